What follows belongs to an exercise in optimizing a design on an open flow for small area; a production flow would make more cautious choices.
Only simulation tests tie the RTL to the original design; equivalence was not proved.
Order is by start time. A run may have started before the one above it ended, and the first run may already hold edits.
Not every run is shown, and edits may drop behaviour that the tests do not exercise.
Power is estimated from default activity; no workload was simulated.

===== flow/design.v =====
package mem_pkg;
	localparam int ADDR_W  = 32;	 
	localparam int SIZE_W  = 4;	 
	localparam int TXCNT_W = 4;	 
	localparam int BYTE_W  = 8;	 
	localparam logic [SIZE_W-1:0] SIZE_1DW = 4'd3;	 
	localparam logic [SIZE_W-1:0] SIZE_2DW = 4'd8;	 
	localparam logic [SIZE_W-1:0] SIZE_4DW = 4'd9;	 
	localparam logic [1:0] DP_IDLE      = 2'b00;	 
	localparam logic [1:0] DP_RD_ACTIVE = 2'b01;	 
	localparam logic [1:0] DP_WR_ACTIVE = 2'b10;	 
endpackage
`timescale 1ns/1ps
import mem_pkg::*;
module ap_fifo
#(
	parameter int AP_DEPTH = 4
)
(
	input  logic                      bus_if,
	input  logic                      reset_n_i,
	input  logic                      read_i,
	input  logic                      write_i,
	input  logic [mem_pkg::ADDR_W-1:0] addr_i,
	input  logic [mem_pkg::SIZE_W-1:0] size_i,
	input  logic                      pop_i,
	output logic                      grant_o,
	output logic                      head_read_o,
	output logic                      head_write_o,
	output logic [mem_pkg::ADDR_W-1:0] head_addr_o,
	output logic [mem_pkg::SIZE_W-1:0] head_size_o,
	output logic                      not_empty_o
);
	localparam int PTR_W = $clog2(AP_DEPTH);
	localparam int CNT_W = $clog2(AP_DEPTH + 1);
	logic              ent_read_r  [AP_DEPTH];	 
	logic              ent_write_r [AP_DEPTH];
	logic [ADDR_W-1:0] ent_addr_r  [AP_DEPTH];	 
	logic [SIZE_W-1:0] ent_size_r  [AP_DEPTH];	 
	logic [PTR_W-1:0]  wptr_r;
	logic [PTR_W-1:0]  rptr_r;
	logic [CNT_W-1:0]  count_r;	 
	logic              push_s;
	assign push_s = (read_i || write_i) && (count_r < CNT_W'(AP_DEPTH)) && !grant_o;
	always_ff @(posedge bus_if)
	begin
		if (!reset_n_i)
		begin
			wptr_r  <= '0;
			rptr_r  <= '0;
			count_r <= '0;
			grant_o <= 1'b0;
		end
		else
		begin
			if (push_s)
				wptr_r <= (wptr_r == PTR_W'(AP_DEPTH - 1)) ? '0 : wptr_r + 1'b1;	 
			if (pop_i)
				rptr_r <= (rptr_r == PTR_W'(AP_DEPTH - 1)) ? '0 : rptr_r + 1'b1;
			case ({push_s, pop_i})
				2'b10:   count_r <= count_r + 1'b1;	 
				2'b01:   count_r <= count_r - 1'b1;	 
				default: count_r <= count_r;		 
			endcase
			grant_o <= push_s;	 
		end
	end
	always_ff @(posedge bus_if)
	begin
		if (push_s)
		begin
			ent_read_r[wptr_r]  <= read_i;
			ent_write_r[wptr_r] <= write_i;
			ent_addr_r[wptr_r]  <= addr_i;
			ent_size_r[wptr_r]  <= size_i;
		end
	end
	assign head_read_o  = ent_read_r[rptr_r];
	assign head_write_o = ent_write_r[rptr_r];
	assign head_addr_o  = ent_addr_r[rptr_r];
	assign head_size_o  = ent_size_r[rptr_r];
	assign not_empty_o  = (count_r != '0);
endmodule
`timescale 1ns/1ps
import mem_pkg::*;
module ap_decode
#(
	parameter int MEM_DEPTH = 16,
	parameter int MEM_WIDTH = 8
)
(
	input  logic                        not_empty_i,
	input  logic [mem_pkg::ADDR_W-1:0]  head_addr_i,
	input  logic [mem_pkg::SIZE_W-1:0]  head_size_i,
	output logic [mem_pkg::ADDR_W-1:0]  start_addr_o,
	output logic [mem_pkg::TXCNT_W-1:0] txcnt_o,
	output logic                        ap_err_o
);
	localparam int MEM_BYTES = MEM_DEPTH * MEM_WIDTH;	 
	logic [ADDR_W-1:0] limit_s;	 
	always_comb
	begin
		start_addr_o = '0;
		txcnt_o      = '0;
		ap_err_o     = 1'b0;
		limit_s      = '0;
		if (not_empty_i)
		begin
			case (head_size_i)
				SIZE_1DW: txcnt_o = TXCNT_W'(1);
				SIZE_2DW: txcnt_o = TXCNT_W'(2);
				SIZE_4DW: txcnt_o = TXCNT_W'(4);
				default:  ap_err_o = 1'b1;	 
			endcase
			limit_s = ADDR_W'(MEM_BYTES) - ADDR_W'(txcnt_o) * ADDR_W'(MEM_WIDTH);
			if (head_addr_i > limit_s)
				ap_err_o = 1'b1;
			if (!ap_err_o)
				start_addr_o = head_addr_i;	 
		end
	end
endmodule
`timescale 1ns/1ps
import mem_pkg::*;
module dp_ctrl
#(
	parameter int MEM_DEPTH = 16,
	parameter int MEM_WIDTH = 8
)
(
	input  logic                                  bus_if,
	input  logic                                  reset_n_i,
	input  logic                                  not_empty_i,
	input  logic                                  head_read_i,
	input  logic                                  head_write_i,
	input  logic [mem_pkg::ADDR_W-1:0]            start_addr_i,
	input  logic [mem_pkg::TXCNT_W-1:0]           txcnt_i,
	input  logic                                  ap_err_i,
	input  logic                                  write_valid_i,
	input  logic [MEM_WIDTH*mem_pkg::BYTE_W-1:0]  write_data_i,
	output logic                                  pop_o,
	output logic                                  lane_we_o,
	output logic [$clog2(MEM_DEPTH)-1:0]          wr_index_o,
	output logic [$clog2(MEM_DEPTH)-1:0]          rd_index_o,
	output logic [MEM_WIDTH*mem_pkg::BYTE_W-1:0]  wr_data_o,
	output logic                                  rd_beat_o,
	output logic                                  err_next_o
);
	localparam int IDX_W = $clog2(MEM_DEPTH);
	localparam int OFS_W = $clog2(MEM_WIDTH);	 
	logic [1:0]         state_r;
	logic [1:0]         state_next_s;
	logic [ADDR_W-1:0]  addr_r;		 
	logic [ADDR_W-1:0]  addr_next_s;
	logic [TXCNT_W-1:0] txcnt_r;	 
	logic [TXCNT_W-1:0] txcnt_next_s;
	logic               err_r;		 
	logic               err_next_s;
	logic               finish_s;	 
	always_comb
	begin
		state_next_s = state_r;
		addr_next_s  = addr_r;
		txcnt_next_s = txcnt_r;
		err_next_s   = err_r;
		pop_o        = 1'b0;
		finish_s     = 1'b0;
		case (state_r)
			DP_IDLE:
				finish_s = 1'b1;	 
			DP_RD_ACTIVE:
			begin
				if (err_r)
					finish_s = 1'b1;	 
				else
				begin
					txcnt_next_s = txcnt_r - 1'b1;
					addr_next_s  = addr_r + ADDR_W'(MEM_WIDTH);
					finish_s     = (txcnt_r == TXCNT_W'(1));
				end
			end
			DP_WR_ACTIVE:
			begin
				if (err_r)
					finish_s = 1'b1;	 
				else if (write_valid_i)
				begin
					txcnt_next_s = txcnt_r - 1'b1;	 
					addr_next_s  = addr_r + ADDR_W'(MEM_WIDTH);
					finish_s     = (txcnt_r == TXCNT_W'(1));
				end
			end
			default:
				finish_s = 1'b1;
		endcase
		if (finish_s)
		begin
			if (not_empty_i)
			begin
				addr_next_s  = start_addr_i;
				txcnt_next_s = txcnt_i;
				err_next_s   = ap_err_i;
				pop_o        = 1'b1;	 
				if (head_read_i)
					state_next_s = DP_RD_ACTIVE;
				else if (head_write_i)
					state_next_s = DP_WR_ACTIVE;
			end
			else
			begin
				err_next_s   = 1'b0;
				state_next_s = DP_IDLE;
			end
		end
	end
	always_ff @(posedge bus_if)
	begin
		if (!reset_n_i)
		begin
			state_r <= DP_IDLE;
			addr_r  <= '0;
			txcnt_r <= '0;
			err_r   <= 1'b0;
		end
		else
		begin
			state_r <= state_next_s;
			addr_r  <= addr_next_s;
			txcnt_r <= txcnt_next_s;
			err_r   <= err_next_s;
		end
	end
	assign lane_we_o  = (state_r == DP_WR_ACTIVE) && !err_r && write_valid_i;
	assign wr_index_o = addr_r[OFS_W +: IDX_W];
	assign wr_data_o  = lane_we_o ? write_data_i : '0;	 
	assign rd_index_o = addr_next_s[OFS_W +: IDX_W];
	assign rd_beat_o  = (state_next_s == DP_RD_ACTIVE);
	assign err_next_o = err_next_s;
endmodule
`timescale 1ns/1ps
import mem_pkg::*;
module mem_lane
#(
	parameter int MEM_DEPTH = 16
)
(
	input  logic                         bus_if,
	input  logic                         reset_n_i,
	input  logic                         we_i,
	input  logic [$clog2(MEM_DEPTH)-1:0] wr_index_i,
	input  logic [mem_pkg::BYTE_W-1:0]   wr_byte_i,
	input  logic [$clog2(MEM_DEPTH)-1:0] rd_index_i,
	output logic [mem_pkg::BYTE_W-1:0]   rd_byte_o
);
	logic [BYTE_W-1:0] mem_r [MEM_DEPTH];	 
	always_ff @(posedge bus_if)
	begin
		if (!reset_n_i)
		begin
			for (int i = 0; i < MEM_DEPTH; i++)
				mem_r[i] <= '0;	 
		end
		else if (we_i)
			mem_r[wr_index_i] <= wr_byte_i;
	end
	assign rd_byte_o = mem_r[rd_index_i];	 
endmodule
`timescale 1ns/1ps
import mem_pkg::*;
module rd_resp
#(
	parameter int MEM_WIDTH = 8
)
(
	input  logic                                 bus_if,
	input  logic                                 reset_n_i,
	input  logic                                 rd_beat_i,
	input  logic                                 err_next_i,
	input  logic [MEM_WIDTH*mem_pkg::BYTE_W-1:0] lane_bytes_i,
	output logic                                 read_valid_o,
	output logic [MEM_WIDTH*mem_pkg::BYTE_W-1:0] read_data_o,
	output logic                                 error_o
);
	localparam int DATA_W = MEM_WIDTH * BYTE_W;	 
	always_ff @(posedge bus_if)
	begin
		if (!reset_n_i)
		begin
			read_valid_o <= 1'b0;
			read_data_o  <= '0;
			error_o      <= 1'b0;
		end
		else
		begin
			read_valid_o <= rd_beat_i;	 
			if (rd_beat_i && !err_next_i)
				read_data_o <= DATA_W'(lane_bytes_i);	 
			error_o <= err_next_i;
		end
	end
endmodule
`timescale 1ns/1ps
import mem_pkg::*;
module ip_mem_top
#(
	parameter int MEM_DEPTH = 16,
	parameter int MEM_WIDTH = 8,
	parameter int AP_DEPTH  = 4
)
(
	input  logic                                 bus_if,
	input  logic                                 reset_n_i,
	input  logic                                 read_i,
	input  logic                                 write_i,
	input  logic [mem_pkg::ADDR_W-1:0]           addr_i,
	input  logic [mem_pkg::SIZE_W-1:0]           size_i,
	input  logic                                 write_valid_i,
	input  logic [MEM_WIDTH*mem_pkg::BYTE_W-1:0] write_data_i,
	output logic                                 grant_o,
	output logic                                 read_valid_o,
	output logic [MEM_WIDTH*mem_pkg::BYTE_W-1:0] read_data_o,
	output logic                                 error_o
);
	localparam int IDX_W  = $clog2(MEM_DEPTH);
	localparam int DATA_W = MEM_WIDTH * BYTE_W;
	logic               head_read;
	logic               head_write;
	logic [ADDR_W-1:0]  head_addr;
	logic [SIZE_W-1:0]  head_size;
	logic               not_empty;
	logic               pop;
	logic [ADDR_W-1:0]  start_addr;
	logic [TXCNT_W-1:0] txcnt;
	logic               ap_err;
	logic               lane_we;
	logic [IDX_W-1:0]   wr_index;
	logic [IDX_W-1:0]   rd_index;
	logic [DATA_W-1:0]  wr_data;
	logic [DATA_W-1:0]  lane_bytes;
	logic [DATA_W-1:0]  rd_word;
	logic               rd_beat;
	logic               err_next;
	ap_fifo #(.AP_DEPTH(AP_DEPTH)) u_ap_fifo
	(
		.bus_if(bus_if), .reset_n_i(reset_n_i),
		.read_i(read_i), .write_i(write_i), .addr_i(addr_i), .size_i(size_i),
		.pop_i(pop), .grant_o(grant_o),
		.head_read_o(head_read), .head_write_o(head_write),
		.head_addr_o(head_addr), .head_size_o(head_size), .not_empty_o(not_empty)
	);
	ap_decode #(.MEM_DEPTH(MEM_DEPTH), .MEM_WIDTH(MEM_WIDTH)) u_ap_decode
	(
		.not_empty_i(not_empty), .head_addr_i(head_addr), .head_size_i(head_size),
		.start_addr_o(start_addr), .txcnt_o(txcnt), .ap_err_o(ap_err)
	);
	dp_ctrl #(.MEM_DEPTH(MEM_DEPTH), .MEM_WIDTH(MEM_WIDTH)) u_dp_ctrl
	(
		.bus_if(bus_if), .reset_n_i(reset_n_i),
		.not_empty_i(not_empty), .head_read_i(head_read), .head_write_i(head_write),
		.start_addr_i(start_addr), .txcnt_i(txcnt), .ap_err_i(ap_err),
		.write_valid_i(write_valid_i), .write_data_i(write_data_i),
		.pop_o(pop), .lane_we_o(lane_we), .wr_index_o(wr_index), .rd_index_o(rd_index),
		.wr_data_o(wr_data), .rd_beat_o(rd_beat), .err_next_o(err_next)
	);
	for (genvar g = 0; g < MEM_WIDTH; g++)
	begin : g_lane
		mem_lane #(.MEM_DEPTH(MEM_DEPTH)) u_lane
		(
			.bus_if(bus_if), .reset_n_i(reset_n_i), .we_i(lane_we),
			.wr_index_i(wr_index), .wr_byte_i(wr_data[g*BYTE_W +: BYTE_W]),
			.rd_index_i(rd_index), .rd_byte_o(lane_bytes[g*BYTE_W +: BYTE_W])
		);
	end
	assign rd_word = (lane_we && (wr_index == rd_index)) ? wr_data : lane_bytes;
	rd_resp #(.MEM_WIDTH(MEM_WIDTH)) u_rd_resp
	(
		.bus_if(bus_if), .reset_n_i(reset_n_i),
		.rd_beat_i(rd_beat), .err_next_i(err_next), .lane_bytes_i(rd_word),
		.read_valid_o(read_valid_o), .read_data_o(read_data_o), .error_o(error_o)
	);
endmodule

===== flow/run.sh =====
#!/bin/bash
# synth_recipe.tcl (not shown) runs the flow's synth.tcl, then flattens the netlist and writes it again
# the make line also repeats each setting of config.mk as NAME=value (left out here)
make -C /OpenROAD-flow-scripts/flow DESIGN_CONFIG=/design/flow/config.mk WORK_HOME=/design/flow/orfs CLKGATE_MAP_FILE= SYNTH_SCRIPT=/design/flow/synth_recipe.tcl finish

===== flow/config.mk =====
export PLATFORM = sky130hd
export DESIGN_NAME = ip_mem_top
export DESIGN_NICKNAME = ip_mem_top
export VERILOG_FILES = /design/flow/design.v
export SDC_FILE = /design/flow/constraint.sdc
export NUM_CORES = 4
export LEC_CHECK = 0
export CAP_MARGIN = 20
export CORE_MARGIN = 2
export CORE_UTILIZATION = 40
export SLEW_MARGIN = 20

===== flow/constraint.sdc =====
create_clock -name core_clock -period 6.5 [get_ports {bus_if}]
set_input_delay 1.3000 -clock core_clock [delete_from_list [all_inputs] [get_ports {bus_if}]]
set_output_delay 1.3000 -clock core_clock [all_outputs]
set_load 0.01 [all_outputs]

==> impl_metrics.ini, run 1 <==
[status]
status = timing/DRC/antenna clean

[clock_tree]
post_cts_resize_count = 0
cts_tree = done
max-clock-path-buffers = 3
numCtsBuffers = 138
cts_setup_buffers = 0
cts_num_sinks = 1262
cts-root-buf = clkbuf_16
clk_pin_slew_ps = 60
clk_latency_ps = 790
htreeDepth = 4
holdBufCountCts = 0

[global_routing]
grt_first_pass_wirelength_um = 246000
grt_pass1_vias = 37959
antenna_found_initial = 7
grt_start_max_net_pins = 136
grt-ovfl-total = 0
grt_usage_pct = 23.4

[layout]
ff_latch_area_um2 = 37000
syn_to_final_growth_pct = 14.6
design_area_um2 = 62800
drive_gt1_share_pct = 8.72
antenna_cells = 0
fill_cells = 12304
multiInputGateArea_um2 = 16200
nets = 5057

[synthesis]
synth_edf_count = 1176
synth_common_cells = 1176 x edfxtp_1, 1127 x nor2_1, 1126 x nand2_1
synth_compound_area_share_pct = 7.54
ys_seq_elements = 1262
synth-simple-area-share_pct = 20.3
synth_area_leader_cell = edfxtp_1
synth_area_um2 = 54800
syn_inst = 4939
synth.most_common_cell = edfxtp_1
synth_cell_type_count = 63
synth_mux_area_share_pct = 0.580
synthAdderAreaFrac_pct = 0.516
synth_top_area_share_pct = 64.4
seq_area_frac_synth_pct = 67.6
yosys_warnings = 5
synth_fp_nets = 5066
postSynthAreaPerCell_um2 = 11.1
ys.flop_type = edfxtp_1
synthXorXnorAreaFrac_pct = 0.0320
synth.area.top_cells = edfxtp_1 64%, nor2_1 7.7%, nand2_1 7.7%, dfxtp_1 3.1%, nand3_1 2.4%
synth_comb_area_leader = simple AND/OR/NAND/NOR gates
synthArstFlopShare_pct = 0

[placed_design]
io_buffer_count = 171
globalplace.congestion = 0.817
place_area_um2 = 58400
dpl_worst_slack_ps = 803
dp_hpwl_um = 90200

[critical_path]
cp_slowest_cell = and2_2
crit_path_end_kind = register
critPathBufInv = 2
start_kind = register
max_stage_delay_ps = 730
cp_cell_sequence = mux4_2, nor3b_1, nand2b_1, ha_1, ha_1, inv_1, ha_1, and3_1, o21a_1, o32ai_2, o2111ai_4, nor4b_2, o2111ai_4, and2_2, buf_4, o211ai_1, o2111ai_1, o221a_1
cp_max_fo = 21
path_class = register to register
worst-endpoint-required_ps = 7220
crit_family = simple AND/OR/NAND/NOR gates
cp_data_arrival_time_ps = 6410
cpMostUsedCell = ha_1

[job]
drv_cap = 0

[pwr]
p_leak_nw = 21.4
power_per_cell_area_nw_per_um2 = 358
peakVddDrop_mv = 0.263

[routing]
via_per_inst = 5.70
wl_met1_um = 67000
wl_met2_um = 77600
num_vias = 38899
ant_nets = 0
wl_met3_um = 16500
route.detailed.drc = 0
top_layer_used = met5
dr.first_iter.drc_count = 4807
wl_per_cell_um = 24.4
routed_wl_um = 166000
firstDrtPassIters = 6

[floorplan]
dieWidth_um = 374
fp-row-count = 135
die_area_um2 = 140000
io_pins = 172
initial_core_util_pct = 40.4
coreArea_um2 = 136000
die_y_um = 374

[timing]
setup_tns_ps = 0
clock_skew_ps = 56.9
final-setup-viol-count = 0
maxSlewHeadroom_pct = 17.0
timing.final.crit_share_pct = 87.6
worst_slack_ps = 805
final_hold_viol_count = 0
fmax_mhz = 176
maxSlewViolCount = 0
rsz0062_at_grt = no
period_minus_slack_ps = 5700
worst_pin_slew_ps = 1240

[hold_path]
min_path_type = register to register
[cell usage in the layout (no fill, tap or decap), types with 5 or more instances in the layout]
master           instances
a211oi_1                 8
a21oi_1                 12
a41oi_1                 63
and2_1                   6
and3_1                 131
buf_12                  21
buf_4                   95
clkbuf_1                43
clkbuf_16              139
clkbuf_8                19
clkdlybuf4s50_1        170
clkinv_1                16
clkinv_2                16
clkinv_8                 5
dfxtp_1                 86
edfxtp_1              1176
ha_1                    20
inv_1                   22
inv_6                    7
mux2i_1                  7
mux4_2                   9
nand2_1               1095
nand2_4                 31
nand3_1                261
nand4_1                  7
nor2_1                1124
nor3_1                  17
nor4_1                  16
nor4b_1                  6
o2111ai_1              127
o211ai_1                69
o211ai_2                61
o21ai_0                 13
o221a_1                 63
[registers in the layout (all words and copies together) (netlist names), 2 cells and up, named ones only]
signal                 flops
u_ap_fifo.wptr_r           2
u_rd_resp.read_data_o     64
u_dp_ctrl.state_r          2
g_lane.u_lane.mem_r     1024
u_ap_fifo.ent_size_r      16
u_ap_fifo.ent_read_r       4
u_ap_fifo.count_r          3
u_ap_fifo.ent_addr_r     128
u_dp_ctrl.addr_r           4
u_ap_fifo.rptr_r           2
u_ap_fifo.ent_write_r      4
u_dp_ctrl.txcnt_r          4
[through the flow]
step / util, % / cells / power (mW) / hold slack (ps)
after global routing: 46.3 / 6825 / 23.4 / 535
after detailed placement: 43.0 / 6571 / 14.9 / 472
after floorplan: - / 4939 / 13.0 / 454
final: 46.3 / 6825 / 22.5 / 487
after CTS: 46.2 / 6825 / 22.5 / 486
after global placement: 43.0 / 6571 / 14.9 / 480
[path summary, 6_finish.rpt]
check | startpoint | end | cells after the start | slack, ps
min reg2reg | u_ap_fifo.rptr_r[1] | register | 2 | 490
min | u_ap_fifo.rptr_r[1] | register | 2 | 490
max | register | u_rd_resp.read_data_o[33] | 18 | 800
max reg2reg | register | u_rd_resp.read_data_o[33] | 18 | 800
[routing by layer]
metal	up-vias	track usage, %
li1	17417	-
met1	19257	31.2
met2	1860	37.3
met3	351	5.87
met4	14	7.62
met5	-	0
[cells by family after synthesis]
family	count (synthesis)
buffers and inverters	460
and+or+nand+nor	2725
AOI/OAI and AO/OA	448
xor gates and xnor gates	2
muxes	20
adders and majority gates	22
DFF	1262
[layout make-up]
type | instances | share of cell area (%)
Clock buffer | 201 | 6.21
Multi-Input combinational cell | 3217 | 25.8
Sequential cell | 1262 | 59.0
Inverter | 24 | 0.143
Timing Repair Buffer | 287 | 4.53
Tap cell | 1781 | 3.55
Clock inverter | 53 | 0.809
[worst register-to-register path, cell delays in order (launching register included)]
cell       delay (ps)
dfxtp_1           560
mux4_2            570
nor3b_1           310
nand2b_1          130
ha_1              220
ha_1              280
inv_1              40
ha_1              270
and3_1            200
o21a_1            110
o32ai_2           370
o2111ai_4         320
nor4b_2           280
o2111ai_4         270
and2_2            740
buf_4             410
o211ai_1          150
o2111ai_1         180
o221a_1           250
[where the power goes]
part / switching [mW] / leakage (nW) / internal (mW)
sequential: 0.223 / 12.7 / 9.38
combinational: 3.61 / 6.52 / 1.59
clock: 3.30 / 2.16 / 4.37
total: 7.13 / 21.4 / 15.3
==> run 2: changes to the inputs <==
==> flow/design.v (replaced) <==
package mem_pkg;
	localparam int ADDR_W  = 32;	 
	localparam int SIZE_W  = 4;	 
	localparam int BYTE_W  = 8;	 
	localparam int IDX_W   = 4;	 
	localparam int DATA_W  = 64;	 
	localparam int DEPTH   = 16;	 
	localparam logic [SIZE_W-1:0] SIZE_1DW = 4'd3;	 
	localparam logic [SIZE_W-1:0] SIZE_2DW = 4'd8;	 
	localparam logic [SIZE_W-1:0] SIZE_4DW = 4'd9;	 
	localparam logic [1:0] LEN_ERR = 2'd2;
endpackage
`timescale 1ns/1ps
import mem_pkg::*;
module ap_fifo
#(
	parameter int AP_DEPTH = 4,
	parameter int ENT_W    = 7
)
(
	input  logic             bus_if,
	input  logic             reset_n_i,
	input  logic             req_i,
	input  logic [ENT_W-1:0] ent_i,
	input  logic             pop_i,
	output logic             grant_o,
	output logic [ENT_W-1:0] head_o,
	output logic             not_empty_o
);
	localparam int PTR_W = $clog2(AP_DEPTH);
	localparam int CNT_W = $clog2(AP_DEPTH + 1);
	logic [ENT_W-1:0] ent_r [AP_DEPTH];
	logic [PTR_W-1:0] wptr_r;
	logic [PTR_W-1:0] rptr_r;
	logic [CNT_W-1:0] count_r;
	logic             push_s;
	assign push_s = req_i && !count_r[CNT_W-1] && !grant_o;
	always_ff @(posedge bus_if)
	begin
		if (!reset_n_i)
		begin
			wptr_r  <= '0;
			rptr_r  <= '0;
			count_r <= '0;
			grant_o <= 1'b0;
		end
		else
		begin
			if (push_s)
				wptr_r <= wptr_r + 1'b1;
			if (pop_i)
				rptr_r <= rptr_r + 1'b1;
			case ({push_s, pop_i})
				2'b10:   count_r <= count_r + 1'b1;
				2'b01:   count_r <= count_r - 1'b1;
				default: count_r <= count_r;
			endcase
			grant_o <= push_s;
		end
	end
	always_ff @(posedge bus_if)
	begin
		if (push_s)
			ent_r[wptr_r] <= ent_i;
	end
	assign head_o      = ent_r[rptr_r];
	assign not_empty_o = (count_r != '0);
endmodule
`timescale 1ns/1ps
import mem_pkg::*;
module ap_decode
(
	input  logic [mem_pkg::ADDR_W-1:0] addr_i,
	input  logic [mem_pkg::SIZE_W-1:0] size_i,
	output logic [1:0]                 len_o,	 
	output logic [mem_pkg::IDX_W-1:0]  idx_o
);
	logic hi_zero;	 
	logic lo_zero;	 
	logic ok;
	assign hi_zero = (addr_i[ADDR_W-1:7] == '0);
	assign lo_zero = (addr_i[2:0] == 3'd0);
	assign idx_o   = addr_i[6:3];
	always_comb
	begin
		case (size_i)
			SIZE_1DW: begin len_o = 2'd0; ok = hi_zero && ((idx_o != 4'd15) || lo_zero); end
			SIZE_2DW: begin len_o = 2'd1; ok = hi_zero && ((idx_o < 4'd14) || (idx_o == 4'd14 && lo_zero)); end
			SIZE_4DW: begin len_o = 2'd3; ok = hi_zero && ((idx_o < 4'd12) || (idx_o == 4'd12 && lo_zero)); end
			default:  begin len_o = LEN_ERR; ok = 1'b0; end
		endcase
		if (!ok)
			len_o = LEN_ERR;
	end
endmodule
`timescale 1ns/1ps
import mem_pkg::*;
module dp_ctrl
(
	input  logic                      bus_if,
	input  logic                      reset_n_i,
	input  logic                      not_empty_i,
	input  logic                      head_rd_i,
	input  logic [1:0]                head_len_i,
	input  logic [mem_pkg::IDX_W-1:0] head_idx_i,
	input  logic                      write_valid_i,
	output logic                      pop_o,
	output logic                      we_o,		 
	output logic [mem_pkg::IDX_W-1:0] wr_idx_o,
	output logic [mem_pkg::IDX_W-1:0] rd_idx_o,	 
	output logic                      rd_load_o,	 
	output logic                      fwd_o,	 
	output logic                      read_valid_o,
	output logic                      error_o
);
	logic              v_r;		 
	logic              e_r;		 
	logic              w_r;		 
	logic [IDX_W-1:0]  idx_r;	 
	logic [1:0]        rem_r;	 
	logic              rd_s;	 
	logic              beat_s;
	logic              fin_s;
	logic              head_err;
	assign rd_s     = v_r && !e_r;
	assign we_o     = w_r && write_valid_i;
	assign beat_s   = rd_s || we_o;
	assign fin_s    = !(rd_s || w_r) || (beat_s && rem_r == 2'd0);
	assign pop_o    = fin_s && not_empty_i;
	assign head_err = (head_len_i == LEN_ERR);
	assign rd_idx_o  = fin_s ? head_idx_i : idx_r + 1'b1;
	assign rd_load_o = fin_s ? (not_empty_i && head_rd_i && !head_err) : rd_s;
	assign fwd_o     = we_o && (idx_r == head_idx_i);
	assign wr_idx_o  = idx_r;
	assign read_valid_o = v_r;
	assign error_o      = e_r;
	always_ff @(posedge bus_if)
	begin
		if (!reset_n_i)
		begin
			v_r <= 1'b0;
			e_r <= 1'b0;
			w_r <= 1'b0;
		end
		else if (fin_s)
		begin
			v_r <= not_empty_i && head_rd_i;
			e_r <= not_empty_i && head_err;
			w_r <= not_empty_i && !head_rd_i && !head_err;
		end
	end
	always_ff @(posedge bus_if)
	begin
		if (fin_s)
		begin
			idx_r <= head_idx_i;
			rem_r <= head_len_i;
		end
		else if (beat_s)
		begin
			idx_r <= idx_r + 1'b1;
			rem_r <= rem_r - 1'b1;
		end
	end
endmodule
`timescale 1ns/1ps
import mem_pkg::*;
module mem_lane
(
	input  logic                      bus_if,
	input  logic                      reset_n_i,
	input  logic                      we_i,
	input  logic [mem_pkg::IDX_W-1:0] wr_idx_i,
	input  logic [mem_pkg::DATA_W-1:0] wr_data_i,
	output logic [mem_pkg::DEPTH-1:0][mem_pkg::DATA_W-1:0] mem_o
);
	logic [DATA_W-1:0] mem_r [DEPTH];
	always_ff @(posedge bus_if)
	begin
		for (int i = 0; i < DEPTH; i++)
		begin
			if (!reset_n_i || (we_i && wr_idx_i == IDX_W'(i)))
				mem_r[i] <= reset_n_i ? wr_data_i : '0;
		end
	end
	for (genvar g = 0; g < DEPTH; g++)
	begin : g_out
		assign mem_o[g] = mem_r[g];
	end
endmodule
`timescale 1ns/1ps
import mem_pkg::*;
module rd_resp
(
	input  logic                       bus_if,
	input  logic                       reset_n_i,
	input  logic                       load_i,
	input  logic                       fwd_i,
	input  logic [mem_pkg::IDX_W-1:0]  idx_i,
	input  logic [mem_pkg::DEPTH-1:0][mem_pkg::DATA_W-1:0] mem_i,
	input  logic [mem_pkg::DATA_W-1:0] wr_data_i,
	output logic [mem_pkg::DATA_W-1:0] read_data_o
);
	logic [DATA_W-1:0] word_s;
	always_comb
	begin
		word_s = fwd_i ? wr_data_i : '0;
		for (int i = 0; i < DEPTH; i++)
			word_s = word_s | (mem_i[i] & {DATA_W{!fwd_i && idx_i == IDX_W'(i)}});
	end
	always_ff @(posedge bus_if)
	begin
		if (!reset_n_i || load_i)
			read_data_o <= reset_n_i ? word_s : '0;
	end
endmodule
`timescale 1ns/1ps
import mem_pkg::*;
module ip_mem_top
#(
	parameter int MEM_DEPTH = 16,
	parameter int MEM_WIDTH = 8,
	parameter int AP_DEPTH  = 4
)
(
	input  logic                                 bus_if,
	input  logic                                 reset_n_i,
	input  logic                                 read_i,
	input  logic                                 write_i,
	input  logic [mem_pkg::ADDR_W-1:0]           addr_i,
	input  logic [mem_pkg::SIZE_W-1:0]           size_i,
	input  logic                                 write_valid_i,
	input  logic [MEM_WIDTH*mem_pkg::BYTE_W-1:0] write_data_i,
	output logic                                 grant_o,
	output logic                                 read_valid_o,
	output logic [MEM_WIDTH*mem_pkg::BYTE_W-1:0] read_data_o,
	output logic                                 error_o
);
	logic [1:0]        len;
	logic [IDX_W-1:0]  idx;
	logic [6:0]        head;
	logic              not_empty;
	logic              pop;
	logic              we;
	logic [IDX_W-1:0]  wr_idx;
	logic [IDX_W-1:0]  rd_idx;
	logic              rd_load;
	logic              fwd;
	logic [DEPTH-1:0][DATA_W-1:0] mem;
	ap_decode u_ap_decode
	(
		.addr_i(addr_i), .size_i(size_i), .len_o(len), .idx_o(idx)
	);
	ap_fifo #(.AP_DEPTH(AP_DEPTH), .ENT_W(7)) u_ap_fifo
	(
		.bus_if(bus_if), .reset_n_i(reset_n_i),
		.req_i(read_i || write_i), .ent_i({read_i, len, idx}),
		.pop_i(pop), .grant_o(grant_o), .head_o(head), .not_empty_o(not_empty)
	);
	dp_ctrl u_dp_ctrl
	(
		.bus_if(bus_if), .reset_n_i(reset_n_i),
		.not_empty_i(not_empty), .head_rd_i(head[6]), .head_len_i(head[5:4]),
		.head_idx_i(head[3:0]), .write_valid_i(write_valid_i),
		.pop_o(pop), .we_o(we), .wr_idx_o(wr_idx), .rd_idx_o(rd_idx),
		.rd_load_o(rd_load), .fwd_o(fwd),
		.read_valid_o(read_valid_o), .error_o(error_o)
	);
	mem_lane u_mem
	(
		.bus_if(bus_if), .reset_n_i(reset_n_i), .we_i(we), .wr_idx_i(wr_idx),
		.wr_data_i(write_data_i), .mem_o(mem)
	);
	rd_resp u_rd_resp
	(
		.bus_if(bus_if), .reset_n_i(reset_n_i), .load_i(rd_load), .fwd_i(fwd),
		.idx_i(rd_idx), .mem_i(mem), .wr_data_i(write_data_i), .read_data_o(read_data_o)
	);
endmodule
==> run 2 against run 1 <==
Still clean on timing, DRC and antenna. Sequential power down 2.2%. Synthesized area fell by 23%. Clock power shrank 15%. Setup slack gained 1000 ps. Wire length fell by 29%. Clock skew is 21 ps lower. Fmax increased by 22%. Clock-buffer cell count decreased by 72. First-iteration DRC count fell by 35%. Critical path type is now input pin to register. Highest routed layer unchanged.
==> impl_metrics.ini, run 2 <==
[synthesis]
ys.flop_type = edfxtp_1
synth-simple-area-share_pct = 3.35
synthAdderAreaFrac_pct = 0.342
synth_area_leader_cell = edfxtp_1
synth_comb_area_leader = compound AO/OA/AOI/OAI gates
yosys_warnings = 6
synth.area.top_cells = edfxtp_1 79%, a22o_1 3.6%, a22oi_1 3.2%, a221oi_1 2.7%, and2_1 1.0%
synth_top_area_share_pct = 79.3
synthXorXnorAreaFrac_pct = 0.227
synth_edf_count = 1122
synth_common_cells = 1122 x edfxtp_1, 183 x a22oi_1, 173 x a22o_1
synth.most_common_cell = edfxtp_1
seq_area_frac_synth_pct = 80.0
synthArstFlopShare_pct = 0
synth_fp_nets = 2453
postSynthAreaPerCell_um2 = 18.2
synth_compound_area_share_pct = 13.9
ys_seq_elements = 1135
synth_area_um2 = 42500
syn_inst = 2337
synth_mux_area_share_pct = 0.468
synth_cell_type_count = 63

[layout]
ff_latch_area_um2 = 34000
drive_gt1_share_pct = 12.3
layout_common_cells = 1122 x edfxtp_1, 183 x a22oi_1, 173 x a22o_1
design_area_um2 = 49700
largest_reg_flops = 1024
antenna_cells = 0
reg_top3 = u_mem.mem_r x1024, u_rd_resp.read_data_o x64, u_ap_fifo.ent_r x28
fill_cells = 8651
final_common_cell = edfxtp_1
instances_no_fill = 4005
top_register = u_mem.mem_r
multiInputGateArea_um2 = 8020
nets = 2640
syn_to_final_growth_pct = 17.0

[clock_tree]
max-clock-path-buffers = 3
post_cts_resize_count = 0
htreeDepth = 3
clk_latency_ps = 710
numCtsBuffers = 109
cts_num_sinks = 1135
cts-root-buf = clkbuf_16
holdBufCountCts = 0
clk_pin_slew_ps = 60
cts_tree = done
cts_setup_buffers = 0

[timing]
timing.final.crit_share_pct = 71.8
maxSlewHeadroom_pct = 29.0
maxSlewViolCount = 0
worst_pin_slew_ps = 1060
clock_skew_ps = 36.2
final_hold_viol_count = 0
final-setup-viol-count = 0
setup_tns_ps = 0
rsz0062_at_grt = no
fmax_mhz = 214
period_minus_slack_ps = 4670

[routing]
via_per_inst = 6.09
routed_wl_um = 118000
ant_nets = 0
firstDrtPassIters = 6
wl_per_cell_um = 29.4
dr.first_iter.drc_count = 3102
route.detailed.drc = 0
num_vias = 24390

[placed_design]
globalplace.congestion = 0.793
place_area_um2 = 46000
place_inst = 3803
dp_hpwl_um = 62900
io_buffer_count = 171

[critical_path]
max_stage_delay_ps = 790
cp_slowest_cell = o22ai_4
crit_family = compound AO/OA/AOI/OAI gates
critPathBufInv = 3
start_kind = input pin
crit_path_end_kind = register
cp_cell_sequence = clkdlybuf4s50_1, o21ai_1, a211oi_1, o22ai_4, buf_4, nor2_2, buf_4, a22o_1, a221oi_1, a41oi_1
path_class = input pin to register
cpMostUsedCell = buf_4
worst-endpoint-required_ps = 6900
cp_max_fo = 33
cp_data_arrival_time_ps = 5070

[floorplan]
io_pins = 172
initial_core_util_pct = 40.3
coreArea_um2 = 105000
fp-row-count = 119
die_y_um = 330
dieWidth_um = 330
die_area_um2 = 109000

[global_routing]
antenna_found_initial = 5
grt_first_pass_wirelength_um = 167000
grt-ovfl-total = 0
grt_start_max_net_pins = 60
grt_pass1_vias = 24400
grt_usage_pct = 21.4

[pwr]
peakVddDrop_mv = 0.465
power_per_cell_area_nw_per_um2 = 448
p_leak_nw = 16.5

[job]
drv_cap = 0

[status]
status = timing/DRC/antenna clean

[hold_path]
min_path_type = register to register
run 2: cell types whose count changed in the layout (fill, tap and decap cells not counted), moves of 66 or more:
cell | before | now
a221oi_1 | 2 | 130
a22o_1 | 1 | 173
a22oi_1 | 2 | 183
and3_1 | 131 | 2
dfxtp_1 | 86 | 13
nand2_1 | 1095 | 96
nand3_1 | 261 | 7
nor2_1 | 1124 | 28
o2111ai_1 | 127 | 0
o211ai_1 | 69 | 3
run 2: cell families after synthesis:
group	count (synthesis)
XOR/XNOR	11
multiplexers	11
adder cells (fa/ha/maj)	11
AO/OA/AOI/OAI	710
flip-flops	1135
AND/OR/NAND/NOR	289
buffers and inverters	170
run 2: where the power goes:
group / internal (mW) / total [mW] / switching, mW
sequential: 9.01 / 9.39 / 0.380
clock: 3.80 / 6.53 / 2.73
combinational: 2.23 / 6.35 / 4.12
run 2: metrics by stage:
stage                     hold slack [ps]  power [mW]  setup WS, ps  util, %
after CTS                             532        22.3          1910     47.2
after global routing                  555        23.0          1620     47.2
after global placement                497        15.7          1140     43.6
final                                 516        22.3          1830     47.2
after floorplan                       472        13.1           652        -
after detailed placement              509        15.8          1190     43.7
run 2: cell type report:
cell class                      count  share of cell area, %
Sequential cell                  1135                   68.3
Multi-Input combinational cell   1032                   16.1
Clock buffer                      129                   5.64
Timing Repair Buffer              231                   4.50
Tap cell                         1391                   3.50
Clock inverter                     72                   1.77
Inverter                           15                  0.113
run 2: path summary, 6_finish.rpt:
check,startpoint,to,slack (ps),depth (start not counted)
max,write_valid_i,u_rd_resp.read_data_o[29],1830,10
min,u_dp_ctrl.v_r,u_dp_ctrl.v_r,520,2
max reg2reg,register,u_rd_resp.read_data_o[29],1980,10
min reg2reg,u_dp_ctrl.v_r,u_dp_ctrl.v_r,520,2
run 2: layer usage:
layer,part of all wire [%],track usage [%],vias to the layer above,wire length (um)
met5,0.060,0,-,71
met3,9.0,4.12,192,10600
met1,40,29.3,12646,47600
li1,-,-,10236,-
met4,2.6,6.54,10,3010
met2,48,34.8,1306,56500
run 2: tightest hold or removal path: cells and delay by family (launching register included):
kind	cells	cell delay, ps
DFF	1	340
AOI/OAI and AO/OA	1	60
and+or+nand+nor	1	70
==> run 3: changes to the inputs <==
--- a/flow/design.v
+++ b/flow/design.v
@@ -203,14 +203,18 @@
 );
 	logic [DATA_W-1:0] word_s;
+	logic [DEPTH:0] sel_s;	 
 	always_comb
 	begin
-		word_s = fwd_i ? wr_data_i : '0;
 		for (int i = 0; i < DEPTH; i++)
-			word_s = word_s | (mem_i[i] & {DATA_W{!fwd_i && idx_i == IDX_W'(i)}});
+			sel_s[i] = reset_n_i && !fwd_i && idx_i == IDX_W'(i);
+		sel_s[DEPTH] = reset_n_i && fwd_i;
+		word_s = wr_data_i & {DATA_W{sel_s[DEPTH]}};
+		for (int i = 0; i < DEPTH; i++)
+			word_s = word_s | (mem_i[i] & {DATA_W{sel_s[i]}});
 	end
 	always_ff @(posedge bus_if)
 	begin
 		if (!reset_n_i || load_i)
-			read_data_o <= reset_n_i ? word_s : '0;
+			read_data_o <= word_s;
 	end
 endmodule
--- a/flow/config.mk
+++ b/flow/config.mk
@@ -8,4 +8,7 @@
 export CAP_MARGIN = 20
 export CORE_MARGIN = 2
-export CORE_UTILIZATION = 40
+export CORE_UTILIZATION = 60
+export CTS_BUF_LIST = sky130_fd_sc_hd__clkbuf_8
+export CTS_CLUSTER_DIAMETER = 50
+export CTS_CLUSTER_SIZE = 16
 export SLEW_MARGIN = 20
==> run 3 against run 2 <==
Largest power group unchanged. Combinational power is 34% lower. Sequential share of layout area grew 3.9 points. Critical path type unchanged. Clock skew increased by 12 ps. Wire length is 5.9% lower. Worst hold slack better by 4.5 ps. Still clean. Clock power shrank 35%. Via count fell by 1.9%. Synthesized cell count increased by 0.94%. First-iteration DRC count increased by 3.2%. Register-to-register slack better by 220 ps. Clock-buffer cell count decreased by 28. Power shrank 20%.
==> impl_metrics.ini, run 3 <==
[status]
status = timing/DRC/antenna clean

[synthesis]
synth_top_area_share_pct = 80.3
seq_area_frac_synth_pct = 80.9
synth_cell_type_count = 60
synth_edf_count = 1122
ys_seq_elements = 1135
synth.area.top_cells = edfxtp_1 80%, a22oi_1 6.4%, a222oi_1 1.9%, nand2_1 1.8%, and2_1 1.2%
postSynthAreaPerCell_um2 = 17.8
ys.flop_type = edfxtp_1
synth_area_um2 = 42000
synth_fp_nets = 2475
synth_common_cells = 1122 x edfxtp_1, 360 x a22oi_1, 203 x nand2_1
yosys_warnings = 6
synthArstFlopShare_pct = 0
syn_inst = 2359
synth_area_leader_cell = edfxtp_1
synth.most_common_cell = edfxtp_1

[routing]
firstDrtPassIters = 6
routed_wl_um = 111000
wl_per_cell_um = 31.2
num_vias = 23921
route.detailed.drc = 0
dr.first_iter.drc_count = 3200
ant_nets = 0
via_per_inst = 6.73

[pwr]
power_per_cell_area_nw_per_um2 = 378
peakVddDrop_mv = 0.250
netSwitchingFraction_pct = 30.9
power_frac_seq_pct = 52.6
p_leak_nw = 16.5
intPower_mw = 12.3
clkPwrFrac_pct = 23.9
combPwrFrac_pct = 23.5
switchingPower_mw = 5.50

[job]
drv_cap = 0

[critical_path]
max_stage_delay_ps = 660
worst-endpoint-required_ps = 6970
critPathBufInv = 2
crit_family = compound AO/OA/AOI/OAI gates
cp_slowest_cell = a41o_1
crit_path_end_kind = register
start_kind = input pin
cp_max_fo = 25
path_class = input pin to register
cp_cell_sequence = clkdlybuf4s50_1, o21ai_1, a211oi_1, a41o_1, and2_2, buf_12, a222oi_1, nand2_1, or4_1
cp_data_arrival_time_ps = 5100

[layout]
final_common_cell = edfxtp_1
largest_reg_flops = 1024
ff_latch_area_um2 = 34000
syn_to_final_growth_pct = 12.1
multiInputGateArea_um2 = 7580
top_register = u_mem.mem_r
drive_gt1_share_pct = 10.3
nets = 2661
fill_cells = 4660
instances_no_fill = 3553
layout_common_cells = 1122 x edfxtp_1, 360 x a22oi_1, 187 x nand2_1
reg_top3 = u_mem.mem_r x1024, u_rd_resp.read_data_o x64, u_ap_fifo.ent_r x28

[timing]
rsz0062_at_grt = no
final_hold_viol_count = 0
setup_tns_ps = 0
timing.final.crit_share_pct = 71.2
worst_pin_slew_ps = 1160
final-setup-viol-count = 0
whs_ps = 520
maxSlewViolCount = 0
clock_skew_ps = 48.1
worst_slack_ps = 1870
maxSlewHeadroom_pct = 22.9
fmax_mhz = 216
period_minus_slack_ps = 4630

[floorplan]
io_pins = 172
dieWidth_um = 268
die_area_um2 = 72100
initial_core_util_pct = 60.9
die_y_um = 268
fp-row-count = 96
coreArea_um2 = 68900

[clock_tree]
max-clock-path-buffers = 3
cts_num_sinks = 1135
cts_setup_buffers = 0
post_cts_resize_count = 0
cts-root-buf = clkbuf_8
clk_pin_slew_ps = 100
clk_latency_ps = 750
htreeDepth = 3
holdBufCountCts = 0
cts_tree = done
numCtsBuffers = 101

[hold_path]
min_path_type = register to register

[global_routing]
antenna_found_initial = 2
grt-ovfl-total = 0
grt_first_pass_wirelength_um = 159000
grt_start_max_net_pins = 65
grt_usage_pct = 31.1
grt_pass1_vias = 23493

[placed_design]
globalplace.congestion = 0.829
dp_hpwl_um = 57400
place_inst = 3373
dpl_worst_slack_ps = 1280
io_buffer_count = 171
==> run 3: kinds of logic after synthesis <==
| family | share of synthesized area [%] |
|---|---|
| compound gates | 10.7 |
| mux | 0.400 |
| flops | 80.9 |
| buf+inv | 1.57 |
| fa+ha+maj | 0.346 |
| simple gates | 5.72 |
| xor+xnor | 0.304 |
==> run 3: layout make-up <==
class                      count  area share (%)
multi-input combinational   1072            16.1
clock buffer                 101            2.96
antenna                        3          0.0160
timing repair buffer         222            4.74
tap                          931            2.48
inverter                      13           0.104
sequential                  1135            72.2
clock inverter                76            1.37
==> run 3: metal layers <==
metal | share of wire [%] | track usage, % | vias to the layer above
met4 | 2.7 | 9.11 | 0
met3 | 11 | 6.47 | 188
met2 | 47 | 48.4 | 1430
met1 | 39 | 45.2 | 12244
li1 | - | - | 10059
met5 | 0 | 0 | -
==> run 3: metrics by stage <==
stage               instance area, um2  util [%]  total power, mW
global route                     47000      68.2             18.4
CTS                              47000      68.2             17.8
global placement                 45000      65.2             13.5
finish                           47000      68.2             17.8
detailed placement               45000      65.2             13.6
floorplan                        42000         -             11.7
==> run 3: power groups by stage <==
stage          combinational [mW]  sequential [mW]  clock (mW)
5_1_grt                      4.44             9.42        4.54
4_1_cts                      4.13             9.36        4.30
6_report                     4.18             9.35        4.24
3_3_place_gp                 4.04             9.50           0
2_1_floorplan                2.24             9.48           0
3_5_place_dp                 4.12             9.52           0
==> run 3: final timing paths <==
path,slack (ps),from,end,depth (start not counted)
setup reg to reg,2200,register,u_rd_resp.read_data_o[31],9
hold reg to reg,520,u_dp_ctrl.v_r,u_dp_ctrl.v_r,2
hold / removal,520,u_dp_ctrl.v_r,u_dp_ctrl.v_r,2
setup / recovery,1870,write_valid_i,u_rd_resp.read_data_o[31],9
==> run 3: tightest hold or removal path, cell delays in order, from the launching register on <==
cell and delay (ps):
dfxtp_1 350, nand2_1 60, a21boi_0 70
==> run 4: changes to the inputs <==
--- a/flow/config.mk
+++ b/flow/config.mk
@@ -9,6 +9,6 @@
 export CORE_MARGIN = 2
 export CORE_UTILIZATION = 60
-export CTS_BUF_LIST = sky130_fd_sc_hd__clkbuf_8
-export CTS_CLUSTER_DIAMETER = 50
-export CTS_CLUSTER_SIZE = 16
+export CTS_BUF_LIST = sky130_fd_sc_hd__clkbuf_16
+export CTS_CLUSTER_DIAMETER = 60
+export CTS_CLUSTER_SIZE = 30
 export SLEW_MARGIN = 20
==> run 4 against run 3 <==
Synthesized area is the same. Sequential share of layout area grew 0.056 points. Clock skew shrank 22 ps. Setup slack lost 83 ps. Global-route usage shrank 0.26 points. Combinational power is essentially flat. Sequential power is essentially flat. Critical path type unchanged. Critical endpoint unchanged. Largest power group unchanged.
==> impl_metrics.ini, run 4 <==
[routing]
via_per_inst = 6.80
route.detailed.drc = 0
routed_wl_um = 110000
num_vias = 23641
wl_per_cell_um = 31.7
firstDrtPassIters = 6
dr.first_iter.drc_count = 3383
ant_nets = 0

[pwr]
p_leak_nw = 16.4
power_per_cell_area_nw_per_um2 = 381
peakVddDrop_mv = 0.370

[timing]
timing.final.crit_share_pct = 72.5
clock_skew_ps = 26.4
whs_ps = 524
maxSlewHeadroom_pct = 23.3
final-setup-viol-count = 0
period_minus_slack_ps = 4710
final_hold_viol_count = 0
maxSlewViolCount = 0
fmax_mhz = 212
worst_pin_slew_ps = 1150
rsz0062_at_grt = no
setup_tns_ps = 0
worst_slack_ps = 1790

[floorplan]
initial_core_util_pct = 60.9
dieWidth_um = 268
fp-row-count = 96
io_pins = 172
die_y_um = 268
coreArea_um2 = 68900
die_area_um2 = 72100

[layout]
fill_cells = 4594
nets = 2617
ff_latch_area_um2 = 34000
syn_to_final_growth_pct = 12.0
reg_top3 = u_mem.mem_r x1024, u_rd_resp.read_data_o x64, u_ap_fifo.ent_r x28
multiInputGateArea_um2 = 7580
final_common_cell = edfxtp_1
antenna_cells = 0
largest_reg_flops = 1024
layout_common_cells = 1122 x edfxtp_1, 360 x a22oi_1, 187 x nand2_1
drive_gt1_share_pct = 8.18
top_register = u_mem.mem_r

[placed_design]
dpl_worst_slack_ps = 1280
dp_hpwl_um = 57400
globalplace.congestion = 0.829
io_buffer_count = 171

[critical_path]
worst-endpoint-required_ps = 6910
crit_path_end_kind = register
cp_data_arrival_time_ps = 5120
start_kind = input pin
ff2ff_setup_slack_ps = 2190
path_class = input pin to register
cp_max_fo = 25
startpoint = write_valid_i

[hold_path]
holdCritStartpoint = u_dp_ctrl.v_r
min_path_type = register to register

[clock_tree]
htreeDepth = 2
numCtsBuffers = 57
cts_tree = done
clk_latency_ps = 660
cts_setup_buffers = 0
max-clock-path-buffers = 3
clk_pin_slew_ps = 110
post_cts_resize_count = 0
cts-root-buf = clkbuf_16
holdBufCountCts = 0
cts_num_sinks = 1135

[global_routing]
grt_first_pass_wirelength_um = 157000
grt_pass1_vias = 23053
grt_start_max_net_pins = 65
grt_usage_pct = 30.8
antenna_found_initial = 0
grt-ovfl-total = 0

[synthesis]
synth_top_area_share_pct = 80.3
synth.area.top_cells = edfxtp_1 80%, a22oi_1 6.4%, a222oi_1 1.9%, nand2_1 1.8%, and2_1 1.2%
synth_area_leader_cell = edfxtp_1
ys_seq_elements = 1135
ys.flop_type = edfxtp_1
synth.most_common_cell = edfxtp_1
synth_cell_type_count = 60
syn_inst = 2359
yosys_warnings = 6
seq_area_frac_synth_pct = 80.9
synth_edf_count = 1122
synth_fp_nets = 2475
postSynthAreaPerCell_um2 = 17.8
synthArstFlopShare_pct = 0
synth_common_cells = 1122 x edfxtp_1, 360 x a22oi_1, 203 x nand2_1
synth_area_um2 = 42000

[job]
drv_cap = 0

[status]
status = timing/DRC/antenna clean
-- run 4: layout make-up --
class                      count  area share, %
multi-input combinational   1072           16.1
clock inverter                45           1.24
inverter                      13          0.104
sequential                  1135           72.3
clock buffer                  57           3.04
timing repair buffer         222           4.75
tap                          931           2.48
-- run 4: power breakdown --
part           total, mW  internal [mW]  leakage (nW)  switching [mW]
clock               4.35           1.84         0.980            2.50
sequential          9.35           9.03          11.5           0.328
combinational       4.18           1.51          3.91            2.67
total               17.9           12.4          16.4            5.50
-- run 4: through the flow --
step | std cells | power (mW) | area, um2 | utilization, %
floorplan | 2359 | 11.7 | 42000 | -
detailed placement | 3373 | 13.6 | 45000 | 65.2
finish | 3475 | 17.9 | 47000 | 68.1
global placement | 3373 | 13.5 | 45000 | 65.2
CTS | 3475 | 17.9 | 47000 | 68.1
global route | 3475 | 18.5 | 47000 | 68.1
-- run 4: critical path: stages --
cell and delay, ps:
clkdlybuf4s50_1 520, o21ai_1 570, a211oi_1 210, a41o_1 670, and2_2 580, buf_12 270, a222oi_1 360, nand2_1 150
or4_1 480
-- run 4: cells by family (layout without fill, tap and decap cells) --
| logic type | count (synthesis) | in the layout | synth area share [%] |
|---|---|---|---|
| adders and majority gates | 11 | 11 | 0.346 |
| xor gates and xnor gates | 12 | 12 | 0.304 |
| DFF | 1135 | 1135 | 80.9 |
| and+or+nand+nor | 481 | 481 | 5.72 |
| muxes | 8 | 8 | 0.400 |
| AOI/OAI and AO/OA | 560 | 560 | 10.7 |
| buffers and inverters | 152 | 337 | 1.57 |
-- run 4: final timing paths --
path                                    end  depth (start not counted)
setup reg to reg  u_rd_resp.read_data_o[31]                          9
setup / recovery  u_rd_resp.read_data_o[31]                          9
hold reg to reg               u_dp_ctrl.v_r                          2
hold / removal                u_dp_ctrl.v_r                          2
-- run 4: metal layers --
layer / GRT usage, % / routed length [um]
met1: 45.1 / 43500
met2: 48.6 / 52300
met3: 5.78 / 11500
met4: 7.84 / 2650
met5: 1.22 / 121
==> run 5: changes to the inputs <==
==> flow/flow/run.sh (new file) <==
#!/bin/bash
# Standard layout, with port buffers of the smallest size and a clock tree without dummy loads
set -o pipefail
cp standard.sh standard_sh.txt
export BUFFER_PORTS_ARGS="-buffer_cell sky130_fd_sc_hd__buf_1"
export CTS_ARGS="-sink_clustering_enable -repair_clock_nets -dont_use_dummy_load -sink_clustering_size 30 -sink_clustering_max_diameter 60 -buf_list sky130_fd_sc_hd__clkbuf_16"
bash standard.sh > standard.log 2>&1
==> flow/standard.sh (new file) <==
#!/bin/bash
# synth_recipe.tcl (not shown) runs the flow's synth.tcl, then flattens the netlist and writes it again
# the make line also repeats each setting of config.mk as NAME=value (left out here)
make -C /OpenROAD-flow-scripts/flow DESIGN_CONFIG=/design/flow/config.mk WORK_HOME=/design/flow/orfs CLKGATE_MAP_FILE= SYNTH_SCRIPT=/design/flow/synth_recipe.tcl "${@:-finish}"
--- a/flow/config.mk
+++ b/flow/config.mk
@@ -9,6 +9,3 @@
 export CORE_MARGIN = 2
 export CORE_UTILIZATION = 60
-export CTS_BUF_LIST = sky130_fd_sc_hd__clkbuf_16
-export CTS_CLUSTER_DIAMETER = 60
-export CTS_CLUSTER_SIZE = 30
 export SLEW_MARGIN = 20
removed: flow/run.sh
==> run 5 against run 4 <==
Setup slack improved by 160 ps. Sequential cell count unchanged. Non-clock buffer count increased by 6. Utilization decreased by 2.3 points. Power decreased by 5.2%. Fmax increased by 3.5%. Sequential power about the same. Largest power group unchanged. Highest routed layer is now met4.
==> impl_metrics.ini, run 5 <==
[pwr]
power_per_cell_area_nw_per_um2 = 373
p_leak_nw = 15.7
peakVddDrop_mv = 0.286

[synthesis]
synthArstFlopShare_pct = 0
ys_seq_elements = 1135
ys.flop_type = edfxtp_1
synth.most_common_cell = edfxtp_1
synth_area_leader_cell = edfxtp_1
synth_fp_nets = 2475
synth_edf_count = 1122
synth_cell_type_count = 60
seq_area_frac_synth_pct = 80.9
synth_area_um2 = 42000
yosys_warnings = 6
synth.area.top_cells = edfxtp_1 80%, a22oi_1 6.4%, a222oi_1 1.9%, nand2_1 1.8%, and2_1 1.2%
synth_common_cells = 1122 x edfxtp_1, 360 x a22oi_1, 203 x nand2_1
synth_top_area_share_pct = 80.3
syn_inst = 2359
postSynthAreaPerCell_um2 = 17.8

[layout]
top_register = u_mem.mem_r
layout_common_cells = 1122 x edfxtp_1, 360 x a22oi_1, 187 x nand2_1
syn_to_final_growth_pct = 8.27
largest_reg_flops = 1024
utilization_pct = 65.9
nets = 2626
drive_gt1_share_pct = 6.98
antenna_cells = 0
fill_cells = 4791
design_area_um2 = 45400
final_common_cell = edfxtp_1
reg_top3 = u_mem.mem_r x1024, u_rd_resp.read_data_o x64, u_ap_fifo.ent_r x28

[timing]
fmax_mhz = 219
final-setup-viol-count = 0
clock_skew_ps = 62.8
rsz0062_at_grt = no
worst_pin_slew_ps = 1090
period_minus_slack_ps = 4560
maxSlewHeadroom_pct = 27.0
timing.final.crit_share_pct = 70.1
maxSlewViolCount = 0
final_hold_viol_count = 0
setup_tns_ps = 0
worst_slack_ps = 1940

[critical_path]
start_kind = input pin
cp_data_arrival_time_ps = 5060
worst-endpoint-required_ps = 7000
crit_path_end_kind = register
r2r_cells = 11
cp_max_fo = 41
path_class = input pin to register

[clock_tree]
post_cts_resize_count = 0
clk_latency_ps = 680
htreeDepth = 2
clk_pin_slew_ps = 80
cts_setup_buffers = 0
max-clock-path-buffers = 3
cts-root-buf = clkbuf_16
holdBufCountCts = 0
numCtsBuffers = 60
cts_num_sinks = 1135
cts_tree = done

[placed_design]
io_buffer_count = 171
dpl_worst_slack_ps = 1470
dp_hpwl_um = 57000
place_area_um2 = 43900
globalplace.congestion = 0.871

[floorplan]
io_pins = 172
dieWidth_um = 268
initial_core_util_pct = 60.9
fp-row-count = 96
coreArea_um2 = 68900
die_area_um2 = 72100
die_y_um = 268

[routing]
dr.first_iter.drc_count = 3050
firstDrtPassIters = 9
via_per_inst = 6.80
route.detailed.drc = 0
routed_wl_um = 108000
num_vias = 23372
ant_nets = 0
wl_per_cell_um = 31.5

[job]
drv_cap = 0

[global_routing]
grt_start_max_net_pins = 65
grt_pass1_vias = 22850
grt-ovfl-total = 0
antenna_found_initial = 0
grt_usage_pct = 30.3
grt_first_pass_wirelength_um = 154000

[hold_path]
min_path_cells = 2
min_path_type = register to register

[status]
status = timing/DRC/antenna clean
## run 5: power by group
| part | switching, mW | internal, mW |
|---|---|---|
| Clock | 2.11 | 1.63 |
| Combinational | 2.65 | 1.23 |
| Sequential | 0.307 | 9.03 |
## run 5: routing by layer
metal | up-vias | share of wire (%) | track usage, %
li1 | 9923 | - | -
met1 | 12089 | 41 | 45.5
met2 | 1220 | 47 | 47.9
met3 | 140 | 9.9 | 4.65
met4 | 0 | 1.9 | 6.50
met5 | - | 0 | 0
## run 5: final cells by class
| cell class | count | area (um2) | share of cell area [%] |
|---|---|---|---|
| sequential | 1135 | 34000 | 74.7 |
| multi-input combinational | 1072 | 7580 | 16.7 |
| clock buffer | 60 | 1500 | 3.31 |
| timing repair buffer | 228 | 1180 | 2.60 |
| tap | 931 | 1160 | 2.56 |
| inverter | 13 | 48.8 | 0.107 |
## run 5: logic make-up after synthesis
group / count (synthesis) / synth area share (%)
flip-flops: 1135 / 80.9
AND/OR/NAND/NOR: 481 / 5.72
adder cells (fa/ha/maj): 11 / 0.346
XOR/XNOR: 12 / 0.304
AO/OA/AOI/OAI: 560 / 10.7
multiplexers: 8 / 0.400
buffers and inverters: 152 / 1.57
## run 5: through the flow
step                      power [mW]  cells  hold slack [ps]
final                           17.0   3439              513
after CTS                       16.9   3438              509
after global placement          13.2   3378              497
after global routing            17.5   3439              530
after floorplan                 11.7   2359              478
after detailed placement        13.3   3378              499
## run 5: worst max-delay path, cell delays in order
cell and delay (ps):
buf_1 150, o21ai_1 520, nand2_1 400, o2bb2ai_4 810
buf_4 390, and3_2 240, buf_4 670, a222oi_1 260
nand3_1 140, or3_1 110
## run 5: path summary, 6_finish.rpt
| path | end | startpoint | slack, ps |
|---|---|---|---|
| worst min register to register | u_dp_ctrl.v_r | u_dp_ctrl.v_r | 510 |
| worst min-delay path | u_dp_ctrl.v_r | u_dp_ctrl.v_r | 510 |
| worst max register to register | u_rd_resp.read_data_o[61] | u_dp_ctrl.rem_r[0] | 2210 |
| worst max-delay path | u_rd_resp.read_data_o[61] | write_valid_i | 1940 |
==> run 6: changes to the inputs <==
==> flow/flow/run.sh (replaced) <==
#!/bin/bash
# Standard layout, with port buffers of the smallest size and a clock tree without dummy loads
set -o pipefail
cp standard.sh standard_sh.txt
export BUFFER_PORTS_ARGS="-buffer_cell sky130_fd_sc_hd__buf_1"
export CTS_ARGS="-sink_clustering_enable -repair_clock_nets -dont_use_dummy_load -sink_clustering_size 18 -sink_clustering_max_diameter 50 -buf_list sky130_fd_sc_hd__clkbuf_8"
bash standard.sh > standard.log 2>&1
==> run 6 against run 5 <==
Still clean. Wire length grew 0.52%. Register-to-register slack gained 20 ps. Global-route usage grew 0.23 points. Sequential share of layout area grew 0.29 points. Fmax grew 1.2%. First-iteration DRC count grew 2.6%. Critical path type unchanged. Clock power shrank 8.0%. Critical endpoint unchanged. Cell count grew 1.1%.
==> impl_metrics.ini, run 6 <==
[global_routing]
grt_usage_pct = 30.5
antenna_found_initial = 1
grt-ovfl-total = 0
grt_first_pass_wirelength_um = 156000
grt_pass1_vias = 23174
grt_start_max_net_pins = 65

[synthesis]
synth_edf_count = 1122
synth_common_cells = 1122 x edfxtp_1, 360 x a22oi_1, 203 x nand2_1
synthArstFlopShare_pct = 0
seq_area_frac_synth_pct = 80.9
synth_cell_type_count = 60
synth.area.top_cells = edfxtp_1 80%, a22oi_1 6.4%, a222oi_1 1.9%, nand2_1 1.8%, and2_1 1.2%
syn_inst = 2359
synth_top_area_share_pct = 80.3
postSynthAreaPerCell_um2 = 17.8
ys.flop_type = edfxtp_1
synth_area_leader_cell = edfxtp_1
synth.most_common_cell = edfxtp_1
ys_seq_elements = 1135
synth_area_um2 = 42000
yosys_warnings = 6
synth_fp_nets = 2475

[critical_path]
start_kind = input pin
worst-endpoint-required_ps = 7090
max_stage_delay_ps = 830
cp_cell_sequence = buf_1, o21ai_1, nand2_1, o2bb2ai_4, buf_4, and3_2, buf_4, a222oi_1, nand3_1, or3_1
cpMostUsedCell = buf_4
crit_family = compound AO/OA/AOI/OAI gates
cp_data_arrival_time_ps = 5090
path_class = input pin to register
cp_max_fo = 41
cp_slowest_cell = o2bb2ai_4
critPathBufInv = 3
crit_path_end_kind = register

[layout]
nets = 2662
reg_top3 = u_mem.mem_r x1024, u_rd_resp.read_data_o x64, u_ap_fifo.ent_r x28
drive_gt1_share_pct = 8.29
top_register = u_mem.mem_r
layout_common_cells = 1122 x edfxtp_1, 360 x a22oi_1, 187 x nand2_1
instances_no_fill = 3476
largest_reg_flops = 1024
final_common_cell = edfxtp_1
syn_to_final_growth_pct = 7.84

[routing]
dr.first_iter.drc_count = 3130
via_per_inst = 6.80
ant_nets = 0
firstDrtPassIters = 9
num_vias = 23646
route.detailed.drc = 0
wl_per_cell_um = 31.3
routed_wl_um = 109000

[timing]
period_minus_slack_ps = 4500
final-setup-viol-count = 0
setup_tns_ps = 0
maxSlewHeadroom_pct = 27.1
worst_pin_slew_ps = 1090
fmax_mhz = 222
rsz0062_at_grt = no
timing.final.crit_share_pct = 69.2
clock_skew_ps = 84.5
maxSlewViolCount = 0
final_hold_viol_count = 0

[hold_path]
min_path_type = register to register

[clock_tree]
clk_latency_ps = 740
post_cts_resize_count = 0
cts_num_sinks = 1135
cts_setup_buffers = 0
cts-root-buf = clkbuf_8
cts_tree = done
clk_pin_slew_ps = 80
numCtsBuffers = 96
max-clock-path-buffers = 3
htreeDepth = 3
holdBufCountCts = 0

[pwr]
power_per_cell_area_nw_per_um2 = 368
peakVddDrop_mv = 0.287
netSwitchingFraction_pct = 30.6
switchingPower_mw = 5.09
p_leak_nw = 15.7
clkPwrFrac_pct = 20.7
power_frac_seq_pct = 56.0
combPwrFrac_pct = 23.3
intPower_mw = 11.6

[floorplan]
die_y_um = 268
dieWidth_um = 268
fp-row-count = 96
io_pins = 172
die_area_um2 = 72100
initial_core_util_pct = 60.9
coreArea_um2 = 68900

[placed_design]
dp_hpwl_um = 57000
io_buffer_count = 171
place_inst = 3378
globalplace.congestion = 0.871

[job]
drv_cap = 0

[status]
status = timing/DRC/antenna clean
-- run 6: cell counts after synthesis --
Identical to the previous run, type by type.
-- run 6: cells by family after synthesis --
family / synth area share, %
flops: 80.9
compound gates: 10.7
simple gates: 5.72
buf+inv: 1.57
xor+xnor: 0.304
fa+ha+maj: 0.346
mux: 0.400
-- run 6: area by class of cell --
cell class                 count  area [um2]
multi-input combinational   1072        7580
fill                        4837       23700
timing repair buffer         228        1180
clock buffer                  96        1320
antenna                        1        2.50
inverter                      13        48.8
sequential                  1135       34000
tap                          931        1160
-- run 6: layer usage --
| layer | global-route usage [%] | wire, um | vias up |
|---|---|---|---|
| li1 | - | - | 9983 |
| met1 | 46.4 | 45100 | 12180 |
| met2 | 47.8 | 51100 | 1303 |
| met3 | 3.68 | 10400 | 180 |
| met4 | 7.93 | 2270 | 0 |
| met5 | 0 | 0 | - |
-- run 6: final timing paths --
path	cells past startpoint	end	slack [ps]	from
setup / recovery	10	u_rd_resp.read_data_o[61]	2000	write_valid_i
hold / removal	2	u_dp_ctrl.v_r	520	u_dp_ctrl.v_r
setup reg to reg	11	u_rd_resp.read_data_o[61]	2230	u_dp_ctrl.rem_r[0]
hold reg to reg	2	u_dp_ctrl.v_r	520	u_dp_ctrl.v_r
-- run 6: worst min-delay path: stages, from the launching register on --
cell and delay [ps]:
dfxtp_1 330, nand2_1 60, a21boi_0 70
-- run 6: power groups by stage --
stage | logic [mW] | clock network (mW) | registers, mW
after global routing | 4.15 | 3.72 | 9.39
after floorplan | 2.24 | 0 | 9.48
after CTS | 3.84 | 3.48 | 9.33
final | 3.89 | 3.44 | 9.33
after detailed placement | 3.83 | 0 | 9.50
after global placement | 3.76 | 0 | 9.48
-- run 6: metrics by stage --
step,setup slack (ps),area (um2),power [mW],util [%],hold slack [ps]
floorplan,689,42000,11.7,-,478
global placement,1620,43900,13.2,63.7,497
detailed placement,1470,43900,13.3,63.7,499
CTS,2220,45200,16.6,65.6,508
global route,1840,45200,17.3,65.6,530
finish,2000,45200,16.7,65.6,515
==> run 7: changes to the inputs <==
==> flow/flow/run.sh (replaced) <==
#!/bin/bash
# Standard synthesis, then the combinational logic re-mapped for area by ABC (registers kept
# as the standard synthesis made them), then the standard layout with port buffers of the
# smallest size and a clock tree without dummy loads.
set -euo pipefail
HERE=$(pwd)
FLOWDIR=$HERE/flow
RES=$HERE/orfs/results/$FLOW_PLATFORM/ip_mem_top/base
YOSYS=$FLOW_HOME/../tools/install/yosys/bin/yosys
LIB=$FLOW_HOME/platforms/$FLOW_PLATFORM/lib/sky130_fd_sc_hd__tt_025C_1v80.lib

export BUFFER_PORTS_ARGS="-buffer_cell sky130_fd_sc_hd__buf_1"
export CTS_ARGS="-sink_clustering_enable -repair_clock_nets -dont_use_dummy_load -sink_clustering_size 18 -sink_clustering_max_diameter 50 -buf_list sky130_fd_sc_hd__clkbuf_8"

bash standard.sh synth > synth.log 2>&1

cp $RES/1_2_yosys.v $HERE/std_synth.v
DONT_USE=$(sed -n '/^export DONT_USE_CELLS/,/^#/p' $FLOW_HOME/platforms/$FLOW_PLATFORM/config.mk | grep -o 'sky130_fd_sc_hd__[a-z0-9_]*' | sed 's/^/-dont_use /' | tr '\n' ' ')
cat > remap.ys <<EOS
read_liberty -ignore_miss_func $LIB
read_verilog $HERE/std_synth.v
hierarchy -top $FLOW_TOP
blackbox $(cat $FLOWDIR/seq_cells.txt)
flatten
delete t:\$scopeinfo
opt_clean
tee -o $HERE/remap_before.txt stat -liberty $LIB
abc -liberty $LIB $DONT_USE -script $FLOWDIR/area.abc
opt_clean -purge
hilomap -singleton -hicell sky130_fd_sc_hd__conb_1 HI -locell sky130_fd_sc_hd__conb_1 LO
insbuf -buf sky130_fd_sc_hd__buf_4 A X
opt_clean -purge
check
tee -o $HERE/remap_after.txt stat -liberty $LIB
select $FLOW_TOP
write_verilog -noattr -noexpr -nohex -nodec -selected $HERE/remap.v
EOS
$YOSYS -s remap.ys > remap.log 2>&1
cp $HERE/remap.v $RES/1_2_yosys.v
rm -f $RES/1_synth.odb $RES/1_synth.sdc

bash standard.sh finish > standard.log 2>&1
==> flow/flow/area.abc (new file) <==
&get -n
&st
&dch -f
&nf -a -p -R 1000
&put
mfs2 -a
&get -n
&st
&dch -f
&nf -a -p -R 1000
&put
mfs2 -a
&get -n
&st
&dch -f
&nf -a -p -R 1000
&put
topo
==> flow/flow/seq_cells.txt (new file) <==
sky130_fd_sc_hd__dfbbn_1 sky130_fd_sc_hd__dfbbn_2 sky130_fd_sc_hd__dfbbp_1 sky130_fd_sc_hd__dfrbp_1 sky130_fd_sc_hd__dfrbp_2 sky130_fd_sc_hd__dfrtn_1 sky130_fd_sc_hd__dfrtp_1 sky130_fd_sc_hd__dfrtp_2 sky130_fd_sc_hd__dfrtp_4 sky130_fd_sc_hd__dfsbp_1 sky130_fd_sc_hd__dfsbp_2 sky130_fd_sc_hd__dfstp_1 sky130_fd_sc_hd__dfstp_2 sky130_fd_sc_hd__dfstp_4 sky130_fd_sc_hd__dfxbp_1 sky130_fd_sc_hd__dfxbp_2 sky130_fd_sc_hd__dfxtp_1 sky130_fd_sc_hd__dfxtp_2 sky130_fd_sc_hd__dfxtp_4 sky130_fd_sc_hd__dlclkp_1 sky130_fd_sc_hd__dlclkp_2 sky130_fd_sc_hd__dlclkp_4 sky130_fd_sc_hd__dlrbn_1 sky130_fd_sc_hd__dlrbn_2 sky130_fd_sc_hd__dlrbp_1 sky130_fd_sc_hd__dlrbp_2 sky130_fd_sc_hd__dlrtn_1 sky130_fd_sc_hd__dlrtn_2 sky130_fd_sc_hd__dlrtn_4 sky130_fd_sc_hd__dlrtp_1 sky130_fd_sc_hd__dlrtp_2 sky130_fd_sc_hd__dlrtp_4 sky130_fd_sc_hd__dlxbn_1 sky130_fd_sc_hd__dlxbn_2 sky130_fd_sc_hd__dlxbp_1 sky130_fd_sc_hd__dlxtn_1 sky130_fd_sc_hd__dlxtn_2 sky130_fd_sc_hd__dlxtn_4 sky130_fd_sc_hd__dlxtp_1 sky130_fd_sc_hd__edfxbp_1 sky130_fd_sc_hd__edfxtp_1 sky130_fd_sc_hd__lpflow_inputisolatch_1 sky130_fd_sc_hd__sdfbbn_1 sky130_fd_sc_hd__sdfbbn_2 sky130_fd_sc_hd__sdfbbp_1 sky130_fd_sc_hd__sdfrbp_1 sky130_fd_sc_hd__sdfrbp_2 sky130_fd_sc_hd__sdfrtn_1 sky130_fd_sc_hd__sdfrtp_1 sky130_fd_sc_hd__sdfrtp_2 sky130_fd_sc_hd__sdfrtp_4 sky130_fd_sc_hd__sdfsbp_1 sky130_fd_sc_hd__sdfsbp_2 sky130_fd_sc_hd__sdfstp_1 sky130_fd_sc_hd__sdfstp_2 sky130_fd_sc_hd__sdfstp_4 sky130_fd_sc_hd__sdfxbp_1 sky130_fd_sc_hd__sdfxbp_2 sky130_fd_sc_hd__sdfxtp_1 sky130_fd_sc_hd__sdfxtp_2 sky130_fd_sc_hd__sdfxtp_4 sky130_fd_sc_hd__sdlclkp_1 sky130_fd_sc_hd__sdlclkp_2 sky130_fd_sc_hd__sdlclkp_4 sky130_fd_sc_hd__sedfxbp_1 sky130_fd_sc_hd__sedfxbp_2 sky130_fd_sc_hd__sedfxtp_1 sky130_fd_sc_hd__sedfxtp_2 sky130_fd_sc_hd__sedfxtp_4
==> run 7 against run 6 <==
Still clean on timing, DRC and antenna. Die area fell by 3.3%. Critical endpoint unchanged. Utilization grew 1.3 points. Sequential power about the same. Sequential cell count unchanged. Synthesized area down 3.3%. Wire length up 3.0%. Non-clock buffer count up 31. Via count down 0.67%. Critical path type is now register to register. Sequential share of layout area is 0.59 points higher.
==> impl_metrics.ini, run 7 <==
[floorplan]
die_y_um = 264
dieWidth_um = 264
fp-row-count = 95
die_area_um2 = 69700
initial_core_util_pct = 60.5
coreArea_um2 = 67000
io_pins = 172

[critical_path]
worst-endpoint-required_ps = 6950
cp_max_fo = 31
path_class = register to register
cp_data_arrival_time_ps = 5060
cp_slowest_cell = o21ai_0
max_stage_delay_ps = 960
cp_cell_sequence = mux4_2, xnor2_1, nand3_1, o21ai_0, nor2b_4, buf_12, a222oi_1, nand3_1, a21oi_1, o211ai_1, a221oi_1, nand3_1
crit_path_end_kind = register
cpMostUsedCell = nand3_1
start_kind = register
critPathBufInv = 1
crit_family = compound AO/OA/AOI/OAI gates

[pwr]
power_per_cell_area_nw_per_um2 = 370
peakVddDrop_mv = 0.262
p_leak_nw = 14.8

[routing]
route.detailed.drc = 0
via_per_inst = 7.11
num_vias = 23487
routed_wl_um = 112000
firstDrtPassIters = 6
dr.first_iter.drc_count = 3394
ant_nets = 0
wl_per_cell_um = 34.0

[timing]
clock_skew_ps = 84.4
fmax_mhz = 217
maxSlewHeadroom_pct = 24.3
maxSlewViolCount = 0
final-setup-viol-count = 0
worst_pin_slew_ps = 1120
timing.final.crit_share_pct = 70.8
whs_ps = 458
period_minus_slack_ps = 4600
rsz0062_at_grt = no
setup_tns_ps = 0
final_hold_viol_count = 0

[synthesis]
syn_inst = 2077
synth_fp_nets = 2182
yosys_warnings = 6
postSynthAreaPerCell_um2 = 19.5
synth_area_um2 = 40600

[placed_design]
place_inst = 3208
io_buffer_count = 171
globalplace.congestion = 0.784
dp_hpwl_um = 58500

[global_routing]
grt_usage_pct = 32.4
grt_first_pass_wirelength_um = 160000
grt_pass1_vias = 23356
antenna_found_initial = 2
grt_start_max_net_pins = 57
grt-ovfl-total = 0

[clock_tree]
post_cts_resize_count = 0
clk_latency_ps = 740
max-clock-path-buffers = 3
cts-root-buf = clkbuf_8
holdBufCountCts = 0
cts_num_sinks = 1135
numCtsBuffers = 93
cts_tree = done
htreeDepth = 3
clk_pin_slew_ps = 100
cts_setup_buffers = 0

[job]
drv_cap = 0

[layout]
drive_gt1_share_pct = 9.35
top_register = u_mem.mem_r
largest_reg_flops = 1024
reg_top3 = u_mem.mem_r x1024, u_rd_resp.read_data_o x64, u_ap_fifo.ent_r x28
utilization_pct = 67.0
fill_cells = 4580
nets = 2536
syn_to_final_growth_pct = 10.7
instances_no_fill = 3303
layout_common_cells = 1122 x edfxtp_1, 241 x a22oi_1, 170 x buf_1
final_common_cell = edfxtp_1

[hold_path]
min_path_type = register to register

[status]
status = timing/DRC/antenna clean
[run 7: report_power, final]
group / total (mW) / switching [mW] / leakage (nW) / internal [mW]
Sequential: 9.32 / 0.296 / 11.5 / 9.02
Clock: 3.40 / 2.13 / 0.669 / 1.28
Combinational: 3.87 / 2.63 / 2.64 / 1.24
Total: 16.6 / 5.05 / 14.8 / 11.5
[run 7: stage by stage]
step                      area (um2)  power [mW]  setup slack (ps)
after floorplan                40600        11.5              -237
after global placement         43600        13.2              1470
after detailed placement       43600        13.3              1380
after CTS                      44900        16.6              1950
after global routing           44900        17.2              1570
final                          44900        16.6              1900
[run 7: path summary, 6_finish.rpt]
check	from	end	slack, ps	cells past startpoint
max	register	u_rd_resp.read_data_o[61]	1900	12
min	u_ap_fifo.rptr_r[1]	u_ap_fifo.rptr_r[1]	460	1
max reg2reg	register	u_rd_resp.read_data_o[61]	1900	12
min reg2reg	u_ap_fifo.rptr_r[1]	u_ap_fifo.rptr_r[1]	460	1
[run 7: final cells by class]
class	instances	area (um2)	share of cell area, %
inverters	2	7.51	0.0167
repair buffers	259	1610	3.60
multi-input cells	940	6940	15.5
flip-flops and latches	1135	34000	75.6
diodes	1	2.50	0.00557
clock buffers	93	1280	2.85
well taps	873	1090	2.43
[run 7: routing by layer]
layer  track usage [%]  vias up  part of all wire (%)
met5                 0        -                     0
met4              7.82        0                   2.0
met1              47.1    12248                    40
li1                  -     9678                     -
met3              5.45      168                    10
met2              52.2     1393                    48
==> run 8: changes to the inputs <==
--- a/flow/flow/run.sh
+++ b/flow/flow/run.sh
@@ -8,4 +8,5 @@
 RES=$HERE/orfs/results/$FLOW_PLATFORM/ip_mem_top/base
 YOSYS=$FLOW_HOME/../tools/install/yosys/bin/yosys
+PERIOD_PS=$(awk "BEGIN{printf \"%d\", $FLOW_PERIOD_NS*1000}")
 LIB=$FLOW_HOME/platforms/$FLOW_PLATFORM/lib/sky130_fd_sc_hd__tt_025C_1v80.lib
 
@@ -26,5 +27,5 @@
 opt_clean
 tee -o $HERE/remap_before.txt stat -liberty $LIB
-abc -liberty $LIB $DONT_USE -script $FLOWDIR/area.abc
+abc -liberty $LIB $DONT_USE -constr $FLOWDIR/abc.constr -D $PERIOD_PS -script $FLOWDIR/area.abc
 opt_clean -purge
 hilomap -singleton -hicell sky130_fd_sc_hd__conb_1 HI -locell sky130_fd_sc_hd__conb_1 LO
==> flow/flow/abc.constr (new file) <==
set_driving_cell sky130_fd_sc_hd__buf_1
set_load 5
--- a/flow/flow/area.abc
+++ b/flow/flow/area.abc
@@ -17,2 +17,6 @@
 &put
 topo
+stime -c
+buffer -c
+upsize -c
+dnsize -c
==> run 8 against run 7 <==
First-iteration DRC count fell by 4.4%. Clock skew shrank 19 ps. Cell area grew 0.18%. Clock power is 2% higher. Utilization shrank 1.3 points. Power is 0.79% higher. Critical path type is now input pin to register. Largest power group unchanged.
==> impl_metrics.ini, run 8 <==
[clock_tree]
post_cts_resize_count = 0
max-clock-path-buffers = 3
holdBufCountCts = 0
htreeDepth = 3
cts_num_sinks = 1135
clk_latency_ps = 740
cts-root-buf = clkbuf_8
cts_setup_buffers = 0
cts_tree = done
clk_pin_slew_ps = 60
numCtsBuffers = 97

[routing]
routed_wl_um = 113000
route.detailed.drc = 0
ant_nets = 0
wl_per_cell_um = 34.2
dr.first_iter.drc_count = 3246
via_per_inst = 7.07
firstDrtPassIters = 8
num_vias = 23348

[timing]
fmax_mhz = 237
final_hold_viol_count = 0
maxSlewViolCount = 0
period_minus_slack_ps = 4210
final-setup-viol-count = 0
rsz0062_at_grt = no
whs_ps = 441
worst_slack_ps = 2290
timing.final.crit_share_pct = 64.8
worst_pin_slew_ps = 1050
clock_skew_ps = 65.3
maxSlewHeadroom_pct = 30.1

[layout]
top_register = u_mem.mem_r
nets = 2527
syn_to_final_growth_pct = 8.77
utilization_pct = 65.7
drive_gt1_share_pct = 9.96
layout_common_cells = 1122 x edfxtp_1, 239 x a22oi_1, 170 x buf_1
final_common_cell = edfxtp_1
reg_top3 = u_mem.mem_r x1024, u_rd_resp.read_data_o x64, u_ap_fifo.ent_r x28
instances_no_fill = 3303
largest_reg_flops = 1024

[critical_path]
cp_max_fo = 23
ff2ff_setup_slack_ps = 2340
crit_path_end_kind = register
start_kind = input pin
path_class = input pin to register
worst-endpoint-required_ps = 7060
cp_data_arrival_time_ps = 4770

[status]
status = timing/DRC/antenna clean

[placed_design]
globalplace.congestion = 0.803
dpl_worst_slack_ps = 1610
dp_hpwl_um = 57000
place_inst = 3204
io_buffer_count = 171

[global_routing]
grt_usage_pct = 32.1
grt_start_max_net_pins = 65
grt-ovfl-total = 0
grt_first_pass_wirelength_um = 161000
grt_pass1_vias = 23235
antenna_found_initial = 3

[floorplan]
die_area_um2 = 71000
io_pins = 172
initial_core_util_pct = 60.4
dieWidth_um = 267
die_y_um = 267
coreArea_um2 = 68500
fp-row-count = 96

[hold_path]
min_path_type = register to register

[synthesis]
postSynthAreaPerCell_um2 = 18.7
yosys_warnings = 6
syn_inst = 2213
synth_area_um2 = 41300
synth_fp_nets = 2318

[job]
drv_cap = 0

[pwr]
power_per_cell_area_nw_per_um2 = 372
p_leak_nw = 14.9
peakVddDrop_mv = 0.296
[run 8: cell type report]
type / count / area [um2]
inverters: 2 / 7.51
multi-input cells: 940 / 7080
fillers: 4727 / 23500
repair buffers: 246 / 1490
flip-flops and latches: 1135 / 34000
clock buffers: 97 / 1340
well taps: 882 / 1100
diodes: 1 / 2.50
[run 8: where the power goes]
group / leakage [nW] / internal (mW) / switching [mW]
Clock: 0.697 / 1.33 / 2.14
Combinational: 2.67 / 1.26 / 2.68
Sequential: 11.5 / 9.02 / 0.290
[run 8: per-stage QoR]
stage	total power, mW	area [um2]	TNS (ps)
3_3_place_gp	13.3	43600	0
5_1_grt	17.3	45000	0
6_report	16.7	45000	0
3_5_place_dp	13.4	43600	0
2_1_floorplan	11.7	41300	-251220
4_1_cts	16.7	44900	0
[run 8: path summary, 6_finish.rpt]
path / start / to / depth (start not counted)
setup / recovery: write_valid_i / u_rd_resp.read_data_o[5] / 13
hold / removal: u_ap_fifo.rptr_r[1] / register / 1
setup reg to reg: register / u_rd_resp.read_data_o[39] / 12
hold reg to reg: u_ap_fifo.rptr_r[1] / register / 1
[run 8: critical path: stages]
cell and delay, ps:
buf_1 80, nor2_1 100, nand2_1 220, nand3_1 380, nand2_1 240, o22ai_4 560
buf_4 400, nor2b_4 460, buf_4 480, a22oi_1 160, nand4_1 160, a221oi_1 60
nand3_1 120
[run 8: routing by layer]
metal / global-route usage, % / vias up / routed length (um)
met5: 0.832 / - / 106
met4: 10.2 / 6 / 3210
met3: 5.54 / 204 / 11700
met2: 51.8 / 1352 / 54300
met1: 45.4 / 12126 / 43700
li1: - / 9660 / -
==> run 9: changes to the inputs <==
==> flow/flow/run.sh (replaced) <==
#!/bin/bash
# Standard layout, with port buffers of the smallest size and a clock tree without dummy loads
set -o pipefail
cp standard.sh standard_sh.txt
export BUFFER_PORTS_ARGS="-buffer_cell sky130_fd_sc_hd__buf_1"
export CTS_ARGS="-sink_clustering_enable -repair_clock_nets -dont_use_dummy_load -sink_clustering_size 10 -sink_clustering_max_diameter 40 -buf_list sky130_fd_sc_hd__clkbuf_4"
bash standard.sh > standard.log 2>&1
removed: flow/flow/abc.constr
removed: flow/flow/area.abc
removed: flow/flow/seq_cells.txt
==> run 9 against run 8 <==
Sequential cell count stayed put. Utilization is 0.39 points lower. Clock-buffer cell count is 50 higher. Global-route usage is 1.3 points lower. Synthesized cell count is 6.6% higher. Cell count is 6.8% higher. Cell area is 0.10% higher. Register-to-register slack worse by 30 ps. Largest power group unchanged. Highest routed layer is now met4.
==> impl_metrics.ini, run 9 <==
[status]
status = timing/DRC/antenna clean

[synthesis]
synthArstFlopShare_pct = 0
synth_top_area_share_pct = 80.3
synth.area.top_cells = edfxtp_1 80%, a22oi_1 6.4%, a222oi_1 1.9%, nand2_1 1.8%, and2_1 1.2%
synth_cell_type_count = 60
seq_area_frac_synth_pct = 80.9
postSynthAreaPerCell_um2 = 17.8
synth_area_leader_cell = edfxtp_1
ys.flop_type = edfxtp_1
synth.most_common_cell = edfxtp_1
synth_area_um2 = 42000
synth_fp_nets = 2475
ys_seq_elements = 1135
synth_common_cells = 1122 x edfxtp_1, 360 x a22oi_1, 203 x nand2_1
synth_edf_count = 1122
syn_inst = 2359
yosys_warnings = 6

[routing]
dr.first_iter.drc_count = 3146
firstDrtPassIters = 8
num_vias = 23993
routed_wl_um = 109000
route.detailed.drc = 0
wl_per_cell_um = 31.0
ant_nets = 0
via_per_inst = 6.80

[job]
drv_cap = 0

[clock_tree]
cts_setup_buffers = 0
numCtsBuffers = 147
max-clock-path-buffers = 3
cts_tree = done
holdBufCountCts = 0
cts_num_sinks = 1135
clk_latency_ps = 1040
cts-root-buf = clkbuf_4
htreeDepth = 4
clk_pin_slew_ps = 80
post_cts_resize_count = 0

[global_routing]
grt_first_pass_wirelength_um = 157000
grt_pass1_vias = 23665
antenna_found_initial = 3
grt_usage_pct = 30.9
grt-ovfl-total = 0
grt_start_max_net_pins = 65

[pwr]
peakVddDrop_mv = 0.283
power_per_cell_area_nw_per_um2 = 364
p_leak_nw = 15.7

[critical_path]
cp_slowest_cell = o2bb2ai_4
cp_data_arrival_time_ps = 5040
max_stage_delay_ps = 840
crit_path_end_kind = register
start_kind = register
cpMostUsedCell = buf_4
worst-endpoint-required_ps = 7340
path_class = register to register
critPathBufInv = 3
cp_cell_sequence = inv_1, ha_1, o21ai_1, nand2_1, o2bb2ai_4, buf_4, and3_2, buf_4, a222oi_1, and3_1, nand4_1
cp_max_fo = 41
crit_family = compound AO/OA/AOI/OAI gates

[layout]
drive_gt1_share_pct = 10.1
ff_latch_area_um2 = 34000
syn_to_final_growth_pct = 7.29
instances_no_fill = 3528
fill_cells = 4921
design_area_um2 = 45000
layout_common_cells = 1122 x edfxtp_1, 360 x a22oi_1, 187 x nand2_1
largest_reg_flops = 1024
reg_top3 = u_mem.mem_r x1024, u_rd_resp.read_data_o x64, u_ap_fifo.ent_r x28
nets = 2712
top_register = u_mem.mem_r
multiInputGateArea_um2 = 7580
final_common_cell = edfxtp_1

[floorplan]
fp-row-count = 96
die_area_um2 = 72100
dieWidth_um = 268
coreArea_um2 = 68900
initial_core_util_pct = 60.9
die_y_um = 268
io_pins = 172

[timing]
timing.final.crit_share_pct = 64.5
final-setup-viol-count = 0
period_minus_slack_ps = 4190
worst_pin_slew_ps = 1090
worst_slack_ps = 2310
maxSlewViolCount = 0
clock_skew_ps = 123
setup_tns_ps = 0
fmax_mhz = 238
final_hold_viol_count = 0
rsz0062_at_grt = no
maxSlewHeadroom_pct = 27.2

[placed_design]
io_buffer_count = 171
place_inst = 3378
dpl_worst_slack_ps = 1470
dp_hpwl_um = 57000
globalplace.congestion = 0.871
place_area_um2 = 43900

[hold_path]
min_path_type = register to register
run 9: changes by cell type in the layout (fill, tap and decap cells not counted), sizes merged, moves of 34 or more:
cell	previous run	this run
nand2	71	205
a22oi	241	361
a221oi	99	7
clkbuf	98	148
nand3	79	31
o21ai	46	10
or4	1	35
run 9: where the power goes:
part           switching (mW)  internal [mW]  leakage (nW)
clock                    2.14           1.04         0.676
sequential              0.304           9.02          11.5
combinational            2.66           1.23          3.48
run 9: logic make-up after synthesis:
logic type / count (synthesis) / synth area share, %
XOR/XNOR: 12 / 0.304
flip-flops: 1135 / 80.9
buffers and inverters: 152 / 1.57
adder cells (fa/ha/maj): 11 / 0.346
AO/OA/AOI/OAI: 560 / 10.7
AND/OR/NAND/NOR: 481 / 5.72
multiplexers: 8 / 0.400
run 9: per-layer routing:
layer / vias up / wire length [um] / global-route usage, %
met5: - / 0 / 0
met4: 0 / 2430 / 8.86
met3: 209 / 11000 / 4.75
met2: 1388 / 51200 / 48.0
met1: 12265 / 44800 / 46.2
li1: 10131 / - / -
run 9: worst paths after layout:
path / startpoint / to / slack (ps) / cells past startpoint
max: u_dp_ctrl.rem_r[0] / u_rd_resp.read_data_o[44] / 2310 / 11
min: u_dp_ctrl.v_r / u_dp_ctrl.v_r / 510 / 2
max reg2reg: u_dp_ctrl.rem_r[0] / u_rd_resp.read_data_o[44] / 2310 / 11
min reg2reg: u_dp_ctrl.v_r / u_dp_ctrl.v_r / 510 / 2
run 9: area by class of cell:
| class | instances | area share (%) |
|---|---|---|
| flip-flops and latches | 1135 | 75.4 |
| multi-input cells | 1072 | 16.8 |
| well taps | 931 | 2.59 |
| repair buffers | 227 | 2.56 |
| clock buffers | 147 | 2.45 |
| inverters | 13 | 0.108 |
| diodes | 3 | 0.0167 |
run 9: per-stage QoR:
step	hold slack, ps	power [mW]	util (%)
2_1_floorplan	478	11.7	-
3_3_place_gp	497	13.2	63.7
3_5_place_dp	499	13.3	63.7
4_1_cts	505	16.4	65.3
5_1_grt	529	17.0	65.3
6_report	506	16.4	65.3
run 9: worst register-to-register path, delay by kind of cell, from the launching register on:
family	cells	cell delay [ps]
buf+inv	3	1100
compound gates	3	1470
flops	1	350
fa+ha+maj	1	250
simple gates	4	900
==> run 10: changes to the inputs <==
==> flow/flow/run.sh (replaced) <==
#!/bin/bash
# Standard synthesis, then the combinational logic re-mapped for area by ABC (registers kept
# as the standard synthesis made them), then the standard layout with port buffers of the
# smallest size and a clock tree without dummy loads.
set -euo pipefail
HERE=$(pwd)
FLOWDIR=$HERE/flow
RES=$HERE/orfs/results/$FLOW_PLATFORM/ip_mem_top/base
YOSYS=$FLOW_HOME/../tools/install/yosys/bin/yosys
LIB=$FLOW_HOME/platforms/$FLOW_PLATFORM/lib/sky130_fd_sc_hd__tt_025C_1v80.lib

export BUFFER_PORTS_ARGS="-buffer_cell sky130_fd_sc_hd__buf_1"
export CTS_ARGS="-sink_clustering_enable -repair_clock_nets -dont_use_dummy_load -sink_clustering_size 10 -sink_clustering_max_diameter 40 -buf_list sky130_fd_sc_hd__clkbuf_4"

bash standard.sh synth > synth.log 2>&1

cp $RES/1_2_yosys.v $HERE/std_synth.v
DONT_USE=$(sed -n '/^export DONT_USE_CELLS/,/^#/p' $FLOW_HOME/platforms/$FLOW_PLATFORM/config.mk | grep -o 'sky130_fd_sc_hd__[a-z0-9_]*' | sed 's/^/-dont_use /' | tr '\n' ' ')
cat > remap.ys <<EOS
read_liberty -ignore_miss_func $LIB
read_verilog $HERE/std_synth.v
hierarchy -top $FLOW_TOP
blackbox $(cat $FLOWDIR/seq_cells.txt)
flatten
delete t:\$scopeinfo
opt_clean
tee -o $HERE/remap_before.txt stat -liberty $LIB
abc -liberty $LIB $DONT_USE -script $FLOWDIR/area.abc
opt_clean -purge
hilomap -singleton -hicell sky130_fd_sc_hd__conb_1 HI -locell sky130_fd_sc_hd__conb_1 LO
insbuf -buf sky130_fd_sc_hd__buf_4 A X
opt_clean -purge
check
tee -o $HERE/remap_after.txt stat -liberty $LIB
select $FLOW_TOP
write_verilog -noattr -noexpr -nohex -nodec -selected $HERE/remap.v
EOS
$YOSYS -s remap.ys > remap.log 2>&1
cp $HERE/remap.v $RES/1_2_yosys.v
rm -f $RES/1_synth.odb $RES/1_synth.sdc

bash standard.sh finish > standard.log 2>&1
==> flow/flow/area.abc (new file) <==
&get -n
&st
&dch -f
&nf -a -p -R 1000
&put
mfs2 -a
&get -n
&st
&dch -f
&nf -a -p -R 1000
&put
mfs2 -a
&get -n
&st
&dch -f
&nf -a -p -R 1000
&put
topo
==> flow/flow/seq_cells.txt (new file) <==
sky130_fd_sc_hd__dfbbn_1 sky130_fd_sc_hd__dfbbn_2 sky130_fd_sc_hd__dfbbp_1 sky130_fd_sc_hd__dfrbp_1 sky130_fd_sc_hd__dfrbp_2 sky130_fd_sc_hd__dfrtn_1 sky130_fd_sc_hd__dfrtp_1 sky130_fd_sc_hd__dfrtp_2 sky130_fd_sc_hd__dfrtp_4 sky130_fd_sc_hd__dfsbp_1 sky130_fd_sc_hd__dfsbp_2 sky130_fd_sc_hd__dfstp_1 sky130_fd_sc_hd__dfstp_2 sky130_fd_sc_hd__dfstp_4 sky130_fd_sc_hd__dfxbp_1 sky130_fd_sc_hd__dfxbp_2 sky130_fd_sc_hd__dfxtp_1 sky130_fd_sc_hd__dfxtp_2 sky130_fd_sc_hd__dfxtp_4 sky130_fd_sc_hd__dlclkp_1 sky130_fd_sc_hd__dlclkp_2 sky130_fd_sc_hd__dlclkp_4 sky130_fd_sc_hd__dlrbn_1 sky130_fd_sc_hd__dlrbn_2 sky130_fd_sc_hd__dlrbp_1 sky130_fd_sc_hd__dlrbp_2 sky130_fd_sc_hd__dlrtn_1 sky130_fd_sc_hd__dlrtn_2 sky130_fd_sc_hd__dlrtn_4 sky130_fd_sc_hd__dlrtp_1 sky130_fd_sc_hd__dlrtp_2 sky130_fd_sc_hd__dlrtp_4 sky130_fd_sc_hd__dlxbn_1 sky130_fd_sc_hd__dlxbn_2 sky130_fd_sc_hd__dlxbp_1 sky130_fd_sc_hd__dlxtn_1 sky130_fd_sc_hd__dlxtn_2 sky130_fd_sc_hd__dlxtn_4 sky130_fd_sc_hd__dlxtp_1 sky130_fd_sc_hd__edfxbp_1 sky130_fd_sc_hd__edfxtp_1 sky130_fd_sc_hd__lpflow_inputisolatch_1 sky130_fd_sc_hd__sdfbbn_1 sky130_fd_sc_hd__sdfbbn_2 sky130_fd_sc_hd__sdfbbp_1 sky130_fd_sc_hd__sdfrbp_1 sky130_fd_sc_hd__sdfrbp_2 sky130_fd_sc_hd__sdfrtn_1 sky130_fd_sc_hd__sdfrtp_1 sky130_fd_sc_hd__sdfrtp_2 sky130_fd_sc_hd__sdfrtp_4 sky130_fd_sc_hd__sdfsbp_1 sky130_fd_sc_hd__sdfsbp_2 sky130_fd_sc_hd__sdfstp_1 sky130_fd_sc_hd__sdfstp_2 sky130_fd_sc_hd__sdfstp_4 sky130_fd_sc_hd__sdfxbp_1 sky130_fd_sc_hd__sdfxbp_2 sky130_fd_sc_hd__sdfxtp_1 sky130_fd_sc_hd__sdfxtp_2 sky130_fd_sc_hd__sdfxtp_4 sky130_fd_sc_hd__sdlclkp_1 sky130_fd_sc_hd__sdlclkp_2 sky130_fd_sc_hd__sdlclkp_4 sky130_fd_sc_hd__sedfxbp_1 sky130_fd_sc_hd__sedfxbp_2 sky130_fd_sc_hd__sedfxtp_1 sky130_fd_sc_hd__sedfxtp_2 sky130_fd_sc_hd__sedfxtp_4
--- a/flow/config.mk
+++ b/flow/config.mk
@@ -6,6 +6,6 @@
 export NUM_CORES = 4
 export LEC_CHECK = 0
-export CAP_MARGIN = 20
+export CAP_MARGIN = 5
 export CORE_MARGIN = 2
 export CORE_UTILIZATION = 60
-export SLEW_MARGIN = 20
+export SLEW_MARGIN = 5
==> run 10 against run 9 <==
Still clean. Fmax shrank 6.6%. Global-route usage increased by 1.9 points. Setup slack lost 300 ps. Register-to-register slack got worse by 300 ps. Power decreased by 0.45%. Cell count is 5.0% lower. Clock-buffer cell count decreased by 5. Worst hold slack got worse by 51 ps. Via count decreased by 0.83%. Critical endpoint is now u_rd_resp.read_data_o[61]. Largest cell class unchanged. Highest routed layer unchanged.
==> impl_metrics.ini, run 10 <==
[pwr]
clkPwrFrac_pct = 19.3
power_per_cell_area_nw_per_um2 = 366
switchingPower_mw = 5.06
intPower_mw = 11.3
combPwrFrac_pct = 23.6
netSwitchingFraction_pct = 31.0
power_frac_seq_pct = 57.0
p_leak_nw = 14.8
peakVddDrop_mv = 0.243

[layout]
layout_common_cells = 1122 x edfxtp_1, 241 x a22oi_1, 170 x buf_1
reg_top3 = u_mem.mem_r x1024, u_rd_resp.read_data_o x64, u_ap_fifo.ent_r x28
top_register = u_mem.mem_r
nets = 2584
largest_reg_flops = 1024
final_common_cell = edfxtp_1
utilization_pct = 66.6
drive_gt1_share_pct = 11.1
syn_to_final_growth_pct = 10.1

[routing]
num_vias = 23794
route.detailed.drc = 0
wl_per_cell_um = 33.6
ant_nets = 0
firstDrtPassIters = 7
routed_wl_um = 113000
dr.first_iter.drc_count = 3462
via_per_inst = 7.10

[placed_design]
io_buffer_count = 171
globalplace.congestion = 0.784
dp_hpwl_um = 58500

[synthesis]
postSynthAreaPerCell_um2 = 19.5
synth_area_um2 = 40600
syn_inst = 2077
synth_fp_nets = 2182
yosys_warnings = 6

[clock_tree]
clk_latency_ps = 1030
cts_setup_buffers = 0
cts-root-buf = clkbuf_4
cts_tree = done
cts_num_sinks = 1135
numCtsBuffers = 142
max-clock-path-buffers = 3
post_cts_resize_count = 0
htreeDepth = 4
holdBufCountCts = 0
clk_pin_slew_ps = 110

[critical_path]
ff2ff_setup_slack_ps = 2010
cp_data_arrival_time_ps = 5250
start_kind = register
r2r_cells = 12
worst-endpoint-required_ps = 7260
path_class = register to register
cp_max_fo = 31
crit_path_end_kind = register

[timing]
final-setup-viol-count = 0
worst_pin_slew_ps = 1270
clock_skew_ps = 84.1
whs_ps = 455
maxSlewHeadroom_pct = 15.3
rsz0062_at_grt = no
timing.final.crit_share_pct = 69.1
fmax_mhz = 223
period_minus_slack_ps = 4490
final_hold_viol_count = 0
maxSlewViolCount = 0

[global_routing]
antenna_found_initial = 3
grt_first_pass_wirelength_um = 162000
grt-ovfl-total = 0
grt_start_max_net_pins = 57
grt_pass1_vias = 23746
grt_usage_pct = 32.8

[hold_path]
min_path_cells = 1
min_path_type = register to register

[floorplan]
dieWidth_um = 264
io_pins = 172
die_y_um = 264
die_area_um2 = 69700
coreArea_um2 = 67000
fp-row-count = 95
initial_core_util_pct = 60.5

[job]
drv_cap = 0

[status]
status = timing/DRC/antenna clean
run 10: power groups by stage:
stage | Clock, mW | Combinational [mW] | Sequential [mW]
detailed placement | 0 | 3.83 | 9.48
finish | 3.16 | 3.86 | 9.31
global placement | 0 | 3.77 | 9.46
floorplan | 0 | 1.93 | 9.54
global route | 3.45 | 4.12 | 9.38
CTS | 3.19 | 3.84 | 9.32
run 10: layout make-up:
class	count	area, um2
inverters	2	7.51
multi-input cells	940	6940
clock buffers	142	1070
diodes	1	2.50
flip-flops and latches	1135	34000
fillers	4657	22400
well taps	873	1090
repair buffers	258	1590
run 10: worst paths after layout:
kind,from,to
setup reg to reg,register,u_rd_resp.read_data_o[61]
hold / removal,u_ap_fifo.rptr_r[1],u_ap_fifo.rptr_r[1]
hold reg to reg,u_ap_fifo.rptr_r[1],u_ap_fifo.rptr_r[1]
setup / recovery,register,u_rd_resp.read_data_o[61]
run 10: critical path, stage by stage, from the launching register on:
cell,delay (ps)
dfxtp_1,620
mux4_2,630
xnor2_1,180
nand3_1,250
o21ai_0,910
nor2b_4,400
buf_12,330
a222oi_1,270
nand3_1,110
a21oi_1,130
o211ai_1,100
a221oi_1,220
nand3_1,110
run 10: per-layer routing:
layer,global-route usage [%],up-vias,routed length (um)
li1,-,9848,-
met1,47.4,12302,43400
met2,53.1,1462,54700
met3,5.99,182,12600
met4,7.37,0,1990
met5,0,-,0
run 10: through the flow:
stage	cells	power [mW]	setup TNS (ps)	instance area, um2	setup slack (ps)
5_1_grt	3351	16.9	0	44600	1620
3_5_place_dp	3208	13.3	0	43600	1380
3_3_place_gp	3208	13.2	0	43600	1470
4_1_cts	3350	16.4	0	44600	1930
6_report	3351	16.3	0	44600	2010
2_1_floorplan	2077	11.5	-231600	40600	-237
==> run 11: changes to the inputs <==
--- a/flow/config.mk
+++ b/flow/config.mk
@@ -6,6 +6,6 @@
 export NUM_CORES = 4
 export LEC_CHECK = 0
-export CAP_MARGIN = 5
+export CAP_MARGIN = 20
 export CORE_MARGIN = 2
 export CORE_UTILIZATION = 60
-export SLEW_MARGIN = 5
+export SLEW_MARGIN = 20
==> run 11 against run 10 <==
Sequential cell count is the same. Setup slack lost 51 ps. Critical path depth did not move. Largest cell class unchanged. Sequential share of layout area barely moved. Sequential power about the same. Die area stayed put. Highest routed layer unchanged. Cell area barely moved. Clock-buffer cell count fell by 1. Fmax is 1.1% lower. Clock power hardly changed. Power is essentially flat.
==> impl_metrics.ini, run 11 <==
[status]
status = timing/DRC/antenna clean

[routing]
dr.first_iter.drc_count = 3366
routed_wl_um = 113000
ant_nets = 0
via_per_inst = 7.14
num_vias = 23940
firstDrtPassIters = 8
route.detailed.drc = 0
wl_per_cell_um = 33.6

[floorplan]
fp-row-count = 95
coreArea_um2 = 67000
initial_core_util_pct = 60.5
die_area_um2 = 69700
dieWidth_um = 264
die_y_um = 264
io_pins = 172

[critical_path]
r2r_cells = 12
cp_slowest_cell = o21ai_0
ff2ff_setup_slack_ps = 1960
cp_cell_sequence = mux4_2, xnor2_1, nand3_1, o21ai_0, nor2b_4, buf_12, a222oi_1, nand3_1, a21oi_1, o211ai_1, a221oi_1, nand3_1
crit_path_end_kind = register
path_class = register to register
worst-endpoint-required_ps = 7240
start_kind = register
cp_max_fo = 31
cp_data_arrival_time_ps = 5280
cpMostUsedCell = nand3_1
max_stage_delay_ps = 930
r2r_end = u_rd_resp.read_data_o[61]

[timing]
fmax_mhz = 220
setup_tns_ps = 0
maxSlewHeadroom_pct = 26.3
whs_ps = 453
worst_slack_ps = 1960
rsz0062_at_grt = no
final-setup-viol-count = 0
period_minus_slack_ps = 4540
timing.final.crit_share_pct = 69.9
clock_skew_ps = 80.5
worst_pin_slew_ps = 1100
maxSlewViolCount = 0
final_hold_viol_count = 0

[global_routing]
grt_first_pass_wirelength_um = 162000
grt_start_max_net_pins = 57
grt_usage_pct = 32.8
grt_pass1_vias = 23804
antenna_found_initial = 2
grt-ovfl-total = 0

[layout]
largest_reg_flops = 1024
top_register = u_mem.mem_r
layout_common_cells = 1122 x edfxtp_1, 241 x a22oi_1, 170 x buf_1
reg_top3 = u_mem.mem_r x1024, u_rd_resp.read_data_o x64, u_ap_fifo.ent_r x28
nets = 2584
syn_to_final_growth_pct = 10.2
utilization_pct = 66.6
final_common_cell = edfxtp_1
drive_gt1_share_pct = 11.1

[hold_path]
min_path_cells = 1
hold_end = u_ap_fifo.rptr_r[1]
holdCritStartpoint = u_ap_fifo.rptr_r[1]
min_path_type = register to register

[clock_tree]
numCtsBuffers = 141
max-clock-path-buffers = 3
holdBufCountCts = 0
cts_tree = done
post_cts_resize_count = 0
clk_pin_slew_ps = 100
cts-root-buf = clkbuf_4
cts_num_sinks = 1135
cts_setup_buffers = 0
htreeDepth = 4
clk_latency_ps = 1010

[placed_design]
dp_hpwl_um = 58500
io_buffer_count = 171
dpl_worst_slack_ps = 1380
globalplace.congestion = 0.784

[job]
drv_cap = 0

[pwr]
p_leak_nw = 14.8
power_per_cell_area_nw_per_um2 = 366
peakVddDrop_mv = 0.240

[synthesis]
synth_fp_nets = 2182
yosys_warnings = 6
syn_inst = 2077
postSynthAreaPerCell_um2 = 19.5
synth_area_um2 = 40600
-- run 11: cell types whose count changed in the layout (fill, tap and decap cells not counted), sizes merged --
cell and delta:
clkbuf -1, buf +1
-- run 11: worst max path at each step --
stage / from / to / cells after the start
finish: register / u_rd_resp.read_data_o[61] / 12
global route: register / u_rd_resp.read_data_o[61] / 12
CTS: register / u_rd_resp.read_data_o[61] / 12
detailed placement: write_valid_i / u_rd_resp.read_data_o[34] / 14
global placement: write_valid_i / u_rd_resp.read_data_o[34] / 14
floorplan: write_valid_i / u_mem.mem_r[12][0] / 3
-- run 11: cell type report --
cell class / count / area, um2
flip-flops and latches: 1135 / 34000
clock buffers: 141 / 1060
multi-input cells: 940 / 6940
repair buffers: 259 / 1610
fillers: 4658 / 22400
diodes: 1 / 2.50
well taps: 873 / 1090
inverters: 2 / 7.51
-- run 11: metrics by stage --
stage	area, um2	instances	total power [mW]
finish	44700	3351	16.3
global route	44700	3351	16.9
CTS	44600	3349	16.3
detailed placement	43600	3208	13.3
global placement	43600	3208	13.2
floorplan	40600	2077	11.5
-- run 11: layer usage --
| layer | GRT usage, % | wire length (um) | vias up |
|---|---|---|---|
| li1 | - | - | 9842 |
| met5 | 0 | 0 | - |
| met1 | 47.1 | 43600 | 12425 |
| met2 | 52.3 | 54200 | 1484 |
| met3 | 6.50 | 12400 | 189 |
| met4 | 8.89 | 2410 | 0 |
-- run 11: power by group --
group	internal (mW)	leakage [nW]	switching [mW]	total, mW
registers	9.02	11.5	0.295	9.31
logic	1.24	2.64	2.63	3.87
clock network	1.00	0.649	2.15	3.15
total	11.3	14.8	5.07	16.3
-- run 11: critical path: cells and delay by family, from the launching register on --
family | cells | cell delay (ps)
AOI/OAI and AO/OA | 5 | 1650
xor gates and xnor gates | 1 | 190
buffers and inverters | 1 | 320
DFF | 1 | 620
muxes | 1 | 630
and+or+nand+nor | 4 | 890
==> run 12: changes to the inputs <==
--- a/flow/flow/run.sh
+++ b/flow/flow/run.sh
@@ -40,3 +40,3 @@
 rm -f $RES/1_synth.odb $RES/1_synth.sdc
 
-bash standard.sh finish > standard.log 2>&1
+bash standard.sh MATCH_CELL_FOOTPRINT=0 finish > standard.log 2>&1
==> run 12 against run 11 <==
Still clean. Fmax unchanged. Synthesized cell count unchanged. Clock skew unchanged. Cell count unchanged. Clock power about the same. Utilization unchanged. Register-to-register slack about the same. Largest power group unchanged.
==> impl_metrics.ini, run 12 <==
[status]
status = timing/DRC/antenna clean

[synthesis]
synth_fp_nets = 2182
postSynthAreaPerCell_um2 = 19.5
yosys_warnings = 6
syn_inst = 2077
synth_area_um2 = 40600

[placed_design]
dpl_worst_slack_ps = 1380
io_buffer_count = 171
dp_hpwl_um = 58500
globalplace.congestion = 0.784

[clock_tree]
holdBufCountCts = 0
cts_tree = done
cts_setup_buffers = 0
post_cts_resize_count = 0
max-clock-path-buffers = 3
htreeDepth = 4
numCtsBuffers = 141
clk_latency_ps = 1010
clk_pin_slew_ps = 100
cts-root-buf = clkbuf_4
cts_num_sinks = 1135

[global_routing]
grt_usage_pct = 32.8
top_usage_layer = met2
grt_start_max_net_pins = 57
grt_pass1_vias = 23804
met1_usage_pct = 47.1
antenna_found_initial = 2
grt_first_pass_wirelength_um = 162000
grt_use_met3_pct = 6.50
grt-ovfl-total = 0
grt_use_met2_pct = 52.3

[layout]
reg_top3 = u_mem.mem_r x1024, u_rd_resp.read_data_o x64, u_ap_fifo.ent_r x28
multiInputGateArea_um2 = 6940
top_register = u_mem.mem_r
syn_to_final_growth_pct = 10.2
final_common_cell = edfxtp_1
nets = 2584
layout_common_cells = 1122 x edfxtp_1, 241 x a22oi_1, 170 x buf_1
largest_reg_flops = 1024
drive_gt1_share_pct = 11.1
ff_latch_area_um2 = 34000
fill_cells = 4658

[hold_path]
min_path_type = register to register

[routing]
ant_nets = 0
firstDrtPassIters = 8
route.detailed.drc = 0
via_per_inst = 7.14
routed_wl_um = 113000
wl_per_cell_um = 33.6
dr.first_iter.drc_count = 3366
num_vias = 23940

[pwr]
power_per_cell_area_nw_per_um2 = 366
p_leak_nw = 14.8
finalPower_mw = 16.3
peakVddDrop_mv = 0.240

[critical_path]
cp_max_fo = 31
cpMostUsedCell = nand3_1
cp_data_arrival_time_ps = 5280
ff2ff_setup_slack_ps = 1960
max_stage_delay_ps = 930
cp_slowest_cell = o21ai_0
path_class = register to register
cp_cell_sequence = mux4_2, xnor2_1, nand3_1, o21ai_0, nor2b_4, buf_12, a222oi_1, nand3_1, a21oi_1, o211ai_1, a221oi_1, nand3_1
r2r_cells = 12
worst-endpoint-required_ps = 7240
start_kind = register
endpoint = u_rd_resp.read_data_o[61]
crit_path_end_kind = register
r2r_end = u_rd_resp.read_data_o[61]

[timing]
whs_ps = 453
maxSlewHeadroom_pct = 26.3
maxSlewViolCount = 0
timing.final.crit_share_pct = 69.9
clock_skew_ps = 80.5
fmax_mhz = 220
rsz0062_at_grt = no
worst_slack_ps = 1960
setup_tns_ps = 0
period_minus_slack_ps = 4540
final-setup-viol-count = 0
worst_pin_slew_ps = 1100
final_hold_viol_count = 0

[job]
drv_cap = 0

[floorplan]
die_y_um = 264
io_pins = 172
die_area_um2 = 69700
coreArea_um2 = 67000
fp-row-count = 95
dieWidth_um = 264
initial_core_util_pct = 60.5
## run 12: critical path: cells and delay by family (launching register included)
family	cells	cell delay, ps
compound gates	5	1650
xor+xnor	1	190
buf+inv	1	320
flops	1	620
mux	1	630
simple gates	4	890
## run 12: worst min-delay path by stage
stage | start | endpoint | depth (start not counted)
CTS | u_ap_fifo.rptr_r[1] | u_ap_fifo.rptr_r[1] | 1
global placement | u_ap_fifo.rptr_r[1] | register | 1
detailed placement | u_ap_fifo.rptr_r[1] | u_ap_fifo.rptr_r[1] | 1
global route | u_ap_fifo.rptr_r[1] | u_ap_fifo.rptr_r[1] | 1
floorplan | u_ap_fifo.rptr_r[1] | register | 1
finish | u_ap_fifo.rptr_r[1] | u_ap_fifo.rptr_r[1] | 1
## run 12: area by class of cell
class	instances	area share [%]
sequential	1135	76.0
timing repair buffer	259	3.61
tap	873	2.45
multi-input combinational	940	15.5
clock buffer	141	2.37
antenna	1	0.00560
inverter	2	0.0168
## run 12: metal layers
metal / vias up / share of wire (%) / wire length, um
met4: 0 / 2.1 / 2410
li1: 9842 / - / -
met3: 189 / 11 / 12400
met2: 1484 / 48 / 54200
met5: - / 0 / 0
met1: 12425 / 39 / 43600
## run 12: through the flow
stage / area (um2) / utilization (%) / cells
after floorplan: 40600 / - / 2077
after global placement: 43600 / 65.0 / 3208
after detailed placement: 43600 / 65.0 / 3208
after CTS: 44600 / 66.6 / 3349
after global routing: 44700 / 66.6 / 3351
final: 44700 / 66.6 / 3351
## run 12: power by group
group	switching (mW)	internal, mW	total [mW]
registers	0.295	9.02	9.31
logic	2.63	1.24	3.87
clock network	2.15	1.00	3.15
==> run 13: changes to the inputs <==
--- a/flow/flow/run.sh
+++ b/flow/flow/run.sh
@@ -40,3 +40,3 @@
 rm -f $RES/1_synth.odb $RES/1_synth.sdc
 
-bash standard.sh MATCH_CELL_FOOTPRINT=0 finish > standard.log 2>&1
+bash standard.sh MATCH_CELL_FOOTPRINT=0 RECOVER_POWER=100 finish > standard.log 2>&1
==> run 13 against run 12 <==
The layout now fails its checks (capacitance limit, slew limit). Fmax is 20% lower. Register-to-register slack worse by 1000 ps. Worst hold slack better by 4.9 ps. Critical endpoint is now u_mem.mem_r[15][18]. Largest power group unchanged. Highest routed layer unchanged.
==> impl_metrics.ini, run 13 <==
[routing]
firstDrtPassIters = 6
wl_per_cell_um = 33.7
routed_wl_um = 113000
num_vias = 23878
via_per_inst = 7.13
dr.first_iter.drc_count = 3436
ant_nets = 0
route.detailed.drc = 0

[global_routing]
grt_first_pass_wirelength_um = 162000
antenna_found_initial = 2
grt_usage_pct = 32.8
grt-ovfl-total = 0
grt_pass1_vias = 23804
grt_start_max_net_pins = 57

[critical_path]
cp_cell_sequence = buf_1, and2_0, nand3_1, o21ai_0, clkbuf_2
critPathBufInv = 2
start_kind = input pin
r2r_cells = 4
regToRegStartpoint = u_dp_ctrl.w_r
endpoint = u_mem.mem_r[15][18]
max_stage_delay_ps = 2290
r2r_end = u_mem.mem_r[15][18]
cp_slowest_cell = o21ai_0
path_class = input pin to register
cp_data_arrival_time_ps = 6230
cp_max_fo = 54
worst-endpoint-required_ps = 7050
startpoint = write_valid_i
ff2ff_setup_slack_ps = 960
path_depth = 5
crit_family = compound AO/OA/AOI/OAI gates
crit_path_end_kind = register

[floorplan]
fp-row-count = 95
io_pins = 172
dieWidth_um = 264
coreArea_um2 = 67000
initial_core_util_pct = 60.5
die_area_um2 = 69700
die_y_um = 264

[clock_tree]
cts_tree = done
holdBufCountCts = 0
htreeDepth = 4
max-clock-path-buffers = 3
numCtsBuffers = 141
cts_setup_buffers = 0
cts_num_sinks = 1135
clk_latency_ps = 1010
post_cts_resize_count = 0
clk_pin_slew_ps = 90
cts-root-buf = clkbuf_4

[timing]
clock_skew_ps = 79.0
rsz0062_at_grt = no
maxSlewViolCount = 763
timing.final.crit_share_pct = 87.4
period_minus_slack_ps = 5680
fmax_mhz = 176
maxSlewHeadroom_pct = -215
worst_pin_slew_ps = 4680
setup_tns_ps = 0
final_hold_viol_count = 0
final-setup-viol-count = 0

[pwr]
power_per_cell_area_nw_per_um2 = 367
p_leak_nw = 14.7
peakVddDrop_mv = 0.241

[layout]
layout_common_cells = 1122 x edfxtp_1, 241 x a22oi_1, 168 x buf_1
reg_top3 = u_mem.mem_r x1024, u_rd_resp.read_data_o x64, u_ap_fifo.ent_r x28
nets = 2584
drive_gt1_share_pct = 9.89
instances_no_fill = 3351
largest_reg_flops = 1024
top_register = u_mem.mem_r
final_common_cell = edfxtp_1
syn_to_final_growth_pct = 9.41

[synthesis]
yosys_warnings = 6
synth_area_um2 = 40600
synth_fp_nets = 2182
syn_inst = 2077
postSynthAreaPerCell_um2 = 19.5

[job]
drv_cap = 27

[placed_design]
globalplace.congestion = 0.784
io_buffer_count = 171
place_inst = 3208
dp_hpwl_um = 58500

[hold_path]
min_path_type = register to register

[status]
check.faults = capacitance limit, slew limit
status = finished with violations
run 13: per-layer routing:
layer | track usage (%) | vias up | part of all wire (%)
met3 | 6.50 | 196 | 11
met1 | 47.1 | 12356 | 39
li1 | - | 9841 | -
met5 | 0 | - | 0
met2 | 52.3 | 1485 | 48
met4 | 8.89 | 0 | 2.1
run 13: report_power, final:
part	leakage [nW]	switching (mW)	internal, mW
combinational	2.53	2.58	1.23
clock	0.649	2.15	1.00
sequential	11.5	0.296	9.04
total	14.7	5.03	11.3
run 13: how the worst min path moves through the flow:
| stage | start | end | slack [ps] | cells after the start |
|---|---|---|---|---|
| floorplan | u_ap_fifo.rptr_r[1] | register | 410 | 1 |
| global placement | u_ap_fifo.rptr_r[1] | register | 420 | 1 |
| detailed placement | u_ap_fifo.rptr_r[1] | u_ap_fifo.rptr_r[1] | 450 | 1 |
| CTS | u_ap_fifo.rptr_r[1] | u_ap_fifo.rptr_r[1] | 460 | 1 |
| global route | u_ap_fifo.rptr_r[1] | u_ap_fifo.rptr_r[1] | 500 | 1 |
| finish | u_ap_fifo.rptr_r[1] | u_ap_fifo.rptr_r[1] | 460 | 1 |
run 13: metrics by stage:
stage                     utilization, %  power (mW)  hold WS (ps)  cell area [um2]  setup slack (ps)
after global routing                66.2        16.9           498            44400               830
after detailed placement            65.0        13.3           448            43600              1380
after CTS                           66.6        16.3           462            44600              1960
after floorplan                        -        11.5           412            40600              -237
final                               66.2        16.3           458            44400               820
after global placement              65.0        13.2           423            43600              1470
run 13: area by class of cell:
type / count / area [um2]
diodes: 1 / 2.50
clock buffers: 141 / 1060
repair buffers: 259 / 1510
flip-flops and latches: 1135 / 34000
well taps: 873 / 1090
fillers: 4704 / 22700
multi-input cells: 940 / 6750
inverters: 2 / 7.51
==> run 14: changes to the inputs <==
--- a/flow/flow/run.sh
+++ b/flow/flow/run.sh
@@ -40,3 +40,3 @@
 rm -f $RES/1_synth.odb $RES/1_synth.sdc
 
-bash standard.sh MATCH_CELL_FOOTPRINT=0 RECOVER_POWER=100 finish > standard.log 2>&1
+bash standard.sh finish > standard.log 2>&1
--- a/flow/config.mk
+++ b/flow/config.mk
@@ -9,3 +9,4 @@
 export CORE_MARGIN = 2
 export CORE_UTILIZATION = 60
+export GPL_TIMING_DRIVEN = 0
 export SLEW_MARGIN = 20
==> run 14 against run 13 <==
The run now finishes clean. Fmax is 18% higher. Utilization is 4.7 points higher. Clock power about the same. Setup slack better by 850 ps. Via count increased by 1.3%. Worst hold slack got worse by 16 ps. Cell area up 7.1%. Die area stayed put. Combinational power increased by 17%. Clock skew rose by 12 ps. Sequential share of layout area is 5.1 points lower. Critical path depth grew 9. Critical path type is now register to register. Largest cell class unchanged. Largest power group unchanged. Highest routed layer unchanged.
==> impl_metrics.ini, run 14 <==
[pwr]
power_per_cell_area_nw_per_um2 = 355
finalPower_mw = 16.9
p_leak_nw = 15.9
peakVddDrop_mv = 0.241

[synthesis]
postSynthAreaPerCell_um2 = 19.5
syn_inst = 2077
synth_area_um2 = 40600
synth_fp_nets = 2182
yosys_warnings = 6

[global_routing]
grt-ovfl-total = 0
grt_start_max_net_pins = 30
grt_usage_pct = 32.8
grt_first_pass_wirelength_um = 163000
antenna_found_initial = 2
grt_pass1_vias = 24141

[routing]
via_per_inst = 7.08
route.detailed.drc = 0
dr.first_iter.drc_count = 3369
routed_wl_um = 112000
wl_per_cell_um = 32.9
firstDrtPassIters = 6
num_vias = 24178
ant_nets = 0

[placed_design]
place_inst = 3268
globalplace.congestion = 0.775
place_area_um2 = 46400
dp_hpwl_um = 71200
io_buffer_count = 171

[critical_path]
cp_data_arrival_time_ps = 5530
max_stage_delay_ps = 830
crit_family = compound AO/OA/AOI/OAI gates
path_class = register to register
cp_cell_sequence = mux4_2, xnor2_1, nand3_1, o21ai_4, nor2b_4, buf_12, buf_16, buf_12, a222oi_1, nand3_1, a221oi_1, nand2_1, a21oi_1, o211ai_1
worst-endpoint-required_ps = 7200
critPathBufInv = 3
cp_max_fo = 19
start_kind = register
cp_slowest_cell = o21ai_4
crit_path_end_kind = register

[clock_tree]
holdBufCountCts = 0
clk_latency_ps = 1020
cts_tree = done
htreeDepth = 4
cts_num_sinks = 1135
numCtsBuffers = 144
post_cts_resize_count = 0
max-clock-path-buffers = 3
clk_pin_slew_ps = 90
cts_setup_buffers = 0
cts-root-buf = clkbuf_4

[floorplan]
die_area_um2 = 69700
dieWidth_um = 264
initial_core_util_pct = 60.5
io_pins = 172
die_y_um = 264
fp-row-count = 95
coreArea_um2 = 67000

[layout]
final_common_cell = edfxtp_1
design_area_um2 = 47500
fill_cells = 4194
top_register = u_mem.mem_r
multiInputGateArea_um2 = 6990
ff_latch_area_um2 = 34000
drive_gt1_share_pct = 13.3
largest_reg_flops = 1024
instances_no_fill = 3415
syn_to_final_growth_pct = 17.2
reg_top3 = u_mem.mem_r x1024, u_rd_resp.read_data_o x64, u_ap_fifo.ent_r x28
layout_common_cells = 1122 x edfxtp_1, 241 x a22oi_1, 170 x buf_1
nets = 2646

[status]
status = timing/DRC/antenna clean

[timing]
timing.final.crit_share_pct = 74.4
rsz0062_at_grt = no
final-setup-viol-count = 0
final_hold_viol_count = 0
maxSlewViolCount = 0
worst_pin_slew_ps = 1100
clock_skew_ps = 91.5
maxSlewHeadroom_pct = 25.6
fmax_mhz = 207
period_minus_slack_ps = 4830

[hold_path]
min_path_type = register to register

[job]
drv_cap = 0
-- run 14: worst register-to-register path, stage by stage, from the launching register on --
cell,delay [ps]
dfxtp_1,620
mux4_2,640
xnor2_1,170
nand3_1,330
o21ai_4,830
nor2b_4,350
buf_12,290
buf_16,180
buf_12,180
a222oi_1,270
nand3_1,110
a221oi_1,250
nand2_1,90
a21oi_1,140
o211ai_1,130
-- run 14: cell type report --
class	count	share of cell area [%]
Antenna cell	3	0.0158
Multi-Input combinational cell	940	14.7
Clock buffer	144	2.27
Timing Repair Buffer	318	9.24
Inverter	2	0.0158
Sequential cell	1135	71.4
Tap cell	873	2.30
-- run 14: final timing paths --
path                              end  slack, ps                start  cells after the start
max          u_rd_resp.read_data_o[1]       1670             register                     14
min               u_ap_fifo.rptr_r[1]        440  u_ap_fifo.rptr_r[1]                      1
min reg2reg       u_ap_fifo.rptr_r[1]        440  u_ap_fifo.rptr_r[1]                      1
max reg2reg  u_rd_resp.read_data_o[1]       1670             register                     14
-- run 14: metrics by stage --
step	worst slack, ps	hold WS, ps	setup TNS, ps	utilization (%)
detailed placement	932	430	0	69.3
global route	1420	469	0	70.9
finish	1670	442	0	70.9
floorplan	-237	412	-231600	-
global placement	-18230	429	-	63.1
CTS	1470	442	0	70.9
-- run 14: routing by layer --
layer | share of wire (%) | up-vias | global-route usage [%]
li1 | - | 10003 | -
met1 | 38 | 12370 | 46.9
met2 | 49 | 1558 | 52.6
met3 | 10 | 247 | 5.21
met4 | 2.8 | 0 | 10.8
met5 | 0 | - | 0
-- run 14: report_power, final --
| group | switching (mW) | internal (mW) | total [mW] |
|---|---|---|---|
| clock | 2.15 | 1.02 | 3.17 |
| combinational | 2.76 | 1.68 | 4.45 |
| sequential | 0.270 | 9.01 | 9.28 |
==> run 15: changes to the inputs <==
--- a/flow/config.mk
+++ b/flow/config.mk
@@ -9,4 +9,4 @@
 export CORE_MARGIN = 2
 export CORE_UTILIZATION = 60
-export GPL_TIMING_DRIVEN = 0
+export PLACE_DENSITY = 0.5
 export SLEW_MARGIN = 20
==> run 15 against run 14 <==
Still clean on timing, DRC and antenna. Critical path depth is 2 lower. Sequential share of layout area is 4.6 points higher. Synthesized cell count stayed put. Die area stayed put. Clock power hardly changed. Via count is 0.98% lower. Highest routed layer unchanged.
==> impl_metrics.ini, run 15 <==
[clock_tree]
clk_latency_ps = 1010
max-clock-path-buffers = 3
numCtsBuffers = 141
holdBufCountCts = 0
cts_setup_buffers = 0
post_cts_resize_count = 0
cts-root-buf = clkbuf_4
cts_tree = done
cts_num_sinks = 1135
htreeDepth = 4
clk_pin_slew_ps = 100

[critical_path]
cp_cell_sequence = mux4_2, xnor2_1, nand3_1, o21ai_0, nor2b_4, buf_12, a222oi_1, nand3_1, a21oi_1, o211ai_1, a221oi_1, nand3_1
cp_data_arrival_time_ps = 5280
max_stage_delay_ps = 930
cp_max_fo = 31
crit_path_end_kind = register
cp_slowest_cell = o21ai_0
start_kind = register
path_class = register to register
ff2ff_setup_slack_ps = 1960
critPathBufInv = 1
cpMostUsedCell = nand3_1
crit_family = compound AO/OA/AOI/OAI gates
worst-endpoint-required_ps = 7240

[global_routing]
grt_usage_pct = 32.8
grt-ovfl-total = 0
grt_pass1_vias = 23804
antenna_found_initial = 2
grt_start_max_net_pins = 57
grt_first_pass_wirelength_um = 162000

[pwr]
intPower_mw = 11.3
netSwitchingFraction_pct = 31.0
power_per_cell_area_nw_per_um2 = 366
peakVddDrop_mv = 0.240
power_frac_seq_pct = 57.0
clkPwrFrac_pct = 19.3
p_leak_nw = 14.8
combPwrFrac_pct = 23.7
switchingPower_mw = 5.07

[routing]
wl_per_cell_um = 33.6
dr.first_iter.drc_count = 3366
route.detailed.drc = 0
firstDrtPassIters = 8
routed_wl_um = 113000
via_per_inst = 7.14
ant_nets = 0
num_vias = 23940

[status]
status = timing/DRC/antenna clean

[layout]
top_register = u_mem.mem_r
utilization_pct = 66.6
reg_top3 = u_mem.mem_r x1024, u_rd_resp.read_data_o x64, u_ap_fifo.ent_r x28
syn_to_final_growth_pct = 10.2
drive_gt1_share_pct = 11.1
final_common_cell = edfxtp_1
nets = 2584
layout_common_cells = 1122 x edfxtp_1, 241 x a22oi_1, 170 x buf_1
largest_reg_flops = 1024
instances_no_fill = 3351
fill_cells = 4658

[hold_path]
min_path_type = register to register
holdCritStartpoint = u_ap_fifo.rptr_r[1]

[placed_design]
globalplace.congestion = 0.784
io_buffer_count = 171
place_inst = 3208
dp_hpwl_um = 58500

[floorplan]
dieWidth_um = 264
die_y_um = 264
fp-row-count = 95
initial_core_util_pct = 60.5
coreArea_um2 = 67000
die_area_um2 = 69700
io_pins = 172

[synthesis]
synth_fp_nets = 2182
yosys_warnings = 6
syn_inst = 2077
postSynthAreaPerCell_um2 = 19.5
synth_area_um2 = 40600

[job]
drv_cap = 0

[timing]
whs_ps = 453
period_minus_slack_ps = 4540
clock_skew_ps = 80.5
timing.final.crit_share_pct = 69.9
maxSlewHeadroom_pct = 26.3
worst_pin_slew_ps = 1100
rsz0062_at_grt = no
fmax_mhz = 220
maxSlewViolCount = 0
final_hold_viol_count = 0
final-setup-viol-count = 0
[run 15: worst paths after layout]
check                               to  cells past startpoint
max          u_rd_resp.read_data_o[61]                     12
max reg2reg  u_rd_resp.read_data_o[61]                     12
min                u_ap_fifo.rptr_r[1]                      1
min reg2reg        u_ap_fifo.rptr_r[1]                      1
[run 15: power groups by stage]
stage / Combinational, mW / Sequential [mW] / Clock [mW]
after global placement: 3.77 / 9.46 / 0
after floorplan: 1.93 / 9.54 / 0
after CTS: 3.84 / 9.32 / 3.18
after detailed placement: 3.83 / 9.48 / 0
final: 3.87 / 9.31 / 3.15
after global routing: 4.13 / 9.38 / 3.44
[run 15: worst register-to-register path, cell delays in order, from the launching register on]
cell,delay [ps]
dfxtp_1,620
mux4_2,630
xnor2_1,190
nand3_1,260
o21ai_0,930
nor2b_4,400
buf_12,330
a222oi_1,290
nand3_1,120
a21oi_1,140
o211ai_1,100
a221oi_1,220
nand3_1,110
[run 15: area by class of cell]
cell class	instances	area (um2)	share of cell area [%]
antenna	1	2.50	0.00560
clock buffer	141	1060	2.37
inverter	2	7.51	0.0168
multi-input combinational	940	6940	15.5
sequential	1135	34000	76.0
tap	873	1090	2.45
timing repair buffer	259	1610	3.61
[run 15: metrics by stage]
| stage | setup TNS (ps) | instance area [um2] | setup WS (ps) | power [mW] |
|---|---|---|---|---|
| 6_report | 0 | 44700 | 1960 | 16.3 |
| 5_1_grt | 0 | 44700 | 1610 | 16.9 |
| 4_1_cts | 0 | 44600 | 1960 | 16.3 |
| 3_5_place_dp | 0 | 43600 | 1380 | 13.3 |
| 3_3_place_gp | 0 | 43600 | 1470 | 13.2 |
| 2_1_floorplan | -231600 | 40600 | -237 | 11.5 |
[run 15: routing by layer]
layer | track usage (%) | up-vias | part of all wire, %
met4 | 8.89 | 0 | 2.1
met5 | 0 | - | 0
met3 | 6.50 | 189 | 11
met1 | 47.1 | 12425 | 39
li1 | - | 9842 | -
met2 | 52.3 | 1484 | 48
==> run 16: changes to the inputs <==
--- a/flow/config.mk
+++ b/flow/config.mk
@@ -9,4 +9,4 @@
 export CORE_MARGIN = 2
 export CORE_UTILIZATION = 60
-export PLACE_DENSITY = 0.5
+export PLACE_DENSITY = 0.75
 export SLEW_MARGIN = 20
==> run 16 against run 15 <==
Still clean. Sequential share of layout area grew 0.20 points. Critical path depth is 1 lower. Combinational power fell by 1%. Worst hold slack better by 29 ps. Die area is the same. Synthesized cell count is the same. Critical path type unchanged.
==> impl_metrics.ini, run 16 <==
[synthesis]
synth_area_um2 = 40600
postSynthAreaPerCell_um2 = 19.5
yosys_warnings = 6
syn_inst = 2077
synth_fp_nets = 2182

[critical_path]
worst-endpoint-required_ps = 7200
cp_max_fo = 17
path_class = register to register
r2r_end = u_rd_resp.read_data_o[54]
crit_path_end_kind = register
ff2ff_setup_slack_ps = 1930
start_kind = register
cp_data_arrival_time_ps = 5270
r2r_cells = 11

[status]
status = timing/DRC/antenna clean

[clock_tree]
cts_num_sinks = 1135
post_cts_resize_count = 0
cts_tree = done
max-clock-path-buffers = 3
numCtsBuffers = 140
holdBufCountCts = 0
htreeDepth = 4
clk_latency_ps = 1010
clk_pin_slew_ps = 80
cts-root-buf = clkbuf_4
cts_setup_buffers = 0

[global_routing]
grt_first_pass_wirelength_um = 155000
grt_usage_pct = 31.0
grt_start_max_net_pins = 64
antenna_found_initial = 2
grt-ovfl-total = 0
grt_pass1_vias = 23906

[timing]
clock_skew_ps = 72.7
worst_slack_ps = 1930
fmax_mhz = 219
whs_ps = 482
final-setup-viol-count = 0
worst_pin_slew_ps = 1190
timing.final.crit_share_pct = 70.3
period_minus_slack_ps = 4570
maxSlewViolCount = 0
rsz0062_at_grt = no
maxSlewHeadroom_pct = 20.3
final_hold_viol_count = 0

[hold_path]
min_path_cells = 1
min_path_type = register to register
holdCritStartpoint = u_ap_fifo.rptr_r[1]

[placed_design]
io_buffer_count = 171
place_inst = 3202
globalplace.congestion = 0.844
dpl_worst_slack_ps = 1240
dp_hpwl_um = 56400
place_area_um2 = 43500

[pwr]
switchingPower_mw = 5.00
combPwrFrac_pct = 23.6
power_frac_seq_pct = 57.3
power_per_cell_area_nw_per_um2 = 364
p_leak_nw = 14.7
netSwitchingFraction_pct = 30.8
clkPwrFrac_pct = 19.0
peakVddDrop_mv = 0.230
finalPower_mw = 16.2
intPower_mw = 11.2

[layout]
nets = 2576
syn_to_final_growth_pct = 9.87
instances_no_fill = 3345
top_register = u_mem.mem_r
reg_top3 = u_mem.mem_r x1024, u_rd_resp.read_data_o x64, u_ap_fifo.ent_r x28
drive_gt1_share_pct = 10.8
largest_reg_flops = 1024
layout_common_cells = 1122 x edfxtp_1, 241 x a22oi_1, 170 x buf_1
design_area_um2 = 44600
final_common_cell = edfxtp_1

[routing]
firstDrtPassIters = 6
routed_wl_um = 107000
wl_per_cell_um = 32.1
route.detailed.drc = 0
ant_nets = 0
num_vias = 23906
via_per_inst = 7.15
dr.first_iter.drc_count = 3438

[floorplan]
dieWidth_um = 264
io_pins = 172
initial_core_util_pct = 60.5
coreArea_um2 = 67000
die_y_um = 264
die_area_um2 = 69700
fp-row-count = 95

[job]
drv_cap = 0
-- run 16: how the worst max path moves through the flow --
stage                        startpoint                        end  slack, ps  cells past startpoint
final                          register  u_rd_resp.read_data_o[54]       1930                     11
after global routing           register  u_rd_resp.read_data_o[52]       1690                     12
after CTS                      register  u_rd_resp.read_data_o[54]       1970                     11
after detailed placement  write_valid_i  u_rd_resp.read_data_o[39]       1240                     13
after global placement    write_valid_i  u_rd_resp.read_data_o[39]       1430                     13
after floorplan           write_valid_i         u_mem.mem_r[12][0]       -240                      3
-- run 16: power by group through the flow --
stage	Sequential, mW	Clock [mW]	Combinational (mW)
final	9.31	3.09	3.83
after floorplan	9.54	0	1.93
after global placement	9.45	0	3.65
after global routing	9.38	3.36	4.05
after CTS	9.32	3.11	3.77
after detailed placement	9.48	0	3.76
-- run 16: through the flow --
| step | utilization, % | TNS [ps] |
|---|---|---|
| floorplan | - | -231600 |
| finish | 66.5 | 0 |
| CTS | 66.4 | 0 |
| global route | 66.5 | 0 |
| detailed placement | 64.9 | 0 |
| global placement | 64.8 | 0 |
-- run 16: layout make-up --
class                           count  area [um2]
Sequential cell                  1135       34000
Fill cell                        4346       22500
Multi-Input combinational cell    940        6960
Timing Repair Buffer              252        1490
Tap cell                          873        1090
Clock buffer                      140        1050
Inverter                            2        7.51
Antenna cell                        3        7.51
-- run 16: layer usage --
| metal | up-vias | global-route usage [%] | part of all wire [%] |
|---|---|---|---|
| met5 | - | 0 | 0 |
| met4 | 0 | 10.6 | 2.9 |
| met3 | 265 | 7.21 | 14 |
| met2 | 1909 | 48.7 | 48 |
| met1 | 11904 | 43.4 | 35 |
| li1 | 9828 | - | - |
-- run 16: worst max-delay path, stage by stage, from the launching register on --
cell      delay (ps)
dfxtp_1          630
mux4_2           630
xnor2_1          200
nand3_1          260
o21ai_0          920
nor2b_4          350
buf_4            290
a22oi_1          260
nand4_1          130
a221o_1          270
a221oi_1         210
nand3_1          110
==> run 17: changes to the inputs <==
--- a/flow/flow/run.sh
+++ b/flow/flow/run.sh
@@ -11,5 +11,5 @@
 
 export BUFFER_PORTS_ARGS="-buffer_cell sky130_fd_sc_hd__buf_1"
-export CTS_ARGS="-sink_clustering_enable -repair_clock_nets -dont_use_dummy_load -sink_clustering_size 10 -sink_clustering_max_diameter 40 -buf_list sky130_fd_sc_hd__clkbuf_4"
+export CTS_ARGS="-sink_clustering_enable -repair_clock_nets -dont_use_dummy_load -sink_clustering_size 10 -sink_clustering_max_diameter 36 -buf_list sky130_fd_sc_hd__clkbuf_4"
 
 bash standard.sh synth > synth.log 2>&1
--- a/flow/config.mk
+++ b/flow/config.mk
@@ -9,4 +9,4 @@
 export CORE_MARGIN = 2
 export CORE_UTILIZATION = 60
-export PLACE_DENSITY = 0.75
+export PLACE_DENSITY = 0.85
 export SLEW_MARGIN = 20
==> run 17 against run 16 <==
Still clean on timing, DRC and antenna. Worst hold slack got worse by 31 ps. Non-clock buffer count rose by 3. Critical path depth fell by 1. Die area did not move. Via count rose by 3.1%. Setup slack got worse by 250 ps. Clock skew barely moved. Sequential cell count did not move. First-iteration DRC count rose by 27%. Highest routed layer is now met5.
==> impl_metrics.ini, run 17 <==
[global_routing]
grt_pass1_vias = 24971
grt_usage_pct = 31.7
grt-ovfl-total = 0
grt_start_max_net_pins = 65
antenna_found_initial = 4
grt_first_pass_wirelength_um = 159000

[floorplan]
coreArea_um2 = 67000
die_area_um2 = 69700
dieWidth_um = 264
io_pins = 172
die_y_um = 264
fp-row-count = 95
initial_core_util_pct = 60.5

[synthesis]
syn_inst = 2077
postSynthAreaPerCell_um2 = 19.5
synth_area_um2 = 40600
synth_fp_nets = 2182
yosys_warnings = 6

[layout]
utilization_pct = 66.6
nets = 2582
largest_reg_flops = 1024
final_common_cell = edfxtp_1
drive_gt1_share_pct = 11.0
instances_no_fill = 3349
syn_to_final_growth_pct = 10.1
top_register = u_mem.mem_r
layout_common_cells = 1122 x edfxtp_1, 241 x a22oi_1, 170 x buf_1
reg_top3 = u_mem.mem_r x1024, u_rd_resp.read_data_o x64, u_ap_fifo.ent_r x28

[critical_path]
cp_max_fo = 35
r2r_end = u_rd_resp.read_data_o[50]
ff2ff_setup_slack_ps = 1680
start_kind = register
max_stage_delay_ps = 970
cpMostUsedCell = nand3_1
cp_cell_sequence = mux4_2, xnor2_1, nand3_1, o21ai_0, nor2b_4, buf_12, a222oi_1, nand3_1, a221oi_1, nand4_1
r2r_cells = 10
path_class = register to register
worst-endpoint-required_ps = 7210
cp_slowest_cell = o21ai_0
cp_data_arrival_time_ps = 5540
crit_path_end_kind = register

[pwr]
switchingPower_mw = 5.11
intPower_mw = 11.3
power_per_cell_area_nw_per_um2 = 367
p_leak_nw = 14.8
power_frac_seq_pct = 57.0
peakVddDrop_mv = 0.335
clkPwrFrac_pct = 19.2
netSwitchingFraction_pct = 31.2
combPwrFrac_pct = 23.8

[clock_tree]
cts-root-buf = clkbuf_4
cts_tree = done
numCtsBuffers = 143
cts_num_sinks = 1135
max-clock-path-buffers = 3
htreeDepth = 4
clk_latency_ps = 1030
clk_pin_slew_ps = 100
post_cts_resize_count = 0
holdBufCountCts = 0
cts_setup_buffers = 0

[job]
drv_cap = 0

[routing]
num_vias = 24640
wl_per_cell_um = 32.9
routed_wl_um = 110000
dr.first_iter.drc_count = 4374
via_per_inst = 7.36
route.detailed.drc = 0
firstDrtPassIters = 6
ant_nets = 0

[timing]
final_hold_viol_count = 0
maxSlewHeadroom_pct = 22.8
final-setup-viol-count = 0
clock_skew_ps = 72.5
timing.final.crit_share_pct = 74.2
fmax_mhz = 207
worst_pin_slew_ps = 1150
rsz0062_at_grt = no
maxSlewViolCount = 0
period_minus_slack_ps = 4820

[status]
status = timing/DRC/antenna clean

[placed_design]
io_buffer_count = 171
place_inst = 3204
dp_hpwl_um = 58900
globalplace.congestion = 0.829

[hold_path]
min_path_cells = 1
min_path_type = register to register
holdCritStartpoint = u_ap_fifo.rptr_r[1]
-- run 17: worst max-delay path by stage --
stage	to	depth (start not counted)	slack (ps)
2_1_floorplan	u_mem.mem_r[12][0]	3	-240
3_3_place_gp	u_rd_resp.read_data_o[31]	14	1480
3_5_place_dp	u_rd_resp.read_data_o[49]	14	1300
4_1_cts	u_rd_resp.read_data_o[50]	10	1780
5_1_grt	u_rd_resp.read_data_o[61]	12	1470
6_report	u_rd_resp.read_data_o[50]	10	1680
-- run 17: cell type report --
class	instances	area, um2
timing repair buffer	255	1570
sequential	1135	34000
inverter	2	7.51
tap	873	1090
antenna	1	2.50
clock buffer	143	1070
multi-input combinational	940	6970
fill	4125	22400
-- run 17: routing by layer --
| metal | up-vias | GRT usage, % | share of wire, % |
|---|---|---|---|
| met4 | 4 | 15.4 | 4.9 |
| li1 | 9832 | - | - |
| met5 | - | 0 | 0.021 |
| met3 | 449 | 8.88 | 17 |
| met1 | 11852 | 41.3 | 31 |
| met2 | 2503 | 49.8 | 47 |
-- run 17: power by group through the flow --
stage	logic, mW	registers [mW]	clock network [mW]
2_1_floorplan	1.93	9.54	0
3_3_place_gp	3.63	9.45	0
3_5_place_dp	3.77	9.49	0
4_1_cts	3.78	9.33	3.13
5_1_grt	4.07	9.40	3.36
6_report	3.90	9.34	3.14
-- run 17: critical path, delay by kind of cell, from the launching register on --
| family | cells | cell delay [ps] |
|---|---|---|
| compound gates | 3 | 1690 |
| simple gates | 4 | 1070 |
| mux | 1 | 640 |
| flops | 1 | 600 |
| buf+inv | 1 | 330 |
| xor+xnor | 1 | 210 |
-- run 17: stage by stage --
stage	worst slack, ps	total power [mW]	area, um2	setup TNS (ps)	hold slack [ps]
4_1_cts	1780	16.2	44600	0	455
3_3_place_gp	1480	13.1	43500	0	426
2_1_floorplan	-237	11.5	40600	-231600	412
3_5_place_dp	1300	13.3	43500	0	457
5_1_grt	1470	16.8	44700	0	471
6_report	1680	16.4	44700	0	452
==> run 18: changes to the inputs <==
--- a/flow/flow/run.sh
+++ b/flow/flow/run.sh
@@ -11,5 +11,5 @@
 
 export BUFFER_PORTS_ARGS="-buffer_cell sky130_fd_sc_hd__buf_1"
-export CTS_ARGS="-sink_clustering_enable -repair_clock_nets -dont_use_dummy_load -sink_clustering_size 10 -sink_clustering_max_diameter 36 -buf_list sky130_fd_sc_hd__clkbuf_4"
+export CTS_ARGS="-sink_clustering_enable -repair_clock_nets -dont_use_dummy_load -sink_clustering_size 10 -sink_clustering_max_diameter 40 -buf_list sky130_fd_sc_hd__clkbuf_4"
 
 bash standard.sh synth > synth.log 2>&1
==> flow/flow/area.abc (replaced) <==
strash
dch -f
amap
mfs2
strash
dch -f
amap
topo
--- a/flow/config.mk
+++ b/flow/config.mk
@@ -9,4 +9,4 @@
 export CORE_MARGIN = 2
 export CORE_UTILIZATION = 60
-export PLACE_DENSITY = 0.85
+export PLACE_DENSITY = 0.75
 export SLEW_MARGIN = 20
==> run 18 against run 17 <==
Fmax is 4.8% lower. Worst hold slack better by 26 ps. Synthesized area hardly changed. Clock skew is 38 ps higher. Synthesized cell count is 2.0% higher. First-iteration DRC count is 7.8% lower. Utilization is 0.080 points higher. Critical endpoint is now u_rd_resp.read_data_o[37].
==> impl_metrics.ini, run 18 <==
[status]
status = timing/DRC/antenna clean

[timing]
timing.final.crit_share_pct = 77.9
maxSlewHeadroom_pct = 28.4
period_minus_slack_ps = 5060
clock_skew_ps = 110
maxSlewViolCount = 0
final_hold_viol_count = 0
fmax_mhz = 197
final-setup-viol-count = 0
rsz0062_at_grt = no
worst_pin_slew_ps = 1050

[global_routing]
grt_pass1_vias = 24445
grt-ovfl-total = 0
grt_start_max_net_pins = 62
grt_usage_pct = 31.6
grt_first_pass_wirelength_um = 158000
antenna_found_initial = 1

[critical_path]
start_kind = register
path_class = register to register
r2r_cells = 15
crit_path_end_kind = register
cp_max_fo = 16
endpoint = u_rd_resp.read_data_o[37]
worst-endpoint-required_ps = 7250
cp_data_arrival_time_ps = 5810
r2r_end = u_rd_resp.read_data_o[37]
ff2ff_setup_slack_ps = 1440

[routing]
dr.first_iter.drc_count = 4034
wl_per_cell_um = 32.2
firstDrtPassIters = 9
via_per_inst = 7.20
num_vias = 24422
routed_wl_um = 109000
ant_nets = 0
route.detailed.drc = 0

[floorplan]
coreArea_um2 = 67000
die_y_um = 264
fp-row-count = 95
io_pins = 172
initial_core_util_pct = 60.5
dieWidth_um = 264
die_area_um2 = 69700

[layout]
fill_cells = 4397
syn_to_final_growth_pct = 10.3
layout_common_cells = 1122 x edfxtp_1, 188 x a222oi_1, 170 x buf_1
nets = 2624
drive_gt1_share_pct = 11.2
top_register = u_mem.mem_r
largest_reg_flops = 1024
ff_latch_area_um2 = 34000
utilization_pct = 66.7
final_common_cell = edfxtp_1
reg_top3 = u_mem.mem_r x1024, u_rd_resp.read_data_o x64, u_ap_fifo.ent_r x28
multiInputGateArea_um2 = 6770

[placed_design]
globalplace.congestion = 0.864
dp_hpwl_um = 57100
io_buffer_count = 171

[clock_tree]
cts_tree = done
cts-root-buf = clkbuf_4
post_cts_resize_count = 0
clk_latency_ps = 1050
max-clock-path-buffers = 3
holdBufCountCts = 0
numCtsBuffers = 141
cts_setup_buffers = 0
cts_num_sinks = 1135
clk_pin_slew_ps = 100
htreeDepth = 4

[synthesis]
yosys_warnings = 6
synth_fp_nets = 2223
postSynthAreaPerCell_um2 = 19.1
synth_area_um2 = 40500
syn_inst = 2118

[hold_path]
min_path_type = register to register

[pwr]
p_leak_nw = 14.8
finalPower_mw = 16.0
peakVddDrop_mv = 0.233
power_per_cell_area_nw_per_um2 = 358

[job]
drv_cap = 0
## run 18: routing by layer
| metal | global-route usage (%) | share of wire, % | routed length (um) |
|---|---|---|---|
| met5 | 0 | 0 | 0 |
| met4 | 12.2 | 3.5 | 3850 |
| met3 | 6.94 | 14 | 15300 |
| met2 | 50.4 | 48 | 52400 |
| met1 | 43.1 | 34 | 37600 |
## run 18: worst min path at each step
| stage | from | end | slack (ps) | cells past startpoint |
|---|---|---|---|---|
| after detailed placement | u_ap_fifo.rptr_r[1] | register | 460 | 1 |
| after global routing | u_ap_fifo.rptr_r[1] | register | 500 | 1 |
| after global placement | u_ap_fifo.rptr_r[1] | u_ap_fifo.rptr_r[1] | 440 | 1 |
| final | u_ap_fifo.rptr_r[1] | register | 480 | 1 |
| after CTS | u_ap_fifo.rptr_r[1] | register | 480 | 1 |
| after floorplan | u_ap_fifo.rptr_r[1] | register | 430 | 1 |
## run 18: metrics by stage
step                      hold WS (ps)  setup TNS [ps]  setup WS [ps]  cell area (um2)  cells
after floorplan                    426         -347670           -349            40600   2118
after global placement             444               0           1660            43500   3245
after detailed placement           460               0           1550            43600   3248
after CTS                          485               0           1550            44700   3389
after global routing               499               0           1080            44700   3391
final                              477               0           1440            44700   3391
## run 18: where the power goes
part / internal, mW / switching [mW]
combinational: 1.08 / 2.51
sequential: 8.99 / 0.296
clock: 1.00 / 2.12
## run 18: cell type report
class,count,share of cell area (%)
Antenna cell,1,0.00560
Clock buffer,141,2.37
Inverter,55,0.498
Multi-Input combinational cell,927,15.1
Sequential cell,1135,75.9
Tap cell,873,2.44
Timing Repair Buffer,259,3.61
## run 18: critical path, stage by stage (launching register included)
cell	delay [ps]
dfxtp_1	630
clkinv_1	470
o22ai_1	310
o22ai_1	200
a21oi_1	210
o221ai_1	180
a2111oi_4	310
clkinv_1	400
nand2_1	490
buf_4	290
nor2_4	140
buf_4	300
a222oi_1	360
clkinv_1	120
a211oi_1	220
nand4_1	110
==> run 19: changes to the inputs <==
==> flow/flow/area.abc (replaced) <==
&get -n
&st
&dch -f
&nf -a -p -R 1000
&put
mfs2
&get -n
&st
&dch -f
&nf -a -p -R 1000
&put
topo
==> run 19 against run 18 <==
Still clean on timing, DRC and antenna. Clock-buffer cell count is 2 lower. Clock skew is 18 ps lower. Sequential share of layout area is 0.41 points higher. Critical path type unchanged. Critical endpoint is now u_rd_resp.read_data_o[28].
==> impl_metrics.ini, run 19 <==
[placed_design]
io_buffer_count = 171
dpl_worst_slack_ps = 1150
globalplace.congestion = 0.813
dp_hpwl_um = 56100
place_area_um2 = 43400

[hold_path]
min_path_type = register to register

[floorplan]
coreArea_um2 = 67200
io_pins = 172
fp-row-count = 95
dieWidth_um = 264
die_y_um = 264
initial_core_util_pct = 60.5
die_area_um2 = 69800

[timing]
final-setup-viol-count = 0
setup_tns_ps = 0
clock_skew_ps = 92.2
period_minus_slack_ps = 4530
fmax_mhz = 221
final_hold_viol_count = 0
maxSlewHeadroom_pct = 18.7
maxSlewViolCount = 0
timing.final.crit_share_pct = 69.7
worst_pin_slew_ps = 1220
worst_slack_ps = 1970
whs_ps = 448
rsz0062_at_grt = no

[job]
drv_cap = 0

[synthesis]
synth_area_um2 = 40600
synth_fp_nets = 2212
syn_inst = 2107
yosys_warnings = 6
postSynthAreaPerCell_um2 = 19.3

[global_routing]
grt_usage_pct = 31.1
antenna_found_initial = 1
grt_first_pass_wirelength_um = 156000
grt_pass1_vias = 24063
grt_start_max_net_pins = 57
grt-ovfl-total = 0

[critical_path]
cp_max_fo = 46
cp_data_arrival_time_ps = 5350
worst-endpoint-required_ps = 7320
cp_slowest_cell = mux4_2
crit_path_end_kind = register
cp_cell_sequence = mux4_2, xnor2_1, and3_1, nand4_1, nand2_1, nor2_4, buf_12, a22oi_1, nand3_1, a221oi_1, nand4_1, a221o_1
max_stage_delay_ps = 650
start_kind = register
cpMostUsedCell = nand4_1
path_class = register to register

[clock_tree]
htreeDepth = 4
cts_tree = done
clk_pin_slew_ps = 100
holdBufCountCts = 0
max-clock-path-buffers = 3
cts-root-buf = clkbuf_4
cts_setup_buffers = 0
post_cts_resize_count = 0
clk_latency_ps = 1060
numCtsBuffers = 139
cts_num_sinks = 1135

[layout]
drive_gt1_share_pct = 10.1
syn_to_final_growth_pct = 9.42
top_register = u_mem.mem_r
design_area_um2 = 44500
utilization_pct = 66.2
nets = 2592
reg_top3 = u_mem.mem_r x1024, u_rd_resp.read_data_o x64, u_ap_fifo.ent_r x28
layout_common_cells = 1122 x edfxtp_1, 224 x a22oi_1, 170 x buf_1
ff_latch_area_um2 = 34000
largest_reg_flops = 1024
fill_cells = 4353
multiInputGateArea_um2 = 6970
final_common_cell = edfxtp_1

[routing]
firstDrtPassIters = 9
via_per_inst = 7.20
ant_nets = 0
num_vias = 24186
route.detailed.drc = 0
wl_per_cell_um = 32.2
dr.first_iter.drc_count = 3801
routed_wl_um = 108000

[pwr]
power_per_cell_area_nw_per_um2 = 358
peakVddDrop_mv = 0.253
p_leak_nw = 14.8

[status]
status = timing/DRC/antenna clean
==> run 19: final cells by class <==
cell class | count | share of cell area (%)
well taps | 873 | 2.46
repair buffers | 239 | 3.16
diodes | 2 | 0.0113
inverters | 1 | 0.00844
flip-flops and latches | 1135 | 76.3
multi-input cells | 971 | 15.7
clock buffers | 139 | 2.35
==> run 19: where the power goes <==
group | switching, mW | internal, mW | leakage (nW)
logic | 2.42 | 1.08 | 2.64
clock network | 2.11 | 0.986 | 0.640
registers | 0.311 | 8.99 | 11.5
total | 4.85 | 11.1 | 14.8
==> run 19: metal layers <==
layer	GRT usage, %	wire [um]	share of wire, %
met2	49.8	51700	48
met4	11.9	3820	3.5
met1	42.8	37800	35
met5	0	0	0
met3	6.40	14900	14
==> run 19: worst paths after layout <==
kind,from,endpoint,slack (ps),cells after the start
worst min register to register,u_ap_fifo.rptr_r[1],register,450,1
worst max-delay path,register,u_rd_resp.read_data_o[28],1970,12
worst max register to register,register,u_rd_resp.read_data_o[28],1970,12
worst min-delay path,u_ap_fifo.rptr_r[1],register,450,1
==> run 19: through the flow <==
step / total power, mW / cells
floorplan: 11.3 / 2107
global placement: 12.8 / 3214
detailed placement: 12.9 / 3217
CTS: 15.8 / 3356
global route: 16.5 / 3360
finish: 15.9 / 3360
==> run 19: critical path: cells and delay by family, from the launching register on <==
family | cells | cell delay (ps)
DFF | 1 | 630
muxes | 1 | 650
buffers and inverters | 1 | 300
xor gates and xnor gates | 1 | 180
and+or+nand+nor | 6 | 1670
AOI/OAI and AO/OA | 3 | 840
==> run 20: changes to the inputs <==
--- a/flow/config.mk
+++ b/flow/config.mk
@@ -8,5 +8,5 @@
 export CAP_MARGIN = 20
 export CORE_MARGIN = 2
-export CORE_UTILIZATION = 60
+export CORE_UTILIZATION = 65
 export PLACE_DENSITY = 0.75
 export SLEW_MARGIN = 20
==> run 20 against run 19 <==
Combinational power barely moved. Cell count fell by 0.98%. Critical path depth did not move. Die area fell by 7.6%. Still clean. Global-route usage rose by 2.4 points. Critical path type unchanged. Clock-buffer cell count fell by 3.
==> impl_metrics.ini, run 20 <==
[critical_path]
crit_path_end_kind = register
cp_max_fo = 28
cp_data_arrival_time_ps = 5510
path_class = register to register
start_kind = register
worst-endpoint-required_ps = 7280
cp_slowest_cell = nand2_1
cp_cell_sequence = mux4_2, xnor2_1, and3_1, nand4_1, nand2_1, nor2_4, buf_12, a22o_1, a221oi_1, nand4_1, a221oi_1, nand3_1
crit_family = simple AND/OR/NAND/NOR gates
max_stage_delay_ps = 750
critPathBufInv = 1

[routing]
via_per_inst = 7.20
firstDrtPassIters = 6
wl_per_cell_um = 31.7
num_vias = 23947
routed_wl_um = 106000
ant_nets = 0
dr.first_iter.drc_count = 3413
route.detailed.drc = 0

[layout]
syn_to_final_growth_pct = 9.24
fill_cells = 3781
ff_latch_area_um2 = 34000
largest_reg_flops = 1024
layout_common_cells = 1122 x edfxtp_1, 224 x a22oi_1, 170 x buf_1
final_common_cell = edfxtp_1
drive_gt1_share_pct = 10.2
top_register = u_mem.mem_r
multiInputGateArea_um2 = 6970
nets = 2596
reg_top3 = u_mem.mem_r x1024, u_rd_resp.read_data_o x64, u_ap_fifo.ent_r x28
utilization_pct = 72.0

[timing]
worst_pin_slew_ps = 1130
whs_ps = 456
final-setup-viol-count = 0
rsz0062_at_grt = no
final_hold_viol_count = 0
maxSlewHeadroom_pct = 24.4
timing.final.crit_share_pct = 72.7
maxSlewViolCount = 0
period_minus_slack_ps = 4730
fmax_mhz = 212
worst_slack_ps = 1770
clock_skew_ps = 126

[synthesis]
postSynthAreaPerCell_um2 = 19.3
synth_fp_nets = 2212
syn_inst = 2107
synth_area_um2 = 40600
yosys_warnings = 6

[placed_design]
dp_hpwl_um = 54900
io_buffer_count = 171
globalplace.congestion = 0.794
dpl_worst_slack_ps = 1120

[job]
drv_cap = 0

[pwr]
peakVddDrop_mv = 0.205
p_leak_nw = 14.8
power_per_cell_area_nw_per_um2 = 357

[global_routing]
antenna_found_initial = 1
grt-ovfl-total = 0
grt_first_pass_wirelength_um = 153000
grt_usage_pct = 33.5
grt_pass1_vias = 23727
grt_start_max_net_pins = 55

[clock_tree]
htreeDepth = 4
cts-root-buf = clkbuf_4
numCtsBuffers = 136
clk_latency_ps = 1060
cts_num_sinks = 1135
clk_pin_slew_ps = 100
max-clock-path-buffers = 3
cts_setup_buffers = 0
post_cts_resize_count = 0
holdBufCountCts = 0
cts_tree = done

[floorplan]
initial_core_util_pct = 65.9
die_y_um = 254
io_pins = 172
dieWidth_um = 254
fp-row-count = 91
coreArea_um2 = 61700
die_area_um2 = 64500

[status]
status = timing/DRC/antenna clean

[hold_path]
min_path_type = register to register
run 20: layout make-up:
cell class              count  share of cell area [%]
repair buffers            246                    3.16
flip-flops and latches   1135                    76.5
multi-input cells         971                    15.7
clock buffers             136                    2.30
inverters                   1                 0.00845
well taps                 837                    2.36
diodes                      1                 0.00564
run 20: path summary, 6_finish.rpt:
kind | startpoint | to | slack (ps) | depth (start not counted)
worst min register to register | u_ap_fifo.rptr_r[1] | register | 460 | 1
worst max register to register | register | u_rd_resp.read_data_o[5] | 1770 | 12
worst min-delay path | u_ap_fifo.rptr_r[1] | register | 460 | 1
worst max-delay path | register | u_rd_resp.read_data_o[5] | 1770 | 12
run 20: layer usage:
layer / up-vias / GRT usage [%] / share of wire (%)
met3: 277 / 7.44 / 14
met5: - / 0 / 0
met4: 0 / 12.4 / 3.4
li1: 9885 / - / -
met2: 1894 / 54.5 / 49
met1: 11891 / 45.3 / 34
run 20: where the power goes:
| part | switching, mW | leakage, nW | internal, mW |
|---|---|---|---|
| Clock | 2.10 | 0.626 | 0.966 |
| Sequential | 0.298 | 11.5 | 8.99 |
| Combinational | 2.39 | 2.65 | 1.09 |
| Total | 4.79 | 14.8 | 11.0 |
run 20: per-stage QoR:
step | power, mW | std cells | setup TNS (ps) | cell area (um2)
3_5_place_dp | 12.9 | 3189 | 0 | 43300
2_1_floorplan | 11.3 | 2107 | -25130 | 40600
4_1_cts | 15.8 | 3325 | 0 | 44400
6_report | 15.8 | 3327 | 0 | 44400
5_1_grt | 16.4 | 3327 | 0 | 44400
3_3_place_gp | 12.8 | 3189 | 0 | 43300
==> run 21: changes to the inputs <==
--- a/flow/config.mk
+++ b/flow/config.mk
@@ -8,5 +8,5 @@
 export CAP_MARGIN = 20
 export CORE_MARGIN = 2
-export CORE_UTILIZATION = 65
-export PLACE_DENSITY = 0.75
+export CORE_UTILIZATION = 70
+export PLACE_DENSITY = 0.8
 export SLEW_MARGIN = 20
==> run 21 against run 20 <==
Worst hold slack improved by 3.7 ps. Sequential share of layout area grew 0.33 points. Fmax increased by 4.0%. Synthesized cell count unchanged. Critical path depth down 2. Global-route usage grew 2.5 points. First-iteration DRC count grew 12%. Clock skew fell by 36 ps. Sequential power barely moved. Clock power about the same. Setup slack improved by 180 ps. Largest cell class unchanged. Largest power group unchanged.
==> impl_metrics.ini, run 21 <==
[status]
status = timing/DRC/antenna clean

[critical_path]
r2r_cells = 10
start_kind = register
r2r_end = u_rd_resp.read_data_o[46]
crit_path_end_kind = register
worst-endpoint-required_ps = 7360
cp_cell_sequence = mux4_2, xnor2_1, and3_1, nand4_1, nand2_1, nor2_4, buf_4, a222oi_1, and4_1, nand3_1
max_stage_delay_ps = 900
ff2ff_setup_slack_ps = 1960
crit_family = simple AND/OR/NAND/NOR gates
critPathBufInv = 1
cp_data_arrival_time_ps = 5400
cp_max_fo = 25
path_class = register to register
cp_slowest_cell = nor2_4

[global_routing]
met1_usage_pct = 50.1
grt_use_met3_pct = 8.39
grt_use_met2_pct = 55.7
grt-ovfl-total = 0
grt_usage_pct = 36.0
grt_pass1_vias = 24243
top_usage_layer = met2
antenna_found_initial = 1
grt_start_max_net_pins = 56
grt_first_pass_wirelength_um = 153000

[placed_design]
io_buffer_count = 171
place_inst = 3110
dp_hpwl_um = 55500
globalplace.congestion = 0.806

[clock_tree]
cts-root-buf = clkbuf_4
cts_setup_buffers = 0
htreeDepth = 4
max-clock-path-buffers = 3
holdBufCountCts = 0
cts_tree = done
cts_num_sinks = 1135
clk_pin_slew_ps = 90
post_cts_resize_count = 0
numCtsBuffers = 136
clk_latency_ps = 1050

[synthesis]
postSynthAreaPerCell_um2 = 19.3
synth_fp_nets = 2212
yosys_warnings = 6
syn_inst = 2107
synth_area_um2 = 40600

[pwr]
switchingPower_mw = 4.82
peakVddDrop_mv = 0.232
intPower_mw = 11.0
power_frac_seq_pct = 58.7
combPwrFrac_pct = 22.1
finalPower_mw = 15.9
p_leak_nw = 14.7
power_per_cell_area_nw_per_um2 = 359
netSwitchingFraction_pct = 30.4
clkPwrFrac_pct = 19.3

[layout]
layout_common_cells = 1122 x edfxtp_1, 224 x a22oi_1, 170 x buf_1
multiInputGateArea_um2 = 6970
nets = 2588
ff_latch_area_um2 = 34000
reg_top3 = u_mem.mem_r x1024, u_rd_resp.read_data_o x64, u_ap_fifo.ent_r x28
fill_cells = 3090
largest_reg_flops = 1024
syn_to_final_growth_pct = 8.77
final_common_cell = edfxtp_1
drive_gt1_share_pct = 9.92
top_register = u_mem.mem_r
instances_no_fill = 3248

[timing]
timing.final.crit_share_pct = 69.9
maxSlewHeadroom_pct = 24.4
maxSlewViolCount = 0
whs_ps = 460
final_hold_viol_count = 0
period_minus_slack_ps = 4540
clock_skew_ps = 90.4
worst_pin_slew_ps = 1130
fmax_mhz = 220
setup_tns_ps = 0
rsz0062_at_grt = no
final-setup-viol-count = 0

[floorplan]
initial_core_util_pct = 70.6
io_pins = 172
fp-row-count = 88
coreArea_um2 = 57600
die_y_um = 245
die_area_um2 = 60000
dieWidth_um = 245

[routing]
firstDrtPassIters = 10
wl_per_cell_um = 32.5
via_per_inst = 7.45
route.detailed.drc = 0
ant_nets = 0
dr.first_iter.drc_count = 3806
num_vias = 24197
routed_wl_um = 106000

[hold_path]
min_path_cells = 1
holdCritStartpoint = u_ap_fifo.rptr_r[1]
min_path_type = register to register

[job]
drv_cap = 0
==> run 21: cell type report <==
| cell class | instances | area share, % |
|---|---|---|
| flip-flops and latches | 1135 | 76.8 |
| repair buffers | 238 | 2.95 |
| well taps | 765 | 2.16 |
| diodes | 2 | 0.0113 |
| inverters | 1 | 0.00849 |
| multi-input cells | 971 | 15.8 |
| clock buffers | 136 | 2.31 |
==> run 21: routing by layer <==
metal	routed length (um)	vias up
met2	50200	2171
met5	102	-
met1	34800	11842
met4	4370	2
li1	-	9845
met3	16300	337
==> run 21: per-stage QoR <==
| stage | instance area, um2 | setup WS [ps] | utilization, % |
|---|---|---|---|
| after floorplan | 40600 | -41.5 | - |
| after CTS | 44200 | 1990 | 76.8 |
| after detailed placement | 43200 | 1170 | 75.0 |
| final | 44200 | 1960 | 76.8 |
| after global placement | 43200 | 1460 | 74.9 |
| after global routing | 44200 | 1650 | 76.8 |
==> run 21: power by group through the flow <==
stage	sequential, mW	clock [mW]	combinational [mW]
floorplan	9.50	0	1.80
global placement	9.43	0	3.29
detailed placement	9.46	0	3.41
CTS	9.30	3.05	3.42
global route	9.36	3.33	3.69
finish	9.30	3.06	3.50
==> run 21: worst max-delay path by stage <==
stage,startpoint,end,cells after the start
after global routing,register,u_rd_resp.read_data_o[60],12
after floorplan,write_valid_i,u_mem.mem_r[10][0],2
after global placement,write_valid_i,u_rd_resp.read_data_o[56],14
after detailed placement,write_valid_i,u_rd_resp.read_data_o[56],14
after CTS,register,u_rd_resp.read_data_o[56],11
final,register,u_rd_resp.read_data_o[46],10
==> run 22: changes to the inputs <==
--- a/flow/config.mk
+++ b/flow/config.mk
@@ -8,5 +8,5 @@
 export CAP_MARGIN = 20
 export CORE_MARGIN = 2
-export CORE_UTILIZATION = 70
-export PLACE_DENSITY = 0.8
+export CORE_UTILIZATION = 75
+export PLACE_DENSITY = 0.85
 export SLEW_MARGIN = 20
==> run 22 against run 21 <==
Non-clock buffer count up 1. Worst hold slack better by 2.2 ps. Largest cell class unchanged. Global-route usage up 2.5 points. Combinational power about the same. Clock power about the same. Utilization up 5.5 points. Fmax down 4.6%. Sequential share of layout area up 0.065 points. Synthesized area unchanged. Synthesized cell count unchanged. Largest power group unchanged.
==> impl_metrics.ini, run 22 <==
[routing]
dr.first_iter.drc_count = 4363
num_vias = 24452
wl_per_cell_um = 33.0
firstDrtPassIters = 8
route.detailed.drc = 0
ant_nets = 0
via_per_inst = 7.68
routed_wl_um = 105000

[timing]
worst_pin_slew_ps = 1170
maxSlewViolCount = 0
setup_tns_ps = 0
worst_slack_ps = 1740
period_minus_slack_ps = 4760
maxSlewHeadroom_pct = 22.2
final_hold_viol_count = 0
final-setup-viol-count = 0
rsz0062_at_grt = no
timing.final.crit_share_pct = 73.2
clock_skew_ps = 76.3
fmax_mhz = 210

[placed_design]
place_inst = 3040
dp_hpwl_um = 55200
io_buffer_count = 171
globalplace.congestion = 0.826
dpl_worst_slack_ps = 1300

[clock_tree]
clk_latency_ps = 1040
htreeDepth = 4
cts_tree = done
cts_num_sinks = 1135
max-clock-path-buffers = 3
numCtsBuffers = 135
post_cts_resize_count = 0
holdBufCountCts = 0
cts-root-buf = clkbuf_4
clk_pin_slew_ps = 110
cts_setup_buffers = 0

[global_routing]
grt_first_pass_wirelength_um = 153000
grt-ovfl-total = 0
grt_start_max_net_pins = 65
grt_pass1_vias = 24684
grt_usage_pct = 38.5
antenna_found_initial = 2

[job]
drv_cap = 0

[synthesis]
synth_fp_nets = 2212
postSynthAreaPerCell_um2 = 19.3
yosys_warnings = 6
synth_area_um2 = 40600
syn_inst = 2107

[layout]
final_common_cell = edfxtp_1
reg_top3 = u_mem.mem_r x1024, u_rd_resp.read_data_o x64, u_ap_fifo.ent_r x28
drive_gt1_share_pct = 9.96
nets = 2588
largest_reg_flops = 1024
instances_no_fill = 3182
fill_cells = 2423
utilization_pct = 82.3
top_register = u_mem.mem_r
layout_common_cells = 1122 x edfxtp_1, 224 x a22oi_1, 170 x buf_1
syn_to_final_growth_pct = 8.68

[critical_path]
crit_path_end_kind = register
worst-endpoint-required_ps = 7270
start_kind = register
cp_data_arrival_time_ps = 5530
path_class = register to register
cp_max_fo = 34

[status]
status = timing/DRC/antenna clean

[pwr]
power_per_cell_area_nw_per_um2 = 359
peakVddDrop_mv = 0.231
finalPower_mw = 15.9
p_leak_nw = 14.8

[floorplan]
die_area_um2 = 56100
die_y_um = 237
fp-row-count = 85
io_pins = 172
initial_core_util_pct = 75.7
dieWidth_um = 237
coreArea_um2 = 53700

[hold_path]
min_path_type = register to register
-- run 22: metal layers --
metal  GRT usage, %  vias up  routed length [um]
li1               -     9869                   -
met1           51.4    11765               32700
met2           60.3     2376               50200
met3           10.0      442               16700
met4           19.7        0                5540
met5              0        -                   0
-- run 22: cell type report --
cell class                 instances  area [um2]  share of cell area (%)
antenna                            5        12.5                  0.0283
clock buffer                     135        1010                    2.29
inverter                           1        3.75                 0.00850
multi-input combinational        971        6970                    15.8
sequential                      1135       34000                    76.9
tap                              696         871                    1.97
timing repair buffer             239        1350                    3.06
-- run 22: path summary, 6_finish.rpt --
| path | endpoint | slack [ps] | from | cells past startpoint |
|---|---|---|---|---|
| min | u_ap_fifo.rptr_r[1] | 460 | u_ap_fifo.rptr_r[1] | 1 |
| max reg2reg | u_rd_resp.read_data_o[1] | 1740 | register | 11 |
| min reg2reg | u_ap_fifo.rptr_r[1] | 460 | u_ap_fifo.rptr_r[1] | 1 |
| max | u_rd_resp.read_data_o[1] | 1740 | register | 11 |
-- run 22: critical path: stages, from the launching register on --
cell	delay [ps]
dfxtp_1	620
mux4_2	630
xnor2_1	160
and3_1	190
nand4_1	500
nand2_1	810
nor2_4	240
buf_12	280
a22oi_1	230
nand3_1	110
a2111oi_0	530
nand3_1	180
-- run 22: through the flow --
| stage | hold slack (ps) | cell area (um2) |
|---|---|---|
| 6_report | 462 | 44200 |
| 5_1_grt | 484 | 44200 |
| 4_1_cts | 457 | 44100 |
| 3_5_place_dp | 442 | 43100 |
| 3_3_place_gp | 422 | 43100 |
| 2_1_floorplan | 412 | 40600 |
-- run 22: report_power, final --
| group | switching, mW | internal, mW |
|---|---|---|
| Combinational | 2.43 | 1.09 |
| Sequential | 0.314 | 8.99 |
| Clock | 2.07 | 0.960 |

-- what the ideal ports hide --
The results above use ideal ports. As a check the final layouts listed here were re-extracted and re-timed, cells and wires unchanged.
Step 1 (the two cells are an assumption about what drives the block):
set clk [get_ports {bus_if}]
set_driving_cell -lib_cell sky130_fd_sc_hd__clkbuf_16 $clk
set_driving_cell -lib_cell sky130_fd_sc_hd__buf_2 [delete_from_list [all_inputs] $clk]
Step 2 adds t to the input delays and takes it off the output delays; t is the mean of the earliest and latest rising clock arrival at the registers after step 1. Input paths then give back, and output paths get back, about the clock's delay inside the block.
Slacks: no drivers / after step 1 / after step 2; pairs: no drivers / after step 1.
| run | shift t [ns] | setup WS [ns] | hold slack, ns | worst setup path at the end | clock arrival spread, ns |
|---|---|---|---|---|---|
| run 1 | 0.845 | 0.805 / 0.805 / 0.685 | 0.487 / 0.487 / 0.487 | input to register | 0.057 / 0.057 |
| run 2 | 0.758 | 1.830 / 1.844 / 1.085 | 0.516 / 0.516 / 0.516 | input to register | 0.037 / 0.037 |
| run 3 | 0.782 | 1.869 / 1.908 / 1.126 | 0.520 / 0.520 / 0.520 | input to register | 0.049 / 0.048 |
| run 4 | 0.715 | 1.786 / 1.834 / 1.119 | 0.524 / 0.524 / 0.524 | input to register | 0.027 / 0.028 |
| run 5 | 0.714 | 1.944 / 1.992 / 1.278 | 0.513 / 0.513 / 0.513 | input to register | 0.064 / 0.064 |
| run 6 | 0.766 | 1.999 / 2.046 / 1.280 | 0.515 / 0.515 / 0.515 | input to register | 0.085 / 0.084 |
| run 7 | 0.758 | 1.897 / 1.897 / 1.309 | 0.458 / 0.458 / 0.458 | input to register | 0.084 / 0.084 |
| run 8 | 0.774 | 2.289 / 2.328 / 1.554 | 0.441 / 0.441 / 0.441 | input to register | 0.073 / 0.073 |
| run 9 | 1.046 | 2.307 / 2.307 / 1.309 | 0.506 / 0.506 / 0.506 | input to register | 0.123 / 0.123 |
| run 10 | 1.042 | 2.009 / 2.009 / 1.263 | 0.455 / 0.455 / 0.455 | input to register | 0.104 / 0.104 |
| run 11 | 1.026 | 1.958 / 1.958 / 1.278 | 0.453 / 0.453 / 0.453 | input to register | 0.081 / 0.082 |
| run 12 | 1.026 | 1.958 / 1.958 / 1.278 | 0.453 / 0.453 / 0.453 | input to register | 0.081 / 0.082 |
| run 13 | 1.030 | 0.820 / 0.849 / -0.181 | 0.458 / 0.458 / 0.458 | input to register | 0.081 / 0.081 |
| run 14 | 1.036 | 1.666 / 1.666 / 0.857 | 0.442 / 0.442 / 0.442 | input to register | 0.092 / 0.092 |
| run 15 | 1.026 | 1.958 / 1.958 / 1.278 | 0.453 / 0.453 / 0.453 | input to register | 0.081 / 0.082 |
| run 16 | 1.043 | 1.930 / 1.930 / 1.128 | 0.482 / 0.482 / 0.482 | input to register | 0.090 / 0.090 |
| run 17 | 1.051 | 1.677 / 1.677 / 1.115 | 0.452 / 0.452 / 0.452 | input to register | 0.100 / 0.099 |
| run 18 | 1.062 | 1.436 / 1.436 / 1.433 | 0.477 / 0.477 / 0.477 | input to register | 0.111 / 0.111 |
| run 19 | 1.074 | 1.969 / 1.969 / 1.002 | 0.448 / 0.448 / 0.448 | input to register | 0.093 / 0.092 |
| run 20 | 1.055 | 1.775 / 1.775 / 1.089 | 0.456 / 0.456 / 0.456 | input to register | 0.126 / 0.126 |
| run 21 | 1.070 | 1.958 / 1.958 / 0.970 | 0.460 / 0.460 / 0.460 | input to register | 0.097 / 0.098 |
| run 22 | 1.069 | 1.739 / 1.739 / 1.068 | 0.462 / 0.462 / 0.462 | input to register | 0.078 / 0.078 |
The setup slack of run 13, which loses most, moves by +0.029 ns with the drivers and by -1.001 ns with both steps.
